What follows belongs to an exercise in optimizing a design on an open flow for small area, a short achievable clock period and few clock cycles; a production flow would make more cautious choices. RTL that was checked went through simulation tests only; none was proved equivalent to the original. Order is by start time. A run may have started before the one above it ended, and the first run may already hold edits. Not every run is shown, and edits may drop behaviour that the tests do not exercise. Only the layout flow was run in runs 2 to 4, 6 and 8; the RTL was not checked for function there.

$ cat design/flow/run.sh
#!/bin/bash
# synth_recipe.tcl (not shown) runs the flow's synth.tcl, then flattens the netlist and writes it again
# the make line also repeats each setting of config.mk as NAME=value (left out here)
make -C /OpenROAD-flow-scripts/flow DESIGN_CONFIG=/design/flow/config.mk WORK_HOME=/design/flow/orfs CLKGATE_MAP_FILE= SYNTH_SCRIPT=/design/flow/synth_recipe.tcl finish
$ cat design/flow/config.mk
export PLATFORM = sky130hd
export DESIGN_NAME = hash_chain_anchor_sealer_core
export DESIGN_NICKNAME = hash_chain_anchor_sealer_core
export VERILOG_FILES = /design/flow/design.v
export SDC_FILE = /design/flow/constraint.sdc
export NUM_CORES = 4
export LEC_CHECK = 0
export CAP_MARGIN = 20
export CORE_MARGIN = 2
export CORE_UTILIZATION = 40
export SLEW_MARGIN = 20
$ cat design/flow/constraint.sdc
create_clock -name core_clock -period 11.0 [get_ports {clk}]
set_input_delay 2.2000 -clock core_clock [delete_from_list [all_inputs] [get_ports {clk}]]
set_output_delay 2.2000 -clock core_clock [all_outputs]
set_load 0.01 [all_outputs]
$ cat design/flow/design.v
package hcas_pkg;
	localparam logic [63:0] FNV_BASIS  = 64'hcbf29ce484222325;
	localparam logic [8:0]  FNV_PRIME_LO = 9'h1b3;    
	localparam int unsigned FNV_PRIME_SHIFT = 40;
	localparam logic [63:0] GOLDEN_ADD = 64'h9e3779b97f4a7c15;
	localparam logic [63:0] MIX_MUL_A  = 64'hbf58476d1ce4e5b9;
	localparam logic [63:0] MIX_MUL_B  = 64'h94d049bb133111eb;
	localparam logic [1:0] STG_INPUT   = 2'd0;
	localparam logic [1:0] STG_OUTPUT  = 2'd1;
	localparam logic [1:0] STG_CONTEXT = 2'd2;
	localparam logic [1:0] STG_UNUSED  = 2'd3;
	typedef struct packed {
		logic busy;
		logic done;
	} mul_sts_t;
	function automatic logic [63:0] fnv_step(input logic [63:0] h, input logic [7:0] b);
		logic [63:0] x;
		begin
			x = h ^ {56'd0, b};
			fnv_step = (x << FNV_PRIME_SHIFT) + x * {55'd0, FNV_PRIME_LO};
		end
	endfunction
endpackage
import hcas_pkg::*;
module hcas_mul64 (
	input  logic        clk,
	input  logic        arst_n,
	input  logic        start,
	input  logic [63:0] op_a,
	input  logic [63:0] op_b,
	output hcas_pkg::mul_sts_t sts,
	output logic [63:0] prod
);
	logic [63:0] a_q, b_q, acc_q;
	logic [1:0]  step_q;
	logic        busy_q, done_q;
	logic [31:0] a_sel, b_sel;
	logic [63:0] pr;
	always_comb begin
		a_sel = (step_q == 2'd2) ? a_q[63:32] : a_q[31:0];
		b_sel = (step_q == 2'd1) ? b_q[63:32] : b_q[31:0];
	end
	assign pr = 64'(a_sel) * 64'(b_sel);
	always_ff @(posedge clk or negedge arst_n) begin
		if (!arst_n) begin
			busy_q <= 1'b0;
			done_q <= 1'b0;
			step_q <= 2'd0;
		end else begin
			done_q <= 1'b0;
			if (start) begin
				busy_q <= 1'b1;
				step_q <= 2'd0;
			end else if (busy_q) begin
				if (step_q == 2'd2) begin
					busy_q <= 1'b0;
					done_q <= 1'b1;
					step_q <= 2'd0;
				end else begin
					step_q <= step_q + 2'd1;
				end
			end
		end
	end
	always_ff @(posedge clk) begin
		if (start) begin
			a_q <= op_a;
			b_q <= op_b;
		end
		if (busy_q) begin
			if (step_q == 2'd0)
				acc_q <= pr;
			else
				acc_q <= acc_q + {pr[31:0], 32'd0};
		end
	end
	assign sts.busy = busy_q;
	assign sts.done = done_q;
	assign prod     = acc_q;
endmodule
import hcas_pkg::*;
module hash_chain_anchor_sealer_core (
	input  logic        clk,
	input  logic        arst_n,
	input  logic        in_valid,
	output logic        in_ready,
	input  logic [7:0]  data_byte,
	input  logic        byte_present,
	input  logic        vector_end,
	output logic        out_valid,
	input  logic        out_ready,
	output logic [63:0] anchor,
	output logic [63:0] input_hash,
	output logic [63:0] output_hash,
	output logic [63:0] context_hash
);
	typedef enum logic [5:0] {
		ST_IDLE = 6'b000001,
		ST_PRE  = 6'b000010,
		ST_MA   = 6'b000100,
		ST_XA   = 6'b001000,
		ST_MB   = 6'b010000,
		ST_FIN  = 6'b100000
	} state_t;
	state_t      state_q;
	logic [63:0] run_q, h_q, chain_q, partial_q, first_q, second_q;
	logic [1:0]  stage_q;
	logic        out_valid_q;
	logic [63:0] anchor_q, in_h_q, out_h_q, ctx_h_q;
	logic        in_fire, out_hold, fin_go, seal_go;
	logic [63:0] run_nxt, base, z_sum, z_pre, x_a, fold_res;
	logic        mul_start;
	logic [63:0] mul_a, mul_b, mul_p;
	hcas_pkg::mul_sts_t mul_sts;
	assign in_ready = (state_q == ST_IDLE);
	assign in_fire  = in_valid && in_ready;
	assign out_hold = out_valid_q && !out_ready;
	assign run_nxt  = byte_present ? hcas_pkg::fnv_step(run_q, data_byte) : run_q;
	always_comb begin
		base  = (stage_q == STG_OUTPUT || stage_q == STG_CONTEXT) ? partial_q : chain_q;
		z_sum = base + GOLDEN_ADD + (h_q << 6) + (h_q >> 2);
		z_pre = z_sum ^ (z_sum >> 30);
	end
	assign x_a      = mul_p ^ (mul_p >> 27);
	assign fold_res = mul_p ^ (mul_p >> 31);
	assign mul_start = (state_q == ST_PRE) || (state_q == ST_XA);
	assign mul_a     = (state_q == ST_PRE) ? z_pre : x_a;
	assign mul_b     = (state_q == ST_PRE) ? MIX_MUL_A : MIX_MUL_B;
	assign fin_go    = !(stage_q == STG_CONTEXT && out_hold);
	assign seal_go   = (state_q == ST_FIN) && fin_go && (stage_q == STG_CONTEXT);
	hcas_mul64 u_mul (
		.clk    (clk),
		.arst_n (arst_n),
		.start  (mul_start),
		.op_a   (mul_a),
		.op_b   (mul_b),
		.sts    (mul_sts),
		.prod   (mul_p)
	);
	always_ff @(posedge clk or negedge arst_n) begin
		if (!arst_n) begin
			state_q     <= ST_IDLE;
			run_q       <= FNV_BASIS;
			chain_q     <= 64'd0;
			partial_q   <= 64'd0;
			stage_q     <= STG_INPUT;
			first_q     <= 64'd0;
			second_q    <= 64'd0;
			out_valid_q <= 1'b0;
		end else begin
			if (seal_go)
				out_valid_q <= 1'b1;
			else if (out_ready)
				out_valid_q <= 1'b0;
			unique case (state_q)
				ST_IDLE: begin
					if (in_fire) begin
						if (vector_end) begin
							run_q   <= FNV_BASIS;
							state_q <= ST_PRE;
						end else begin
							run_q <= run_nxt;
						end
					end
				end
				ST_PRE: state_q <= ST_MA;
				ST_MA:  if (mul_sts.done) state_q <= ST_XA;
				ST_XA:  state_q <= ST_MB;
				ST_MB:  if (mul_sts.done) state_q <= ST_FIN;
				ST_FIN: begin
					if (fin_go) begin
						state_q <= ST_IDLE;
						unique case (stage_q)
							STG_OUTPUT: begin
								partial_q <= fold_res;
								second_q  <= h_q;
								stage_q   <= STG_CONTEXT;
							end
							STG_CONTEXT: begin
								chain_q   <= fold_res;
								partial_q <= fold_res;
								stage_q   <= STG_INPUT;
							end
							default: begin
								partial_q <= fold_res;
								first_q   <= h_q;
								stage_q   <= STG_OUTPUT;
							end
						endcase
					end
				end
				default: state_q <= ST_IDLE;
			endcase
		end
	end
	always_ff @(posedge clk) begin
		if (in_fire && vector_end)
			h_q <= run_nxt;
		if (seal_go) begin
			anchor_q <= fold_res;
			in_h_q   <= first_q;
			out_h_q  <= second_q;
			ctx_h_q  <= h_q;
		end
	end
	assign out_valid    = out_valid_q;
	assign anchor       = anchor_q;
	assign input_hash   = in_h_q;
	assign output_hash  = out_h_q;
	assign context_hash = ctx_h_q;
endmodule
==> qor.csv, run 1 <==
metric,value,unit
status,"complete, no violations",
setup TNS,0,ns
share of layout cells above drive strength 1,6.26,%
Setup crit end kind,register,
register area,21900,um^2
# IOs,272,
cts repair resizes,0,
Fillers,18400,
Slew @ Worst Pin,1.05,ns
R2R Path End,u_mul.acc_q[63]$_DFFE_PP_,
stages on the worst setup path,36,
R2R setup slack,0.66,ns
"Slowest-stage cell, CP",mux2i_1,
Post-Syn Area,77200,um^2
reg2reg path depth,36,
post-synth top area share,29.4,%
insertion delay to the later sink of the worst-skew pair,0.72,ns
Post-Place Setup Slack,0.820,ns
Multi-input gate area,49000,um^2
clock-pin slew on the worst setup and hold paths,0.06,ns
CP max stage delay,0.65,ns
vias,54100,
Ys Warns,2,
DR DRC count,0,
initial antenna violation count,8,
"Async S/R FF share, synth",42.5,%
syn avg cell area,10.5,um^2
sequential share of the synthesized area,28.3,%
post-CTS setup repair buffer count,0,
H-Tree Depth,3,
count of input and output buffers,271,
CTS buffer count,82,
clk sinks,783,
DR WL/cell,26.9,um
Core Box Area,192000,um^2
routability cong.,1.03,
Initial Utilization,40.2,%
Critical Path RT,11.42,ns
Die ar.,197000,um^2
ys flop type,edfxtp_1,
DP Wirelength,232000,um
Hold Path Class,register to register,
GRT overflow,0,
Worst R2R Start,u_mul.step_q[1]$_DFFE_PN0P_,
critical path type,register to register,
1st-iter DRT viols,4425,
number of synthesized register bits,783,
largest net degree at the start of global routing,122,
Rel. slew slack,29.3,%
WL final,274000,um
"Min Clock Period, post-route",10.34,ns
TritonCTS clock tree,built,
final period utilization,94.0,%
Critical Path AT,10.76,ns
max-slew violations,0,
Setup crit start kind,register,
RSZ-0062 raised after global routing,false,
number of global-route vias before repair,57700,
Yosys cell types,89,
cell with the most instances after synthesis,inv_1,
crit path capture,u_mul.acc_q[63]$_DFFE_PP_,
clock skew,0.0330,ns
Overall Global Routing Usage,28.2,%
row count,161,
cell mode on critical path,fa_1,
Hold Fails Final Rpt,0,
Syn Inst Count,7339,
Synth Net Count,9147,
"Buf+Inv Stages, Crit Path",6,
DR vias/cell,5.31,
first-pass GRT wire length,401000,um
Max Buffers Root-to-Sink,3,
fin worst setup slack,0.662,ns
area grow syn2layout,11.4,%
Peak Freq,96.7,MHz
CP top delay family,adder cells,
# hold bufs at CTS,0,
Routed Antenna Nets,0,
nets@finish,9390,
# setup viols final,0,
Synth area leader,fa_1,
CP startpoint,u_mul.step_q[1]$_DFFE_PN0P_,
Post-synth top cells,"inv_1 (1474), fa_1 (1135), nand2_1 (771)",
Die W,443,um
largest fanout on the critical path,10,
Die Ht,443,um
first-pass detailed-route iteration total,6,
Root Buffer,clkbuf_16,
max-cap violation count,0,
Post-synth EDFFs,450,
Synth area leaders,"fa_1 (29%), edfxtp_1 (18%), ha_1 (11%)",
-- through the flow --
step                util [%]  instance area [um^2]  std cells  hold WS (ns)
CTS                     44.7                 86000      10200         0.432
global route            44.7                 86000      10200         0.445
finish                  44.7                 86000      10200         0.431
detailed placement      43.3                 83100      10000         0.428
floorplan                  -                 77200       7339         0.419
global placement        43.3                 83100      10000         0.426
-- layout make-up --
class,count,area share [%]
Antenna cell,1,0.00291
Multi-Input combinational cell,4866,57.0
Clock buffer,101,2.53
Inverter,1478,6.46
Tap cell,2526,3.68
Clock inverter,53,0.738
Sequential cell,783,25.4
Timing Repair Buffer,371,4.12
-- logic make-up after synthesis --
group	after synthesis	synth area share (%)
AOI/OAI and AO/OA	1067	8.56
xor gates and xnor gates	325	3.81
adders and majority gates	1794	40.1
buffers and inverters	1690	8.24
DFF	783	28.3
muxes	181	2.60
and+or+nand+nor	1499	8.32
-- sequential cells by signal (all words and copies together) (netlist names), 2 cells and up --
name	flops
u_mul.step_q	2
stage_q	2
state_q	6
in_h_q	64
out_h_q	64
u_mul.a_q	64
chain_q	64
h_q	64
u_mul.acc_q	64
partial_q	64
anchor_q	64
first_q	64
ctx_h_q	64
second_q	64
run_q	64
u_mul.b_q	2
-- worst min path at each step --
stage	start	to	cells after the start
after floorplan	first_q[0]$_DFFE_PN0P_	in_h_q[0]$_DFFE_PP_	0
after global placement	first_q[17]$_DFFE_PN0P_	in_h_q[17]$_DFFE_PP_	0
after detailed placement	first_q[35]$_DFFE_PN0P_	in_h_q[35]$_DFFE_PP_	0
after CTS	first_q[43]$_DFFE_PN0P_	in_h_q[43]$_DFFE_PP_	0
after global routing	second_q[38]$_DFFE_PN0P_	out_h_q[38]$_DFFE_PP_	0
final	first_q[43]$_DFFE_PN0P_	in_h_q[43]$_DFFE_PP_	0
-- metal layers --
layer	up-vias	track usage, %	share of wire (%)
li1	24000	-	-
met1	27700	35.9	40
met2	1906	47.4	49
met3	469	4.09	6.0
met4	4	13.1	5.6
met5	-	0	0.0051
-- placed cells by master, fill, tap and decap left out, types with 82 or more instances in the layout --
cell             instances
a21o_1                 109
a21oi_1                274
buf_4                   96
clkbuf_16               82
clkdlybuf4s50_1        269
dfrtp_1                304
edfxtp_1               450
fa_1                  1135
ha_1                   658
inv_1                 1473
mux2_2                 158
nand2_1                768
nor2_1                 383
o21ai_0                316
xnor2_1                202
xor2_1                 116
Testbench counts, summed over its fixed seeds: cycles 49,977.
Power of run 1 is not shown: default switching activity piles up to over one toggle a cycle in this logic, so the estimate is an artifact.
==> run 2: changes to the inputs <==
==> design/flow/design.v (replaced) <==
package hcas_pkg;
	localparam logic [63:0] FNV_BASIS  = 64'hcbf29ce484222325;
	localparam logic [63:0] GOLDEN_ADD = 64'h9e3779b97f4a7c15;
	localparam logic [63:0] MIX_MUL_A  = 64'hbf58476d1ce4e5b9;
	localparam logic [63:0] MIX_MUL_B  = 64'h94d049bb133111eb;
	function automatic logic [63:0] fnv_step(input logic [63:0] h, input logic [7:0] b);
		logic [63:0] x;
		begin
			x = h ^ {56'd0, b};
			fnv_step = (x << 40) + (x << 8) + (x << 7) + (x << 5) + (x << 4) + (x << 1) + x;
		end
	endfunction
endpackage
import hcas_pkg::*;
module hcas_mul64 #(
	parameter int K = 16
) (
	input  logic         sel_b,
	input  logic         first,
	input  logic [63:0]  acc,
	input  logic [K-1:0] dig,
	output logic [63:0]  sum
);
	logic [63:0] c;
	logic [63:0] s;
	always_comb begin
		c = sel_b ? MIX_MUL_B : MIX_MUL_A;
		s = first ? 64'd0 : (acc << K);
		for (int b = 0; b < K; b++)
			s = s + (dig[b] ? (c << b) : 64'd0);
		sum = s;
	end
endmodule
import hcas_pkg::*;
module hash_chain_anchor_sealer_core (
	input  logic        clk,
	input  logic        arst_n,
	input  logic        in_valid,
	output logic        in_ready,
	input  logic [7:0]  data_byte,
	input  logic        byte_present,
	input  logic        vector_end,
	output logic        out_valid,
	input  logic        out_ready,
	output logic [63:0] anchor,
	output logic [63:0] input_hash,
	output logic [63:0] output_hash,
	output logic [63:0] context_hash
);
	localparam int D  = 3;           
	localparam int K  = 16;          
	localparam int NS = 64 / K;      
	logic       rdy_q, it_v, it_p, it_e;
	logic [7:0] it_b;
	logic [63:0] run_q, hv;
	logic       fire, push, pop;
	assign fire     = in_valid && rdy_q;
	assign in_ready = rdy_q;
	assign hv       = it_p ? hcas_pkg::fnv_step(run_q, it_b) : run_q;
	assign push     = it_v && it_e;
	logic [63:0] q [D];
	logic [2:0]  cnt, cnt_n;
	assign cnt_n = cnt + 3'(push) - 3'(pop);
	always_ff @(posedge clk or negedge arst_n) begin
		if (!arst_n) begin
			rdy_q <= 1'b1;
			it_v  <= 1'b0;
			run_q <= FNV_BASIS;
			cnt   <= 3'd0;
		end else begin
			it_v  <= fire;
			cnt   <= cnt_n;
			rdy_q <= (cnt_n + 3'(fire && vector_end)) < 3'(D);
			if (it_v)
				run_q <= it_e ? FNV_BASIS : hv;
		end
	end
	always_ff @(posedge clk) begin
		if (fire) begin
			it_b <= data_byte;
			it_p <= byte_present;
			it_e <= vector_end;
		end
		for (int i = 0; i < D; i++) begin
			if (pop) begin
				if (i == D - 1)
					q[i] <= hv;
				else if (push && 3'(i + 1) == cnt)
					q[i] <= hv;
				else
					q[i] <= q[i + 1];
			end else if (push && 3'(i) == cnt) begin
				q[i] <= hv;
			end
		end
	end
	localparam logic [1:0] F_IDLE = 2'd0, F_MA = 2'd1, F_MB = 2'd2;
	logic [1:0]  fst, stg;
	logic [$clog2(NS)-1:0] step;
	logic [63:0] acc, mq, z0, z1, hsum;
	logic [63:0] in_h, out_h, ctx_h;
	logic        ov_q, last;
	assign pop  = (fst == F_IDLE) && (cnt != 3'd0) && (!ov_q || out_ready);
	assign last = (step == $clog2(NS)'(NS - 1));
	assign z0   = acc + GOLDEN_ADD + (q[0] << 6) + (q[0] >> 2);
	assign z1   = z0 ^ (z0 >> 30);
	hcas_mul64 #(.K(K)) u_mul (
		.sel_b (fst == F_MB),
		.first (step == '0),
		.acc   (acc),
		.dig   (mq[63 -: K]),
		.sum   (hsum)
	);
	always_ff @(posedge clk or negedge arst_n) begin
		if (!arst_n) begin
			fst  <= F_IDLE;
			stg  <= 2'd0;
			step <= '0;
			acc  <= 64'd0;
			ov_q <= 1'b0;
		end else begin
			if (fst == F_MB && last && stg == 2'd2)
				ov_q <= 1'b1;
			else if (out_ready)
				ov_q <= 1'b0;
			case (fst)
				F_IDLE: begin
					if (pop) begin
						fst  <= F_MA;
						step <= '0;
					end
				end
				F_MA: begin
					acc  <= hsum;
					step <= step + 1'b1;
					if (last)
						fst <= F_MB;
				end
				default: begin
					step <= step + 1'b1;
					if (last) begin
						acc <= hsum ^ (hsum >> 31);
						fst <= F_IDLE;
						stg <= (stg == 2'd2) ? 2'd0 : stg + 2'd1;
					end else begin
						acc <= hsum;
					end
				end
			endcase
		end
	end
	always_ff @(posedge clk) begin
		if (pop) begin
			mq <= z1;
			if (stg == 2'd0) in_h  <= q[0];
			if (stg == 2'd1) out_h <= q[0];
			if (stg == 2'd2) ctx_h <= q[0];
		end else if (fst == F_MA && last) begin
			mq <= hsum ^ (hsum >> 27);
		end else begin
			mq <= mq << K;
		end
	end
	assign out_valid    = ov_q;
	assign anchor       = acc;
	assign input_hash   = in_h;
	assign output_hash  = out_h;
	assign context_hash = ctx_h;
endmodule
==> run 2 against run 1 <==
  * Hold slack improved by 0.023 ns
  * Still clean on timing, DRC and antenna
  * Die area fell by 25%
  * Global-route usage fell by 0.59 points
  * Core utilization rose by 0.36 points
  * Sequential share of layout area fell by 1.6 points
  * Critical endpoint is now mq[61]$_DFF_P_
  * Setup slack improved by 0.22 ns
  * Critical path depth fell by 13
  * Synthesized area fell by 26%
  * Non-clock buffer count fell by 39
  * Register-to-register slack improved by 0.22 ns
  * Sequential cell count fell by 185
  * Cell count fell by 22%
==> qor.csv, run 2 <==
metric,value,unit
status,"complete, no violations",
# setup viols final,0,
CP top delay family,adder cells,
Slew @ Worst Pin,1.19,ns
Die ar.,147000,um^2
clk sinks,598,
largest net degree at the start of global routing,93,
DR DRC count,0,
Post-Syn Area,57500,um^2
CP max stage delay,0.90,ns
ys flop type,edfxtp_1,
GRT overflow,0,
Synth area leader,fa_1,
Critical Path AT,10.58,ns
Die W,383,um
critical path type,register to register,
Synth Net Count,7080,
Max Buffers Root-to-Sink,3,
clock skew,0.0604,ns
max-cap violation count,0,
vias,42500,
Synth area leaders,"fa_1 (27%), edfxtp_1 (14%), ha_1 (10%)",
Post-synth top cells,"inv_1 (1112), fa_1 (784), ha_1 (475)",
Rel. slew slack,19.9,%
routability cong.,1.02,
Setup crit start kind,register,
"Slowest-stage cell, CP",dfrtp_1,
Setup crit end kind,register,
"Min Clock Period, post-route",10.12,ns
number of flip-flops in the largest register,192,
initial antenna violation count,9,
Hold Path Class,register to register,
DR WL/cell,25.2,um
"commonest cells after routing, fill and taps aside","inv_1 (1111), fa_1 (784), ha_1 (474), a21oi_1 (408), nor2_1 (396)",
Root Buffer,clkbuf_16,
cts repair resizes,0,
sequential share of the synthesized area,26.7,%
post-synth top area share,27.3,%
RSZ-0062 raised after global routing,false,
Critical Path RT,11.47,ns
nets@finish,7269,
DP Wirelength,166000,um
TritonCTS clock tree,built,
"Buf+Inv Stages, Crit Path",6,
clock-pin slew on the worst setup and hold paths,0.07,ns
count of input and output buffers,271,
insertion delay to the later sink of the worst-skew pair,0.69,ns
crit path cell chain,inv_1 > o21ai_0 > inv_1 > fa_1 > inv_1 > fa_1 > inv_1 > fa_1 > fa_1 > fa_1 > inv_1 > fa_1 > inv_1 > ha_1 > nand2_1 > o21ai_1 > a221oi_1 > or4b_1 > o21ai_2 > a211o_1 > a221oi_1 > xor2_1 > a221oi_1,
first-pass GRT wire length,297000,um
Yosys cell types,100,
row count,139,
register area,15400,um^2
post-CTS setup repair buffer count,0,
Peak Freq,98.9,MHz
# hold bufs at CTS,0,
syn avg cell area,9.90,um^2
WL final,200000,um
setup TNS,0,ns
Die Ht,383,um
# IOs,272,
cell with the most instances after synthesis,inv_1,
Overall Global Routing Usage,27.6,%
final instance area,64600,um^2
Fillers,13600,
final period utilization,92.0,%
"Async S/R FF share, synth",23.4,%
1st-iter DRT viols,3101,
number of synthesized register bits,598,
final hold slack,0.454,ns
max-slew violations,0,
largest fanout on the critical path,23,
"most common cell after layout, fill and taps aside",inv_1,
Area after DPL,62300,um^2
Hold Fails Final Rpt,0,
Core Box Area,143000,um^2
Initial Utilization,40.2,%
DR vias/cell,5.34,
Syn Inst Count,5807,
CTS buffer count,61,
Routed Antenna Nets,0,
Multi-input gate area,37300,um^2
Ys Warns,4,
area grow syn2layout,12.3,%
Biggest register,q,
share of layout cells above drive strength 1,4.25,%
H-Tree Depth,2,
Post-synth EDFFs,266,
first-pass detailed-route iteration total,6,
number of global-route vias before repair,44100,
==> run 2: cell types whose count changed after synthesis, moves of 184 or more <==
cell      delta
ha_1       -184
fa_1       -351
inv_1      -362
nand2_1    -409
edfxtp_1   -184
dfxtp_1    +192
dfrtp_1    -193
==> run 2: final timing paths <==
kind                               startpoint                  to  slack (ns)  cells after the start
min                             mq[0]$_DFF_P_      mq[16]$_DFF_P_        0.45                      2
max                        fst[1]$_DFFE_PN0P_      mq[61]$_DFF_P_        0.88                     23
min in group asynchronous              arst_n    cnt[2]$_DFF_PN0_        1.56                      1
max in group asynchronous              arst_n  acc[0]$_DFFE_PN0N_        8.12                      3
min reg2reg                     mq[0]$_DFF_P_      mq[16]$_DFF_P_        0.45                      2
max reg2reg                fst[1]$_DFFE_PN0P_      mq[61]$_DFF_P_        0.88                     23
==> run 2: cells by family (layout without fill, tap and decap cells) <==
kind of cell | Yosys count | after routing | synth area share (%)
buffers and inverters | 1320 | 1562 | 8.65
other | 1 | 4 | 0.00652
adders and majority gates | 1259 | 1259 | 37.7
and+or+nand+nor | 1055 | 1055 | 8.08
DFF | 598 | 598 | 26.7
AOI/OAI and AO/OA | 1206 | 1206 | 13.1
xor gates and xnor gates | 316 | 316 | 4.88
muxes | 52 | 52 | 0.934
==> run 2: metal layers <==
layer	part of all wire [%]	track usage, %	vias to the layer above
met2	50	47.8	1467
li1	-	-	19300
met4	5.9	13.8	4
met1	39	33.5	21300
met3	5.4	3.87	419
met5	0.018	0	-
==> run 2: final cells by class <==
type / count / area share, %
Antenna cell: 3 / 0.0116
Clock buffer: 82 / 2.73
Clock inverter: 34 / 0.640
Inverter: 1114 / 6.48
Multi-Input combinational cell: 3889 / 57.7
Sequential cell: 598 / 23.8
Tap cell: 1903 / 3.69
Timing Repair Buffer: 332 / 4.94
==> run 2: per-stage QoR <==
step                      utilization (%)  std cells  worst slack (ns)
after floorplan                         -       5807              2.54
after detailed placement             43.6       7835              1.22
after CTS                            45.1       7951              1.18
after global routing                 45.1       7952             0.606
final                                45.1       7955             0.884
after global placement               43.6       7835              1.25
==> run 2: tightest hold or removal path: cells and delay by family (launching register included) <==
family	cells	cell delay (ns)
flip-flops	1	0.31
AO/OA/AOI/OAI	1	0.06
AND/OR/NAND/NOR	1	0.05
Power of run 2 is left out for the same reason.
==> run 3: changes to the inputs <==
--- a/design/flow/config.mk
+++ b/design/flow/config.mk
@@ -7,2 +7,3 @@
 export LEC_CHECK = 0
+export ABC_CLOCK_PERIOD_IN_PS = 5000
 export CAP_MARGIN = 20
@@ -10,2 +11,3 @@
 export CORE_UTILIZATION = 40
+export SETUP_SLACK_MARGIN = 5
 export SLEW_MARGIN = 20
==> run 3 against run 2 <==
  * Fmax rose by 36%
  * Critical path depth rose by 5
  * Synthesized area did not move
  * First-iteration DRC count rose by 9.7%
  * Sequential cell count did not move
  * Non-clock buffer count rose by 297
  * Routed wire length rose by 5.1%
  * Still clean on timing, DRC and antenna
  * Sequential share of layout area fell by 1.9 points
  * Setup slack improved by 2.7 ns
==> qor.csv, run 3 <==
metric,value,unit
R2R setup slack,3.54,ns
DP Wirelength,167000,um
"most common cell after layout, fill and taps aside",inv_1,
"commonest cells after routing, fill and taps aside","inv_1 (1056), fa_1 (761), ha_1 (436), nor2_1 (373), a21oi_1 (372)",
ys flop type,edfxtp_1,
cell with the most instances after synthesis,inv_1,
Biggest register,q,
DR DRC count,0,
Overall Global Routing Usage,28.8,%
row count,139,
DR vias/cell,5.42,
1st-iter DRT viols,3402,
vias,44700,
reg2reg path depth,28,
number of global-route vias before repair,45600,
TritonCTS clock tree,built,
Synth Net Count,7080,
area grow syn2layout,22.8,%
clk sinks,598,
Routed Antenna Nets,0,
DR WL/cell,25.5,um
# setup viols final,0,
R2R Path End,acc[21]$_DFFE_PN0N_,
syn avg cell area,9.90,um^2
Die ar.,147000,um^2
largest net degree at the start of global routing,99,
sequential share of the synthesized area,26.7,%
clock skew,0.0289,ns
Post-Syn Area,57500,um^2
final period utilization,67.8,%
Critical Path AT,7.99,ns
H-Tree Depth,3,
# hold bufs at CTS,0,
clock-pin slew on the worst setup and hold paths,0.07,ns
first-pass detailed-route iteration total,6,
Core Box Area,143000,um^2
"Async S/R FF share, synth",23.4,%
Max Buffers Root-to-Sink,3,
first-pass GRT wire length,308000,um
hold path start,q[2][6]$_DFF_P_,
Slew @ Worst Pin,1.20,ns
Synth area leader,fa_1,
share of layout cells above drive strength 1,15.6,%
count of input and output buffers,271,
post-synth top area share,27.3,%
WL final,211000,um
Hold Path Class,register to register,
Die Ht,383,um
nets@finish,7573,
Critical Path RT,11.53,ns
Hold Fails Final Rpt,0,
GRT overflow,0,
insertion delay to the later sink of the worst-skew pair,0.68,ns
Synth area leaders,"fa_1 (27%), edfxtp_1 (14%), ha_1 (10%)",
initial antenna violation count,6,
Ys Warns,4,
setup TNS,0,ns
Post-synth top cells,"inv_1 (1112), fa_1 (784), ha_1 (475)",
Initial Utilization,40.2,%
max-slew violations,0,
Yosys cell types,100,
RSZ-0062 raised after global routing,true,
Setup crit start kind,register,
Worst R2R Start,fst[0]$_DFFE_PN0P_,
routability cong.,0.982,
critical path type,register to register,
status,"complete, no violations",
cell mode on critical path,fa_2,
"Min Clock Period, post-route",7.46,ns
Root Buffer,clkbuf_16,
# IOs,272,
Hold Path Sink,q[2][6]$_DFF_P_,
Peak Freq,134,MHz
Syn Inst Count,5807,
CTS buffer count,67,
number of flip-flops in the largest register,192,
largest fanout on the critical path,5,
number of synthesized register bits,598,
Post-synth EDFFs,266,
Setup crit end kind,register,
"Slowest-stage cell, CP",fa_1,
Rel. slew slack,19.9,%
Die W,383,um
max-cap violation count,0,
worst hold path stage count,2,
CP max stage delay,0.64,ns
==> run 3: cell counts after synthesis <==
Identical to the previous run, type by type.
==> run 3: through the flow <==
step	cell area [um^2]	instances	utilization, %	worst slack [ns]	hold slack [ns]
2_1_floorplan	57900	5807	-	4.20	0.409
3_3_place_gp	62700	7834	43.8	1.55	0.429
3_5_place_dp	62700	7834	43.8	1.53	0.438
4_1_cts	69000	8170	48.2	3.73	0.451
5_1_grt	70600	8257	49.3	3.44	0.470
6_report	70600	8259	49.3	3.54	0.447
==> run 3: cell type report <==
| cell class | instances | area (um^2) |
|---|---|---|
| clock buffers | 89 | 1850 |
| well taps | 1903 | 2380 |
| multi-input cells | 3889 | 40200 |
| fillers | 13200 | 72500 |
| repair inverters | 1 | 7.51 |
| diodes | 2 | 5.00 |
| inverters | 1114 | 4330 |
| repair buffers | 629 | 6060 |
| clock inverters | 34 | 334 |
| flip-flops and latches | 598 | 15400 |
==> run 3: how the worst max path moves through the flow <==
| stage | startpoint | end | slack [ns] | cells past startpoint |
|---|---|---|---|---|
| 2_1_floorplan | fst[1]$_DFFE_PN0P_ | acc[30]$_DFFE_PN0N_ | 4.20 | 26 |
| 3_3_place_gp | fst[1]$_DFFE_PN0P_ | mq[34]$_DFF_P_ | 1.55 | 24 |
| 3_5_place_dp | fst[1]$_DFFE_PN0P_ | mq[34]$_DFF_P_ | 1.53 | 24 |
| 4_1_cts | fst[0]$_DFFE_PN0P_ | mq[12]$_DFF_P_ | 3.73 | 24 |
| 5_1_grt | fst[0]$_DFFE_PN0P_ | acc[21]$_DFFE_PN0N_ | 3.44 | 30 |
| 6_report | fst[0]$_DFFE_PN0P_ | acc[21]$_DFFE_PN0N_ | 3.54 | 28 |
==> run 3: cells by family (layout without fill, tap and decap cells) <==
logic type | after synthesis | in the layout | synth area share (%)
flops | 598 | 598 | 26.7
simple gates | 1055 | 1055 | 8.08
buf+inv | 1320 | 1867 | 8.65
mux | 52 | 52 | 0.934
xor+xnor | 316 | 316 | 4.88
fa+ha+maj | 1259 | 1259 | 37.7
other cells | 1 | 3 | 0.00652
compound gates | 1206 | 1206 | 13.1
==> run 3: worst max-delay path, delay by kind of cell, from the launching register on <==
kind,cells,cell delay (ns)
adders and majority gates,7,3.37
buffers and inverters,9,1.25
AOI/OAI and AO/OA,6,1.12
and+or+nand+nor,4,0.71
DFF,1,0.45
xor gates and xnor gates,2,0.41
==> run 3: repair_timing <==
action                                  4_1_cts  5_1_grt
setup buffers                               210       87
endpoints found under the setup margin      260      197
gates cloned                                  3        0
pin swaps                                   141      119
gates resized for setup                     495      196
==> run 3: per-layer routing <==
layer,track usage [%],share of wire [%],vias up
li1,-,-,20000
met1,35.1,38,22600
met2,48.9,49,1635
met3,3.33,5.4,552
met4,17.6,7.5,4
met5,0,0.015,-
Power of run 3 is left out for the same reason.
==> run 4: changes to the inputs <==
==> design/flow/design.v (replaced) <==
package hcas_pkg;
	localparam logic [63:0] FNV_BASIS  = 64'hcbf29ce484222325;
	localparam logic [63:0] GOLDEN_ADD = 64'h9e3779b97f4a7c15;
	localparam logic [63:0] MIX_MUL_A  = 64'hbf58476d1ce4e5b9;
	localparam logic [63:0] MIX_MUL_B  = 64'h94d049bb133111eb;
	function automatic logic [40:0] mul_1b3(input logic [31:0] x);
		logic [40:0] w;
		begin
			w = {9'd0, x};
			mul_1b3 = w + (w << 1) + (w << 4) + (w << 5) + (w << 7) + (w << 8);
		end
	endfunction
	function automatic logic [127:0] csa(input logic [63:0] a, input logic [63:0] b,
			input logic [63:0] d);
		csa = {((a & b) | (a & d) | (b & d)) << 1, a ^ b ^ d};
	endfunction
	function automatic logic [23:0] booth16(input logic [16:0] d);
		logic [7:0] t, o, e;
		begin
			t = {d[16], d[14], d[12], d[10], d[8], d[6], d[4], d[2]};
			o = {d[15], d[13], d[11], d[9], d[7], d[5], d[3], d[1]};
			e = {d[14], d[12], d[10], d[8], d[6], d[4], d[2], d[0]};
			booth16 = {t, (t & ~o & ~e) | (~t & o & e), o ^ e};
		end
	endfunction
endpackage
import hcas_pkg::*;
module hcas_mul64 (
	input  logic        sel_b,
	input  logic        first,
	input  logic [23:0] bd,
	input  logic [63:0] s_i,
	input  logic [63:0] c_i,
	output logic [63:0] s_o,
	output logic [63:0] c_o
);
	logic [63:0] c, c2;
	logic [63:0] row [10];
	logic [15:0] negs;
	always_comb begin
		logic [63:0] mag;
		c    = sel_b ? MIX_MUL_B : MIX_MUL_A;
		c2   = c << 1;
		negs = '0;
		for (int r = 0; r < 8; r++) begin
			mag = ({64{bd[r]}} & c) | ({64{bd[8+r]}} & c2);
			row[r + 2] = (mag ^ {64{bd[16+r]}}) << (2 * r);
			negs[2*r] = bd[16+r];
		end
		row[0] = {first ? 48'd0 : s_i[47:0], negs};
		row[1] = {first ? 48'd0 : c_i[47:0], 16'd0};
	end
	logic [63:0] s1a, c1a, s1b, c1b, s1c, c1c;
	logic [63:0] s2a, c2a, s2b, c2b;
	logic [63:0] s3, c3, s4, c4;
	assign {c1a, s1a} = hcas_pkg::csa(row[0], row[1], row[2]);
	assign {c1b, s1b} = hcas_pkg::csa(row[3], row[4], row[5]);
	assign {c1c, s1c} = hcas_pkg::csa(row[6], row[7], row[8]);
	assign {c2a, s2a} = hcas_pkg::csa(s1a, c1a, s1b);
	assign {c2b, s2b} = hcas_pkg::csa(c1b, s1c, c1c);
	assign {c3, s3}   = hcas_pkg::csa(s2a, c2a, s2b);
	assign {c4, s4}   = hcas_pkg::csa(s3, c3, c2b);
	assign {c_o, s_o} = hcas_pkg::csa(s4, c4, row[9]);
endmodule
import hcas_pkg::*;
module hash_chain_anchor_sealer_core (
	input  logic        clk,
	input  logic        arst_n,
	input  logic        in_valid,
	output logic        in_ready,
	input  logic [7:0]  data_byte,
	input  logic        byte_present,
	input  logic        vector_end,
	output logic        out_valid,
	input  logic        out_ready,
	output logic [63:0] anchor,
	output logic [63:0] input_hash,
	output logic [63:0] output_hash,
	output logic [63:0] context_hash
);
	localparam int D = 3;            
	logic       rdy_q, it_v, it_p, it_e;
	logic [7:0] it_b;
	logic       fire;
	assign fire     = in_valid && rdy_q;
	assign in_ready = rdy_q;
	logic [31:0] run_lo, xl, ylo, lo_h;
	logic [40:0] pl;
	logic        hs_v, hs_p, hs_e;
	logic [8:0]  sp;
	logic [23:0] xq;
	assign xl  = run_lo ^ {24'd0, it_b};
	assign pl  = hcas_pkg::mul_1b3(xl);
	assign ylo = it_p ? pl[31:0] : run_lo;
	logic [31:0] run_hi, yh, hh;
	logic [63:0] hv;
	logic        push, pop;
	assign yh   = run_hi + (run_hi << 1) + (run_hi << 4) + (run_hi << 5) + (run_hi << 7)
	            + (run_hi << 8) + {23'd0, sp} + {xq, 8'd0};
	assign hh   = hs_p ? yh : run_hi;
	assign hv   = {hh, lo_h};
	assign push = hs_v && hs_e;
	logic [63:0] q [D];
	logic [2:0]  cnt, cnt_n;
	assign cnt_n = cnt + 3'(push) - 3'(pop);
	always_ff @(posedge clk or negedge arst_n) begin
		if (!arst_n) begin
			rdy_q  <= 1'b1;
			it_v   <= 1'b0;
			hs_v   <= 1'b0;
			run_lo <= FNV_BASIS[31:0];
			run_hi <= FNV_BASIS[63:32];
			cnt    <= 3'd0;
		end else begin
			it_v  <= fire;
			hs_v  <= it_v;
			cnt   <= cnt_n;
			rdy_q <= (cnt_n + 3'(it_v && it_e) + 3'(fire && vector_end)) < 3'(D);
			if (it_v)
				run_lo <= it_e ? FNV_BASIS[31:0] : ylo;
			if (hs_v)
				run_hi <= hs_e ? FNV_BASIS[63:32] : hh;
		end
	end
	always_ff @(posedge clk) begin
		if (fire) begin
			it_b <= data_byte;
			it_p <= byte_present;
			it_e <= vector_end;
		end
		hs_p <= it_p;
		hs_e <= it_e;
		sp   <= pl[40:32];
		xq   <= xl[23:0];
		lo_h <= ylo;
		for (int i = 0; i < D; i++) begin
			if (pop) begin
				if (i == D - 1)
					q[i] <= hv;
				else if (push && 3'(i + 1) == cnt)
					q[i] <= hv;
				else
					q[i] <= q[i + 1];
			end else if (push && 3'(i) == cnt) begin
				q[i] <= hv;
			end
		end
	end
	localparam logic [2:0] P_IDLE = 3'd0, P_MA = 3'd1, P_RA = 3'd2, P_MB = 3'd3, P_RB = 3'd4;
	logic [2:0]  ph;
	logic [1:0]  stg, step;
	logic        first, sel_b, ov_q, mul;
	logic [23:0] bd;
	logic [63:0] s_q, c_q, acc, mq, s_n, c_n;
	logic [63:0] zs, zc, zs1, zc1, add_a, add_b, sum, f_mq, f_acc;
	logic [63:0] in_h, out_h, ctx_h;
	assign pop = (ph == P_IDLE) && (cnt != 3'd0) && (!ov_q || out_ready);
	assign mul = (ph == P_MA) || (ph == P_MB);
	assign {zc1, zs1} = hcas_pkg::csa(GOLDEN_ADD, q[0] << 6, q[0] >> 2);
	assign {zc, zs}   = hcas_pkg::csa(zs1, zc1, acc);
	assign add_a = (ph == P_IDLE) ? zs : s_q;
	assign add_b = (ph == P_IDLE) ? zc : c_q;
	assign sum   = add_a + add_b;
	assign f_mq  = sum ^ ((ph == P_IDLE) ? (sum >> 30) : (sum >> 27));
	assign f_acc = sum ^ (sum >> 31);
	hcas_mul64 u_mul (
		.sel_b (sel_b),
		.first (first),
		.bd    (bd),
		.s_i   (s_q),
		.c_i   (c_q),
		.s_o   (s_n),
		.c_o   (c_n)
	);
	always_ff @(posedge clk or negedge arst_n) begin
		if (!arst_n) begin
			ph    <= P_IDLE;
			stg   <= 2'd0;
			step  <= 2'd0;
			first <= 1'b0;
			sel_b <= 1'b0;
			acc   <= 64'd0;
			ov_q  <= 1'b0;
		end else begin
			if (ph == P_RB && stg == 2'd2)
				ov_q <= 1'b1;
			else if (out_ready)
				ov_q <= 1'b0;
			first <= pop || (ph == P_RA);
			step  <= mul ? step + 2'd1 : 2'd0;
			case (ph)
				P_IDLE: if (pop) begin
					ph    <= P_MA;
					sel_b <= 1'b0;
				end
				P_MA: if (step == 2'd3) ph <= P_RA;
				P_RA: begin
					ph    <= P_MB;
					sel_b <= 1'b1;
				end
				P_MB: if (step == 2'd3) ph <= P_RB;
				default: begin
					ph  <= P_IDLE;
					acc <= f_acc;
					stg <= (stg == 2'd2) ? 2'd0 : stg + 2'd1;
				end
			endcase
		end
	end
	always_ff @(posedge clk) begin
		if (pop || ph == P_RA) begin
			mq <= f_mq << 16;
			bd <= hcas_pkg::booth16(f_mq[63:47]);
		end else begin
			mq <= mq << 16;
			bd <= hcas_pkg::booth16(mq[63:47]);
		end
		if (mul) begin
			s_q <= s_n;
			c_q <= c_n;
		end
		if (pop) begin
			if (stg == 2'd0) in_h  <= q[0];
			if (stg == 2'd1) out_h <= q[0];
			if (stg == 2'd2) ctx_h <= q[0];
		end
	end
	assign out_valid    = ov_q;
	assign anchor       = acc;
	assign input_hash   = in_h;
	assign output_hash  = out_h;
	assign context_hash = ctx_h;
endmodule
--- a/design/flow/config.mk
+++ b/design/flow/config.mk
@@ -7,3 +7,2 @@
 export LEC_CHECK = 0
-export ABC_CLOCK_PERIOD_IN_PS = 5000
 export CAP_MARGIN = 20
==> run 4 against run 3 <==
  * Die area up 3.5%
  * Still clean on timing, DRC and antenna
  * Count of clock-buffer cells in the layout rose by 28
  * Clock skew is 0.0089 ns higher
  * Sequential share of layout area up 8.5 points
  * Critical path type unchanged
  * Setup slack improved by 1.6 ns
  * Critical endpoint is now q[1][56]$_DFF_P_
==> qor.csv, run 4 <==
metric,value,unit
area grow syn2layout,14.3,%
clk sinks,800,
Biggest register,q,
final core occ,46.1,%
cell with the most instances after synthesis,inv_1,
Core Box Area,148000,um^2
max-cap violation count,0,
WL final,216000,um
Peak Freq,171,MHz
number of synthesized register bits,800,
Rel. slew slack,16.1,%
Slew @ Worst Pin,1.25,ns
Synth area leaders,"fa_1 (24%), edfxtp_1 (20%), dfxtp_1 (9.0%)",
H-Tree Depth,3,
routability cong.,0.992,
largest net degree at the start of global routing,110,
"Min Clock Period, post-route",5.83,ns
nets@finish,7192,
count of input and output buffers,271,
"most common cell after layout, fill and taps aside",inv_1,
placed cells,7978,
Post-Syn Area,59500,um^2
CTS buffer count,92,
# IOs,272,
row count,141,
syn avg cell area,10.1,um^2
vias,42800,
first-pass detailed-route iteration total,6,
Syn Inst Count,5911,
Fillers,13800,
Root Buffer,clkbuf_16,
number of global-route vias before repair,43000,
Routed Antenna Nets,0,
Critical Path RT,11.60,ns
Setup crit start kind,register,
status,"complete, no violations",
Die ar.,152000,um^2
TritonCTS clock tree,built,
Post-synth top cells,"inv_1 (1128), nand2_1 (739), fa_1 (722)",
DR vias/cell,5.24,
first-pass GRT wire length,310000,um
1st-iter DRT viols,3861,
max-slew violations,0,
Max Buffers Root-to-Sink,3,
Ys Warns,4,
Multi-input gate area,34100,um^2
Setup crit end kind,register,
DP Wirelength,176000,um
"Async S/R FF share, synth",18.0,%
Overall Global Routing Usage,28.6,%
Hold Path Class,register to register,
final period utilization,53.0,%
# setup viols final,0,
DR DRC count,0,
Synth Net Count,6948,
Die Ht,390,um
initial antenna violation count,15,
"commonest cells after routing, fill and taps aside","inv_1 (1126), nand2_1 (737), fa_1 (722), edfxtp_1 (389), nor2_1 (350)",
RSZ-0062 raised after global routing,true,
Initial Utilization,40.3,%
number of flip-flops in the largest register,192,
setup TNS,0,ns
DR WL/cell,26.5,um
Yosys cell types,78,
clock-pin slew on the worst setup and hold paths,0.06,ns
insertion delay to the later sink of the worst-skew pair,0.72,ns
largest fanout on the critical path,6,
clock skew,0.0378,ns
Hold Fails Final Rpt,0,
post-synth top area share,24.3,%
Synth area leader,fa_1,
share of layout cells above drive strength 1,6.29,%
Critical Path AT,6.43,ns
sequential share of the synthesized area,34.7,%
Die W,390,um
GRT overflow,0,
register area,20700,um^2
Post-Layout Cell Count,8165,
critical path type,register to register,
Post-synth EDFFs,389,
ys flop type,edfxtp_1,
-- run 4: worst paths after layout --
kind / start / to / slack, ns / cells after the start
worst max-delay path: run_hi[10]$_DFFE_PN1P_ / q[1][56]$_DFF_P_ / 5.17 / 20
worst min register to register: mq[37]$_DFF_P_ / mq[53]$_DFF_P_ / 0.42 / 2
min in group asynchronous: arst_n / acc[42]$_DFFE_PN0N_ / 1.41 / 1
worst min-delay path: mq[37]$_DFF_P_ / mq[53]$_DFF_P_ / 0.42 / 2
worst max register to register: run_hi[10]$_DFFE_PN1P_ / q[1][56]$_DFF_P_ / 5.17 / 20
max in group asynchronous: arst_n / run_lo[3]$_DFFE_PN0P_ / 8.41 / 2
-- run 4: per-layer routing --
metal  GRT usage [%]  routed length, um  vias up
li1                -                  -    19200
met2            46.6             102000     1591
met3            4.13              14900      323
met1            38.6              89800    21700
met5               0                  0        -
met4            11.1               9680        0
-- run 4: logic make-up after synthesis --
| family | synth area share [%] |
|---|---|
| AO/OA/AOI/OAI | 8.92 |
| XOR/XNOR | 5.17 |
| adder cells (fa/ha/maj) | 30.6 |
| buffers and inverters | 8.46 |
| flip-flops | 34.7 |
| multiplexers | 1.81 |
| AND/OR/NAND/NOR | 10.3 |
-- run 4: through the flow --
stage	setup WS (ns)	hold slack, ns	cell area (um^2)
2_1_floorplan	4.88	0.346	59500
3_3_place_gp	4.85	0.402	64500
3_5_place_dp	4.83	0.404	64600
4_1_cts	4.97	0.420	67800
5_1_grt	4.89	0.435	68000
6_report	5.17	0.423	68000
-- run 4: what timing repair did --
action | 4_1_cts | 5_1_grt
setup endpoints to repair | 11 | 83
cloned | 0 | 2
pin swaps | 0 | 4
gates resized for setup | 4 | 26
setup buffers | 0 | 10
hold buffers | 0 | 0
-- run 4: cell type report --
class | instances | share of cell area, %
Inverter | 1134 | 6.27
Timing Repair Buffer | 354 | 5.00
Clock buffer | 117 | 3.70
Tap cell | 1930 | 3.55
Clock inverter | 56 | 0.940
Multi-Input combinational cell | 3773 | 50.1
Antenna cell | 1 | 0.00368
Sequential cell | 800 | 30.4
-- run 4: worst max-delay path, stage by stage, from the launching register on --
cell	delay (ns)
dfstp_2	0.58
clkinvlp_4	0.17
fa_1	0.55
inv_1	0.05
fa_1	0.50
fa_1	0.51
inv_1	0.07
fa_1	0.48
inv_1	0.04
ha_1	0.35
a21o_1	0.20
a211oi_1	0.27
and2_1	0.20
a221o_1	0.17
a31oi_2	0.07
o21a_1	0.22
o21a_1	0.17
or3_1	0.33
a31oi_2	0.34
o21ai_0	0.14
mux2_2	0.28
Power of run 4 is left out for the same reason.
==> run 5: changes to the inputs <==
==> design/flow/design.v (replaced) <==
package hcas_pkg;
	localparam logic [63:0] FNV_BASIS  = 64'hcbf29ce484222325;
	localparam logic [63:0] GOLDEN_ADD = 64'h9e3779b97f4a7c15;
	localparam logic [63:0] MIX_MUL_A  = 64'hbf58476d1ce4e5b9;
	localparam logic [63:0] MIX_MUL_B  = 64'h94d049bb133111eb;
	function automatic logic [63:0] fnv_step(input logic [63:0] h, input logic [7:0] b);
		logic [63:0] x;
		begin
			x = h ^ {56'd0, b};
			fnv_step = (x << 40) + (x << 8) + (x << 7) + (x << 5) + (x << 4) + (x << 1) + x;
		end
	endfunction
endpackage
import hcas_pkg::*;
module hcas_mul64 (
	input  logic        zstep,
	input  logic        sel_b,
	input  logic        first,
	input  logic [63:0] acc,
	input  logic [63:0] h,
	input  logic [16:0] dig,
	output logic [63:0] sum
);
	logic [63:0] c, c2;
	logic [63:0] row [9];
	logic [15:0] negs;
	function automatic logic [127:0] csa(input logic [63:0] a, input logic [63:0] b,
			input logic [63:0] d);
		csa = {((a & b) | (a & d) | (b & d)) << 1, a ^ b ^ d};
	endfunction
	always_comb begin
		logic one, two, neg;
		logic [63:0] mag;
		c    = sel_b ? MIX_MUL_B : MIX_MUL_A;
		c2   = c << 1;
		negs = '0;
		for (int r = 0; r < 8; r++) begin
			one = dig[2*r+1] ^ dig[2*r];
			two = (dig[2*r+2] & ~dig[2*r+1] & ~dig[2*r]) | (~dig[2*r+2] & dig[2*r+1] & dig[2*r]);
			neg = dig[2*r+2];
			mag = ({64{one}} & c) | ({64{two}} & c2);
			row[r + 1] = (mag ^ {64{neg}}) << (2 * r);
			negs[2*r] = neg;
		end
		row[1] = row[1] | ({64{zstep}} & (h >> 2));
		row[2] = row[2] | ({64{zstep}} & GOLDEN_ADD);
		row[4] = row[4] | ({64{zstep}} & (h << 6));
		row[0] = zstep ? acc : {first ? 48'd0 : acc[47:0], negs};
	end
	logic [63:0] s1a, c1a, s1b, c1b, s1c, c1c;
	logic [63:0] s2a, c2a, s2b, c2b;
	logic [63:0] s3, c3, s4, c4;
	assign {c1a, s1a} = csa(row[0], row[1], row[2]);
	assign {c1b, s1b} = csa(row[3], row[4], row[5]);
	assign {c1c, s1c} = csa(row[6], row[7], row[8]);
	assign {c2a, s2a} = csa(s1a, c1a, s1b);
	assign {c2b, s2b} = csa(c1b, s1c, c1c);
	assign {c3, s3}   = csa(s2a, c2a, s2b);
	assign {c4, s4}   = csa(s3, c3, c2b);
	assign sum = s4 + c4;
endmodule
import hcas_pkg::*;
module hash_chain_anchor_sealer_core (
	input  logic        clk,
	input  logic        arst_n,
	input  logic        in_valid,
	output logic        in_ready,
	input  logic [7:0]  data_byte,
	input  logic        byte_present,
	input  logic        vector_end,
	output logic        out_valid,
	input  logic        out_ready,
	output logic [63:0] anchor,
	output logic [63:0] input_hash,
	output logic [63:0] output_hash,
	output logic [63:0] context_hash
);
	localparam int D = 3;            
	logic       rdy_q, it_v, it_p, it_e;
	logic [7:0] it_b;
	logic [63:0] run_q, hv;
	logic       fire, push, pop;
	assign fire     = in_valid && rdy_q;
	assign in_ready = rdy_q;
	assign hv       = it_p ? hcas_pkg::fnv_step(run_q, it_b) : run_q;
	assign push     = it_v && it_e;
	logic [63:0] q [D];
	logic [2:0]  cnt, cnt_n;
	assign cnt_n = cnt + 3'(push) - 3'(pop);
	always_ff @(posedge clk or negedge arst_n) begin
		if (!arst_n) begin
			rdy_q <= 1'b1;
			it_v  <= 1'b0;
			run_q <= FNV_BASIS;
			cnt   <= 3'd0;
		end else begin
			it_v  <= fire;
			cnt   <= cnt_n;
			rdy_q <= (cnt_n + 3'(fire && vector_end)) < 3'(D);
			if (it_v)
				run_q <= it_e ? FNV_BASIS : hv;
		end
	end
	always_ff @(posedge clk) begin
		if (fire) begin
			it_b <= data_byte;
			it_p <= byte_present;
			it_e <= vector_end;
		end
		for (int i = 0; i < D; i++) begin
			if (pop) begin
				if (i == D - 1)
					q[i] <= hv;
				else if (push && 3'(i + 1) == cnt)
					q[i] <= hv;
				else
					q[i] <= q[i + 1];
			end else if (push && 3'(i) == cnt) begin
				q[i] <= hv;
			end
		end
	end
	logic        busy, phb, first, last;
	logic [1:0]  stg, step;
	logic [63:0] acc, mq, hsum;
	logic [63:0] in_h, out_h, ctx_h;
	logic        ov_q;
	assign pop  = !busy && (cnt != 3'd0) && (!ov_q || out_ready);
	hcas_mul64 u_mul (
		.zstep (!busy),
		.sel_b (phb),
		.first (first),
		.acc   (acc),
		.h     (q[0]),
		.dig   ({mq[63:48], mq[47]}),
		.sum   (hsum)
	);
	always_ff @(posedge clk or negedge arst_n) begin
		if (!arst_n) begin
			busy  <= 1'b0;
			phb   <= 1'b0;
			first <= 1'b0;
			last  <= 1'b0;
			step  <= 2'd0;
			stg   <= 2'd0;
			acc   <= 64'd0;
			mq    <= 64'd0;
			ov_q  <= 1'b0;
		end else begin
			if (busy && phb && last && stg == 2'd2)
				ov_q <= 1'b1;
			else if (out_ready)
				ov_q <= 1'b0;
			if (pop) begin
				busy  <= 1'b1;
				phb   <= 1'b0;
				first <= 1'b1;
				step  <= 2'd0;
				last  <= 1'b0;
			end else if (busy) begin
				step  <= step + 2'd1;
				first <= last;
				last  <= (step == 2'd2);
				if (last) begin
					phb <= 1'b1;
					if (phb) begin
						busy <= 1'b0;
						stg  <= (stg == 2'd2) ? 2'd0 : stg + 2'd1;
					end
				end
				acc <= hsum ^ ((phb && last) ? (hsum >> 31) : 64'd0);
			end
			if (pop)
				mq <= hsum ^ (hsum >> 30);
			else if (!phb && last)
				mq <= hsum ^ (hsum >> 27);
			else
				mq <= mq << 16;
		end
	end
	always_ff @(posedge clk) begin
		if (pop) begin
			if (stg == 2'd0) in_h  <= q[0];
			if (stg == 2'd1) out_h <= q[0];
			if (stg == 2'd2) ctx_h <= q[0];
		end
	end
	assign out_valid    = ov_q;
	assign anchor       = acc;
	assign input_hash   = in_h;
	assign output_hash  = out_h;
	assign context_hash = ctx_h;
endmodule
==> run 5 against run 4 <==
  * Largest cell class unchanged
  * Count of clock-buffer cells in the layout shrank 17
  * Highest routed layer is now met5
  * Clock skew shrank 0.0035 ns
  * Die area shrank 13%
  * Sequential cell count shrank 200
==> qor.csv, run 5 <==
metric,value,unit
critical path type,register to register,
nets@finish,6707,
final core occ,51.8,%
CP max stage delay,0.77,ns
CTS buffer count,72,
Critical Path AT,7.30,ns
"Buf+Inv Stages, Crit Path",4,
routability cong.,1.11,
clock skew,0.0344,ns
max-cap violation count,0,
cell with the most instances after synthesis,inv_1,
DR DRC count,0,
Slew @ Worst Pin,1.33,ns
Yosys cell types,113,
syn avg cell area,9.69,um^2
RSZ-0062 raised after global routing,true,
Overall Global Routing Usage,33.0,%
DR WL/cell,28.8,um
clk sinks,600,
Ys Warns,5,
TritonCTS clock tree,built,
number of synthesized register bits,600,
insertion delay to the later sink of the worst-skew pair,0.73,ns
Fillers,11400,
Compound-Gate Fraction of Synth Area,15.6,%
sequential share of the synthesized area,30.6,%
DP Wirelength,164000,um
Post-Syn Area,51400,um^2
Setup crit start kind,register,
"commonest cells after routing, fill and taps aside","inv_1 (753), fa_1 (580), a21oi_1 (384), nor2_1 (384), nand2_1 (371)",
max-slew violations,0,
final period utilization,61.3,%
first-pass GRT wire length,309000,um
adder-cell share of the synthesized area,29.7,%
clock-pin slew on the worst setup and hold paths,0.06,ns
count of input and output buffers,271,
# IOs,272,
Rel. slew slack,11.2,%
number of global-route vias before repair,42700,
Root Buffer,clkbuf_16,
multiplexer area fraction after synthesis,1.29,%
1st-iter DRT viols,4787,
GRT overflow,0,
"Async S/R FF share, synth",34.3,%
setup TNS,0,ns
Synth Net Count,6158,
share of layout cells above drive strength 1,22.0,%
Post-synth top cells,"inv_1 (831), fa_1 (638), a21oi_1 (461)",
Hold Path Class,register to register,
post-synth top area share,24.8,%
first-pass detailed-route iteration total,9,
Area after DPL,56100,um^2
final instance area,66000,um^2
Peak Freq,148,MHz
"Slowest-stage cell, CP",fa_2,
number of flip-flops in the largest register,192,
row count,131,
Routed Antenna Nets,0,
"Min Clock Period, post-route",6.74,ns
Post-synth EDFFs,266,
Synth area leaders,"fa_1 (25%), edfxtp_1 (16%), dfrtp_1 (8.6%)",
WL final,219000,um
Hold Fails Final Rpt,0,
DR vias/cell,5.73,
Initial Utilization,40.3,%
ys flop type,edfxtp_1,
"most common cell after layout, fill and taps aside",inv_1,
Max Buffers Root-to-Sink,3,
largest net degree at the start of global routing,97,
combinational family with the most area after synthesis,adder cells,
Setup crit end kind,register,
area grow syn2layout,28.3,%
vias,43500,
Die ar.,131000,um^2
placed cells,7063,
area share of and/or/nand/nor cells after synthesis,10.4,%
XOR/XNOR share of the synthesized area,4.60,%
Core Box Area,128000,um^2
Synth area leader,fa_1,
Die W,363,um
Critical Path RT,11.56,ns
Biggest register,q,
Syn Inst Count,5308,
status,"complete, no violations",
# setup viols final,0,
initial antenna violation count,9,
H-Tree Depth,3,
CP top delay family,adder cells,
Post-Layout Cell Count,7582,
crit path cell chain,buf_6 > buf_4 > nor2b_2 > nor2_1 > fa_2 > fa_1 > fa_1 > inv_1 > fa_1 > ha_4 > nand4_1 > o211ai_1 > a21oi_2 > or3_4 > a21oi_1 > a31o_2 > a31oi_2 > xnor2_2 > buf_4 > xnor2_1 > o21ai_0,
largest fanout on the critical path,7,
Die Ht,363,um
cell mode on critical path,fa_1,
==> run 5: cell types whose count changed in the layout (fill, tap and decap cells not counted), moves of 121 or more <==
cell / delta
inv_1: -373
nand2_1: -366
buf_4: +224
ha_1: -151
fa_1: -142
dfxtp_1: -137
edfxtp_1: -123
xnor2_1: -121
==> run 5: layout make-up <==
class / instances / area [um^2] / area share, %
Antenna cell: 4 / 10.0 / 0.0152
Clock buffer: 100 / 2030 / 3.07
Clock inverter: 33 / 453 / 0.686
Inverter: 836 / 3250 / 4.92
Multi-Input combinational cell: 3633 / 35300 / 53.4
Sequential cell: 600 / 15800 / 23.9
Tap cell: 1662 / 2080 / 3.15
Timing Repair Buffer: 712 / 7090 / 10.7
Timing Repair inverter: 2 / 17.5 / 0.0265
==> run 5: stage by stage <==
| step | hold WS, ns | setup WS (ns) |
|---|---|---|
| after floorplan | 0.414 | 4.45 |
| after global placement | 0.418 | 2.54 |
| after detailed placement | 0.421 | 2.55 |
| after CTS | 0.437 | 4.48 |
| after global routing | 0.448 | 4.09 |
| final | 0.433 | 4.26 |
==> run 5: worst min-delay path, delay by kind of cell, from the launching register on <==
family,cells,cell delay (ns)
DFF,1,0.32
and+or+nand+nor,2,0.09
==> run 5: logic make-up (layout without fill, tap and decap cells) <==
family,after synthesis,in the layout
buffers and inverters,1076,1683
XOR/XNOR,259,259
flip-flops,600,600
multiplexers,65,65
adder cells (fa/ha/maj),837,837
other,0,4
AO/OA/AOI/OAI,1272,1272
AND/OR/NAND/NOR,1199,1200
==> run 5: final timing paths <==
check | startpoint | slack, ns | cells after the start | endpoint
min reg2reg | mq[29]$_DFF_PN0_ | 0.43 | 2 | mq[45]$_DFF_PN0_
min in group asynchronous | arst_n | 1.49 | 1 | acc[35]$_DFFE_PN0P_
max | busy$_DFF_PN0_ | 4.26 | 21 | mq[18]$_DFF_PN0_
max in group asynchronous | arst_n | 7.90 | 2 | run_q[15]$_DFFE_PN0P_
min | mq[29]$_DFF_PN0_ | 0.43 | 2 | mq[45]$_DFF_PN0_
max reg2reg | busy$_DFF_PN0_ | 4.26 | 21 | mq[18]$_DFF_PN0_
==> run 5: timing repair <==
item | 4_1_cts | 5_1_grt
endpoints found under the setup margin | 230 | 223
hold buffers | 0 | 0
resized for setup | 686 | 281
pin swaps | 185 | 184
gates cloned | 11 | 1
endpoints found under the hold margin | 0 | 0
setup buffers | 258 | 112
==> run 5: routing by layer <==
| metal | global-route usage [%] | share of wire [%] | vias up |
|---|---|---|---|
| li1 | - | - | 18600 |
| met1 | 42.8 | 39 | 22000 |
| met2 | 51.1 | 44 | 2287 |
| met3 | 8.27 | 9.9 | 579 |
| met4 | 17.3 | 6.7 | 8 |
| met5 | 0 | 0.026 | - |
Testbench counts for the RTL of run 5, summed over its fixed seeds: cycles 29,978.
Power of run 5 is left out for the same reason.
==> run 6: changes to the inputs <==
==> design/flow/design.v (replaced) <==
package hcas_pkg;
	localparam logic [63:0] FNV_BASIS  = 64'hcbf29ce484222325;
	localparam logic [63:0] GOLDEN_ADD = 64'h9e3779b97f4a7c15;
	localparam logic [63:0] MIX_MUL_A  = 64'hbf58476d1ce4e5b9;
	localparam logic [63:0] MIX_MUL_B  = 64'h94d049bb133111eb;
	localparam logic [63:0] MIX_MUL_A3 = 64'h3e08d64756aeb12b;    
	localparam logic [63:0] MIX_MUL_B3 = 64'hbe70dd31399335c1;    
	function automatic logic [40:0] mul_1b3(input logic [31:0] x);
		logic [40:0] w;
		begin
			w = {9'd0, x};
			mul_1b3 = w + (w << 1) + (w << 4) + (w << 5) + (w << 7) + (w << 8);
		end
	endfunction
	function automatic logic [127:0] csa(input logic [63:0] a, input logic [63:0] b,
			input logic [63:0] d);
		csa = {((a & b) | (a & d) | (b & d)) << 1, a ^ b ^ d};
	endfunction
	function automatic logic [23:0] rad4(input logic [15:0] d);
		logic [7:0] hi, lo;
		begin
			hi = {d[15], d[13], d[11], d[9], d[7], d[5], d[3], d[1]};
			lo = {d[14], d[12], d[10], d[8], d[6], d[4], d[2], d[0]};
			rad4 = {hi & lo, hi & ~lo, ~hi & lo};
		end
	endfunction
endpackage
import hcas_pkg::*;
module hcas_mul64 (
	input  logic        sel_b,
	input  logic        first,
	input  logic [23:0] bd,
	input  logic [63:0] s_i,
	input  logic [63:0] c_i,
	output logic [63:0] s_o,
	output logic [63:0] c_o
);
	logic [63:0] c1, c2, c3;
	logic [63:0] row [10];
	always_comb begin
		c1 = sel_b ? MIX_MUL_B : MIX_MUL_A;
		c2 = c1 << 1;
		c3 = sel_b ? MIX_MUL_B3 : MIX_MUL_A3;
		for (int r = 0; r < 8; r++)
			row[r + 2] = (({64{bd[r]}} & c1) | ({64{bd[8+r]}} & c2) | ({64{bd[16+r]}} & c3)) << (2 * r);
		row[0] = {first ? 48'd0 : s_i[47:0], 16'd0};
		row[1] = {first ? 48'd0 : c_i[47:0], 16'd0};
	end
	logic [63:0] s1a, c1a, s1b, c1b, s1c, c1c;
	logic [63:0] s2a, c2a, s2b, c2b;
	logic [63:0] s3, c3_, s4, c4;
	assign {c1a, s1a} = hcas_pkg::csa(row[0], row[1], row[2]);
	assign {c1b, s1b} = hcas_pkg::csa(row[3], row[4], row[5]);
	assign {c1c, s1c} = hcas_pkg::csa(row[6], row[7], row[8]);
	assign {c2a, s2a} = hcas_pkg::csa(s1a, c1a, s1b);
	assign {c2b, s2b} = hcas_pkg::csa(c1b, s1c, c1c);
	assign {c3_, s3}  = hcas_pkg::csa(s2a, c2a, s2b);
	assign {c4, s4}   = hcas_pkg::csa(s3, c3_, c2b);
	assign {c_o, s_o} = hcas_pkg::csa(s4, c4, row[9]);
endmodule
import hcas_pkg::*;
module hash_chain_anchor_sealer_core (
	input  logic        clk,
	input  logic        arst_n,
	input  logic        in_valid,
	output logic        in_ready,
	input  logic [7:0]  data_byte,
	input  logic        byte_present,
	input  logic        vector_end,
	output logic        out_valid,
	input  logic        out_ready,
	output logic [63:0] anchor,
	output logic [63:0] input_hash,
	output logic [63:0] output_hash,
	output logic [63:0] context_hash
);
	localparam int D = 3;            
	logic       rdy_q, it_v, it_p, it_e;
	logic [7:0] it_b;
	logic       fire;
	assign fire     = in_valid && rdy_q;
	assign in_ready = rdy_q;
	logic [31:0] run_lo, xl, ylo, lo_h;
	logic [40:0] pl;
	logic        hs_v, hs_p, hs_e;
	logic [8:0]  sp;
	logic [23:0] xq;
	assign xl  = run_lo ^ {24'd0, it_b};
	assign pl  = hcas_pkg::mul_1b3(xl);
	assign ylo = it_p ? pl[31:0] : run_lo;
	logic [31:0] run_hi, yh, hh;
	logic [63:0] hv;
	logic        push, pop;
	assign yh   = run_hi + (run_hi << 1) + (run_hi << 4) + (run_hi << 5) + (run_hi << 7)
	            + (run_hi << 8) + {23'd0, sp} + {xq, 8'd0};
	assign hh   = hs_p ? yh : run_hi;
	assign hv   = {hh, lo_h};
	assign push = hs_v && hs_e;
	logic [63:0] q [D];
	logic [2:0]  cnt, cnt_n;
	assign cnt_n = cnt + 3'(push) - 3'(pop);
	always_ff @(posedge clk or negedge arst_n) begin
		if (!arst_n) begin
			rdy_q  <= 1'b1;
			it_v   <= 1'b0;
			hs_v   <= 1'b0;
			run_lo <= FNV_BASIS[31:0];
			run_hi <= FNV_BASIS[63:32];
			cnt    <= 3'd0;
		end else begin
			it_v  <= fire;
			hs_v  <= it_v;
			cnt   <= cnt_n;
			rdy_q <= (cnt_n + 3'(it_v && it_e) + 3'(fire && vector_end)) < 3'(D);
			if (it_v)
				run_lo <= it_e ? FNV_BASIS[31:0] : ylo;
			if (hs_v)
				run_hi <= hs_e ? FNV_BASIS[63:32] : hh;
		end
	end
	always_ff @(posedge clk) begin
		if (fire) begin
			it_b <= data_byte;
			it_p <= byte_present;
			it_e <= vector_end;
		end
		hs_p <= it_p;
		hs_e <= it_e;
		sp   <= pl[40:32];
		xq   <= xl[23:0];
		lo_h <= ylo;
		for (int i = 0; i < D; i++) begin
			if (pop) begin
				if (i == D - 1)
					q[i] <= hv;
				else if (push && 3'(i + 1) == cnt)
					q[i] <= hv;
				else
					q[i] <= q[i + 1];
			end else if (push && 3'(i) == cnt) begin
				q[i] <= hv;
			end
		end
	end
	localparam logic [2:0] P_IDLE = 3'd0, P_MA = 3'd1, P_RA = 3'd2, P_MB = 3'd3, P_RB = 3'd4;
	logic [2:0]  ph;
	logic [1:0]  stg, step;
	logic        first, sel_b, ov_q, mul;
	logic [23:0] bd;
	logic [63:0] s_q, c_q, acc, s_n, c_n;
	logic [47:0] mq;
	logic [63:0] zs, zc, zs1, zc1, add_a, add_b, sum, f_mq, f_acc;
	logic [63:0] in_h, out_h, ctx_h;
	assign pop = (ph == P_IDLE) && (cnt != 3'd0) && (!ov_q || out_ready);
	assign mul = (ph == P_MA) || (ph == P_MB);
	assign {zc1, zs1} = hcas_pkg::csa(GOLDEN_ADD, q[0] << 6, q[0] >> 2);
	assign {zc, zs}   = hcas_pkg::csa(zs1, zc1, acc);
	assign add_a = (ph == P_IDLE) ? zs : s_q;
	assign add_b = (ph == P_IDLE) ? zc : c_q;
	assign sum   = add_a + add_b;
	assign f_mq  = sum ^ ((ph == P_IDLE) ? (sum >> 30) : (sum >> 27));
	assign f_acc = sum ^ (sum >> 31);
	hcas_mul64 u_mul (
		.sel_b (sel_b),
		.first (first),
		.bd    (bd),
		.s_i   (s_q),
		.c_i   (c_q),
		.s_o   (s_n),
		.c_o   (c_n)
	);
	always_ff @(posedge clk or negedge arst_n) begin
		if (!arst_n) begin
			ph    <= P_IDLE;
			stg   <= 2'd0;
			step  <= 2'd0;
			first <= 1'b0;
			sel_b <= 1'b0;
			acc   <= 64'd0;
			ov_q  <= 1'b0;
		end else begin
			if (ph == P_RB && stg == 2'd2)
				ov_q <= 1'b1;
			else if (out_ready)
				ov_q <= 1'b0;
			first <= pop || (ph == P_RA);
			step  <= mul ? step + 2'd1 : 2'd0;
			case (ph)
				P_IDLE: if (pop) begin
					ph    <= P_MA;
					sel_b <= 1'b0;
				end
				P_MA: if (step == 2'd3) ph <= P_RA;
				P_RA: begin
					ph    <= P_MB;
					sel_b <= 1'b1;
				end
				P_MB: if (step == 2'd3) ph <= P_RB;
				default: begin
					ph  <= P_IDLE;
					acc <= f_acc;
					stg <= (stg == 2'd2) ? 2'd0 : stg + 2'd1;
				end
			endcase
		end
	end
	always_ff @(posedge clk) begin
		if (pop || ph == P_RA) begin
			mq <= f_mq[47:0];
			bd <= hcas_pkg::rad4(f_mq[63:48]);
		end else begin
			mq <= mq << 16;
			bd <= hcas_pkg::rad4(mq[47:32]);
		end
		if (mul) begin
			s_q <= s_n;
			c_q <= c_n;
		end
		if (pop) begin
			if (stg == 2'd0) in_h  <= q[0];
			if (stg == 2'd1) out_h <= q[0];
			if (stg == 2'd2) ctx_h <= q[0];
		end
	end
	assign out_valid    = ov_q;
	assign anchor       = acc;
	assign input_hash   = in_h;
	assign output_hash  = out_h;
	assign context_hash = ctx_h;
endmodule
==> design/flow/flow/run.sh (new file) <==
#!/bin/bash
set -euo pipefail
bash standard.sh SETUP_SLACK_MARGIN=6.5 finish > standard_flow.log 2>&1
==> design/flow/standard.sh (new file) <==
#!/bin/bash
# synth_recipe.tcl (not shown) runs the flow's synth.tcl, then flattens the netlist and writes it again
# the make line also repeats each setting of config.mk as NAME=value (left out here)
make -C /OpenROAD-flow-scripts/flow DESIGN_CONFIG=/design/flow/config.mk WORK_HOME=/design/flow/orfs CLKGATE_MAP_FILE= SYNTH_SCRIPT=/design/flow/synth_recipe.tcl "${@:-finish}"
--- a/design/flow/config.mk
+++ b/design/flow/config.mk
@@ -10,3 +10,2 @@
 export CORE_UTILIZATION = 40
-export SETUP_SLACK_MARGIN = 5
 export SLEW_MARGIN = 20
removed: design/flow/run.sh
==> run 6 against run 5 <==
  * Sequential cell count rose by 199
  * Synthesized cell count rose by 9.4%
  * Synthesized area rose by 13%
  * Core utilization fell by 0.68 points
  * Fmax rose by 26%
  * Register-to-register slack improved by 1.4 ns
  * Routed wire length rose by 0.15%
  * Hold slack got worse by 0.014 ns
  * Still clean on timing, DRC and antenna
==> qor.csv, run 6 <==
metric,value,unit
Die ar.,149000,um^2
insertion delay to the later sink of the worst-skew pair,0.73,ns
DR WL/cell,26.1,um
Post-Syn Area,58300,um^2
RSZ-0062 raised after global routing,true,
1st-iter DRT viols,3669,
first-pass detailed-route iteration total,5,
DR vias/cell,5.27,
number of flip-flops in the largest register,192,
row count,140,
share of layout cells above drive strength 1,21.4,%
Core Box Area,145000,um^2
Setup crit end kind,register,
clock skew,0.0360,ns
Rel. slew slack,19.9,%
hold path start,mq[28]$_DFF_P_,
number of global-route vias before repair,44700,
cell mode on critical path,fa_1,
Post-Layout Cell Count,8395,
"Slowest-stage cell, CP",dfstp_2,
max-cap violation count,0,
Die W,386,um
"Async S/R FF share, synth",18.0,%
"Buf+Inv Stages, Crit Path",5,
critical path type,register to register,
routability cong.,1.01,
Hold Path Class,register to register,
# IOs,272,
Hold Path Sink,mq[44]$_DFF_P_,
reg2reg path depth,22,
Critical Path AT,5.92,ns
nets@finish,7414,
Post-synth top cells,"inv_1 (1085), nand2_1 (755), fa_1 (677)",
number of synthesized register bits,799,
Initial Utilization,40.1,%
DR DRC count,0,
Critical Path RT,11.57,ns
Peak Freq,187,MHz
setup TNS,0,ns
# setup viols final,0,
area grow syn2layout,27.3,%
fin worst setup slack,5.66,ns
count of input and output buffers,271,
Worst R2R Start,run_hi[7]$_DFFE_PN1P_,
Syn Inst Count,5808,
final period utilization,48.6,%
Die Ht,386,um
final hold slack,0.420,ns
initial antenna violation count,14,
largest fanout on the critical path,4,
Max Buffers Root-to-Sink,3,
post-synth top area share,23.3,%
Post-synth EDFFs,388,
largest net degree at the start of global routing,92,
first-pass GRT wire length,313000,um
TritonCTS clock tree,built,
DP Wirelength,166000,um
Setup crit start kind,register,
syn avg cell area,10.0,um^2
Root Buffer,clkbuf_16,
crit path cell chain,clkinvlp_4 > buf_6 > fa_1 > inv_1 > fa_1 > fa_1 > inv_1 > fa_1 > inv_2 > ha_4 > a21o_1 > a21o_1 > a21oi_2 > nand3b_1 > o311ai_4 > nand2b_1 > a21oi_2 > xnor2_1 > mux2i_2 > nand2_1 > o211ai_1 > o21ai_1,
R2R Path End,q[1][58]$_DFF_P_,
cell with the most instances after synthesis,inv_1,
Overall Global Routing Usage,29.4,%
CP top delay family,adder cells,
Synth area leaders,"fa_1 (23%), edfxtp_1 (20%), dfxtp_1 (9.2%)",
R2R setup slack,5.66,ns
"Min Clock Period, post-route",5.34,ns
# hold bufs at CTS,0,
clock-pin slew on the worst setup and hold paths,0.06,ns
Biggest register,q,
"most common cell after layout, fill and taps aside",inv_1,
max-slew violations,0,
Routed Antenna Nets,0,
ys flop type,edfxtp_1,
Hold Fails Final Rpt,0,
CTS buffer count,90,
WL final,219000,um
clk sinks,799,
status,"complete, no violations",
Post-Place Setup Slack,5.03,ns
vias,44300,
GRT overflow,0,
Synth area leader,fa_1,
placed cells,7821,
"commonest cells after routing, fill and taps aside","inv_1 (1016), nand2_1 (700), fa_1 (662), edfxtp_1 (388), nor2_1 (335)",
CP max stage delay,0.55,ns
Slew @ Worst Pin,1.20,ns
Yosys cell types,100,
worst hold path stage count,2,
Ys Warns,4,
sequential share of the synthesized area,35.4,%
H-Tree Depth,3,
Synth Net Count,6826,
## run 6: cell count changes after synthesis, sizes merged, moves of 62 or more
cell | previous run | this run
edfxtp | 266 | 388
nand2 | 419 | 755
dfrtp | 177 | 115
dfxtp | 128 | 267
nor2 | 442 | 378
ha | 198 | 327
inv | 835 | 1085
a21oi | 465 | 330
## run 6: what timing repair did
action,in CTS,in global routing
setup buffers,262,125
endpoints found under the setup margin,381,302
cloned,10,3
pin swaps,179,187
resized for setup,595,402
## run 6: how the worst max path moves through the flow
stage | cells after the start | from | slack (ns) | end
after CTS | 22 | run_hi[10]$_DFFE_PN1P_ | 5.71 | q[0][61]$_DFFE_PP_
final | 22 | run_hi[7]$_DFFE_PN1P_ | 5.66 | q[1][58]$_DFF_P_
after floorplan | 21 | run_hi[7]$_DFFE_PN1P_ | 6.08 | q[0][61]$_DFFE_PP_
after global routing | 22 | run_hi[7]$_DFFE_PN1P_ | 5.41 | q[1][58]$_DFF_P_
after global placement | 15 | ph[2]$_DFFE_PN0P_ | 5.08 | mq[26]$_DFF_P_
after detailed placement | 14 | ph[2]$_DFFE_PN0P_ | 5.03 | mq[21]$_DFF_P_
## run 6: layout make-up
class                   instances  area [um^2]
flip-flops and latches        799        20700
repair inverters                1         8.76
multi-input cells            3708        36600
well taps                    1917         2400
clock buffers                 122         2520
clock inverters                48          573
inverters                    1086         4150
repair buffers                710         7200
fillers                     13100        71000
diodes                          4         10.0
## run 6: layer usage
layer  up-vias  GRT usage, %  part of all wire [%]
li1      19700             -                     -
met4         4          15.1                   6.0
met3       430          3.83                   6.4
met1     22600          38.3                    40
met2      1612          48.0                    47
met5         -             0                 0.013
## run 6: logic make-up after synthesis
group           count (synthesis)  synth area share [%]
buf+inv                      1304                  8.58
mux                            93                  1.69
flops                         799                  35.4
compound gates                868                  9.13
xor+xnor                      227                  3.55
simple gates                 1513                  11.3
fa+ha+maj                    1004                  30.3
## run 6: worst reg2reg max path: cells and delay by family (launching register included)
family                     cells  cell delay (ns)
AOI/OAI and AO/OA              7             1.23
xor gates and xnor gates       1             0.09
adders and majority gates      5             2.19
buffers and inverters          5             0.48
DFF                            1             0.55
muxes                          1             0.28
and+or+nand+nor                3             0.39
## run 6: per-stage QoR
stage               cell area [um^2]  util, %
finish                         74200     51.1
floorplan                      58800        -
global route                   74200     51.1
CTS                            71400     49.2
global placement               63300     43.6
detailed placement             63300     43.6
Power of run 6 is left out for the same reason.
==> run 7: changes to the inputs <==
--- a/design/flow/design.v
+++ b/design/flow/design.v
@@ -82,3 +82,3 @@
 	assign in_ready = rdy_q;
-	logic [31:0] run_lo, xl, ylo, lo_h;
+	logic [31:0] run_lo, xl, ylo;
 	logic [40:0] pl;
@@ -91,3 +91,2 @@
 	logic [31:0] run_hi, yh, hh;
-	logic [63:0] hv;
 	logic        push, pop;
@@ -96,7 +95,7 @@
 	assign hh   = hs_p ? yh : run_hi;
-	assign hv   = {hh, lo_h};
 	assign push = hs_v && hs_e;
 	logic [63:0] q [D];
-	logic [2:0]  cnt, cnt_n;
+	logic [2:0]  cnt, cnt_n, wp;
 	assign cnt_n = cnt + 3'(push) - 3'(pop);
+	assign wp    = cnt - 3'(pop);
 	always_ff @(posedge clk or negedge arst_n) begin
@@ -130,14 +129,11 @@
 		xq   <= xl[23:0];
-		lo_h <= ylo;
 		for (int i = 0; i < D; i++) begin
-			if (pop) begin
-				if (i == D - 1)
-					q[i] <= hv;
-				else if (push && 3'(i + 1) == cnt)
-					q[i] <= hv;
-				else
-					q[i] <= q[i + 1];
-			end else if (push && 3'(i) == cnt) begin
-				q[i] <= hv;
-			end
+			if (it_v && it_e && 3'(i) == cnt_n)
+				q[i][31:0] <= ylo;
+			else if (pop && i < D - 1)
+				q[i][31:0] <= q[i + 1][31:0];
+			if (push && 3'(i) == wp)
+				q[i][63:32] <= hh;
+			else if (pop && i < D - 1)
+				q[i][63:32] <= q[i + 1][63:32];
 		end
@@ -214,6 +210,4 @@
 		end
-		if (mul) begin
-			s_q <= s_n;
-			c_q <= c_n;
-		end
+		s_q <= s_n;
+		c_q <= c_n;
 		if (pop) begin
==> design/flow/run.sh (new file) <==
#!/bin/bash
# synth_recipe.tcl (not shown) runs the flow's synth.tcl, then flattens the netlist and writes it again
# the make line also repeats each setting of config.mk as NAME=value (left out here)
make -C /OpenROAD-flow-scripts/flow DESIGN_CONFIG=/design/flow/config.mk WORK_HOME=/design/flow/orfs CLKGATE_MAP_FILE= SYNTH_SCRIPT=/design/flow/synth_recipe.tcl finish
--- a/design/flow/config.mk
+++ b/design/flow/config.mk
@@ -10,2 +10,3 @@
 export CORE_UTILIZATION = 40
+export SETUP_SLACK_MARGIN = 5
 export SLEW_MARGIN = 20
removed: design/flow/flow/run.sh
removed: design/flow/standard.sh
==> run 7 against run 6 <==
  * Count of clock-buffer cells in the layout fell by 15
  * Hold slack worse by 0.014 ns
  * Synthesized cell count is 5.1% lower
  * Sequential share of layout area increased by 3.2 points
  * Register-to-register slack got worse by 0.50 ns
  * Cell count down 8.2%
  * Critical path type unchanged
  * Non-clock buffer count down 374
  * Critical endpoint is now mq[29]$_DFF_P_
==> qor.csv, run 7 <==
metric,value,unit
Multi-input gate area,31700,um^2
XOR/XNOR share of the synthesized area,3.42,%
Synth area leader,fa_1,
final core occ,46.2,%
WL final,189000,um
DR vias/cell,5.12,
crit path capture,mq[29]$_DFF_P_,
initial antenna violation count,3,
# IOs,272,
R2R setup slack,5.16,ns
number of flip-flops in the largest register,192,
insertion delay to the later sink of the worst-skew pair,0.73,ns
"Async S/R FF share, synth",18.8,%
Synth Net Count,6532,
nets@finish,6777,
Core Box Area,140000,um^2
share of layout cells above drive strength 1,6.31,%
Critical Path RT,11.60,ns
Hold Fails Final Rpt,0,
Post-Syn Area,56300,um^2
Synth area leaders,"fa_1 (24%), edfxtp_1 (21%), dfxtp_1 (8.1%)",
count of input and output buffers,271,
DP Wirelength,153000,um
Syn Inst Count,5512,
max-slew violations,0,
fin worst setup slack,5.16,ns
register area,20100,um^2
Slew @ Worst Pin,1.13,ns
"commonest cells after routing, fill and taps aside","inv_1 (1118), nand2_1 (705), fa_1 (677), edfxtp_1 (394), ha_1 (328)",
row count,137,
CTS buffer count,86,
Biggest register,q,
Critical Path AT,6.44,ns
Overall Global Routing Usage,26.6,%
clock skew,0.0712,ns
setup TNS,0,ns
area share of and/or/nand/nor cells after synthesis,10.8,%
routability cong.,1.01,
largest net degree at the start of global routing,95,
CP startpoint,ph[2]$_DFFE_PN0P_,
worst hold path stage count,2,
syn avg cell area,10.2,um^2
critical path type,register to register,
Yosys cell types,90,
"Min Clock Period, post-route",5.84,ns
DR WL/cell,24.5,um
combinational family with the most area after synthesis,adder cells,
"most common cell after layout, fill and taps aside",inv_1,
Initial Utilization,40.3,%
multiplexer area fraction after synthesis,1.86,%
Post-Place Setup Slack,3.50,ns
max-cap violation count,0,
# hold bufs at CTS,0,
RSZ-0062 raised after global routing,true,
Rel. slew slack,24.2,%
Peak Freq,171,MHz
Fillers,13200,
Setup crit start kind,register,
DR DRC count,0,
cell with the most instances after synthesis,inv_1,
Post-synth top cells,"inv_1 (1122), nand2_1 (709), fa_1 (677)",
number of synthesized register bits,767,
first-pass GRT wire length,276000,um
# setup viols final,0,
sequential share of the synthesized area,35.6,%
ys flop type,edfxtp_1,
Die Ht,379,um
largest fanout on the critical path,76,
Post-synth EDFFs,394,
reg2reg path depth,18,
Root Buffer,clkbuf_16,
status,"complete, no violations",
area grow syn2layout,14.6,%
first-pass detailed-route iteration total,5,
Compound-Gate Fraction of Synth Area,8.20,%
Hold Path Class,register to register,
number of global-route vias before repair,40700,
post-synth top area share,24.1,%
final period utilization,53.1,%
Worst R2R Start,ph[2]$_DFFE_PN0P_,
clock-pin slew on the worst setup and hold paths,0.07,ns
H-Tree Depth,3,
R2R Path End,mq[29]$_DFF_P_,
Routed Antenna Nets,0,
Die W,379,um
GRT overflow,0,
Post-Layout Cell Count,7710,
Die ar.,144000,um^2
Setup crit end kind,register,
clk sinks,767,
adder-cell share of the synthesized area,31.4,%
TritonCTS clock tree,built,
placed cells,7530,
Ys Warns,4,
vias,39500,
Max Buffers Root-to-Sink,3,
1st-iter DRT viols,3364,
[run 7: cell types whose count changed in the layout (fill, tap and decap cells not counted), sizes merged, moves of 17 or more]
cell,before,now
dfxtp,267,229
a21o,77,60
mux2i,50,71
nand2,755,709
nor2,378,271
buf,432,65
inv,1082,1124
a21oi,330,215
o21ai,217,261
o211ai,32,10
[run 7: kinds of logic after synthesis]
| logic type | Yosys count |
|---|---|
| adder cells (fa/ha/maj) | 1006 |
| AO/OA/AOI/OAI | 748 |
| flip-flops | 767 |
| buffers and inverters | 1304 |
| AND/OR/NAND/NOR | 1367 |
| XOR/XNOR | 219 |
| multiplexers | 101 |
[run 7: worst min path at each step]
stage	end	slack, ns	start
after global routing	mq[39]$_DFF_P_	0.43	mq[23]$_DFF_P_
after global placement	mq[47]$_DFF_P_	0.40	mq[31]$_DFF_P_
after detailed placement	mq[46]$_DFF_P_	0.40	mq[30]$_DFF_P_
after CTS	mq[39]$_DFF_P_	0.41	mq[23]$_DFF_P_
final	mq[39]$_DFF_P_	0.41	mq[23]$_DFF_P_
after floorplan	hs_p$_DFF_P_	0.35	it_p$_DFFE_PP_
[run 7: worst max-delay path: stages (launching register included)]
cell and delay (ns):
dfrtp_4 0.76, nor3_2 0.33, buf_8 0.44, and2_1 0.20, ha_1 0.20, inv_1 0.08
fa_1 0.47, nor2b_1 0.18, o2111a_1 0.28, o311ai_4 0.15, a311oi_2 0.55, a21oi_1 0.16
a21oi_1 0.46, o211ai_1 0.16, nor3b_1 0.17, buf_4 0.18, nor2_1 0.50, nor3_1 0.10
a2111o_1 0.30
[run 7: layer usage]
metal	GRT usage [%]	share of wire, %
met4	11.8	5.1
met2	42.7	46
met5	0	0.0095
met3	4.80	7.1
met1	35.2	41
[run 7: through the flow]
| stage | hold WS [ns] | instance area, um^2 |
|---|---|---|
| 2_1_floorplan | 0.346 | 56300 |
| 3_3_place_gp | 0.398 | 61100 |
| 3_5_place_dp | 0.400 | 61100 |
| 4_1_cts | 0.410 | 64200 |
| 5_1_grt | 0.430 | 64500 |
| 6_report | 0.405 | 64500 |
[run 7: cell type report]
type / count / share of cell area (%)
diodes: 4 / 0.0155
clock buffers: 107 / 3.57
clock inverters: 54 / 1.01
inverters: 1123 / 6.55
multi-input cells: 3443 / 49.1
flip-flops and latches: 767 / 31.1
well taps: 1876 / 3.64
repair buffers: 336 / 5.00
[run 7: repair_timing]
| action | in CTS | in global routing |
|---|---|---|
| setup buffers | 8 | 5 |
| cloned | 0 | 2 |
| resized for setup | 22 | 26 |
| endpoints found under the setup margin | 188 | 145 |
| pin swaps | 2 | 8 |
Testbench counts for the RTL of run 7, summed over its fixed seeds: cycles 31,171.
Power of run 7 is left out for the same reason.
==> run 8: changes to the inputs <==
==> design/flow/design.v (replaced) <==
package hcas_pkg;
	localparam logic [63:0] FNV_BASIS  = 64'hcbf29ce484222325;
	localparam logic [63:0] GOLDEN_ADD = 64'h9e3779b97f4a7c15;
	localparam logic [63:0] MIX_MUL_A  = 64'hbf58476d1ce4e5b9;
	localparam logic [63:0] MIX_MUL_B  = 64'h94d049bb133111eb;
	localparam logic [63:0] MIX_MUL_A3 = 64'h3e08d64756aeb12b;    
	localparam logic [63:0] MIX_MUL_B3 = 64'hbe70dd31399335c1;    
	function automatic logic [63:0] fnv_step(input logic [63:0] h, input logic [7:0] b);
		logic [63:0] x;
		begin
			x = h ^ {56'd0, b};
			fnv_step = (x << 40) + (x << 8) + (x << 7) + (x << 5) + (x << 4) + (x << 1) + x;
		end
	endfunction
	function automatic logic [127:0] csa(input logic [63:0] a, input logic [63:0] b,
			input logic [63:0] d);
		csa = {((a & b) | (a & d) | (b & d)) << 1, a ^ b ^ d};
	endfunction
	function automatic logic [23:0] rad4(input logic [15:0] d);
		logic [7:0] hi, lo;
		begin
			hi = {d[15], d[13], d[11], d[9], d[7], d[5], d[3], d[1]};
			lo = {d[14], d[12], d[10], d[8], d[6], d[4], d[2], d[0]};
			rad4 = {hi & lo, hi & ~lo, ~hi & lo};
		end
	endfunction
endpackage
import hcas_pkg::*;
module hcas_mul64 (
	input  logic        sel_b,
	input  logic        first,
	input  logic [23:0] bd,
	input  logic [47:0] rs_i,
	input  logic [47:0] rc_i,
	input  logic        cin,
	output logic [47:0] rs_o,
	output logic [47:0] rc_o,
	output logic [15:0] chunk,
	output logic        cout
);
	logic [63:0] c1, c2, c3;
	logic [63:0] row [10];
	always_comb begin
		c1 = sel_b ? MIX_MUL_B : MIX_MUL_A;
		c2 = c1 << 1;
		c3 = sel_b ? MIX_MUL_B3 : MIX_MUL_A3;
		for (int r = 0; r < 8; r++)
			row[r + 2] = (({64{bd[r]}} & c1) | ({64{bd[8+r]}} & c2) | ({64{bd[16+r]}} & c3)) << (2 * r);
		row[0] = {16'd0, first ? 48'd0 : rs_i};
		row[1] = {16'd0, first ? 48'd0 : rc_i};
	end
	logic [63:0] s1a, c1a, s1b, c1b, s1c, c1c;
	logic [63:0] s2a, c2a, s2b, c2b;
	logic [63:0] s3, c3_, s4, c4, so, co;
	assign {c1a, s1a} = hcas_pkg::csa(row[2], row[3], row[4]);
	assign {c1b, s1b} = hcas_pkg::csa(row[5], row[6], row[7]);
	assign {c1c, s1c} = hcas_pkg::csa(row[8], row[9], row[0]);
	assign {c2a, s2a} = hcas_pkg::csa(s1a, c1a, s1b);
	assign {c2b, s2b} = hcas_pkg::csa(c1b, s1c, c1c);
	assign {c3_, s3}  = hcas_pkg::csa(s2a, c2a, s2b);
	assign {c4, s4}   = hcas_pkg::csa(s3, c3_, c2b);
	assign {co, so}   = hcas_pkg::csa(s4, c4, row[1]);
	assign {cout, chunk} = {1'b0, so[15:0]} + {1'b0, co[15:0]} + {16'd0, cin && !first};
	assign rs_o = so[63:16];
	assign rc_o = co[63:16];
endmodule
import hcas_pkg::*;
module hash_chain_anchor_sealer_core (
	input  logic        clk,
	input  logic        arst_n,
	input  logic        in_valid,
	output logic        in_ready,
	input  logic [7:0]  data_byte,
	input  logic        byte_present,
	input  logic        vector_end,
	output logic        out_valid,
	input  logic        out_ready,
	output logic [63:0] anchor,
	output logic [63:0] input_hash,
	output logic [63:0] output_hash,
	output logic [63:0] context_hash
);
	localparam int D = 3;            
	logic       rdy_q, it_v, it_p, it_e;
	logic [7:0] it_b;
	logic [63:0] run_q, hv;
	logic       fire, push, pop;
	assign fire     = in_valid && rdy_q;
	assign in_ready = rdy_q;
	assign hv       = it_p ? hcas_pkg::fnv_step(run_q, it_b) : run_q;
	assign push     = it_v && it_e;
	logic [63:0] q [D];
	logic [2:0]  cnt, cnt_n;
	assign cnt_n = cnt + 3'(push) - 3'(pop);
	always_ff @(posedge clk or negedge arst_n) begin
		if (!arst_n) begin
			rdy_q <= 1'b1;
			it_v  <= 1'b0;
			run_q <= FNV_BASIS;
			cnt   <= 3'd0;
		end else begin
			it_v  <= fire;
			cnt   <= cnt_n;
			rdy_q <= (cnt_n + 3'(fire && vector_end)) < 3'(D);
			if (it_v)
				run_q <= it_e ? FNV_BASIS : hv;
		end
	end
	always_ff @(posedge clk) begin
		if (fire) begin
			it_b <= data_byte;
			it_p <= byte_present;
			it_e <= vector_end;
		end
		for (int i = 0; i < D; i++) begin
			if (pop) begin
				if (i == D - 1)
					q[i] <= hv;
				else if (push && 3'(i + 1) == cnt)
					q[i] <= hv;
				else
					q[i] <= q[i + 1];
			end else if (push && 3'(i) == cnt) begin
				q[i] <= hv;
			end
		end
	end
	logic        busy, phb, first, last, cy, cout;
	logic [1:0]  stg, step;
	logic [63:0] acc, mq, zs, zc, zs1, zc1, z0, z1, p, z2;
	logic [47:0] rs, rc, rs_n, rc_n, pl;
	logic [15:0] chunk;
	logic [23:0] bd;
	logic [63:0] in_h, out_h, ctx_h;
	logic        ov_q;
	assign pop  = !busy && (cnt != 3'd0) && (!ov_q || out_ready);
	assign {zc1, zs1} = hcas_pkg::csa(GOLDEN_ADD, q[0] << 6, q[0] >> 2);
	assign {zc, zs}   = hcas_pkg::csa(zs1, zc1, acc);
	assign z0 = zs + zc;
	assign z1 = z0 ^ (z0 >> 30);
	hcas_mul64 u_mul (
		.sel_b (phb),
		.first (first),
		.bd    (bd),
		.rs_i  (rs),
		.rc_i  (rc),
		.cin   (cy),
		.rs_o  (rs_n),
		.rc_o  (rc_n),
		.chunk (chunk),
		.cout  (cout)
	);
	assign p  = {chunk, pl};
	assign z2 = p ^ (p >> 27);
	always_ff @(posedge clk or negedge arst_n) begin
		if (!arst_n) begin
			busy  <= 1'b0;
			phb   <= 1'b0;
			first <= 1'b0;
			last  <= 1'b0;
			step  <= 2'd0;
			stg   <= 2'd0;
			acc   <= 64'd0;
			ov_q  <= 1'b0;
		end else begin
			if (busy && phb && last && stg == 2'd2)
				ov_q <= 1'b1;
			else if (out_ready)
				ov_q <= 1'b0;
			if (pop) begin
				busy  <= 1'b1;
				phb   <= 1'b0;
				first <= 1'b1;
				step  <= 2'd0;
				last  <= 1'b0;
			end else if (busy) begin
				step  <= step + 2'd1;
				first <= last;
				last  <= (step == 2'd2);
				if (last) begin
					phb <= 1'b1;
					if (phb) begin
						busy <= 1'b0;
						stg  <= (stg == 2'd2) ? 2'd0 : stg + 2'd1;
						acc  <= p ^ (p >> 31);
					end
				end
			end
		end
	end
	always_ff @(posedge clk) begin
		rs <= rs_n;
		rc <= rc_n;
		cy <= cout;
		pl <= {chunk, pl[47:16]};
		if (pop) begin
			mq <= z1;
			bd <= hcas_pkg::rad4(z1[15:0]);
		end else if (busy && !phb && last) begin
			mq <= z2;
			bd <= hcas_pkg::rad4(pl[15:0] ^ pl[42:27]);
		end else begin
			mq <= mq >> 16;
			bd <= hcas_pkg::rad4(mq[31:16]);
		end
		if (pop) begin
			if (stg == 2'd0) in_h  <= q[0];
			if (stg == 2'd1) out_h <= q[0];
			if (stg == 2'd2) ctx_h <= q[0];
		end
	end
	assign out_valid    = ov_q;
	assign anchor       = acc;
	assign input_hash   = in_h;
	assign output_hash  = out_h;
	assign context_hash = ctx_h;
endmodule
==> run 8 against run 7 <==
  * Global-route usage increased by 0.16 points
  * Register-to-register slack worse by 0.03 ns
  * Critical path depth unchanged
  * Fmax decreased by 0.59%
  * Cell area rose by 1.3%
  * Count of clock-buffer cells in the layout grew 3
  * Core utilization increased by 0.50 points
  * Die area rose by 0.34%
  * Synthesized cell count grew 2.5%
  * Synthesized area rose by 0.34%
  * Cell count increased by 2.0%
  * First-iteration DRC count is 17% higher
  * Largest cell class unchanged
==> qor.csv, run 8 <==
metric,value,unit
"Async S/R FF share, synth",18.9,%
RSZ-0062 raised after global routing,true,
Hold Fails Final Rpt,0,
CP top delay family,adder cells,
Post-Syn Area,56500,um^2
Overall Global Routing Usage,26.8,%
cell with the most instances after synthesis,inv_1,
final period utilization,53.4,%
nets@finish,6941,
Die Ht,380,um
max-slew violations,0,
Area after DPL,61100,um^2
"Min Clock Period, post-route",5.88,ns
setup TNS,0,ns
"Slowest-stage cell, CP",fa_1,
Synth Net Count,6679,
clock-pin slew on the worst setup and hold paths,0.06,ns
H-Tree Depth,3,
Core Box Area,140000,um^2
1st-iter DRT viols,3943,
Yosys cell types,81,
TritonCTS clock tree,built,
crit path cell chain,inv_1 > fa_1 > inv_1 > fa_1 > inv_1 > fa_1 > fa_1 > inv_1 > ha_2 > a21o_1 > a21o_1 > a21o_1 > a311o_2 > a211oi_4 > o21ai_0 > xor2_1 > mux2i_1 > a21oi_1,
CTS buffer count,87,
Max Buffers Root-to-Sink,3,
Critical Path AT,6.32,ns
Peak Freq,170,MHz
# hold bufs at CTS,0,
first-pass detailed-route iteration total,6,
clk sinks,753,
DP Wirelength,153000,um
Critical Path RT,11.44,ns
max-cap violation count,0,
GRT overflow,0,
number of flip-flops in the largest register,192,
Fillers,13200,
count of input and output buffers,271,
register area,18500,um^2
hold path start,pl[22]$_DFF_P_,
Post-synth EDFFs,266,
Root Buffer,clkbuf_16,
Post-synth top cells,"inv_1 (1042), fa_1 (683), nor2_1 (396)",
post-synth top area share,24.2,%
Synth area leader,fa_1,
Synth area leaders,"fa_1 (24%), edfxtp_1 (14%), dfxtp_1 (12%)",
number of synthesized register bits,753,
WL final,194000,um
"Buf+Inv Stages, Crit Path",4,
final hold slack,0.398,ns
CP startpoint,run_q[39]$_DFFE_PN1P_,
DR vias/cell,5.33,
Multi-input gate area,33900,um^2
Biggest register,q,
Initial Utilization,40.4,%
share of layout cells above drive strength 1,8.58,%
vias,41900,
final instance area,65300,um^2
number of global-route vias before repair,42100,
clock skew,0.0656,ns
Setup crit start kind,register,
largest net degree at the start of global routing,108,
Die W,380,um
row count,137,
DR DRC count,0,
Routed Antenna Nets,0,
"most common cell after layout, fill and taps aside",inv_1,
insertion delay to the later sink of the worst-skew pair,0.74,ns
largest fanout on the critical path,9,
"commonest cells after routing, fill and taps aside","inv_1 (1032), fa_1 (681), nor2_1 (387), a21oi_1 (348), nand2_1 (339)",
initial antenna violation count,5,
DR WL/cell,24.7,um
Syn Inst Count,5651,
# setup viols final,0,
Setup crit end kind,register,
Die ar.,144000,um^2
Rel. slew slack,21.6,%
ys flop type,dfxtp_1,
routability cong.,1.01,
first-pass GRT wire length,286000,um
Slew @ Worst Pin,1.17,ns
critical path type,register to register,
area grow syn2layout,15.7,%
sequential share of the synthesized area,32.7,%
# IOs,272,
status,"complete, no violations",
Hold Path Class,register to register,
syn avg cell area,9.99,um^2
CP max stage delay,0.60,ns
Worst R2R Start,run_q[39]$_DFFE_PN1P_,
Ys Warns,4,
-- run 8: cell count changes after synthesis, moves of 80 or more --
cell / before / now
inv_1: 1122 / 1042
edfxtp_1: 394 / 266
nand2_1: 709 / 344
dfxtp_1: 229 / 345
a21oi_1: 212 / 360
nor2_1: 271 / 396
-- run 8: area by class of cell --
type                            count  area share [%]
Sequential cell                   753            28.3
Clock inverter                     54           0.816
Tap cell                         1876            3.59
Multi-Input combinational cell   3639            51.9
Clock buffer                      110            3.60
Timing Repair Buffer              389            5.70
Antenna cell                        1         0.00383
Inverter                         1043            6.05
-- run 8: final timing paths --
kind	endpoint	slack, ns	depth (start not counted)
max	q[0][59]$_DFFE_PP_	5.12	18
max reg2reg	q[0][59]$_DFFE_PP_	5.12	18
max in group asynchronous	acc[12]$_DFFE_PN0P_	7.61	3
min reg2reg	pl[6]$_DFF_P_	0.40	0
min in group asynchronous	run_q[3]$_DFFE_PN0P_	1.46	1
min	pl[6]$_DFF_P_	0.40	0
-- run 8: stage by stage --
step                cells  setup slack (ns)  util, %
floorplan            5651              4.60        -
global placement     7622              4.33     43.7
detailed placement   7622              4.20     43.7
CTS                  7807              4.88     46.1
global route         7864              4.90     46.7
finish               7865              5.12     46.7
-- run 8: layer usage --
metal	wire length, um	up-vias	GRT usage, %
met3	14600	283	5.25
met2	88300	1594	42.3
met4	7300	0	8.86
met5	0	-	0
li1	-	18800	-
met1	84100	21200	37.0
-- run 8: what timing repair did --
item	in CTS	in global routing
endpoints found under the setup margin	193	113
resized for setup	45	110
pin swaps	6	24
hold endpoints to repair	0	0
setup buffers	21	56
gates cloned	0	1
-- run 8: cells by family after synthesis --
| logic type | Yosys count | share of synthesized area (%) |
|---|---|---|
| AO/OA/AOI/OAI | 1064 | 11.7 |
| flip-flops | 753 | 32.7 |
| adder cells (fa/ha/maj) | 1019 | 31.6 |
| XOR/XNOR | 263 | 4.11 |
| multiplexers | 69 | 1.29 |
| AND/OR/NAND/NOR | 1224 | 10.2 |
| buffers and inverters | 1259 | 8.37 |
-- run 8: worst register-to-register path: stages, from the launching register on --
cell and delay, ns:
dfstp_2 0.55, inv_1 0.22, fa_1 0.61, inv_1 0.06, fa_1 0.53, inv_1 0.05
fa_1 0.53, fa_1 0.43, inv_1 0.16, ha_2 0.37, a21o_1 0.20, a21o_1 0.18
a21o_1 0.18, a311o_2 0.45, a211oi_4 0.41, o21ai_0 0.19, xor2_1 0.19, mux2i_1 0.22
a21oi_1 0.11
Power of run 8 is left out for the same reason.
==> run 9: changes to the inputs <==
--- a/design/flow/design.v
+++ b/design/flow/design.v
@@ -130,3 +130,3 @@
 	logic [63:0] acc, mq, zs, zc, zs1, zc1, z0, z1, p, z2;
-	logic [47:0] rs, rc, rs_n, rc_n, pl;
+	logic [47:0] rs, rc, rs_n, rc_n;
 	logic [15:0] chunk;
@@ -152,3 +152,3 @@
 	);
-	assign p  = {chunk, pl};
+	assign p  = {chunk, mq[63:16]};
 	assign z2 = p ^ (p >> 27);
@@ -194,3 +194,2 @@
 		cy <= cout;
-		pl <= {chunk, pl[47:16]};
 		if (pop) begin
@@ -200,5 +199,5 @@
 			mq <= z2;
-			bd <= hcas_pkg::rad4(pl[15:0] ^ pl[42:27]);
+			bd <= hcas_pkg::rad4(mq[31:16] ^ mq[58:43]);
 		end else begin
-			mq <= mq >> 16;
+			mq <= {chunk, mq[63:16]};
 			bd <= hcas_pkg::rad4(mq[31:16]);
==> run 9 against run 8 <==
  * Still clean
  * Die area is 0.56% higher
  * Fmax fell by 0.25%
  * Global-route usage rose by 1.0 points
  * Cell area decreased by 0.46%
  * Synthesized area up 0.57%
  * Critical path depth is 1 higher
  * Sequential cell count is 48 lower
  * Via count grew 3.0%
  * Critical path type unchanged
  * Critical endpoint is now mq[33]$_DFF_P_
  * Highest routed layer is now met5
==> qor.csv, run 9 <==
metric,value,unit
sequential share of the synthesized area,30.9,%
final period utilization,53.5,%
status,"complete, no violations",
reg2reg path depth,19,
Synth Net Count,6873,
Post-Syn Area,56800,um^2
max-cap violation count,0,
crit path capture,mq[33]$_DFF_P_,
DR DRC count,0,
row count,138,
share of layout cells above drive strength 1,7.51,%
"most common cell after layout, fill and taps aside",inv_1,
# hold bufs at CTS,0,
CP top delay family,adder cells,
hold path start,q[2][17]$_DFF_P_,
"Slowest-stage cell, CP",fa_1,
number of flip-flops in the largest register,192,
"Buf+Inv Stages, Crit Path",5,
critical path type,register to register,
1st-iter DRT viols,4336,
stages on the worst setup path,19,
Critical Path AT,6.48,ns
count of input and output buffers,271,
Post-synth top cells,"inv_1 (1052), fa_1 (683), nand2_1 (443)",
vias,43200,
Hold Path Class,register to register,
ys flop type,dfxtp_1,
Synth area leaders,"fa_1 (24%), edfxtp_1 (14%), dfxtp_1 (10%)",
Yosys cell types,90,
cell mode on critical path,fa_1,
DR WL/cell,25.4,um
clock-pin slew on the worst setup and hold paths,0.06,ns
Biggest register,q,
Max Buffers Root-to-Sink,3,
CP max stage delay,0.60,ns
nets@finish,7053,
Peak Freq,170,MHz
"commonest cells after routing, fill and taps aside","inv_1 (1047), fa_1 (682), nand2_1 (437), nor2_1 (371), a21oi_1 (365)",
"Min Clock Period, post-route",5.89,ns
number of synthesized register bits,705,
# IOs,272,
syn avg cell area,9.72,um^2
max-slew violations,0,
DP Wirelength,161000,um
Synth area leader,fa_1,
Setup crit end kind,register,
Critical Path RT,11.59,ns
first-pass GRT wire length,296000,um
insertion delay to the later sink of the worst-skew pair,0.71,ns
Hold Fails Final Rpt,0,
# setup viols final,0,
clock skew,0.0367,ns
Slew @ Worst Pin,1.14,ns
Die Ht,381,um
number of global-route vias before repair,42900,
Setup crit start kind,register,
R2R Path End,mq[33]$_DFF_P_,
Die W,381,um
Core Box Area,141000,um^2
final hold slack,0.452,ns
CP startpoint,phb$_DFFE_PN0P_,
GRT overflow,0,
TritonCTS clock tree,built,
crit path cell chain,buf_12 > buf_12 > nor2b_2 > inv_1 > nand3b_1 > fa_1 > inv_1 > fa_1 > fa_1 > fa_1 > fa_1 > inv_1 > ha_1 > nor3_1 > or3_4 > xnor2_4 > nand2_1 > xnor2_1 > mux2_2,
WL final,202000,um
Worst R2R Start,phb$_DFFE_PN0P_,
final core occ,46.1,%
Overall Global Routing Usage,27.8,%
first-pass detailed-route iteration total,9,
RSZ-0062 raised after global routing,true,
"Async S/R FF share, synth",20.1,%
Syn Inst Count,5845,
Rel. slew slack,23.4,%
Initial Utilization,40.2,%
setup TNS,0,ns
Post-synth EDFFs,266,
initial antenna violation count,10,
Root Buffer,clkbuf_16,
CTS buffer count,84,
clk sinks,705,
R2R setup slack,5.11,ns
area grow syn2layout,14.5,%
Routed Antenna Nets,0,
DR vias/cell,5.41,
largest fanout on the critical path,25,
Die ar.,145000,um^2
routability cong.,1.01,
H-Tree Depth,3,
post-synth top area share,24.1,%
cell with the most instances after synthesis,inv_1,
Ys Warns,4,
largest net degree at the start of global routing,160,
## run 9: cell types whose count changed in the layout (fill, tap and decap cells not counted), sizes merged, moves of 11 or more
cell | previous run | this run
o31ai | 5 | 20
xnor2 | 183 | 172
o21bai | 24 | 40
nand3 | 46 | 62
inv | 1042 | 1055
nand2 | 344 | 443
buf | 117 | 81
dfxtp | 345 | 297
o32ai | 0 | 11
o21ai | 247 | 297
a21oi | 360 | 388
or3 | 14 | 25
a22oi | 25 | 7
nor2 | 396 | 377
## run 9: cell families after synthesis
logic type	after synthesis	synth area share, %
adders and majority gates	1019	31.5
and+or+nand+nor	1322	10.8
xor gates and xnor gates	260	4.28
DFF	705	30.9
AOI/OAI and AO/OA	1149	12.4
muxes	78	1.45
buffers and inverters	1312	8.72
## run 9: area by class of cell
| class | count | area (um^2) |
|---|---|---|
| tap | 1890 | 2360 |
| clock inverter | 44 | 369 |
| inverter | 1053 | 3980 |
| fill | 13600 | 76200 |
| multi-input combinational | 3828 | 34900 |
| sequential | 705 | 17500 |
| timing repair buffer | 353 | 3510 |
| antenna | 1 | 2.50 |
| clock buffer | 112 | 2350 |
## run 9: through the flow
step           area [um^2]  setup WS [ns]  instances
3_5_place_dp         61400           4.29       7798
3_3_place_gp         61400           4.35       7796
5_1_grt              65000           4.96       7985
2_1_floorplan        56800           4.52       5845
4_1_cts              64500           5.00       7974
6_report             65000           5.11       7986
## run 9: what timing repair did
action | CTS | global route
gates cloned | 1 | 1
gates resized for setup | 49 | 87
setup buffers | 19 | 10
pin swaps | 5 | 16
setup endpoints to repair | 111 | 101
## run 9: worst min-delay path by stage
stage	cells past startpoint	end
6_report	2	q[2][17]$_DFF_P_
5_1_grt	2	q[2][17]$_DFF_P_
4_1_cts	2	q[2][26]$_DFF_P_
3_5_place_dp	2	q[2][17]$_DFF_P_
3_3_place_gp	2	q[2][26]$_DFF_P_
2_1_floorplan	2	q[2][26]$_DFF_P_
## run 9: worst register-to-register path, delay by kind of cell (launching register included)
kind | cells | cell delay (ns)
xor+xnor | 2 | 0.29
fa+ha+maj | 6 | 2.81
simple gates | 5 | 1.23
buf+inv | 5 | 0.63
mux | 1 | 0.28
flops | 1 | 0.55
## run 9: layer usage
layer  GRT usage, %  part of all wire [%]  up-vias
met1           38.9                    43    21800
met2           43.6                    45     1764
met4           8.96                   3.8        2
met3           5.08                   7.9      315
li1               -                     -    19300
met5              0                0.0099        -
Testbench counts for the RTL of run 9, summed over its fixed seeds: cycles 29,978.
Power of run 9 is left out for the same reason.
==> run 10: changes to the inputs <==
--- a/design/flow/config.mk
+++ b/design/flow/config.mk
@@ -10,3 +10,3 @@
 export CORE_UTILIZATION = 40
-export SETUP_SLACK_MARGIN = 5
+export SETUP_SLACK_MARGIN = 4
 export SLEW_MARGIN = 20
==> run 10 against run 9 <==
  * Sequential cell count is the same
  * Cell count fell by 0.30%
  * Via count is 0.32% lower
  * Clock skew shrank 0.0026 ns
  * Highest routed layer is now met4
==> qor.csv, run 10 <==
metric,value,unit
initial antenna violation count,7,
vias,43000,
Post-Syn Area,56800,um^2
Routed Antenna Nets,0,
# setup viols final,0,
Initial Utilization,40.2,%
status,"complete, no violations",
post-synth top area share,24.1,%
H-Tree Depth,3,
Die W,381,um
CTS buffer count,85,
area grow syn2layout,13.4,%
DR vias/cell,5.40,
Slew @ Worst Pin,1.05,ns
insertion delay to the later sink of the worst-skew pair,0.73,ns
row count,138,
number of synthesized register bits,705,
ys flop type,dfxtp_1,
Die ar.,145000,um^2
DP Wirelength,161000,um
Syn Inst Count,5845,
setup TNS,0,ns
Post-Place Setup Slack,4.33,ns
clk sinks,705,
Synth area leader,fa_1,
final core occ,45.6,%
Post-synth EDFFs,266,
critical path type,register to register,
share of layout cells above drive strength 1,5.78,%
Critical Path AT,7.24,ns
clock-pin slew on the worst setup and hold paths,0.06,ns
first-pass GRT wire length,297000,um
Ys Warns,4,
number of flip-flops in the largest register,192,
Yosys cell types,90,
syn avg cell area,9.72,um^2
crit path cell chain,buf_6 > a21oi_1 > nand2_1 > inv_1 > maj3_1 > fa_1 > inv_1 > fa_1 > ha_1 > inv_1 > fa_1 > inv_1 > ha_1 > nand3_1 > a211oi_1 > nor4_1 > o41ai_1 > xor2_1 > nand2_1 > xor2_1 > a21oi_1,
max-cap violation count,0,
GRT overflow,0,
final period utilization,60.0,%
fin worst setup slack,4.40,ns
"most common cell after layout, fill and taps aside",inv_1,
RSZ-0062 raised after global routing,false,
WL final,201000,um
clock skew,0.0341,ns
max-slew violations,0,
Critical Path RT,11.64,ns
1st-iter DRT viols,3947,
Biggest register,q,
Hold Fails Final Rpt,0,
"Async S/R FF share, synth",20.1,%
largest fanout on the critical path,62,
Post-synth top cells,"inv_1 (1052), fa_1 (683), nand2_1 (443)",
"Min Clock Period, post-route",6.60,ns
Max Buffers Root-to-Sink,3,
first-pass detailed-route iteration total,6,
sequential share of the synthesized area,30.9,%
Overall Global Routing Usage,27.8,%
Setup crit end kind,register,
# IOs,272,
post-CTS setup repair buffer count,0,
count of input and output buffers,271,
Setup crit start kind,register,
largest net degree at the start of global routing,139,
Core Box Area,141000,um^2
TritonCTS clock tree,built,
number of global-route vias before repair,43400,
DR WL/cell,25.2,um
nets@finish,7024,
"commonest cells after routing, fill and taps aside","inv_1 (1052), fa_1 (683), nand2_1 (439), a21oi_1 (379), nor2_1 (373)",
CP max stage delay,0.86,ns
Peak Freq,152,MHz
Synth area leaders,"fa_1 (24%), edfxtp_1 (14%), dfxtp_1 (10%)",
Die Ht,381,um
cell with the most instances after synthesis,inv_1,
Hold Path Class,register to register,
routability cong.,0.987,
Rel. slew slack,29.7,%
DR DRC count,0,
cell mode on critical path,inv_1,
# hold bufs at CTS,0,
Root Buffer,clkbuf_16,
"Slowest-stage cell, CP",dfrtp_4,
Synth Net Count,6873,
[run 10: cell counts after synthesis]
No cell type changed its count.
[run 10: stage by stage]
step           hold WS [ns]  instances  cell area, um^2
4_1_cts               0.439       7959            64400
2_1_floorplan         0.415       5845            56800
3_5_place_dp          0.431       7799            61400
5_1_grt               0.468       7959            64400
6_report              0.441       7962            64400
3_3_place_gp          0.424       7797            61400
[run 10: kinds of logic after synthesis]
| logic type | share of synthesized area, % |
|---|---|
| DFF | 30.9 |
| and+or+nand+nor | 10.8 |
| xor gates and xnor gates | 4.28 |
| AOI/OAI and AO/OA | 12.4 |
| buffers and inverters | 8.72 |
| adders and majority gates | 31.5 |
| muxes | 1.45 |
[run 10: cell type report]
cell class / count / area (um^2)
Fill cell: 13500 / 76900
Multi-Input combinational cell: 3828 / 34400
Sequential cell: 705 / 17500
Inverter: 1053 / 3960
Timing Repair Buffer: 323 / 3150
Clock buffer: 116 / 2470
Tap cell: 1890 / 2360
Clock inverter: 44 / 483
Antenna cell: 3 / 7.51
[run 10: worst paths after layout]
| kind | slack (ns) | cells after the start | start | to |
|---|---|---|---|---|
| min | 0.44 | 2 | q[2][26]$_DFF_P_ | q[2][26]$_DFF_P_ |
| max reg2reg | 4.40 | 21 | phb$_DFFE_PN0P_ | mq[35]$_DFF_P_ |
| max in group asynchronous | 7.60 | 3 | arst_n | acc[25]$_DFFE_PN0P_ |
| max | 4.40 | 21 | phb$_DFFE_PN0P_ | mq[35]$_DFF_P_ |
| min reg2reg | 0.44 | 2 | q[2][26]$_DFF_P_ | q[2][26]$_DFF_P_ |
| min in group asynchronous | 1.47 | 1 | arst_n | it_v$_DFF_PN0_ |
[run 10: per-layer routing]
| metal | vias to the layer above | GRT usage (%) | part of all wire, % |
|---|---|---|---|
| met5 | - | 0 | 0 |
| met4 | 0 | 9.38 | 3.7 |
| met3 | 277 | 4.73 | 7.7 |
| met2 | 1741 | 43.1 | 45 |
| met1 | 21800 | 39.4 | 44 |
| li1 | 19300 | - | - |
[run 10: critical path, delay by kind of cell (launching register included)]
| family | cells | cell delay [ns] |
|---|---|---|
| AO/OA/AOI/OAI | 4 | 1.30 |
| XOR/XNOR | 2 | 0.56 |
| AND/OR/NAND/NOR | 4 | 0.59 |
| adder cells (fa/ha/maj) | 6 | 2.44 |
| flip-flops | 1 | 0.86 |
| buffers and inverters | 5 | 0.72 |
[run 10: repair_timing]
item                                   in CTS  in global routing
endpoints found under the hold margin       0                  0
resized for setup                           0                  2
setup endpoints to repair                   0                  8
Power of run 10 is left out for the same reason.
==> run 11: changes to the inputs <==
==> design/flow/flow/run.sh (new file) <==
#!/bin/bash
set -euo pipefail
bash standard.sh SETUP_SLACK_MARGIN=5.75 finish > standard_flow.log 2>&1
==> design/flow/standard.sh (new file) <==
#!/bin/bash
# synth_recipe.tcl (not shown) runs the flow's synth.tcl, then flattens the netlist and writes it again
# the make line also repeats each setting of config.mk as NAME=value (left out here)
make -C /OpenROAD-flow-scripts/flow DESIGN_CONFIG=/design/flow/config.mk WORK_HOME=/design/flow/orfs CLKGATE_MAP_FILE= SYNTH_SCRIPT=/design/flow/synth_recipe.tcl "${@:-finish}"
--- a/design/flow/config.mk
+++ b/design/flow/config.mk
@@ -10,3 +10,2 @@
 export CORE_UTILIZATION = 40
-export SETUP_SLACK_MARGIN = 4
 export SLEW_MARGIN = 20
removed: design/flow/run.sh
==> run 11 against run 10 <==
  * Still clean on timing, DRC and antenna
  * Synthesized cell count unchanged
  * Non-clock buffer count up 297
  * Count of clock-buffer cells in the layout down 6
  * Routed wire length up 3.2%
  * Critical path depth down 2
  * Fmax up 15%
  * Die area unchanged
  * Core utilization up 4.6 points
  * Setup slack better by 0.85 ns
  * Cell area up 10%
  * Synthesized area unchanged
  * Via count up 3.7%
  * Largest cell class unchanged
==> qor.csv, run 11 <==
metric,value,unit
status,"complete, no violations",
Fillers,12900,
crit path capture,q[0][60]$_DFFE_PP_,
share of layout cells above drive strength 1,18.4,%
cell with the most instances after synthesis,inv_1,
setup TNS,0,ns
R2R Path End,q[0][60]$_DFFE_PP_,
reg2reg path depth,19,
RSZ-0062 raised after global routing,true,
R2R setup slack,5.25,ns
Post-synth EDFFs,266,
WL final,207000,um
Yosys cell types,90,
DR DRC count,0,
Peak Freq,174,MHz
fin worst setup slack,5.25,ns
"commonest cells after routing, fill and taps aside","inv_1 (1002), fa_1 (672), nand2_1 (411), nor2_1 (351), a21oi_1 (290)",
H-Tree Depth,3,
Slew @ Worst Pin,1.19,ns
Syn Inst Count,5845,
DR WL/cell,25.1,um
Critical Path RT,11.40,ns
Multi-input gate area,37900,um^2
number of flip-flops in the largest register,192,
Post-Syn Area,56800,um^2
Hold Path Class,register to register,
post-synth top area share,24.1,%
"Min Clock Period, post-route",5.75,ns
CP startpoint,run_q[9]$_DFFE_PN1P_,
Die Ht,381,um
Rel. slew slack,20.1,%
max-cap violation count,0,
ys flop type,dfxtp_1,
count of input and output buffers,271,
register area,17600,um^2
clock-pin slew on the worst setup and hold paths,0.06,ns
Max Buffers Root-to-Sink,3,
"Async S/R FF share, synth",20.1,%
largest net degree at the start of global routing,106,
Setup crit end kind,register,
DP Wirelength,159000,um
DR vias/cell,5.40,
critical path type,register to register,
cell mode on critical path,fa_1,
Die W,381,um
Critical Path AT,6.15,ns
vias,44600,
1st-iter DRT viols,3913,
Post-synth top cells,"inv_1 (1052), fa_1 (683), nand2_1 (443)",
Post-Place Setup Slack,4.44,ns
# hold bufs at CTS,0,
# IOs,272,
insertion delay to the later sink of the worst-skew pair,0.75,ns
clock skew,0.0920,ns
GRT overflow,0,
TritonCTS clock tree,built,
area grow syn2layout,24.7,%
initial antenna violation count,3,
number of synthesized register bits,705,
row count,138,
max-slew violations,0,
largest fanout on the critical path,4,
CTS buffer count,86,
Ys Warns,4,
sequential share of the synthesized area,30.9,%
number of global-route vias before repair,44400,
"Slowest-stage cell, CP",dfstp_2,
Core Box Area,141000,um^2
Overall Global Routing Usage,28.1,%
Hold Fails Final Rpt,0,
Synth Net Count,6873,
routability cong.,0.999,
first-pass detailed-route iteration total,5,
Synth area leaders,"fa_1 (24%), edfxtp_1 (14%), dfxtp_1 (10%)",
syn avg cell area,9.72,um^2
# setup viols final,0,
Biggest register,q,
nets@finish,7323,
Worst R2R Start,run_q[9]$_DFFE_PN1P_,
crit path cell chain,clkinvlp_4 > buf_4 > fa_1 > inv_1 > fa_1 > fa_1 > ha_1 > ha_4 > nand4_1 > nor2_2 > nand2_2 > a311oi_4 > o211ai_1 > buf_4 > o21ai_4 > o211a_4 > a41oi_2 > mux2i_2 > a31oi_1,
Root Buffer,clkbuf_16,
Die ar.,145000,um^2
final period utilization,52.3,%
first-pass GRT wire length,301000,um
Initial Utilization,40.2,%
"most common cell after layout, fill and taps aside",inv_1,
Routed Antenna Nets,0,
clk sinks,705,
Synth area leader,fa_1,
Setup crit start kind,register,
CP max stage delay,0.57,ns
run 11: logic make-up after synthesis:
| family | count (synthesis) | synth area share, % |
|---|---|---|
| buffers and inverters | 1312 | 8.72 |
| adders and majority gates | 1019 | 31.5 |
| xor gates and xnor gates | 260 | 4.28 |
| DFF | 705 | 30.9 |
| and+or+nand+nor | 1322 | 10.8 |
| muxes | 78 | 1.45 |
| AOI/OAI and AO/OA | 1149 | 12.4 |
run 11: cell type report:
type | count | share of cell area, %
antenna | 1 | 0.00353
clock buffer | 110 | 3.27
clock inverter | 50 | 0.859
sequential | 705 | 24.8
tap | 1890 | 3.34
inverter | 1053 | 5.66
multi-input combinational | 3829 | 53.5
timing repair buffer | 620 | 8.51
run 11: what timing repair did:
| action | 4_1_cts | 5_1_grt |
|---|---|---|
| pin swaps | 189 | 179 |
| cloned | 5 | 0 |
| setup endpoints to repair | 258 | 228 |
| resized for setup | 493 | 346 |
| setup buffers | 180 | 123 |
run 11: layer usage:
layer  share of wire, %  global-route usage (%)
met1                 43                    39.4
met2                 45                    43.6
met3                7.9                    4.87
met4                4.4                    10.5
met5                  0                       0
run 11: how the worst min path moves through the flow:
stage | start | end | cells after the start
6_report | q[2][26]$_DFF_P_ | q[2][26]$_DFF_P_ | 2
5_1_grt | q[2][46]$_DFF_P_ | q[2][46]$_DFF_P_ | 2
4_1_cts | q[2][26]$_DFF_P_ | q[2][26]$_DFF_P_ | 2
3_5_place_dp | q[2][26]$_DFF_P_ | q[2][26]$_DFF_P_ | 2
3_3_place_gp | q[2][26]$_DFF_P_ | q[2][26]$_DFF_P_ | 2
2_1_floorplan | q[2][26]$_DFF_P_ | q[2][26]$_DFF_P_ | 2
run 11: worst max-delay path: cells and delay by family, from the launching register on:
family | cells | cell delay (ns)
AO/OA/AOI/OAI | 6 | 1.36
adder cells (fa/ha/maj) | 5 | 2.13
flip-flops | 1 | 0.57
multiplexers | 1 | 0.26
AND/OR/NAND/NOR | 3 | 0.51
buffers and inverters | 4 | 0.55
run 11: per-stage QoR:
stage / cells / hold WS, ns / utilization, % / area, um^2
after floorplan: 5845 / 0.415 / - / 57100
after global placement: 7788 / 0.430 / 43.5 / 61500
after detailed placement: 7788 / 0.437 / 43.5 / 61500
after CTS: 8133 / 0.448 / 48.3 / 68200
after global routing: 8257 / 0.466 / 50.1 / 70800
final: 8258 / 0.447 / 50.1 / 70800
Power of run 11 is left out for the same reason.
==> run 12: changes to the inputs <==
--- a/design/flow/design.v
+++ b/design/flow/design.v
@@ -129,6 +129,5 @@
 	logic [1:0]  stg, step;
-	logic [63:0] acc, mq, zs, zc, zs1, zc1, z0, z1, p, z2;
+	logic [63:0] mq, zs, zc, zs1, zc1, z0, z1, p, z2;
 	logic [47:0] rs, rc, rs_n, rc_n;
 	logic [15:0] chunk;
-	logic [23:0] bd;
 	logic [63:0] in_h, out_h, ctx_h;
@@ -137,3 +136,3 @@
 	assign {zc1, zs1} = hcas_pkg::csa(GOLDEN_ADD, q[0] << 6, q[0] >> 2);
-	assign {zc, zs}   = hcas_pkg::csa(zs1, zc1, acc);
+	assign {zc, zs}   = hcas_pkg::csa(zs1, zc1, mq);
 	assign z0 = zs + zc;
@@ -143,3 +142,3 @@
 		.first (first),
-		.bd    (bd),
+		.bd    (hcas_pkg::rad4(mq[15:0])),
 		.rs_i  (rs),
@@ -162,3 +161,3 @@
 			stg   <= 2'd0;
-			acc   <= 64'd0;
+			mq    <= 64'd0;
 			ov_q  <= 1'b0;
@@ -184,3 +183,2 @@
 						stg  <= (stg == 2'd2) ? 2'd0 : stg + 2'd1;
-						acc  <= p ^ (p >> 31);
 					end
@@ -188,2 +186,8 @@
 			end
+			if (pop)
+				mq <= z1;
+			else if (busy && last)
+				mq <= phb ? (p ^ (p >> 31)) : z2;
+			else if (busy)
+				mq <= {chunk, mq[63:16]};
 		end
@@ -195,12 +199,2 @@
 		if (pop) begin
-			mq <= z1;
-			bd <= hcas_pkg::rad4(z1[15:0]);
-		end else if (busy && !phb && last) begin
-			mq <= z2;
-			bd <= hcas_pkg::rad4(mq[31:16] ^ mq[58:43]);
-		end else begin
-			mq <= {chunk, mq[63:16]};
-			bd <= hcas_pkg::rad4(mq[31:16]);
-		end
-		if (pop) begin
 			if (stg == 2'd0) in_h  <= q[0];
@@ -211,3 +205,3 @@
 	assign out_valid    = ov_q;
-	assign anchor       = acc;
+	assign anchor       = mq;
 	assign input_hash   = in_h;
==> design/flow/run.sh (new file) <==
#!/bin/bash
# synth_recipe.tcl (not shown) runs the flow's synth.tcl, then flattens the netlist and writes it again
# the make line also repeats each setting of config.mk as NAME=value (left out here)
make -C /OpenROAD-flow-scripts/flow DESIGN_CONFIG=/design/flow/config.mk WORK_HOME=/design/flow/orfs CLKGATE_MAP_FILE= SYNTH_SCRIPT=/design/flow/synth_recipe.tcl finish
--- a/design/flow/config.mk
+++ b/design/flow/config.mk
@@ -10,2 +10,3 @@
 export CORE_UTILIZATION = 40
+export SETUP_SLACK_MARGIN = 5
 export SLEW_MARGIN = 20
removed: design/flow/flow/run.sh
removed: design/flow/standard.sh
==> run 12 against run 11 <==
  * Critical path depth down 2
  * Global-route usage decreased by 0.85 points
  * Via count fell by 8.2%
  * Critical endpoint is now q[0][56]$_DFFE_PP_
  * Still clean on timing, DRC and antenna
  * Critical path type unchanged
  * Clock skew fell by 0.048 ns
  * Setup slack got worse by 0.21 ns
  * Synthesized area down 5.7%
  * Sequential cell count decreased by 72
  * Count of clock-buffer cells in the layout shrank 16
  * Cell area shrank 13%
  * Routed wire length down 9.2%
==> qor.csv, run 12 <==
metric,value,unit
status,"complete, no violations",
TritonCTS clock tree,built,
sequential share of the synthesized area,30.0,%
row count,134,
DR WL/cell,24.9,um
RSZ-0062 raised after global routing,true,
first-pass GRT wire length,274000,um
syn avg cell area,9.75,um^2
CP startpoint,run_q[38]$_DFFE_PN1P_,
clock-pin slew on the worst setup and hold paths,0.06,ns
Ys Warns,4,
Routed Antenna Nets,0,
Die W,370,um
area grow syn2layout,15.7,%
number of flip-flops in the largest register,192,
"Async S/R FF share, synth",22.4,%
Synth Net Count,6524,
CTS buffer count,75,
DR vias/cell,5.42,
CP top delay family,adder cells,
cell with the most instances after synthesis,inv_1,
share of layout cells above drive strength 1,8.12,%
Rel. slew slack,23.2,%
first-pass detailed-route iteration total,7,
Overall Global Routing Usage,27.3,%
Setup crit start kind,register,
Critical Path RT,11.39,ns
Multi-input gate area,33400,um^2
Root Buffer,clkbuf_16,
Die Ht,370,um
Synth area leaders,"fa_1 (26%), edfxtp_1 (15%), dfxtp_1 (8.4%)",
final period utilization,54.2,%
Die ar.,137000,um^2
max-slew violations,0,
Hold Fails Final Rpt,0,
max-cap violation count,0,
vias,40900,
"commonest cells after routing, fill and taps aside","inv_1 (1012), fa_1 (684), nor2_1 (405), nand2_1 (405), a21oi_1 (385)",
"Slowest-stage cell, CP",dfstp_2,
Core Box Area,133000,um^2
Syn Inst Count,5491,
number of synthesized register bits,633,
cell mode on critical path,fa_1,
Synth area leader,fa_1,
H-Tree Depth,3,
register area,16100,um^2
Post-Syn Area,53500,um^2
Post-synth top cells,"inv_1 (1028), fa_1 (688), nand2_1 (417)",
insertion delay to the later sink of the worst-skew pair,0.72,ns
Yosys cell types,94,
CP max stage delay,0.65,ns
DR DRC count,0,
critical path type,register to register,
"Buf+Inv Stages, Crit Path",2,
setup TNS,0,ns
DP Wirelength,148000,um
hold path start,q[2][44]$_DFF_P_,
# hold bufs at CTS,0,
Hold Path Class,register to register,
clk sinks,633,
Fillers,12600,
largest fanout on the critical path,8,
# setup viols final,0,
Worst R2R Start,run_q[38]$_DFFE_PN1P_,
Peak Freq,168,MHz
Setup crit end kind,register,
routability cong.,1.02,
"most common cell after layout, fill and taps aside",inv_1,
"Min Clock Period, post-route",5.96,ns
count of input and output buffers,271,
Critical Path AT,6.35,ns
WL final,188000,um
Post-synth EDFFs,266,
GRT overflow,0,
crit path cell chain,inv_1 > fa_1 > fa_1 > fa_1 > fa_1 > inv_1 > ha_1 > nand4_1 > o21ai_0 > nand2_1 > a211oi_4 > o2111ai_2 > a21oi_2 > mux2i_1 > nor3_1 > a21oi_1 > a21oi_1,
post-synth top area share,25.7,%
Biggest register,q,
Initial Utilization,40.2,%
initial antenna violation count,13,
clock skew,0.0443,ns
Max Buffers Root-to-Sink,3,
nets@finish,6761,
largest net degree at the start of global routing,99,
1st-iter DRT viols,3863,
number of global-route vias before repair,40900,
Slew @ Worst Pin,1.15,ns
ys flop type,edfxtp_1,
# IOs,272,
run 12: metal layers:
layer	routed length [um]	vias to the layer above	track usage (%)
li1	-	18200	-
met1	77500	20600	37.0
met2	87100	1770	44.0
met3	16200	340	4.94
met4	7100	8	9.21
met5	60	-	0
run 12: final timing paths:
check,end,slack [ns],depth (start not counted)
max in group asynchronous,run_q[19]$_DFFE_PN0P_,7.55,3
worst max register to register,q[0][56]$_DFFE_PP_,5.04,17
worst min-delay path,q[2][44]$_DFF_P_,0.44,2
min in group asynchronous,stg[0]$_DFFE_PN0P_,1.41,1
worst min register to register,q[2][44]$_DFF_P_,0.44,2
worst max-delay path,q[0][56]$_DFFE_PP_,5.04,17
run 12: timing repair:
| item | in CTS | in global routing |
|---|---|---|
| setup endpoints to repair | 151 | 110 |
| gates resized for setup | 67 | 112 |
| cloned | 0 | 5 |
| setup buffers | 10 | 51 |
| pin swaps | 3 | 21 |
run 12: per-stage QoR:
step,cells,area [um^2],hold slack [ns],util [%],setup WS (ns)
2_1_floorplan,5491,53600,0.416,-,4.44
3_5_place_dp,7353,58100,0.433,43.6,4.27
4_1_cts,7501,61000,0.442,45.8,4.97
3_3_place_gp,7353,58100,0.429,43.6,4.35
6_report,7560,61900,0.441,46.5,5.04
5_1_grt,7557,61900,0.477,46.5,4.95
run 12: layout make-up:
cell class | count | share of cell area, %
diodes | 3 | 0.0121
clock buffers | 94 | 3.33
clock inverters | 44 | 0.752
inverters | 1033 | 6.32
multi-input cells | 3601 | 54.0
flip-flops and latches | 633 | 26.0
well taps | 1768 | 3.57
repair buffers | 384 | 6.04
run 12: cell families after synthesis:
family / count (synthesis) / synth area share [%]
AO/OA/AOI/OAI: 1093 / 12.6
XOR/XNOR: 232 / 3.79
adder cells (fa/ha/maj): 1019 / 33.5
buffers and inverters: 1257 / 8.85
flip-flops: 633 / 30.0
multiplexers: 72 / 1.38
AND/OR/NAND/NOR: 1185 / 9.90
run 12: tightest hold or removal path: stages, from the launching register on:
cell     delay [ns]
dfxtp_1        0.31
nand2_1        0.05
nand2_1        0.04
Testbench counts for the RTL of run 12, summed over its fixed seeds: cycles 29,978.
Power of run 12 is left out for the same reason.
==> run 13: changes to the inputs <==
--- a/design/flow/config.mk
+++ b/design/flow/config.mk
@@ -9,3 +9,4 @@
 export CORE_MARGIN = 2
-export CORE_UTILIZATION = 40
+export CORE_UTILIZATION = 55
+export PLACE_DENSITY = 0.7
 export SETUP_SLACK_MARGIN = 5
==> run 13 against run 12 <==
  * Non-clock buffer count increased by 3
  * Cell area shrank 0.95%
  * Cell count decreased by 6.5%
  * Global-route usage is 10 points higher
  * Die area decreased by 27%
  * Critical path type unchanged
  * Synthesized cell count did not move
  * Routed wire length down 1.8%
==> qor.csv, run 13 <==
metric,value,unit
met2 GRT Util,59.6,%
1st-iter DRT viols,4196,
max-slew violations,0,
Root Buffer,clkbuf_16,
largest net degree at the start of global routing,79,
fin worst setup slack,5.13,ns
Syn Inst Count,5491,
Hold Fails Final Rpt,0,
Area after DPL,57400,um^2
Synth area leaders,"fa_1 (26%), edfxtp_1 (15%), dfxtp_1 (8.4%)",
Synth Net Count,6524,
Synth area leader,fa_1,
nets@finish,6764,
Setup crit start kind,register,
worst hold path stage count,2,
insertion delay to the later sink of the worst-skew pair,0.67,ns
Initial Utilization,55.5,%
Setup crit end kind,register,
M3 GR Usage,7.49,%
clock skew,0.0285,ns
ys flop type,edfxtp_1,
R2R Path End,mq[32]$_DFFE_PN0P_,
TritonCTS clock tree,built,
WL final,185000,um
CP max stage delay,0.67,ns
Biggest register,q,
H-Tree Depth,3,
Die Ht,316,um
Peak Freq,170,MHz
row count,114,
Die ar.,99900,um^2
"most common cell after layout, fill and taps aside",inv_1,
Ys Warns,4,
R2R setup slack,5.13,ns
"commonest cells after routing, fill and taps aside","inv_1 (1012), fa_1 (686), nor2_1 (405), nand2_1 (404), a21oi_1 (382)",
status,"complete, no violations",
Max Buffers Root-to-Sink,3,
routability cong.,1.08,
GRT overflow,0,
Yosys cell types,94,
Post-synth top cells,"inv_1 (1028), fa_1 (688), nand2_1 (417)",
final period utilization,53.4,%
"Async S/R FF share, synth",22.4,%
max-cap violation count,0,
initial antenna violation count,5,
# setup viols final,0,
critical path type,register to register,
number of synthesized register bits,633,
Post-synth EDFFs,266,
hold path start,q[2][6]$_DFF_P_,
Worst R2R Start,mq[10]$_DFFE_PN0P_,
count of input and output buffers,271,
cell with the most instances after synthesis,inv_1,
largest fanout on the critical path,10,
number of global-route vias before repair,41200,
post-synth top area share,25.7,%
Core Box Area,96600,um^2
area grow syn2layout,14.6,%
Routed Antenna Nets,0,
cell mode on critical path,fa_1,
Rel. slew slack,18.7,%
Critical Path AT,6.40,ns
Post-Syn Area,53500,um^2
Post-Place Setup Slack,4.27,ns
"Min Clock Period, post-route",5.87,ns
"Slowest-stage cell, CP",fa_1,
ant diodes,0,
first-pass GRT wire length,271000,um
Hold Path Sink,q[2][6]$_DFF_P_,
Overall Global Routing Usage,37.3,%
Slew @ Worst Pin,1.21,ns
DR vias/cell,5.82,
Critical Path RT,11.53,ns
first-pass detailed-route iteration total,6,
number of flip-flops in the largest register,192,
DR WL/cell,26.1,um
setup TNS,0,ns
clk sinks,633,
GR peak layer,met2,
Fillers,7994,
GR Util met1,50.0,%
crit path cell chain,buf_4 > nand2b_1 > o21ai_0 > inv_1 > fa_1 > fa_1 > fa_1 > fa_1 > inv_1 > fa_1 > ha_1 > nor2_1 > nor2_1 > o41ai_2 > xnor2_1 > a22oi_1 > xnor2_1 > a22o_1,
final instance area,61300,um^2
# IOs,272,
# hold bufs at CTS,0,
DR DRC count,0,
vias,41100,
CTS buffer count,75,
share of layout cells above drive strength 1,8.15,%
placed cells,6860,
clock-pin slew on the worst setup and hold paths,0.06,ns
Die W,316,um
Hold Path Class,register to register,
DP Wirelength,146000,um
RSZ-0062 raised after global routing,true,
reg2reg path depth,18,
syn avg cell area,9.75,um^2
sequential share of the synthesized area,30.0,%
Post-Layout Cell Count,7070,
[run 13: cell count changes in the layout (fill, tap and decap cells not counted), sizes merged]
cell,previous run,this run
clkinv,33,26
diode,3,0
inv,1029,1025
bufinv,4,5
clkbuf,100,108
buf,108,113
clkinvlp,11,13
[run 13: how the worst max path moves through the flow]
stage,cells past startpoint,start,endpoint
global route,20,it_b[6]$_DFFE_PP_,q[1][40]$_DFF_P_
CTS,26,phb$_DFFE_PN0P_,mq[32]$_DFFE_PN0P_
finish,18,mq[10]$_DFFE_PN0P_,mq[32]$_DFFE_PN0P_
global placement,25,phb$_DFFE_PN0P_,mq[32]$_DFFE_PN0P_
detailed placement,25,phb$_DFFE_PN0P_,mq[32]$_DFFE_PN0P_
floorplan,8,out_ready,ctx_h[0]$_DFFE_PP_
[run 13: layout make-up]
type / count / area [um^2] / area share (%)
Timing Repair Buffer: 387 / 3720 / 6.07
Tap cell: 1276 / 1600 / 2.60
Sequential cell: 633 / 16100 / 26.3
Multi-Input combinational cell: 3601 / 33400 / 54.4
Clock buffer: 104 / 2150 / 3.51
Inverter: 1033 / 3910 / 6.38
Clock inverter: 36 / 438 / 0.714
[run 13: critical path: cells and delay by family (launching register included)]
| kind | cells | cell delay [ns] |
|---|---|---|
| adders and majority gates | 6 | 3.11 |
| and+or+nand+nor | 3 | 0.38 |
| DFF | 1 | 0.57 |
| xor gates and xnor gates | 2 | 0.43 |
| buffers and inverters | 3 | 0.50 |
| AOI/OAI and AO/OA | 4 | 0.74 |
[run 13: cells by family after synthesis]
logic type / after synthesis / share of synthesized area [%]
buffers and inverters: 1257 / 8.85
AND/OR/NAND/NOR: 1185 / 9.90
AO/OA/AOI/OAI: 1093 / 12.6
adder cells (fa/ha/maj): 1019 / 33.5
flip-flops: 633 / 30.0
XOR/XNOR: 232 / 3.79
multiplexers: 72 / 1.38
[run 13: metal layers]
metal	vias to the layer above	routed length, um
met2	1848	85700
met3	374	16300
li1	18200	-
met1	20700	73700
met4	2	9030
met5	-	13
[run 13: repair_timing]
action,CTS,global route
pin swaps,4,23
gates resized for setup,60,119
setup endpoints to repair,177,98
setup buffers,18,48
gates cloned,0,4
[run 13: stage by stage]
stage,hold WS [ns],utilization [%]
2_1_floorplan,0.416,-
3_3_place_gp,0.425,59.5
3_5_place_dp,0.438,59.5
4_1_cts,0.451,62.6
5_1_grt,0.478,63.5
6_report,0.446,63.5
Power of run 13 is left out for the same reason.
==> run 14: changes to the inputs <==
--- a/design/flow/config.mk
+++ b/design/flow/config.mk
@@ -9,4 +9,4 @@
 export CORE_MARGIN = 2
-export CORE_UTILIZATION = 55
-export PLACE_DENSITY = 0.7
+export CORE_UTILIZATION = 65
+export PLACE_DENSITY = 0.8
 export SETUP_SLACK_MARGIN = 5
==> run 14 against run 13 <==
  * Non-clock buffer count is 8 higher
  * Fmax is 2.0% lower
  * Still clean
  * First-iteration DRC count is 15% higher
  * Global-route usage is 6.8 points higher
==> qor.csv, run 14 <==
metric,value,unit
fin worst setup slack,5.01,ns
sequential share of the synthesized area,30.0,%
ys flop type,edfxtp_1,
DR DRC count,0,
hold path start,q[2][44]$_DFF_P_,
Yosys cell types,94,
R2R Path End,q[0][60]$_DFFE_PP_,
Setup crit end kind,register,
vias,42400,
initial antenna violation count,10,
clock-pin slew on the worst setup and hold paths,0.07,ns
CP startpoint,run_q[34]$_DFFE_PN1P_,
R2R setup slack,5.01,ns
Die W,291,um
DR WL/cell,27.3,um
nets@finish,6767,
row count,105,
share of layout cells above drive strength 1,8.43,%
Critical Path RT,11.38,ns
H-Tree Depth,3,
"most common cell after layout, fill and taps aside",inv_1,
WL final,187000,um
Post-Syn Area,53500,um^2
status,"complete, no violations",
Die ar.,84700,um^2
final core occ,74.6,%
Synth area leaders,"fa_1 (26%), edfxtp_1 (15%), dfxtp_1 (8.4%)",
Synth Net Count,6524,
"commonest cells after routing, fill and taps aside","inv_1 (1012), fa_1 (687), nand2_1 (407), nor2_1 (406), a21oi_1 (383)",
clk sinks,633,
register area,16100,um^2
Synth area leader,fa_1,
first-pass detailed-route iteration total,6,
# setup viols final,0,
area grow syn2layout,14.0,%
Biggest register,q,
Critical Path AT,6.37,ns
Post-synth top cells,"inv_1 (1028), fa_1 (688), nand2_1 (417)",
RSZ-0062 raised after global routing,true,
largest fanout on the critical path,6,
1st-iter DRT viols,4831,
reg2reg path depth,19,
Core Box Area,81800,um^2
GRT overflow,0,
number of flip-flops in the largest register,192,
critical path type,register to register,
Setup crit start kind,register,
Slew @ Worst Pin,1.19,ns
Peak Freq,167,MHz
Post-Place Setup Slack,4.17,ns
worst hold path stage count,2,
Root Buffer,clkbuf_16,
clock skew,0.0482,ns
Ys Warns,4,
count of input and output buffers,271,
Hold Fails Final Rpt,0,
final period utilization,54.4,%
# IOs,272,
syn avg cell area,9.75,um^2
Hold Path Class,register to register,
DR vias/cell,6.18,
final hold slack,0.449,ns
routability cong.,1.06,
Die Ht,291,um
DP Wirelength,145000,um
Overall Global Routing Usage,44.1,%
insertion delay to the later sink of the worst-skew pair,0.66,ns
max-cap violation count,0,
Initial Utilization,65.4,%
post-synth top area share,25.7,%
number of synthesized register bits,633,
cell with the most instances after synthesis,inv_1,
Hold Path Sink,q[2][44]$_DFF_P_,
number of global-route vias before repair,42600,
CTS buffer count,70,
"Async S/R FF share, synth",22.4,%
Worst R2R Start,run_q[34]$_DFFE_PN1P_,
Multi-input gate area,33500,um^2
max-slew violations,0,
first-pass GRT wire length,274000,um
Routed Antenna Nets,0,
TritonCTS clock tree,built,
Post-synth EDFFs,266,
largest net degree at the start of global routing,107,
"Min Clock Period, post-route",5.99,ns
Fillers,5664,
Rel. slew slack,20.1,%
# hold bufs at CTS,0,
Max Buffers Root-to-Sink,3,
setup TNS,0,ns
Syn Inst Count,5491,
## run 14: cell families after synthesis
logic type                 synth area share, %
buffers and inverters                     8.85
and+or+nand+nor                           9.90
AOI/OAI and AO/OA                         12.6
adders and majority gates                 33.5
DFF                                       30.0
xor gates and xnor gates                  3.79
muxes                                     1.38
## run 14: worst max-delay path by stage
stage,endpoint,slack [ns],depth (start not counted)
final,q[0][60]$_DFFE_PP_,5.01,19
after global routing,q[0][56]$_DFFE_PP_,4.88,22
after CTS,mq[32]$_DFFE_PN0P_,4.99,23
after detailed placement,mq[32]$_DFFE_PN0P_,4.17,20
after global placement,mq[32]$_DFFE_PN0P_,4.31,20
after floorplan,ctx_h[0]$_DFFE_PP_,4.44,8
## run 14: per-stage QoR
step                      area [um^2]  std cells
after CTS                       60000       6805
final                           61100       6863
after detailed placement        57200       6658
after floorplan                 53600       5491
after global placement          57200       6658
after global routing            61100       6862
## run 14: routing by layer
metal / GRT usage [%] / part of all wire [%]
met1: 57.6 / 37
met2: 69.5 / 46
met3: 9.90 / 11
met4: 22.8 / 6.5
met5: 0 / 0.014
## run 14: final cells by class
type	instances	share of cell area [%]
multi-input combinational	3601	54.9
inverter	1033	6.42
clock buffer	92	3.20
clock inverter	38	0.574
timing repair buffer	395	6.27
sequential	633	26.4
antenna	1	0.00410
tap	1070	2.19
## run 14: repair_timing
item / 4_1_cts / 5_1_grt
setup endpoints to repair: 185 / 128
pin swaps: 7 / 27
endpoints found under the hold margin: 0 / 0
gates cloned: 0 / 3
resized for setup: 69 / 143
setup buffers: 17 / 54
## run 14: critical path: stages (launching register included)
cell and delay, ns:
dfstp_2 0.56, clkinvlp_4 0.19, fa_1 0.58, fa_1 0.43, fa_1 0.51, inv_1 0.05, fa_1 0.50, ha_1 0.40
a21o_1 0.22, a21o_1 0.17, a21oi_1 0.20, nand3_1 0.12, a211oi_2 0.25, o21ai_1 0.21, o2111ai_2 0.33, a21oi_2 0.14
a311o_1 0.36, xor2_2 0.17, a21oi_1 0.21, a21oi_1 0.10
Power of run 14 is left out for the same reason.

[separate check: timing with driven ports]
The results above use ideal ports. As a check the final layouts listed here were re-extracted and re-timed, cells and wires unchanged.
Step 1 sets driving cells, clkbuf_16 on the clock port and buf_2 on the other inputs (assumed; they add their load-dependent delay and slew).
Step 2, shift: input delay + t, output delay - t, t = (earliest + latest rising clock arrival at the registers) / 2. This alone moves slack from input paths to output paths.
a / b / c = no drivers / after step 1 / after step 2; a / b = the first two.
| run | shift t [ns] | setup slack, ns | slew at the worst register clock pin (ns) | worst data-port slew with drivers (ns) |
|---|---|---|---|---|
| run 1 | 0.776 | 0.662 / 0.662 / 0.662 | 0.08 / 0.08 | 0.05 |
| run 2 | 0.729 | 0.884 / 0.884 / 0.884 | 0.08 / 0.08 | 0.05 |
| run 3 | 0.724 | 3.540 / 3.540 / 3.540 | 0.08 / 0.08 | 0.04 |
| run 4 | 0.782 | 5.166 / 5.166 / 5.166 | 0.07 / 0.07 | 0.08 |
| run 5 | 0.793 | 4.260 / 4.260 / 4.260 | 0.07 / 0.07 | 0.05 |
| run 6 | 0.789 | 5.656 / 5.656 / 5.656 | 0.07 / 0.07 | 0.06 |
| run 7 | 0.767 | 5.159 / 5.159 / 4.552 | 0.08 / 0.08 | 0.07 |
| run 8 | 0.779 | 5.124 / 5.124 / 5.112 | 0.07 / 0.07 | 0.07 |
| run 9 | 0.774 | 5.110 / 5.110 / 4.898 | 0.07 / 0.07 | 0.07 |
| run 10 | 0.789 | 4.400 / 4.400 / 4.400 | 0.07 / 0.07 | 0.07 |
| run 11 | 0.778 | 5.252 / 5.252 / 5.225 | 0.07 / 0.07 | 0.06 |
| run 12 | 0.758 | 5.042 / 5.042 / 4.626 | 0.07 / 0.07 | 0.08 |
| run 13 | 0.719 | 5.129 / 5.129 / 5.129 | 0.07 / 0.07 | 0.06 |
| run 14 | 0.698 | 5.011 / 5.011 / 4.567 | 0.07 / 0.07 | 0.09 |
After both steps every run listed still meets setup and hold. For run 7, which loses most, drivers alone change the setup slack by 0.000 ns; drivers and shift together by -0.607 ns.
